This is an optimization exercise on Yosys and OpenROAD, whose aim is small area and a short achievable clock period, not a production implementation.
Only simulation tests tie the RTL to the original design; equivalence was not proved.
Runs are listed by start time; runs that overlapped did not see each other's results, and the first one shown may already differ from the original design.
The series may have gaps, and a smaller design here may also do less where the tests do not look.

`config.mk`:
```
export PLATFORM = sky130hd
export DESIGN_NAME = apb_diag_buffer
export DESIGN_NICKNAME = apb_diag_buffer
export VERILOG_FILES = /design/flow/design.v
export SDC_FILE = /design/flow/constraint.sdc
export NUM_CORES = 4
export LEC_CHECK = 0
export CAP_MARGIN = 20
export CORE_MARGIN = 2
export CORE_UTILIZATION = 40
export SLEW_MARGIN = 20
```
`constraint.sdc`:
```
create_clock -name core_clock -period 5.0 [get_ports {pclk}]
set_input_delay 1.0000 -clock core_clock [delete_from_list [all_inputs] [get_ports {pclk}]]
set_output_delay 1.0000 -clock core_clock [all_outputs]
set_load 0.01 [all_outputs]
```
`design.v`:
```
package apb_diag_pkg;
   localparam logic [11:0] OFF_CTRL   = 12'h000;
   localparam logic [11:0] OFF_STATUS = 12'h004;
   localparam logic [11:0] OFF_DROP   = 12'h008;
   localparam logic [11:0] OFF_POP    = 12'h00C;
   localparam int CTRL_EN      = 0;
   localparam int CTRL_CLR     = 1;
   localparam int CTRL_OVWR    = 2;
   localparam int CTRL_THR_LSB = 8;
   localparam int CTRL_THR_W   = 8;
   localparam int STAT_EMPTY = 16;
   localparam int STAT_FULL  = 17;
   typedef enum logic {
      IDLE = 1'b0,
      WAIT = 1'b1
   } state_e;
endpackage
module diag_buf_ram #(
   parameter int DEPTH = 64,
   parameter int AW    = $clog2(DEPTH)
) (
   input  logic          clk_i,
   input  logic          we_i,
   input  logic [AW-1:0] waddr_i,
   input  logic [31:0]   wdata_i,
   input  logic          re_i,
   input  logic [AW-1:0] raddr_i,
   output logic [31:0]   rdata_o
);
   logic [31:0] mem_q [DEPTH];
   always_ff @(posedge clk_i) begin
      if (we_i) begin
         mem_q[waddr_i] <= wdata_i;
      end
      if (re_i) begin
         rdata_o <= mem_q[raddr_i];
      end
   end
endmodule
import apb_diag_pkg::*;
module apb_diag_buffer #(
   parameter int DEPTH = 64,
   parameter int CNT_W = $clog2(DEPTH) + 1
) (
   input  logic        pclk,
   input  logic        preset_n,
   input  logic [11:0] paddr,
   input  logic        psel,
   input  logic        penable,
   input  logic        pwrite,
   input  logic [31:0] pwdata,
   input  logic [3:0]  pstrb,
   output logic        pready,
   output logic [31:0] prdata,
   output logic        pslverr,
   input  logic        evt_valid,
   input  logic [31:0] evt_data,
   output logic        irq
);
   localparam int AW = $clog2(DEPTH);
   logic             state_q, state_d;
   logic [AW-1:0]    wr_ptr_q, wr_ptr_d;
   logic [AW-1:0]    rd_ptr_q, rd_ptr_d;
   logic [CNT_W-1:0] count_q, count_d;
   logic [15:0]      drop_q, drop_d;
   logic             en_q, en_d;
   logic             ovwr_q, ovwr_d;
   logic [7:0]       thresh_q, thresh_d;
   logic             irq_q, irq_d;
   logic             live_q;
   logic        access;
   logic        empty, full;
   logic        ram_we, ram_re;
   logic [31:0] ram_rdata;
   logic        do_pop, clr;
   logic        push, grow, ovr, drop;
   logic        rdy_c, err_c;
   logic [31:0] rdata_c;
   logic [31:0] ctrl_rd, status_rd;
   logic        unused_bits;
   assign access = psel && penable && live_q;
   assign empty  = (count_q == '0);
   assign full   = (count_q == CNT_W'(DEPTH));
   always_comb begin
      ctrl_rd                                 = '0;
      ctrl_rd[CTRL_EN]                        = en_q;
      ctrl_rd[CTRL_OVWR]                      = ovwr_q;
      ctrl_rd[CTRL_THR_LSB +: CTRL_THR_W]     = thresh_q;
      status_rd                               = '0;
      status_rd[CNT_W-1:0]                    = count_q;
      status_rd[STAT_EMPTY]                   = empty;
      status_rd[STAT_FULL]                    = full;
   end
   always_comb begin
      state_d  = state_q;
      wr_ptr_d = wr_ptr_q;
      rd_ptr_d = rd_ptr_q;
      count_d  = count_q;
      drop_d   = drop_q;
      en_d     = en_q;
      ovwr_d   = ovwr_q;
      thresh_d = thresh_q;
      ram_re   = 1'b0;
      ram_we   = 1'b0;
      do_pop   = 1'b0;
      clr      = 1'b0;
      rdy_c    = 1'b0;
      err_c    = 1'b0;
      rdata_c  = '0;
      if (access) begin
         if (state_q == WAIT) begin
            rdy_c   = 1'b1;
            rdata_c = ram_rdata;
            do_pop  = 1'b1;
            state_d = IDLE;
         end else if (pwrite) begin
            rdy_c = 1'b1;
            if (paddr == OFF_CTRL) begin
               if (pstrb[0]) begin
                  en_d   = pwdata[CTRL_EN];
                  ovwr_d = pwdata[CTRL_OVWR];
                  clr    = pwdata[CTRL_CLR];
               end
               if (pstrb[1]) begin
                  thresh_d = pwdata[CTRL_THR_LSB +: CTRL_THR_W];
               end
            end else begin
               err_c = 1'b1;
            end
         end else begin
            rdy_c = 1'b1;
            case (paddr)
               OFF_CTRL:   rdata_c = ctrl_rd;
               OFF_STATUS: rdata_c = status_rd;
               OFF_DROP:   rdata_c = {16'h0000, drop_q};
               OFF_POP: begin
                  if (empty) begin
                     err_c = 1'b1;
                  end else begin
                     rdy_c   = 1'b0;
                     ram_re  = 1'b1;
                     state_d = WAIT;
                  end
               end
               default:    err_c = 1'b1;
            endcase
         end
      end
      push = en_q && evt_valid && !clr;
      grow = push && (!full || do_pop);
      ovr  = push && full && !do_pop && ovwr_q;
      drop = push && full && !do_pop;
      ram_we = grow || ovr;
      if (ram_we) begin
         wr_ptr_d = wr_ptr_q + AW'(1);
      end
      if (do_pop || ovr) begin
         rd_ptr_d = rd_ptr_q + AW'(1);
      end
      if (grow && !do_pop) begin
         count_d = count_q + CNT_W'(1);
      end else if (!grow && do_pop) begin
         count_d = count_q - CNT_W'(1);
      end
      if (drop && (drop_q != 16'hFFFF)) begin
         drop_d = drop_q + 16'd1;
      end
      if (clr) begin
         wr_ptr_d = '0;
         rd_ptr_d = '0;
         count_d  = '0;
         drop_d   = '0;
         ram_we   = 1'b0;
      end
   end
   assign irq_d = en_q && (thresh_q != 8'd0) && (32'(count_q) >= 32'(thresh_q));
   always_ff @(posedge pclk or negedge preset_n) begin
      if (!preset_n) begin
         state_q  <= IDLE;
         wr_ptr_q <= '0;
         rd_ptr_q <= '0;
         count_q  <= '0;
         drop_q   <= '0;
         en_q     <= 1'b0;
         ovwr_q   <= 1'b0;
         thresh_q <= '0;
         irq_q    <= 1'b0;
         live_q   <= 1'b0;
      end else begin
         state_q  <= state_d;
         wr_ptr_q <= wr_ptr_d;
         rd_ptr_q <= rd_ptr_d;
         count_q  <= count_d;
         drop_q   <= drop_d;
         en_q     <= en_d;
         ovwr_q   <= ovwr_d;
         thresh_q <= thresh_d;
         irq_q    <= irq_d;
         live_q   <= 1'b1;
      end
   end
   diag_buf_ram #(
      .DEPTH (DEPTH),
      .AW    (AW)
   ) u_ram (
      .clk_i   (pclk),
      .we_i    (ram_we),
      .waddr_i (wr_ptr_q),
      .wdata_i (evt_data),
      .re_i    (ram_re),
      .raddr_i (rd_ptr_q),
      .rdata_o (ram_rdata)
   );
   assign pready  = rdy_c;
   assign prdata  = rdata_c;
   assign pslverr = err_c;
   assign irq     = irq_q;
   assign unused_bits = ^{pwdata[31:16], pwdata[7:3], pstrb[3:2]};
endmodule
```
`run.sh`:
```
#!/bin/bash
# synth_recipe.tcl (not shown) runs the flow's synth.tcl, then flattens the netlist and writes it again
# the make line also repeats each setting of config.mk as NAME=value (left out here)
make -C /OpenROAD-flow-scripts/flow DESIGN_CONFIG=/design/flow/config.mk WORK_HOME=/design/flow/orfs CLKGATE_MAP_FILE= SYNTH_SCRIPT=/design/flow/synth_recipe.tcl finish
```
==> results.txt, run 1 <==
outcome complete, no violations; gpl congestion 0.815; Synth Cell Area a little over 80000 um2; post-route ant nets 0; DRT iter0 DRCs ~4200; commonest register cell after synthesis edfxtp_1; CTS tree done; largest net degree at the start of global routing between 70 and 80; Min-Delay Path Class in2async; async set-reset flop share out of synthesis ~2.3%; detailed-route DRC error count 0; Synth cell types between 60 and 70; cell breakdown of the critical path clkdlybuf4s50_1 > nor4_1 > nand3_1 > nor3_2 > a22oi_1 > o21ai_0 > clkdlybuf4s50_1; Die Ht around 460 um; Setup Buffers After CTS 0; number of I/O port buffers a little under 100; Max-Cap Viols 0; # IOs 121; number of global-route vias before repair 41100; Clk Latency, worst-skew pair roughly 0.86 ns; Placement Rows between 150 and 200; #FFs+latches synth around 2100; R2R Setup Slk approximately 0.90 ns; worst path bufs/invs 2; CTS sink cnt approximately 2100; register area share after synthesis about 77%; worst reg2reg path depth 6; Final setup viols 0; Routed WL approximately 210000 um; DIE WIDTH around 460 um; CP Max Fanout 9; Yosys warning total 2; reg2reg start rd_ptr_q[0]; initial antenna violation count 9; RR Endpoint u_ram.rdata_o[16]; WP data arrival 3.66 ns; post-route clock skew roughly 0.045 ns; Worst setup SP type input port; Mapped Avg Cell Area approximately 21 um2; layout net count approximately 4300; gr ovfl total 0; core region area roughly 200000 um2; Initial Utilization 40.2%; family with the most delay on the worst path simple AND/OR/NAND/NOR gates; htree depth 4; Area growth syn-to-layout 15.0%; minimum clock period ~4.7 ns; DRT Pass-1 Iters 6; Post-DP Area between 80000 and 90000 um2; Fin. Hold Viols 0; fin area approximately 95000 um2; Setup TNS 0 ns; Avg WL per Cell 29.6 um; Clock Tree Root clkbuf_16; Req. time, crit path 4.00 ns; post-synth net total 4050; Total GRT Usage 19.9%; share of cells above drive strength 1 a little under a quarter; Max Slew Vio Count 0; CP Class in2out; Avg Vias per Cell 5.76; die area 209000 um2; Syn Inst Count 3947; Setup WS pre-CTS about 0.33 ns; Final HPWL DP 121000 um; Most common cell on crit path clkdlybuf4s50_1; number of synthesized flops with an enable pin 2080; period utilization 93.2%; slowest stage delay, CP slightly below 0.6 ns; CTS Buffer Depth 3; hold-fix buffer count after cts 0; final worst slack approximately 0.34 ns; via count ~41000; Critical Path Slowest Stage Cell clkdlybuf4s50_1; PostCTS Resize Cnt 0; Worst setup EP type output port; highest-count cells in the layout ignoring fill and taps 2080 x edfxtp_1, 400 x mux4_2, 295 x mux2i_1; first-pass GRT wire length 301000 um; Least-Margin Pin Slew roughly 1.1 ns; clk slew on worst S/H paths roughly 0.06 ns; CTS buffer count 212; RSZ-0062 raised after global routing false; commonest non-fill, non-tap cell in the layout edfxtp_1; achievable clock frequency 215 MHz; Max-Slew Margin vs Limit 29.5%
## per-layer routing
layer / track usage (%) / up-vias / share of wire (%)
met3: 3.16 / 283 / 6.9
met2: 31.6 / 1616 / 48
met5: 0 / - / 0
met4: 5.13 / 0 / 2.2
li1: - / 17100 / -
met1: 28.9 / 22000 / 43
## kinds of logic after synthesis
family	Yosys count	share of synthesized area [%]
xor+xnor	26	0.277
buf+inv	241	1.32
fa+ha+maj	17	0.268
other cells	1	0.00456
flops	2128	77.4
simple gates	375	2.27
mux	708	14.7
compound gates	451	3.70
## state kept, by name (all words and copies together), names as in the netlist
| signal | count |
|---|---|
| u_ram.rdata_o | 32 |
| wr_ptr_q | 6 |
| drop_q | 16 |
| ovwr_q | 1 |
| state_q | 1 |
| rd_ptr_q | 6 |
| thresh_q | 8 |
| irq_q | 1 |
| count_q | 7 |
| en_q | 1 |
| live_q | 1 |
| u_ram.mem_q | 2048 |
## worst max-delay path by stage
stage                  start  slack, ns  cells past startpoint                  to
floorplan           paddr[9]       0.18                      4    u_ram.rdata_o[0]
global placement    paddr[8]       0.39                      7          prdata[15]
detailed placement  paddr[3]       0.33                     10  u_ram.mem_q[2][29]
CTS                 paddr[8]       0.34                      7           prdata[8]
global route        paddr[1]       0.09                      7           prdata[8]
finish              paddr[8]       0.34                      7           prdata[8]
## per-stage QoR
step | hold WS, ns | std cells | utilization [%]
6_report | 0.277 | 7115 | 46.3
5_1_grt | 0.301 | 7106 | 46.2
2_1_floorplan | 0.494 | 3947 | -
4_1_cts | 0.244 | 7104 | 46.2
3_3_place_gp | 0.514 | 6705 | 42.9
3_5_place_dp | 0.513 | 6706 | 42.9
## cell usage after synthesis (22+ instances only)
cell type	instances	area share (%)
edfxtp_1	2080	76
mux4_2	400	11
mux2i_1	295	3.6
nor2_1	158	0.72
clkbuf_1	98	0.45
a21oi_1	90	0.55
a22oi_1	81	0.74
buf_2	72	0.44
o22ai_1	72	0.55
nand2_1	67	0.31
o21ai_0	65	0.40
a211oi_1	52	0.47
dfrtp_1	48	1.5
nand3_1	38	0.23
o221ai_1	37	0.39
buf_1	33	0.15
xnor2_1	23	0.25
buf_4	22	0.20
## layout make-up
class,count,area [um2]
inverter,14,52.6
fill,17000,110000
antenna,11,27.5
clock inverter,139,1270
tap,2688,3360
timing repair buffer,298,2630
multi-input combinational,1578,18000
clock buffer,259,5520
sequential,2128,63700
Power of run 1 is not shown: the default activity estimate is doubtful for this run.
==> inputs of run 2 (changes only) <==
==> design.v (replaced) <==
package apb_diag_pkg;
   localparam logic [11:0] OFF_CTRL   = 12'h000;
   localparam logic [11:0] OFF_STATUS = 12'h004;
   localparam logic [11:0] OFF_DROP   = 12'h008;
   localparam logic [11:0] OFF_POP    = 12'h00C;
   localparam int CTRL_EN      = 0;
   localparam int CTRL_CLR     = 1;
   localparam int CTRL_OVWR    = 2;
   localparam int CTRL_THR_LSB = 8;
   localparam int CTRL_THR_W   = 8;
   localparam int STAT_EMPTY = 16;
   localparam int STAT_FULL  = 17;
   typedef enum logic {
      IDLE = 1'b0,
      WAIT = 1'b1
   } state_e;
endpackage
module diag_buf_ram #(
   parameter int DEPTH = 64,
   parameter int AW    = $clog2(DEPTH)
) (
   input  logic          clk_i,
   input  logic          we_i,
   input  logic [AW-1:0] waddr_i,
   input  logic [31:0]   wdata_i,
   input  logic [AW-1:0] raddr_i,
   output logic [31:0]   rdata_o
);
   logic [31:0]    mem_q [DEPTH];
   logic [DEPTH-1:0] rsel;
   for (genvar i = 0; i < DEPTH; i++) begin : g_row
      always_ff @(posedge clk_i) begin
         if (we_i && (waddr_i == AW'(i))) begin
            mem_q[i] <= wdata_i;
         end
      end
      assign rsel[i] = (raddr_i == AW'(i));
   end
   always_comb begin
      rdata_o = '0;
      for (int i = 0; i < DEPTH; i++) begin
         rdata_o = rdata_o | ({32{rsel[i]}} & mem_q[i]);
      end
   end
endmodule
import apb_diag_pkg::*;
module apb_diag_buffer #(
   parameter int DEPTH = 64,
   parameter int CNT_W = $clog2(DEPTH) + 1
) (
   input  logic        pclk,
   input  logic        preset_n,
   input  logic [11:0] paddr,
   input  logic        psel,
   input  logic        penable,
   input  logic        pwrite,
   input  logic [31:0] pwdata,
   input  logic [3:0]  pstrb,
   output logic        pready,
   output logic [31:0] prdata,
   output logic        pslverr,
   input  logic        evt_valid,
   input  logic [31:0] evt_data,
   output logic        irq
);
   localparam int AW = $clog2(DEPTH);
   logic [AW-1:0]    wr_ptr_q, wr_ptr_d;
   logic [AW-1:0]    rd_ptr_q, rd_ptr_d;
   logic [CNT_W-1:0] count_q, count_d;
   logic [15:0]      drop_q, drop_d;
   logic             en_q, en_d;
   logic             ovwr_q, ovwr_d;
   logic [7:0]       thresh_q, thresh_d;
   logic             irq_q, irq_d;
   logic             popw_q;           
   logic             rdy_q, rdy_d;
   logic             err_q, err_d;
   logic [31:0]      rdata_q, rdata_d;
   logic        access, wr_ctrl, clr;
   logic        full, do_pop;
   logic        push, grow, ovr, drop;
   logic        ram_we;
   logic [31:0] ram_rdata;
   logic [CNT_W-1:0] cnt_s;
   logic [15:0]      drop_s;
   logic             grow_s, drop_inc_s, empty_s, full_s;
   logic             a_ctrl, a_stat, a_drop, a_pop;
   logic [31:0]      regmux;
   assign access  = psel && penable;
   assign wr_ctrl = access && pwrite && (paddr == OFF_CTRL);
   assign clr     = wr_ctrl && pstrb[0] && pwdata[CTRL_CLR];
   assign full    = count_q[CNT_W-1];
   assign do_pop  = popw_q;
   assign push = en_q && evt_valid && !clr;
   assign grow = push && (!full || do_pop);
   assign ovr  = push && full && !do_pop && ovwr_q;
   assign drop = push && full && !do_pop;
   always_comb begin
      en_d     = en_q;
      ovwr_d   = ovwr_q;
      thresh_d = thresh_q;
      if (wr_ctrl) begin
         if (pstrb[0]) begin
            en_d   = pwdata[CTRL_EN];
            ovwr_d = pwdata[CTRL_OVWR];
         end
         if (pstrb[1]) begin
            thresh_d = pwdata[CTRL_THR_LSB +: CTRL_THR_W];
         end
      end
      wr_ptr_d = wr_ptr_q + AW'(grow || ovr);
      rd_ptr_d = rd_ptr_q + AW'(do_pop || ovr);
      count_d  = count_q;
      if (grow && !do_pop) begin
         count_d = count_q + CNT_W'(1);
      end else if (!grow && do_pop) begin
         count_d = count_q - CNT_W'(1);
      end
      drop_d = drop_q + 16'(drop && (drop_q != 16'hFFFF));
      if (clr) begin
         wr_ptr_d = '0;
         rd_ptr_d = '0;
         count_d  = '0;
         drop_d   = '0;
      end
   end
   assign ram_we = !full || (en_q && evt_valid && (ovwr_q || do_pop));
   assign grow_s     = en_q && evt_valid && !full;
   assign drop_inc_s = en_q && evt_valid && full && (drop_q != 16'hFFFF);
   assign cnt_s      = count_q + CNT_W'(grow_s);
   assign drop_s     = drop_q + 16'(drop_inc_s);
   assign empty_s    = (count_q == '0) && !grow_s;
   assign full_s     = cnt_s[CNT_W-1];
   assign a_ctrl = (paddr == OFF_CTRL);
   assign a_stat = (paddr == OFF_STATUS);
   assign a_drop = (paddr == OFF_DROP);
   assign a_pop  = (paddr == OFF_POP);
   always_comb begin
      regmux = '0;
      if (a_ctrl) begin
         regmux[CTRL_EN]                    = en_q;
         regmux[CTRL_OVWR]                  = ovwr_q;
         regmux[CTRL_THR_LSB +: CTRL_THR_W] = thresh_q;
      end
      if (a_stat) begin
         regmux[CNT_W-1:0]  = cnt_s;
         regmux[STAT_EMPTY] = empty_s;
         regmux[STAT_FULL]  = full_s;
      end
      if (a_drop) begin
         regmux[15:0] = drop_s;
      end
   end
   always_comb begin
      if (penable) begin
         rdata_d = ram_rdata;
         rdy_d   = 1'b1;
         err_d   = 1'b0;
      end else begin
         rdata_d = regmux;
         rdy_d   = !(psel && !pwrite && a_pop && !empty_s);
         if (pwrite) begin
            err_d = !a_ctrl;
         end else begin
            err_d = !(a_ctrl || a_stat || a_drop || a_pop) || (a_pop && empty_s);
         end
      end
   end
   assign irq_d = en_q && (thresh_q != 8'd0) && (32'(count_q) >= 32'(thresh_q));
   always_ff @(posedge pclk or negedge preset_n) begin
      if (!preset_n) begin
         wr_ptr_q <= '0;
         rd_ptr_q <= '0;
         count_q  <= '0;
         drop_q   <= '0;
         en_q     <= 1'b0;
         ovwr_q   <= 1'b0;
         thresh_q <= '0;
         irq_q    <= 1'b0;
         popw_q   <= 1'b0;
      end else begin
         wr_ptr_q <= wr_ptr_d;
         rd_ptr_q <= rd_ptr_d;
         count_q  <= count_d;
         drop_q   <= drop_d;
         en_q     <= en_d;
         ovwr_q   <= ovwr_d;
         thresh_q <= thresh_d;
         irq_q    <= irq_d;
         popw_q   <= access && !rdy_q;
      end
   end
   always_ff @(posedge pclk) begin
      rdy_q   <= rdy_d;
      err_q   <= err_d;
      rdata_q <= rdata_d;
   end
   diag_buf_ram #(
      .DEPTH (DEPTH),
      .AW    (AW)
   ) u_ram (
      .clk_i   (pclk),
      .we_i    (ram_we),
      .waddr_i (wr_ptr_q),
      .wdata_i (evt_data),
      .raddr_i (rd_ptr_q),
      .rdata_o (ram_rdata)
   );
   assign pready  = rdy_q;
   assign prdata  = rdata_q;
   assign pslverr = err_q;
   assign irq     = irq_q;
endmodule
==> results.txt, run 2 <==
outcome complete, no violations; Clk Latency, worst-skew pair roughly 0.87 ns; Post-synth top cells 2048 x edfxtp_1, 806 x a22oi_1, 241 x and3_1, 204 x nand2_1, 157 x nor2_1; Max-Cap Viols 0; met3 Track Usage GR around 12%; commonest non-fill, non-tap cell in the layout edfxtp_1; Initial Utilization between 40 and 50%; Final setup viols 0; CTS sink cnt 2129; Max Slew Vio Count 0; largest cells by area after synthesis edfxtp_1 78%, a22oi_1 7.7%, and3_1 1.9%; number of I/O port buffers between 90 and 100; gpl congestion around 0.89; WP data arrival about 5.3 ns; Fin. Hold Viols 0; largest net degree at the start of global routing between 60 and 70; via count 52900; RR Endpoint rdata_q[8]; Yosys top cell by area edfxtp_1; DRT Pass-1 Iters 12; Most common cell on crit path buf_4; number of global-route vias before repair between 40000 and 50000; DRT iter0 DRCs 11300; Mapped Avg Cell Area 17.4 um2; top-count cell post-synth edfxtp_1; async set-reset flop share out of synthesis under 10%; Setup TNS 0 ns; hold-fix buffer count after cts 0; gr busiest metal met2; R2R Setup Slk 0.32 ns; post-route clock skew 0.0548 ns; Final HPWL DP about 190000 um; DIE WIDTH 447 um; Synth cell types 67; post-route ant nets 0; CP Class reg2reg; Avg Vias per Cell about 6.9; CTS buffer count approximately 210; Yosys warning total 3; number of synthesized flops with an enable pin 2048; register area share after synthesis between 80% and 90%; share of the synthesized area in the top cell type between 70% and 80%; CTS Buffer Depth 3; Critical Path Slowest Stage Cell dfrtp_1; met1 usage a little over two fifths; cell breakdown of the critical path buf_4 > nand4b_1 > nor2_4 > a2111oi_1 > buf_4 > nand3_1 > nor4_1 > a31oi_1; Max-Slew Margin vs Limit approximately 14%; biggest regs u_ram.mem_q: 2048 flops, rdata_q: 32 flops, drop_q: 16 flops; detailed-route DRC error count 0; Min-Delay Path Class in2async; die area 200000 um2; final worst slack approximately 0.32 ns; achievable clock frequency 214 MHz; Placement Rows ~160; PostCTS Resize Cnt 0; first-pass GRT wire length 437000 um; Least-Margin Pin Slew roughly 1.3 ns; # IOs approximately 120; minimum clock period between 4 and 5 ns; global-route met2 utilization ~47%; Worst setup SP type flop; Setup WS pre-CTS between 0.5 and 0.6 ns; slowest stage delay, CP roughly 1.1 ns; Setup Buffers After CTS 0; Area growth syn-to-layout 17.9%; gr ovfl total 0; core region area 195000 um2; highest-count cells in the layout ignoring fill and taps 2048 x edfxtp_1, 806 x a22oi_1, 243 x buf_4; Synth Cell Area ~78000 um2; share of cells above drive strength 1 between 10% and 20%; reg2reg start rd_ptr_q[2]; #FFs+latches synth around 2100; minimum hold slack between 0.15 and 0.2 ns; worst reg2reg path depth 8; layout net count ~5000; Most flops, register u_ram.mem_q; Routed WL 336000 um; clk slew on worst S/H paths about 0.06 ns; Clock Tree Root clkbuf_16; Syn Inst Count 4499; Avg WL per Cell 43.7 um; post-synth net total 4608; initial antenna violation count 38; period utilization around 94%; htree depth 4; RSZ-0062 raised after global routing false; Total GRT Usage between 30% and 40%; Worst setup EP type flop; CP Max Fanout 24; max reg flops 2048; commonest register cell after synthesis edfxtp_1; Req. time, crit path 5.66 ns; Die Ht approximately 450 um; CTS tree done
[run 2: kinds of logic (layout without fill, tap and decap cells)]
family	Yosys count	in the layout	synth area share (%)
fa+ha+maj	23	23	0.377
buf+inv	276	806	1.51
flops	2129	2129	80.8
compound gates	1028	1028	9.99
simple gates	990	990	6.71
mux	9	9	0.123
xor+xnor	44	44	0.491
other cells	0	22	0
[run 2: how the worst max path moves through the flow]
stage | depth (start not counted) | slack (ns) | from | endpoint
final | 8 | 0.32 | rd_ptr_q[2] | rdata_q[8]
after global routing | 8 | 0.40 | rd_ptr_q[2] | rdata_q[8]
after CTS | 8 | 0.55 | rd_ptr_q[2] | rdata_q[8]
after detailed placement | 8 | 0.54 | rd_ptr_q[2] | rdata_q[8]
after global placement | 15 | 0.57 | paddr[1] | count_q[6]
after floorplan | 14 | 1.28 | paddr[7] | count_q[6]
[run 2: layout make-up]
class	count	area [um2]
fillers	16200	102000
clock buffers	275	5570
well taps	2624	3280
clock inverters	111	1050
repair buffers	402	4160
inverters	18	67.6
diodes	22	55.1
multi-input cells	2094	14900
flip-flops and latches	2129	63400
[run 2: stage by stage]
stage,cell area [um2],std cells,utilization (%)
final,92400,7675,47.5
after global routing,92400,7660,47.4
after CTS,92200,7648,47.3
after floorplan,78400,4499,-
after global placement,85500,7258,43.9
after detailed placement,85600,7262,43.9
[run 2: per-layer routing]
layer	wire length, um	up-vias
li1	-	19300
met1	113000	26900
met2	142000	5468
met3	58000	1188
met4	23000	30
met5	206	-
[run 2: worst max-delay path: cells and delay by family, from the launching register on]
| kind | cells | cell delay [ns] |
|---|---|---|
| AND/OR/NAND/NOR | 4 | 1.49 |
| AO/OA/AOI/OAI | 2 | 1.33 |
| flip-flops | 1 | 1.10 |
| buffers and inverters | 2 | 0.57 |
Power of run 2 is not shown: the default activity estimate is doubtful for this run.
==> inputs of run 3 (changes only) <==
--- a/config.mk
+++ b/config.mk
@@ -6,6 +6,8 @@
 export NUM_CORES = 4
 export LEC_CHECK = 0
+export ABC_CLOCK_PERIOD_IN_PS = 2500
 export CAP_MARGIN = 20
 export CORE_MARGIN = 2
 export CORE_UTILIZATION = 40
+export SETUP_SLACK_MARGIN = 2.5
 export SLEW_MARGIN = 20
==> results.txt, run 3 <==
commonest non-fill, non-tap cell in the layout edfxtp_1; share of cells above drive strength 1 between 20% and 30%; post-route ant nets 0; period utilization 60.2%; WP data arrival ~3.8 ns; Setup WS pre-CTS 0.593 ns; Setup TNS 0 ns; via count 57000; CP Max Fanout 8; multi-input logic area between 15000 and 20000 um2; DIE WIDTH 447 um; Clk Latency, worst-skew pair roughly 0.92 ns; Max-Slew Margin vs Limit 24.3%; Min-Delay Path Class in2async; Req. time, crit path just under 6 ns; die area about 200000 um2; #FFs+latches synth between 2000 and 2500; post-synth net total ~4600; commonest register cell after synthesis edfxtp_1; Final setup viols 0; CTS tree done; Yosys warning total 3; register area share after synthesis 80.8%; DRT iter0 DRCs roughly 12000; Routed WL roughly 370000 um; post-route clock skew about 0.086 ns; Avg WL per Cell roughly 45 um; FF/Latch Area between 60000 and 70000 um2; layout net count roughly 5400; Layout Cells excl Fill 8110; minimum hold slack between 0.15 and 0.2 ns; Synth Cell Area a little under 80000 um2; Final HPWL DP approximately 190000 um; Post-synth top cells 2048 x edfxtp_1, 806 x a22oi_1, 241 x and3_1, 204 x nand2_1, 157 x nor2_1; Total GRT Usage around 36%; async set-reset flop share out of synthesis under 10%; minimum clock period between 3 and 4 ns; largest net degree at the start of global routing 65; Area growth syn-to-layout 29.0%; DRT Pass-1 Iters 10; CTS Buffer Depth 3; number of I/O port buffers 97; Clock Tree Root clkbuf_16; Synth cell types 67; clk slew on worst S/H paths 0.06 ns; Yosys top cell by area edfxtp_1; htree depth 4; gpl congestion 0.895; number of synthesized flops with an enable pin between 2000 and 2500; CTS sink cnt around 2100; Least-Margin Pin Slew 1.14 ns; Placement Rows between 150 and 200; Max Slew Vio Count 0; highest-count cells in the layout ignoring fill and taps 2048 x edfxtp_1, 736 x a22oi_1, 432 x buf_4; detailed-route DRC error count 0; Syn Inst Count between 4000 and 5000; CTS buffer count around 200; Most flops, register u_ram.mem_q; CP Class reg2reg; share of the synthesized area in the top cell type between 70 and 80%; biggest regs u_ram.mem_q: 2048 flops, rdata_q: 32 flops, drop_q: 16 flops; number of global-route vias before repair roughly 50000; outcome complete, no violations; Worst setup EP type flop; achievable clock frequency around 330 MHz; Initial Utilization around 40%; top-count cell post-synth edfxtp_1; first-pass GRT wire length roughly 470000 um; placed cell count about 7300; Avg Vias per Cell 7.03; RSZ-0062 raised after global routing true; largest cells by area after synthesis edfxtp_1 78%, a22oi_1 7.7%, and3_1 1.9%; Worst setup SP type flop; Max-Cap Viols 0; core region area around 190000 um2; # IOs 121; Die Ht between 400 and 500 um; Fin. Hold Viols 0; initial antenna violation count 38; fill cell count between 15000 and 20000; gr ovfl total 0; max reg flops ~2000; Mapped Avg Cell Area roughly 17 um2; hold-fix buffer count after cts 0; final worst slack roughly 2 ns
run 3: final timing paths:
path,startpoint,to,slack [ns],cells after the start
min in group core_clock,rdy_q,popw_q,0.43,1
max in group asynchronous,preset_n,rd_ptr_q[3],4.32,1
worst min register to register,rdy_q,popw_q,0.43,1
worst min-delay path,preset_n,thresh_q[3],0.19,1
worst max-delay path,rd_ptr_q[1],rdata_q[11],1.99,14
worst max register to register,rd_ptr_q[1],rdata_q[11],1.99,14
run 3: cell families after synthesis:
logic type	after synthesis	synth area share, %
xor gates and xnor gates	44	0.491
muxes	9	0.123
DFF	2129	80.8
and+or+nand+nor	990	6.71
buffers and inverters	276	1.51
AOI/OAI and AO/OA	1028	9.99
adders and majority gates	23	0.377
run 3: cell type report:
class                           count  area share [%]
Antenna cell                       25          0.0619
Clock buffer                      262            5.38
Clock inverter                    113            1.42
Inverter                           18          0.0668
Multi-Input combinational cell   2104            17.8
Sequential cell                  2129            62.7
Tap cell                         2624            3.25
Timing Repair Buffer              835            9.38
run 3: per-layer routing:
metal | GRT usage [%] | share of wire, % | up-vias
met1 | 44.0 | 32 | 28600
met2 | 50.0 | 41 | 6399
met4 | 22.3 | 8.4 | 49
li1 | - | - | 20200
met5 | 1.66 | 0.32 | -
met3 | 16.8 | 19 | 1687
run 3: per-stage QoR:
stage          cell area, um2  utilization, %
2_1_floorplan           79100               -
3_3_place_gp            85800            44.0
3_5_place_dp            85800            44.0
4_1_cts                 99000            50.8
5_1_grt                101000            51.9
6_report               101000            51.9
run 3: repair_timing:
item	in CTS	in global routing
gates resized for setup	693	265
cloned	20	4
pin swaps	222	186
setup buffers	342	67
endpoints found under the setup margin	1617	144
run 3: worst max-delay path: stages, from the launching register on:
cell	delay (ns)
dfrtp_4	0.50
buf_12	0.16
buf_12	0.14
nand4b_1	0.19
buf_4	0.16
buf_6	0.13
nor2_4	0.46
buf_12	0.20
buf_16	0.21
buf_6	0.13
buf_6	0.11
a22oi_2	0.07
nand2_1	0.11
nor4_2	0.05
a31oi_2	0.26
Power of run 3 is not shown: the default activity estimate is doubtful for this run.
==> inputs of run 4 (changes only) <==
--- a/design.v
+++ b/design.v
@@ -24,8 +24,9 @@
    input  logic [AW-1:0] waddr_i,
    input  logic [31:0]   wdata_i,
-   input  logic [AW-1:0] raddr_i,
+   input  logic [7:0]    rlo_i,
+   input  logic [7:0]    rhi_i,
    output logic [31:0]   rdata_o
 );
-   logic [31:0]    mem_q [DEPTH];
+   logic [31:0]      mem_q [DEPTH];
    logic [DEPTH-1:0] rsel;
    for (genvar i = 0; i < DEPTH; i++) begin : g_row
@@ -35,5 +36,5 @@
          end
       end
-      assign rsel[i] = (raddr_i == AW'(i));
+      assign rsel[i] = rhi_i[i / 8] && rlo_i[i % 8];
    end
    always_comb begin
@@ -66,5 +67,6 @@
    localparam int AW = $clog2(DEPTH);
    logic [AW-1:0]    wr_ptr_q, wr_ptr_d;
-   logic [AW-1:0]    rd_ptr_q, rd_ptr_d;
+   logic [7:0]       rlo_q, rlo_d;       
+   logic [7:0]       rhi_q, rhi_d;       
    logic [CNT_W-1:0] count_q, count_d;
    logic [15:0]      drop_q, drop_d;
@@ -74,4 +76,5 @@
    logic             irq_q, irq_d;
    logic             popw_q;           
+   logic             wrc_q;            
    logic             rdy_q, rdy_d;
    logic             err_q, err_d;
@@ -81,4 +84,6 @@
    logic        push, grow, ovr, drop;
    logic        ram_we;
+   logic [CNT_W-1:0] cnt_inc, cnt_dec;
+   logic [15:0]      drop_inc;
    logic [31:0] ram_rdata;
    logic [CNT_W-1:0] cnt_s;
@@ -88,8 +93,11 @@
    logic [31:0]      regmux;
    assign access  = psel && penable;
-   assign wr_ctrl = access && pwrite && (paddr == OFF_CTRL);
+   assign wr_ctrl = wrc_q;
    assign clr     = wr_ctrl && pstrb[0] && pwdata[CTRL_CLR];
    assign full    = count_q[CNT_W-1];
    assign do_pop  = popw_q;
+   assign cnt_inc  = count_q + CNT_W'(1);
+   assign cnt_dec  = count_q - CNT_W'(1);
+   assign drop_inc = (drop_q == 16'hFFFF) ? drop_q : drop_q + 16'd1;
    assign push = en_q && evt_valid && !clr;
    assign grow = push && (!full || do_pop);
@@ -110,15 +118,22 @@
       end
       wr_ptr_d = wr_ptr_q + AW'(grow || ovr);
-      rd_ptr_d = rd_ptr_q + AW'(do_pop || ovr);
-      count_d  = count_q;
-      if (grow && !do_pop) begin
-         count_d = count_q + CNT_W'(1);
-      end else if (!grow && do_pop) begin
-         count_d = count_q - CNT_W'(1);
-      end
-      drop_d = drop_q + 16'(drop && (drop_q != 16'hFFFF));
+      rlo_d = rlo_q;
+      rhi_d = rhi_q;
+      if (do_pop || ovr) begin
+         rlo_d = {rlo_q[6:0], rlo_q[7]};
+         if (rlo_q[7]) begin
+            rhi_d = {rhi_q[6:0], rhi_q[7]};
+         end
+      end
+      if (do_pop) begin
+         count_d = grow ? count_q : cnt_dec;
+      end else begin
+         count_d = grow ? cnt_inc : count_q;
+      end
+      drop_d = drop ? drop_inc : drop_q;
       if (clr) begin
          wr_ptr_d = '0;
-         rd_ptr_d = '0;
+         rlo_d    = 8'd1;
+         rhi_d    = 8'd1;
          count_d  = '0;
          drop_d   = '0;
@@ -127,7 +142,7 @@
    assign ram_we = !full || (en_q && evt_valid && (ovwr_q || do_pop));
    assign grow_s     = en_q && evt_valid && !full;
-   assign drop_inc_s = en_q && evt_valid && full && (drop_q != 16'hFFFF);
-   assign cnt_s      = count_q + CNT_W'(grow_s);
-   assign drop_s     = drop_q + 16'(drop_inc_s);
+   assign drop_inc_s = en_q && evt_valid && full;
+   assign cnt_s      = grow_s ? cnt_inc : count_q;
+   assign drop_s     = drop_inc_s ? drop_inc : drop_q;
    assign empty_s    = (count_q == '0) && !grow_s;
    assign full_s     = cnt_s[CNT_W-1];
@@ -171,5 +186,6 @@
       if (!preset_n) begin
          wr_ptr_q <= '0;
-         rd_ptr_q <= '0;
+         rlo_q    <= 8'd1;
+         rhi_q    <= 8'd1;
          count_q  <= '0;
          drop_q   <= '0;
@@ -179,7 +195,9 @@
          irq_q    <= 1'b0;
          popw_q   <= 1'b0;
+         wrc_q    <= 1'b0;
       end else begin
          wr_ptr_q <= wr_ptr_d;
-         rd_ptr_q <= rd_ptr_d;
+         rlo_q    <= rlo_d;
+         rhi_q    <= rhi_d;
          count_q  <= count_d;
          drop_q   <= drop_d;
@@ -189,4 +207,5 @@
          irq_q    <= irq_d;
          popw_q   <= access && !rdy_q;
+         wrc_q    <= psel && !penable && pwrite && (paddr == OFF_CTRL);
       end
    end
@@ -204,5 +223,6 @@
       .waddr_i (wr_ptr_q),
       .wdata_i (evt_data),
-      .raddr_i (rd_ptr_q),
+      .rlo_i   (rlo_q),
+      .rhi_i   (rhi_q),
       .rdata_o (ram_rdata)
    );
--- a/config.mk
+++ b/config.mk
@@ -6,8 +6,10 @@
 export NUM_CORES = 4
 export LEC_CHECK = 0
-export ABC_CLOCK_PERIOD_IN_PS = 2500
 export CAP_MARGIN = 20
 export CORE_MARGIN = 2
-export CORE_UTILIZATION = 40
-export SETUP_SLACK_MARGIN = 2.5
+export CORE_UTILIZATION = 60
+export CTS_CLUSTER_DIAMETER = 100
+export CTS_CLUSTER_SIZE = 30
+export PLACE_DENSITY = 0.7
+export SETUP_SLACK_MARGIN = 2.4
 export SLEW_MARGIN = 20
==> results.txt, run 4 <==
outcome complete, no violations; placed cell count 6289; FF/Latch Area ~64000 um2; Critical Path Slowest Stage Cell or4_4; layout net count around 4900; Final HPWL DP 159000 um; CTS buffer count just over 80; CTS tree done; commonest non-fill, non-tap cell in the layout edfxtp_1; CP Class reg2reg; Fin. Hold Viols 0; top-count cell post-synth edfxtp_1; Max-Slew Margin vs Limit between 10% and 20%; family with the most delay on the worst path simple AND/OR/NAND/NOR gates; biggest regs u_ram.mem_q: 2048 flops, rdata_q: 32 flops, drop_q: 16 flops; highest-count cells in the layout ignoring fill and taps 2048 x edfxtp_1, 608 x a22oi_1, 262 x buf_4; commonest register cell after synthesis edfxtp_1; htree depth 3; post-synth net total ~4700; Layout Cells excl Fill 6663; WP data arrival ~3.6 ns; Initial Utilization about three fifths; Mapped Avg Cell Area 17.4 um2; number of global-route vias before repair 48200; slowest stage delay, CP between 0.5 and 0.6 ns; DRT iter0 DRCs 13800; Clk Latency, worst-skew pair approximately 0.78 ns; Avg WL per Cell around 47 um; Synth Cell Area between 70000 and 80000 um2; Clock Tree Root clkbuf_16; CP Max Fanout 6; number of I/O port buffers between 90 and 100; largest net degree at the start of global routing 71; Max-Cap Viols 0; Avg Vias per Cell between 8 and 9; Routed WL about 310000 um; period utilization 58.7%; Placement Rows roughly 130; # IOs about 120; Req. time, crit path between 5 and 6 ns; Syn Inst Count roughly 4600; gpl congestion around 0.90; Post-synth top cells 2048 x edfxtp_1, 623 x a22oi_1, 197 x a21oi_1, 175 x clkbuf_1, 166 x nor2_1; CTS sink cnt around 2100; detailed-route DRC error count 0; post-route ant nets 0; Least-Margin Pin Slew about 1.3 ns; initial antenna violation count 28; Worst setup SP type flop; clk slew on worst S/H paths ~0.12 ns; multi-input logic area 15700 um2; share of the synthesized area in the top cell type 77.6%; Yosys warning total 3; cell breakdown of the critical path buf_4 > buf_12 > and2_1 > a22oi_1 > nand4_1 > or4_4 > nor4_4 > a21oi_1; DRT Pass-1 Iters 13; Final setup viols 0; minimum hold slack 0.401 ns; fill cell count a little over 8000; Die Ht ~370 um; first-pass GRT wire length around 410000 um; via count 54300; Yosys top cell by area edfxtp_1; Area growth syn-to-layout 14.3%; Max Slew Vio Count 0; Min-Delay Path Class in2async; post-route clock skew a little under 0.04 ns; Worst setup EP type flop; RSZ-0062 raised after global routing true; achievable clock frequency about 340 MHz; Total GRT Usage 44.6%; #FFs+latches synth 2140; max reg flops ~2000; Setup TNS 0 ns; Most flops, register u_ram.mem_q; Synth cell types 69; minimum clock period 2.93 ns; DIE WIDTH around 370 um; core region area 131000 um2; worst path bufs/invs 2; number of synthesized flops with an enable pin 2048; largest cells by area after synthesis edfxtp_1 78%, a22oi_1 5.9%, dfrtp_1 1.8%; CTS Buffer Depth 3; async set-reset flop share out of synthesis around 2.7%; die area between 100000 and 150000 um2; register area share after synthesis about four fifths; share of cells above drive strength 1 17.4%; gr ovfl total 0
-- run 4: cell types whose count changed after synthesis, moves of 100 or more --
cell      change
a22oi_1     -183
a222oi_1    +107
and3_1      -224
buf_1       +100
nand2_1     -134
o22ai_1     +127
a21oi_1     +180
-- run 4: per-layer routing --
metal | vias to the layer above | track usage, % | wire length (um)
met3 | 1484 | 18.7 | 63700
met1 | 26600 | 59.0 | 95600
li1 | 19600 | - | -
met5 | - | 0.463 | 443
met4 | 30 | 27.0 | 26100
met2 | 6592 | 61.5 | 128000
-- run 4: cell type report --
type,instances,area share (%)
sequential,2140,70.4
multi-input combinational,2047,17.3
timing repair buffer,537,6.99
clock buffer,137,2.56
tap,1755,2.43
inverter,27,0.187
clock inverter,8,0.113
antenna,12,0.0332
-- run 4: path summary, 6_finish.rpt --
check | startpoint | to | slack (ns) | depth (start not counted)
max | rhi_q[7] | rdata_q[10] | 2.07 | 8
min | preset_n | drop_q[13] | 0.40 | 2
max reg2reg | rhi_q[7] | rdata_q[10] | 2.07 | 8
min reg2reg | rdy_q | popw_q | 0.40 | 1
max in group asynchronous | preset_n | rlo_q[7] | 3.98 | 2
min in group core_clock | rdy_q | popw_q | 0.40 | 1
-- run 4: cells by family (layout without fill, tap and decap cells) --
group	after synthesis	in the layout	share of synthesized area (%)
AO/OA/AOI/OAI	1455	1455	13.7
XOR/XNOR	27	27	0.299
adder cells (fa/ha/maj)	13	13	0.205
buffers and inverters	365	709	1.83
flip-flops	2140	2140	80.3
multiplexers	17	17	0.232
other	0	12	0
AND/OR/NAND/NOR	535	535	3.38
-- run 4: worst register-to-register path, stage by stage, from the launching register on --
cell     delay, ns
dfrtp_4       0.52
buf_4         0.19
buf_12        0.15
and2_1        0.32
a22oi_1       0.34
nand4_1       0.18
or4_4         0.57
nor4_4        0.41
a21oi_1       0.13
-- run 4: what timing repair did --
item / CTS / global route
resized for setup: 256 / 164
setup endpoints to repair: 1727 / 508
hold buffers: 0 / 0
gates cloned: 9 / 9
pin swaps: 43 / 89
setup buffers: 133 / 64
-- run 4: stage by stage --
stage	utilization, %	instance area (um2)	setup WS, ns
after floorplan	-	79700	2.24
after global placement	63.8	83700	0.975
after detailed placement	63.8	83700	0.989
after CTS	67.7	88800	2.24
after global routing	68.9	90500	2.15
final	69.0	90500	2.07
Power of run 4 is not shown: the default activity estimate is doubtful for this run.
==> inputs of run 5 (changes only) <==
--- a/design.v
+++ b/design.v
@@ -20,14 +20,12 @@
    parameter int AW    = $clog2(DEPTH)
 ) (
-   input  logic          clk_i,
-   input  logic          we_i,
-   input  logic [AW-1:0] waddr_i,
-   input  logic [31:0]   wdata_i,
-   input  logic [7:0]    rlo_i,
-   input  logic [7:0]    rhi_i,
-   output logic [31:0]   rdata_o
+   input  logic             clk_i,
+   input  logic             we_i,
+   input  logic [AW-1:0]    waddr_i,
+   input  logic [31:0]      wdata_i,
+   input  logic [DEPTH-1:0] rsel_i,
+   output logic [31:0]      rdata_o
 );
-   logic [31:0]      mem_q [DEPTH];
-   logic [DEPTH-1:0] rsel;
+   logic [31:0] mem_q [DEPTH];
    for (genvar i = 0; i < DEPTH; i++) begin : g_row
       always_ff @(posedge clk_i) begin
@@ -36,10 +34,9 @@
          end
       end
-      assign rsel[i] = rhi_i[i / 8] && rlo_i[i % 8];
    end
    always_comb begin
       rdata_o = '0;
       for (int i = 0; i < DEPTH; i++) begin
-         rdata_o = rdata_o | ({32{rsel[i]}} & mem_q[i]);
+         rdata_o = rdata_o | ({32{rsel_i[i]}} & mem_q[i]);
       end
    end
@@ -67,6 +64,5 @@
    localparam int AW = $clog2(DEPTH);
    logic [AW-1:0]    wr_ptr_q, wr_ptr_d;
-   logic [7:0]       rlo_q, rlo_d;       
-   logic [7:0]       rhi_q, rhi_d;       
+   logic [DEPTH-1:0] rsel_q, rsel_d;     
    logic [CNT_W-1:0] count_q, count_d;
    logic [15:0]      drop_q, drop_d;
@@ -118,11 +114,7 @@
       end
       wr_ptr_d = wr_ptr_q + AW'(grow || ovr);
-      rlo_d = rlo_q;
-      rhi_d = rhi_q;
+      rsel_d = rsel_q;
       if (do_pop || ovr) begin
-         rlo_d = {rlo_q[6:0], rlo_q[7]};
-         if (rlo_q[7]) begin
-            rhi_d = {rhi_q[6:0], rhi_q[7]};
-         end
+         rsel_d = {rsel_q[DEPTH-2:0], rsel_q[DEPTH-1]};
       end
       if (do_pop) begin
@@ -134,6 +126,5 @@
       if (clr) begin
          wr_ptr_d = '0;
-         rlo_d    = 8'd1;
-         rhi_d    = 8'd1;
+         rsel_d   = DEPTH'(1);
          count_d  = '0;
          drop_d   = '0;
@@ -186,6 +177,5 @@
       if (!preset_n) begin
          wr_ptr_q <= '0;
-         rlo_q    <= 8'd1;
-         rhi_q    <= 8'd1;
+         rsel_q   <= DEPTH'(1);
          count_q  <= '0;
          drop_q   <= '0;
@@ -198,6 +188,5 @@
       end else begin
          wr_ptr_q <= wr_ptr_d;
-         rlo_q    <= rlo_d;
-         rhi_q    <= rhi_d;
+         rsel_q   <= rsel_d;
          count_q  <= count_d;
          drop_q   <= drop_d;
@@ -223,6 +212,5 @@
       .waddr_i (wr_ptr_q),
       .wdata_i (evt_data),
-      .rlo_i   (rlo_q),
-      .rhi_i   (rhi_q),
+      .rsel_i  (rsel_q),
       .rdata_o (ram_rdata)
    );
--- a/config.mk
+++ b/config.mk
@@ -12,4 +12,4 @@
 export CTS_CLUSTER_SIZE = 30
 export PLACE_DENSITY = 0.7
-export SETUP_SLACK_MARGIN = 2.4
+export SETUP_SLACK_MARGIN = 2.7
 export SLEW_MARGIN = 20
==> results.txt, run 5 <==
outcome complete, no violations; Yosys warning total 3; largest net degree at the start of global routing 66; Synth cell types 60; Mapped Avg Cell Area about 18 um2; initial antenna violation count 22; Req. time, crit path between 5 and 6 ns; Yosys top cell by area edfxtp_1; clk slew on worst S/H paths 0.11 ns; Syn Inst Count 4398; simple-gate share of the synthesized area under 10%; top-count cell post-synth edfxtp_1; Clk Latency, worst-skew pair approximately 0.79 ns; Critical Path Slowest Stage Cell dfrtp_2; minimum hold slack between 0.3 and 0.4 ns; period utilization between 50% and 60%; commonest non-fill, non-tap cell in the layout edfxtp_1; first-pass GRT wire length ~420000 um; Max Slew Vio Count 0; placed cell count 6166; DIE WIDTH around 370 um; share of the synthesized area in the top cell type 77.7%; Placement Rows between 100 and 150; share of cells above drive strength 1 around a fifth; Avg WL per Cell 49.0 um; Routed WL between 300000 and 400000 um; multiplexer share of the synthesized area less than 1%; achievable clock frequency between 300 and 400 MHz; CTS sink cnt roughly 2200; worst path bufs/invs 1; Min-Delay Path Class in2async; CTS buffer count 84; layout net count around 4800; post-synthesis compound-gate area fraction approximately an eighth; highest-count cells in the layout ignoring fill and taps 2048 x edfxtp_1, 485 x a22oi_1, 275 x buf_4; FF/Latch Area around 65000 um2; Clock Tree Root clkbuf_16; Max-Slew Margin vs Limit 21.9%; async set-reset flop share out of synthesis approximately 4.8%; Least-Margin Pin Slew around 1.2 ns; htree depth 3; Avg Vias per Cell around 8.1; gr ovfl total 0; core region area between 100000 and 150000 um2; fill cell count roughly 8100; WP data arrival 3.30 ns; Worst setup SP type flop; fin area just over 90000 um2; slowest stage delay, CP slightly below 0.7 ns; Final HPWL DP approximately 170000 um; minimum clock period roughly 2.7 ns; Worst setup EP type flop; Synth Cell Area ~80000 um2; worst setup path start rsel_q[3]; max reg flops approximately 2000; Area growth syn-to-layout 14.8%; xor/xnor cell area share of the yosys netlist less than 1%; via count 53700; Post-DP Area between 80000 and 90000 um2; CP Max Fanout 13; post-synth net total ~4500; multi-input logic area 14800 um2; #FFs+latches synth ~2200; register area share after synthesis roughly four fifths; gpl congestion a little over 0.9; area share of fa/ha/maj cells after synthesis 0.205%; main combinational cell family by area after synthesis compound AO/OA/AOI/OAI gates; CTS tree done; family with the most delay on the worst path compound AO/OA/AOI/OAI gates; Layout Cells excl Fill around 6600; biggest regs u_ram.mem_q: 2048 flops, rsel_q: 64 flops, rdata_q: 32 flops; Most flops, register u_ram.mem_q; Post-synth top cells 2048 x edfxtp_1, 496 x a22oi_1, 253 x a221oi_1, 248 x a22o_1, 242 x clkbuf_1; commonest register cell after synthesis edfxtp_1; DRT iter0 DRCs between 10000 and 15000; Total GRT Usage 46.6%; Setup TNS 0 ns; cell breakdown of the critical path buf_4 > a221oi_1 > nand4_1 > o41ai_4 > o31ai_1; number of synthesized flops with an enable pin approximately 2000; detailed-route DRC error count 0; Final setup viols 0; number of global-route vias before repair 47500; RSZ-0062 raised after global routing true; post-route ant nets 0; die area 135000 um2; reg2reg start rsel_q[3]; CTS Buffer Depth 3; Max-Cap Viols 0; number of I/O port buffers between 90 and 100; # IOs roughly 120; Initial Utilization about 60%; Die Ht 367 um; largest cells by area after synthesis edfxtp_1 78%, a22oi_1 4.7%, dfrtp_1 3.3%; DRT Pass-1 Iters 10; hold-fix buffer count after cts 0; Fin. Hold Viols 0; post-route clock skew about 0.038 ns; CP Class reg2reg
==> run 5: changes by cell type in the layout (fill, tap and decap cells not counted), sizes merged, moves of 127 or more <==
| cell | before | now |
|---|---|---|
| a221oi | 60 | 256 |
| a21oi | 197 | 29 |
| a22o | 89 | 248 |
| o22ai | 128 | 1 |
| a22oi | 624 | 496 |
| nand4 | 31 | 164 |
==> run 5: stage by stage <==
stage | util [%] | setup WS [ns]
2_1_floorplan | - | 2.21
3_3_place_gp | 63.8 | 0.888
3_5_place_dp | 63.8 | 0.872
4_1_cts | 68.1 | 2.47
5_1_grt | 69.2 | 2.42
6_report | 69.3 | 2.32
==> run 5: area by class of cell <==
type | instances | share of cell area [%]
Tap cell | 1755 | 2.41
Clock inverter | 11 | 0.139
Clock buffer | 147 | 2.64
Antenna cell | 23 | 0.0633
Multi-Input combinational cell | 1897 | 16.3
Sequential cell | 2188 | 71.6
Inverter | 8 | 0.0330
Timing Repair Buffer | 570 | 6.88
==> run 5: worst paths after layout <==
kind / cells past startpoint / slack [ns] / endpoint
worst min-delay path: 1 / 0.35 / rsel_q[53]
worst max register to register: 5 / 2.32 / rdata_q[7]
min in group core_clock: 1 / 0.40 / popw_q
worst max-delay path: 5 / 2.32 / rdata_q[7]
worst min register to register: 1 / 0.40 / popw_q
max in group asynchronous: 2 / 3.79 / popw_q
==> run 5: repair_timing <==
item                                    in CTS  in global routing
endpoints found under the setup margin    2192               1119
cloned                                       5                  6
resized for setup                          471                165
setup buffers                              181                 56
pin swaps                                   85                 68
==> run 5: per-layer routing <==
layer  track usage (%)  up-vias  wire [um]
met5                 0        -        223
met2              64.5     6795     131000
met4              30.8       26      29300
met3              21.3     1664      66600
met1              59.4    26200      96100
li1                  -    19000          -
==> run 5: logic make-up after synthesis <==
group                      after synthesis
AOI/OAI and AO/OA                     1179
DFF                                   2188
and+or+nand+nor                        665
xor gates and xnor gates                24
muxes                                   15
adders and majority gates               13
buffers and inverters                  314
Power of run 5 is not shown: the default activity estimate is doubtful for this run.
==> inputs of run 6 (changes only) <==
==> flow/run.sh (new file) <==
#!/bin/bash
# Layout flow: the standard flow (standard synthesis unchanged), with the
# port buffers inserted as buf_4 instead of the placer's default delay buffer.
set -euo pipefail
bash standard.sh "BUFFER_PORTS_ARGS=-buffer_cell sky130_fd_sc_hd__buf_4" finish > flow_make.log 2>&1
==> standard.sh (new file) <==
#!/bin/bash
# synth_recipe.tcl (not shown) runs the flow's synth.tcl, then flattens the netlist and writes it again
# the make line also repeats each setting of config.mk as NAME=value (left out here)
make -C /OpenROAD-flow-scripts/flow DESIGN_CONFIG=/design/flow/config.mk WORK_HOME=/design/flow/orfs CLKGATE_MAP_FILE= SYNTH_SCRIPT=/design/flow/synth_recipe.tcl "${@:-finish}"
removed: run.sh
==> results.txt, run 6 <==
CTS sink cnt roughly 2200; worst reg2reg path depth 7; async set-reset flop share out of synthesis 4.84%; #FFs+latches synth 2188; DIE WIDTH about 370 um; share of the synthesized area in the top cell type 77.7%; top-count cell post-synth edfxtp_1; htree depth 3; Min-Delay Path Class in2async; Fin. Hold Viols 0; # IOs ~120; via count 54200; RSZ-0062 raised after global routing true; Critical Path Slowest Stage Cell dfrtp_4; Syn Inst Count 4398; gpl congestion 0.909; gr busiest metal met2; worst setup path start rsel_q[49]; post-route clock skew 0.0491 ns; R2R Setup Slk ~2.5 ns; layout net count around 5000; Worst setup EP type flop; Avg WL per Cell about 50 um; register area share after synthesis 81.9%; WP data arrival between 3 and 4 ns; max reg flops around 2000; Yosys warning total 3; CTS Buffer Depth 3; achievable clock frequency 393 MHz; Total GRT Usage around 47%; core region area around 130000 um2; met1 usage around 60%; Least-Margin Pin Slew ~1.1 ns; largest net degree at the start of global routing between 100 and 150; Max Slew Vio Count 0; RR Endpoint rdata_q[11]; Clk Latency, worst-skew pair 0.79 ns; CTS tree done; highest-count cells in the layout ignoring fill and taps 2048 x edfxtp_1, 482 x a22oi_1, 405 x buf_4; Area growth syn-to-layout 15.0%; largest cells by area after synthesis edfxtp_1 78%, a22oi_1 4.7%, dfrtp_1 3.3%; slowest stage delay, CP approximately 0.56 ns; Synth cell types 60; met3 Track Usage GR between 20% and 30%; post-synth net total ~4500; share of cells above drive strength 1 between 20% and 30%; Setup TNS 0 ns; DRT Pass-1 Iters 10; number of I/O port buffers 97; reg2reg start rsel_q[49]; outcome complete, no violations; minimum clock period about 2.5 ns; Final HPWL DP between 150000 and 200000 um; die area about 130000 um2; Mapped Avg Cell Area around 18 um2; Post-synth top cells 2048 x edfxtp_1, 496 x a22oi_1, 253 x a221oi_1, 248 x a22o_1, 242 x clkbuf_1; period utilization 50.9%; global-route met2 utilization 64.6%; first-pass GRT wire length between 400000 and 500000 um; Clock Tree Root clkbuf_16; gr ovfl total 0; DRT iter0 DRCs roughly 14000; Placement Rows about 130; cell breakdown of the critical path buf_4 > buf_8 > a22o_1 > a221oi_2 > nand4_1 > nor4_4 > a21oi_2; Most flops, register u_ram.mem_q; CP Max Fanout 14; Max-Slew Margin vs Limit about a quarter; Avg Vias per Cell a little over 8; biggest regs u_ram.mem_q: 2048 flops, rsel_q: 64 flops, rdata_q: 32 flops; number of global-route vias before repair 48400; Die Ht about 370 um; Final setup viols 0; number of synthesized flops with an enable pin ~2000; CP Class reg2reg; Req. time, crit path between 5 and 6 ns; Synth Cell Area just under 80000 um2; hold-fix buffer count after cts 0; Initial Utilization around 60%; initial antenna violation count 15; commonest register cell after synthesis edfxtp_1; clk slew on worst S/H paths between 0.1 and 0.15 ns; post-route ant nets 0; Yosys top cell by area edfxtp_1; Worst setup SP type flop; detailed-route DRC error count 0; Max-Cap Viols 0; CTS buffer count 84; Routed WL around 330000 um; commonest non-fill, non-tap cell in the layout edfxtp_1
==> run 6: cell counts after synthesis <==
Identical to the previous run, type by type.
==> run 6: logic make-up after synthesis <==
logic type,synth area share [%]
adder cells (fa/ha/maj),0.205
AO/OA/AOI/OAI,11.7
XOR/XNOR,0.265
AND/OR/NAND/NOR,4.18
multiplexers,0.209
flip-flops,81.9
buffers and inverters,1.54
==> run 6: per-stage QoR <==
step	utilization (%)	instance area, um2	hold slack (ns)	setup WS (ns)	instances
after floorplan	-	79700	0.450	2.21	4398
after global placement	63.7	83600	0.418	1.35	6157
after detailed placement	63.7	83600	0.421	1.34	6157
after CTS	68.0	89300	0.433	2.47	6535
after global routing	69.3	91000	0.449	2.46	6615
final	69.4	91100	0.432	2.46	6627
==> run 6: routing by layer <==
metal  up-vias  part of all wire, %
li1      19000                    -
met1     26500                   29
met2      6897                   41
met3      1739                   21
met4        16                  9.4
met5         -                0.033
==> run 6: worst max path at each step <==
stage / end / slack, ns / cells past startpoint
2_1_floorplan: u_ram.mem_q[58][0] / 2.21 / 4
3_3_place_gp: u_ram.mem_q[8][30] / 1.35 / 7
3_5_place_dp: u_ram.mem_q[8][31] / 1.34 / 7
4_1_cts: rdata_q[7] / 2.47 / 6
5_1_grt: rdata_q[6] / 2.46 / 6
6_report: rdata_q[11] / 2.46 / 7
==> run 6: repair_timing <==
action | CTS | global route
pin swaps | 76 | 67
hold endpoints to repair | 0 | 0
setup buffers | 219 | 69
gates resized for setup | 271 | 185
endpoints found under the setup margin | 2090 | 994
cloned | 4 | 11
==> run 6: layout make-up <==
type / instances / area [um2]
Fill cell: 8178 / 40200
Antenna cell: 12 / 30.0
Multi-Input combinational cell: 1897 / 14700
Timing Repair Buffer: 612 / 6500
Clock inverter: 10 / 134
Inverter: 8 / 30.0
Clock buffer: 145 / 2350
Sequential cell: 2188 / 65100
Tap cell: 1755 / 2200
==> run 6: critical path, delay by kind of cell (launching register included) <==
| family | cells | cell delay [ns] |
|---|---|---|
| AOI/OAI and AO/OA | 3 | 0.56 |
| buffers and inverters | 2 | 0.36 |
| DFF | 1 | 0.56 |
| and+or+nand+nor | 2 | 0.91 |
Power of run 6 is not shown: the default activity estimate is doubtful for this run.
==> inputs of run 7 (changes only) <==
--- a/design.v
+++ b/design.v
@@ -25,5 +25,6 @@
    input  logic [31:0]      wdata_i,
    input  logic [DEPTH-1:0] rsel_i,
-   output logic [31:0]      rdata_o
+   output logic [31:0]      rdata_lo_o,
+   output logic [31:0]      rdata_hi_o
 );
    logic [31:0] mem_q [DEPTH];
@@ -36,7 +37,9 @@
    end
    always_comb begin
-      rdata_o = '0;
-      for (int i = 0; i < DEPTH; i++) begin
-         rdata_o = rdata_o | ({32{rsel_i[i]}} & mem_q[i]);
+      rdata_lo_o = '0;
+      rdata_hi_o = '0;
+      for (int i = 0; i < DEPTH / 2; i++) begin
+         rdata_lo_o = rdata_lo_o | ({32{rsel_i[i]}} & mem_q[i]);
+         rdata_hi_o = rdata_hi_o | ({32{rsel_i[i + DEPTH / 2]}} & mem_q[i + DEPTH / 2]);
       end
    end
@@ -75,5 +78,6 @@
    logic             rdy_q, rdy_d;
    logic             err_q, err_d;
-   logic [31:0]      rdata_q, rdata_d;
+   logic [31:0]      rdata_d, rdhi_d;
+   logic [31:0]      rdlo_n_q, rdhi_n_q;
    logic        access, wr_ctrl, clr;
    logic        full, do_pop;
@@ -82,5 +86,5 @@
    logic [CNT_W-1:0] cnt_inc, cnt_dec;
    logic [15:0]      drop_inc;
-   logic [31:0] ram_rdata;
+   logic [31:0] ram_rdata_lo, ram_rdata_hi;
    logic [CNT_W-1:0] cnt_s;
    logic [15:0]      drop_s;
@@ -160,9 +164,11 @@
    always_comb begin
       if (penable) begin
-         rdata_d = ram_rdata;
+         rdata_d = ram_rdata_lo;
+         rdhi_d  = ram_rdata_hi;
          rdy_d   = 1'b1;
          err_d   = 1'b0;
       end else begin
          rdata_d = regmux;
+         rdhi_d  = '0;
          rdy_d   = !(psel && !pwrite && a_pop && !empty_s);
          if (pwrite) begin
@@ -202,5 +208,6 @@
       rdy_q   <= rdy_d;
       err_q   <= err_d;
-      rdata_q <= rdata_d;
+      rdlo_n_q <= ~rdata_d;
+      rdhi_n_q <= ~rdhi_d;
    end
    diag_buf_ram #(
@@ -213,8 +220,9 @@
       .wdata_i (evt_data),
       .rsel_i  (rsel_q),
-      .rdata_o (ram_rdata)
+      .rdata_lo_o (ram_rdata_lo),
+      .rdata_hi_o (ram_rdata_hi)
    );
    assign pready  = rdy_q;
-   assign prdata  = rdata_q;
+   assign prdata  = ~(rdlo_n_q & rdhi_n_q);
    assign pslverr = err_q;
    assign irq     = irq_q;
==> results.txt, run 7 <==
outcome complete, no violations; #FFs+latches synth about 2200; post-route clock skew roughly 0.023 ns; Clk Latency, worst-skew pair approximately 0.76 ns; post-route ant nets 0; Layout Cells excl Fill ~6600; Most flops, register u_ram.mem_q; largest net degree at the start of global routing 129; DRT Pass-1 Iters 8; number of synthesized flops with an enable pin ~2000; WP data arrival 2.84 ns; Total GRT Usage approximately two fifths; main combinational cell family by area after synthesis compound AO/OA/AOI/OAI gates; async set-reset flop share out of synthesis under 10%; Max-Slew Margin vs Limit 45.8%; Mapped Avg Cell Area roughly 18 um2; Max-Cap Viols 0; share of cells above drive strength 1 approximately 18%; via count 49600; Syn Inst Count about 4500; Least-Margin Pin Slew roughly 0.81 ns; core region area between 100000 and 150000 um2; CTS sink cnt roughly 2200; Die Ht between 300 and 400 um; max reg flops about 2000; CTS tree done; CP Class reg2reg; Post-synth top cells 2048 x edfxtp_1, 711 x a22oi_1, 269 x clkbuf_1, 213 x nand2_1, 146 x nand4_1; minimum clock period 2.45 ns; Worst setup SP type flop; htree depth 3; register area share after synthesis around four fifths; Yosys warning total 3; fill cell count 8422; placed cell count about 6200; CP Max Fanout 32; RSZ-0062 raised after global routing true; highest-count cells in the layout ignoring fill and taps 2048 x edfxtp_1, 710 x a22oi_1, 320 x buf_4; number of global-route vias before repair approximately 46000; commonest non-fill, non-tap cell in the layout edfxtp_1; achievable clock frequency 409 MHz; DIE WIDTH around 370 um; die area 136000 um2; # IOs between 100 and 150; fin area 90000 um2; number of I/O port buffers between 90 and 100; Routed WL between 200000 and 300000 um; multiplexer share of the synthesized area 0.255%; commonest register cell after synthesis edfxtp_1; Avg WL per Cell approximately 40 um; post-synthesis compound-gate area fraction about an eighth; layout net count ~4800; clk slew on worst S/H paths about 0.12 ns; Worst setup EP type flop; largest cells by area after synthesis edfxtp_1 77%, a22oi_1 6.7%, dfrtp_1 3.3%; Max Slew Vio Count 0; Final HPWL DP roughly 140000 um; Post-DP Area ~84000 um2; period utilization 48.9%; CTS buffer count 84; share of the synthesized area in the top cell type between 70 and 80%; detailed-route DRC error count 0; Avg Vias per Cell 7.58; DRT iter0 DRCs 10100; simple-gate share of the synthesized area approximately 4.2%; Yosys top cell by area edfxtp_1; gpl congestion 0.879; area share of fa/ha/maj cells after synthesis less than 1%; Fin. Hold Viols 0; Req. time, crit path ~5.4 ns; first-pass GRT wire length approximately 360000 um; Area growth syn-to-layout 12.6%; Clock Tree Root clkbuf_16; Initial Utilization roughly three fifths; Synth Cell Area 80000 um2; final core utilization between 60 and 70%; biggest regs u_ram.mem_q: 2048 flops, rsel_q: 64 flops; Synth cell types between 60 and 70; gr ovfl total 0; top-count cell post-synth edfxtp_1; xor/xnor cell area share of the yosys netlist 0.219%; Setup TNS 0 ns; CTS Buffer Depth 3; initial antenna violation count 11; Min-Delay Path Class in2async; post-synth net total roughly 4600; Placement Rows 133; Final setup viols 0
[run 7: cell count changes after synthesis, sizes merged, moves of 28 or more]
cell / before / now
a22oi: 496 / 711
a221oi: 256 / 141
a22o: 248 / 143
nand3: 83 / 139
nor3: 54 / 11
o41ai: 4 / 47
dfxtp: 34 / 66
clkbuf: 242 / 271
nand2: 186 / 214
[run 7: cells by family (layout without fill, tap and decap cells)]
group / Yosys count / count (layout)
flops: 2220 / 2220
compound gates: 1214 / 1215
simple gates: 681 / 683
buf+inv: 323 / 615
xor+xnor: 20 / 20
mux: 19 / 19
fa+ha+maj: 13 / 13
other cells: 0 / 13
[run 7: stage by stage]
stage | hold WS (ns) | setup WS (ns)
final | 0.289 | 2.55
after global routing | 0.317 | 2.55
after CTS | 0.287 | 2.58
after detailed placement | 0.426 | 1.06
after global placement | 0.421 | 1.04
after floorplan | 0.450 | 2.22
[run 7: critical path, cell delays in order, from the launching register on]
cell and delay, ns:
dfrtp_1 0.53, nor2b_1 0.39, nand2_1 0.44, nor2_4 0.21, clkbuf_8 0.46
[run 7: worst paths after layout]
path                                        to         from  cells past startpoint  slack, ns
max                        u_ram.mem_q[17][26]  wr_ptr_q[0]                      4       2.55
max reg2reg                u_ram.mem_q[17][26]  wr_ptr_q[0]                      4       2.55
min in group core_clock                 popw_q        rdy_q                      1       0.44
max in group asynchronous           rsel_q[18]     preset_n                      2       3.54
min                                 count_q[0]     preset_n                      1       0.29
min reg2reg                             popw_q        rdy_q                      1       0.44
[run 7: routing by layer]
layer	GRT usage (%)	part of all wire (%)
met1	52.1	33
met2	59.0	46
met3	9.35	15
met4	17.5	5.5
met5	0	0.019
[run 7: what timing repair did]
action / in CTS / in global routing
gates resized for setup: 296 / 87
pin swaps: 70 / 26
setup buffers: 116 / 64
cloned: 5 / 3
setup endpoints to repair: 2049 / 1486
hold buffers: 0 / 0
[run 7: area by class of cell]
type,count,area (um2),area share (%)
multi-input combinational,1950,14700,16.3
timing repair buffer,470,4930,5.47
clock buffer,130,2340,2.60
sequential,2220,65800,73.1
clock inverter,5,46.3,0.0514
antenna,13,32.5,0.0361
inverter,10,37.5,0.0417
tap,1755,2200,2.44
Power of run 7 is not shown: the default activity estimate is doubtful for this run.
==> inputs of run 8 (changes only) <==
--- a/config.mk
+++ b/config.mk
@@ -12,4 +12,4 @@
 export CTS_CLUSTER_SIZE = 30
 export PLACE_DENSITY = 0.7
-export SETUP_SLACK_MARGIN = 2.7
+export SETUP_SLACK_MARGIN = 2.85
 export SLEW_MARGIN = 20
==> results.txt, run 8 <==
Setup TNS 0 ns; Fin. Hold Viols 0; Post-DP Area about 84000 um2; largest cells by area after synthesis edfxtp_1 77%, a22oi_1 6.7%, dfrtp_1 3.3%; fin area about 94000 um2; commonest non-fill, non-tap cell in the layout edfxtp_1; Area growth syn-to-layout 17.0%; achievable clock frequency 398 MHz; Die Ht around 370 um; Final setup viols 0; clk slew on worst S/H paths between 0.1 and 0.15 ns; DRT Pass-1 Iters 9; Final HPWL DP about 140000 um; gr ovfl total 0; number of global-route vias before repair 46700; Initial Utilization 60.7%; register area share after synthesis about four fifths; Yosys warning total 3; #FFs+latches synth 2220; Avg WL per Cell approximately 44 um; core region area approximately 130000 um2; DRT iter0 DRCs 12000; DIE WIDTH 369 um; Min-Delay Path Class in2async; die area ~140000 um2; htree depth 3; Max Slew Vio Count 0; highest-count cells in the layout ignoring fill and taps 2048 x edfxtp_1, 711 x a22oi_1, 337 x buf_4; RSZ-0062 raised after global routing true; CTS sink cnt approximately 2200; outcome complete, no violations; period utilization between 50% and 60%; Post-synth top cells 2048 x edfxtp_1, 711 x a22oi_1, 269 x clkbuf_1, 213 x nand2_1, 146 x nand4_1; CTS tree done; Clock Tree Root clkbuf_16; gpl congestion approximately 0.86; Max-Slew Margin vs Limit 39.8%; Clk Latency, worst-skew pair a little under 0.8 ns; initial antenna violation count 23; share of the synthesized area in the top cell type around 77%; top-count cell post-synth edfxtp_1; first-pass GRT wire length 376000 um; Mapped Avg Cell Area between 15 and 20 um2; CP Class reg2out; commonest register cell after synthesis edfxtp_1; biggest regs u_ram.mem_q: 2048 flops, rsel_q: 64 flops; Synth Cell Area 80000 um2; Least-Margin Pin Slew between 0.9 and 1 ns; Syn Inst Count between 4000 and 5000; # IOs between 100 and 150; Worst setup SP type flop; fill cell count ~7800; post-route ant nets 0; post-route clock skew approximately 0.053 ns; Avg Vias per Cell 7.81; number of I/O port buffers 97; Yosys top cell by area edfxtp_1; async set-reset flop share out of synthesis 4.77%; WP data arrival about 1.5 ns; Most flops, register u_ram.mem_q; share of cells above drive strength 1 21.8%; Max-Cap Viols 0; CTS Buffer Depth 3; Total GRT Usage 40.7%; max reg flops roughly 2000; Synth cell types 62; CP Max Fanout 1; Worst setup EP type output port; layout net count around 5000; CTS buffer count between 80 and 90; Routed WL between 200000 and 300000 um; via count 52600; hold-fix buffer count after cts 0; detailed-route DRC error count 0; final core utilization 71.0%; Req. time, crit path 4.00 ns; minimum clock period roughly 2.5 ns; Placement Rows 133; post-synth net total 4589; largest net degree at the start of global routing between 60 and 70; number of synthesized flops with an enable pin between 2000 and 2500
[run 8: kinds of logic (layout without fill, tap and decap cells)]
logic type	after synthesis	in the layout	share of synthesized area, %
flip-flops	2220	2220	81.9
AO/OA/AOI/OAI	1214	1214	11.7
AND/OR/NAND/NOR	681	684	4.23
buffers and inverters	323	796	1.54
XOR/XNOR	20	20	0.219
multiplexers	19	19	0.255
adder cells (fa/ha/maj)	13	13	0.203
other	0	12	0
[run 8: repair_timing]
item / CTS / global route
gates resized for setup: 436 / 191
endpoints found under the setup margin: 2142 / 1479
gates cloned: 8 / 58
pin swaps: 68 / 73
setup buffers: 204 / 83
[run 8: final timing paths]
kind	to	slack (ns)	startpoint	cells after the start
min in group core_clock	thresh_q[4]	0.49	pwdata[12]	2
worst max-delay path	prdata[14]	2.49	rdlo_n_q[14]	2
max in group asynchronous	rsel_q[34]	3.79	preset_n	2
worst min-delay path	rsel_q[13]	0.28	preset_n	1
worst max register to register	rdlo_n_q[13]	2.63	rsel_q[15]	7
worst min register to register	popw_q	0.52	rdy_q	1
[run 8: layout make-up]
| cell class | count | area, um2 | area share [%] |
|---|---|---|---|
| multi-input combinational | 1950 | 14900 | 15.9 |
| inverter | 10 | 37.5 | 0.0401 |
| sequential | 2220 | 65800 | 70.4 |
| timing repair buffer | 632 | 8100 | 8.66 |
| clock inverter | 8 | 87.6 | 0.0936 |
| tap | 1755 | 2200 | 2.35 |
| clock buffer | 146 | 2380 | 2.54 |
| antenna | 12 | 30.0 | 0.0321 |
[run 8: stage by stage]
step,setup WS [ns],hold WS [ns],std cells
3_3_place_gp,1.32,0.483,6214
4_1_cts,2.52,0.299,6580
3_5_place_dp,1.27,0.485,6214
6_report,2.49,0.284,6733
5_1_grt,2.52,0.340,6721
2_1_floorplan,2.22,0.450,4490
[run 8: layer usage]
layer  vias to the layer above  track usage, %  share of wire [%]
met5                         -               0              0.078
met4                        32            19.3                6.6
met3                      1157            13.2                 20
met2                      5917            58.3                 42
met1                     26100            57.1                 32
li1                      19400               -                  -
[run 8: worst max-delay path, cell delays in order, from the launching register on]
cell and delay (ns):
dfxtp_4 0.51, nand2_4 0.11, buf_6 0.14
Power of run 8 is not shown: the default activity estimate is doubtful for this run.
==> inputs of run 9 (changes only) <==
--- a/design.v
+++ b/design.v
@@ -22,5 +22,6 @@
    input  logic             clk_i,
    input  logic             we_i,
-   input  logic [AW-1:0]    waddr_i,
+   input  logic [7:0]       wlo_i,      
+   input  logic [7:0]       whi_i,      
    input  logic [31:0]      wdata_i,
    input  logic [DEPTH-1:0] rsel_i,
@@ -31,5 +32,5 @@
    for (genvar i = 0; i < DEPTH; i++) begin : g_row
       always_ff @(posedge clk_i) begin
-         if (we_i && (waddr_i == AW'(i))) begin
+         if (we_i && wlo_i[i % 8] && whi_i[i / 8]) begin
             mem_q[i] <= wdata_i;
          end
@@ -66,5 +67,8 @@
 );
    localparam int AW = $clog2(DEPTH);
-   logic [AW-1:0]    wr_ptr_q, wr_ptr_d;
+   logic [7:0]       wlo_q, wlo_d;       
+   logic [7:0]       whi_q, whi_d;       
+   logic             acc_q, acc_d;       
+   logic             popw_d;
    logic [DEPTH-1:0] rsel_q, rsel_d;     
    logic [CNT_W-1:0] count_q, count_d;
@@ -117,5 +121,12 @@
          end
       end
-      wr_ptr_d = wr_ptr_q + AW'(grow || ovr);
+      wlo_d = wlo_q;
+      whi_d = whi_q;
+      if (grow || ovr) begin
+         wlo_d = {wlo_q[6:0], wlo_q[7]};
+         if (wlo_q[7]) begin
+            whi_d = {whi_q[6:0], whi_q[7]};
+         end
+      end
       rsel_d = rsel_q;
       if (do_pop || ovr) begin
@@ -129,5 +140,6 @@
       drop_d = drop ? drop_inc : drop_q;
       if (clr) begin
-         wr_ptr_d = '0;
+         wlo_d    = 8'd1;
+         whi_d    = 8'd1;
          rsel_d   = DEPTH'(1);
          count_d  = '0;
@@ -135,5 +147,7 @@
       end
    end
-   assign ram_we = !full || (en_q && evt_valid && (ovwr_q || do_pop));
+   assign ram_we = !full || (evt_valid && acc_q);
+   assign popw_d = access && !rdy_q;
+   assign acc_d  = en_d && (ovwr_d || popw_d);
    assign grow_s     = en_q && evt_valid && !full;
    assign drop_inc_s = en_q && evt_valid && full;
@@ -182,5 +196,7 @@
    always_ff @(posedge pclk or negedge preset_n) begin
       if (!preset_n) begin
-         wr_ptr_q <= '0;
+         wlo_q    <= 8'd1;
+         whi_q    <= 8'd1;
+         acc_q    <= 1'b0;
          rsel_q   <= DEPTH'(1);
          count_q  <= '0;
@@ -193,5 +209,7 @@
          wrc_q    <= 1'b0;
       end else begin
-         wr_ptr_q <= wr_ptr_d;
+         wlo_q    <= wlo_d;
+         whi_q    <= whi_d;
+         acc_q    <= acc_d;
          rsel_q   <= rsel_d;
          count_q  <= count_d;
@@ -201,5 +219,5 @@
          thresh_q <= thresh_d;
          irq_q    <= irq_d;
-         popw_q   <= access && !rdy_q;
+         popw_q   <= popw_d;
          wrc_q    <= psel && !penable && pwrite && (paddr == OFF_CTRL);
       end
@@ -217,5 +235,6 @@
       .clk_i   (pclk),
       .we_i    (ram_we),
-      .waddr_i (wr_ptr_q),
+      .wlo_i   (wlo_q),
+      .whi_i   (whi_q),
       .wdata_i (evt_data),
       .rsel_i  (rsel_q),
--- a/config.mk
+++ b/config.mk
@@ -12,4 +12,4 @@
 export CTS_CLUSTER_SIZE = 30
 export PLACE_DENSITY = 0.7
-export SETUP_SLACK_MARGIN = 2.85
+export SETUP_SLACK_MARGIN = 2.7
 export SLEW_MARGIN = 20
==> results.txt, run 9 <==
CP Max Fanout 21; CTS buffer count 84; gpl congestion 0.925; largest net degree at the start of global routing roughly 130; via count ~49000; global-route met2 utilization between 50% and 60%; Yosys warning total 3; Worst setup EP type flop; minimum clock period 2.42 ns; Post-synth top cells 2048 x edfxtp_1, 678 x a22oi_1, 262 x clkbuf_1, 219 x nand2_1, 157 x a22o_1; first-pass GRT wire length around 360000 um; Worst setup SP type flop; met1 usage between 50 and 60%; FF/Latch Area around 66000 um2; met3 Track Usage GR 9.62%; highest-count cells in the layout ignoring fill and taps 2048 x edfxtp_1, 678 x a22oi_1, 265 x buf_4; detailed-route DRC error count 0; Avg Vias per Cell 7.57; outcome complete, no violations; Most flops, register u_ram.mem_q; register area share after synthesis 81.8%; number of global-route vias before repair approximately 46000; post-synth net total roughly 4600; Synth cell types 70; fill cell count between 8000 and 9000; layout net count around 4700; Least-Margin Pin Slew about 1 ns; Placement Rows ~130; CTS Buffer Depth 3; gr busiest metal met2; Max-Slew Margin vs Limit about a third; Routed WL between 200000 and 300000 um; Yosys top cell by area edfxtp_1; period utilization approximately half; biggest regs u_ram.mem_q: 2048 flops, rsel_q: 64 flops; Final HPWL DP 141000 um; post-route ant nets 0; top-count cell post-synth edfxtp_1; achievable clock frequency roughly 410 MHz; Final setup viols 0; gr ovfl total 0; number of synthesized flops with an enable pin ~2000; share of the synthesized area in the top cell type between 70% and 80%; Setup TNS 0 ns; commonest register cell after synthesis edfxtp_1; RSZ-0062 raised after global routing true; worst reg2reg path depth 4; #FFs+latches synth 2231; Clk Latency, worst-skew pair about 0.73 ns; Req. time, crit path around 5.4 ns; Post-DP Area 83500 um2; max reg flops approximately 2000; htree depth 3; Avg WL per Cell 40.9 um; Clock Tree Root clkbuf_16; post-route clock skew approximately 0.028 ns; fin area about 88000 um2; CTS tree done; DRT Pass-1 Iters 6; async set-reset flop share out of synthesis 5.24%; commonest non-fill, non-tap cell in the layout edfxtp_1; Max-Cap Viols 0; # IOs 121; initial antenna violation count 12; Fin. Hold Viols 0; Min-Delay Path Class in2async; Max Slew Vio Count 0; WP data arrival between 2 and 3 ns; Die Ht 370 um; Area growth syn-to-layout 9.72%; hold-fix buffer count after cts 0; CTS sink cnt 2231; CP Class reg2reg; Initial Utilization around 60%; DRT iter0 DRCs a little under 10000; DIE WIDTH roughly 370 um; clk slew on worst S/H paths ~0.11 ns; die area 137000 um2; number of I/O port buffers 97; Synth Cell Area between 80000 and 90000 um2; multi-input logic area 14200 um2; largest cells by area after synthesis edfxtp_1 77%, a22oi_1 6.3%, dfrtp_1 3.5%; Total GRT Usage approximately two fifths; Syn Inst Count 4498; core region area 133000 um2; Mapped Avg Cell Area around 18 um2; share of cells above drive strength 1 between 15 and 20%
[run 9: cell types whose count changed in the layout (fill, tap and decap cells not counted), moves of 22 or more]
cell	before	now
a221oi_1	129	153
a22oi_1	711	678
and2_4	0	55
buf_12	114	12
buf_16	35	2
buf_4	337	265
clkbuf_16	131	89
dfrtp_1	21	46
dfrtp_4	55	33
nor2_4	66	5
o21ai_0	79	104
[run 9: repair_timing]
action / in CTS / in global routing
cloned: 9 / 1
pin swaps: 41 / 14
endpoints found under the hold margin: 0 / 0
gates resized for setup: 304 / 59
setup buffers: 57 / 38
endpoints found under the setup margin: 2191 / 558
[run 9: final timing paths]
path / start / to / slack [ns]
worst max-delay path: count_q[6] / u_ram.mem_q[52][24] / 2.58
worst min-delay path: preset_n / thresh_q[1] / 0.33
worst max register to register: count_q[6] / u_ram.mem_q[52][24] / 2.58
worst min register to register: rdy_q / popw_q / 0.43
max in group asynchronous: preset_n / rsel_q[35] / 3.61
min in group core_clock: rdy_q / popw_q / 0.43
[run 9: cell type report]
class / instances / area share (%)
Timing Repair Buffer: 351 / 3.55
Sequential cell: 2231 / 74.9
Antenna cell: 4 / 0.0113
Tap cell: 1768 / 2.51
Inverter: 19 / 0.0809
Clock buffer: 154 / 2.80
Clock inverter: 2 / 0.0255
Multi-Input combinational cell: 1949 / 16.1
[run 9: cells by family (layout without fill, tap and decap cells)]
logic type	count (synthesis)	in the layout	synth area share, %
other cells	0	4	0
xor+xnor	15	15	0.163
simple gates	664	674	4.32
mux	16	16	0.215
flops	2231	2231	81.8
compound gates	1233	1233	11.8
buf+inv	328	526	1.57
fa+ha+maj	11	11	0.171
[run 9: critical path, stage by stage (launching register included)]
cell and delay (ns):
dfrtp_2 0.48, a21boi_4 0.25, nor2_2 0.38, and2_4 0.60, buf_4 0.37
[run 9: routing by layer]
layer / up-vias / part of all wire (%) / routed length, um
met5: - / 0.034 / 91
met4: 12 / 6.1 / 16200
met3: 827 / 16 / 42200
met2: 4635 / 44 / 116000
met1: 24800 / 34 / 90400
li1: 18800 / - / -
[run 9: stage by stage]
| step | hold WS [ns] | utilization [%] | setup slack, ns | std cells |
|---|---|---|---|---|
| floorplan | 0.465 | - | 2.47 | 4498 |
| global route | 0.398 | 66.2 | 2.60 | 6477 |
| finish | 0.333 | 66.2 | 2.58 | 6478 |
| CTS | 0.355 | 65.7 | 2.53 | 6435 |
| detailed placement | 0.428 | 62.7 | 1.32 | 6213 |
| global placement | 0.426 | 62.7 | 1.35 | 6213 |
Power of run 9 is not shown: the default activity estimate is doubtful for this run.
==> inputs of run 10 (changes only) <==
--- a/config.mk
+++ b/config.mk
@@ -10,5 +10,5 @@
 export CORE_UTILIZATION = 60
 export CTS_CLUSTER_DIAMETER = 100
-export CTS_CLUSTER_SIZE = 30
+export CTS_CLUSTER_SIZE = 24
 export PLACE_DENSITY = 0.7
 export SETUP_SLACK_MARGIN = 2.7
==> results.txt, run 10 <==
Most flops, register u_ram.mem_q; largest cells by area after synthesis edfxtp_1 77%, a22oi_1 6.3%, dfrtp_1 3.5%; Placement Rows between 100 and 150; via count around 49000; initial antenna violation count 9; #FFs+latches synth between 2000 and 2500; share of the synthesized area in the top cell type 76.5%; number of I/O port buffers between 90 and 100; worst reg2reg path depth 3; Area growth syn-to-layout 10.1%; hold-fix buffer count after cts 0; first-pass GRT wire length around 360000 um; Req. time, crit path roughly 4 ns; Initial Utilization between 60 and 70%; die area around 140000 um2; async set-reset flop share out of synthesis under 10%; CP Class reg2out; minimum clock period 2.40 ns; Final HPWL DP 141000 um; Min-Delay Path Class in2async; post-route ant nets 0; Synth cell types 70; post-route clock skew around 0.019 ns; number of global-route vias before repair ~46000; largest net degree at the start of global routing approximately 130; CTS tree done; commonest non-fill, non-tap cell in the layout edfxtp_1; fill cell count 8796; CTS Buffer Depth 3; Yosys top cell by area edfxtp_1; DIE WIDTH approximately 370 um; Avg Vias per Cell between 7 and 8; detailed-route DRC error count 0; register area share after synthesis around four fifths; post-synth net total approximately 4600; CP Max Fanout 1; Max-Slew Margin vs Limit between 30% and 40%; Synth Cell Area around 80000 um2; Setup TNS 0 ns; gr ovfl total 0; outcome complete, no violations; Routed WL approximately 270000 um; Mapped Avg Cell Area 17.9 um2; Fin. Hold Viols 0; core region area ~130000 um2; Worst setup EP type output port; achievable clock frequency slightly above 400 MHz; gpl congestion between 0.9 and 1; # IOs 121; top-count cell post-synth edfxtp_1; RSZ-0062 raised after global routing true; Yosys warning total 3; Die Ht 370 um; highest-count cells in the layout ignoring fill and taps 2048 x edfxtp_1, 678 x a22oi_1, 253 x buf_4; CTS sink cnt approximately 2200; layout net count between 4000 and 5000; max reg flops just over 2000; CTS buffer count around 100; Syn Inst Count between 4000 and 5000; htree depth 3; clk slew on worst S/H paths 0.10 ns; Worst setup SP type flop; commonest register cell after synthesis edfxtp_1; WP data arrival between 1 and 1.5 ns; biggest regs u_ram.mem_q: 2048 flops, rsel_q: 64 flops; Max Slew Vio Count 0; Clock Tree Root clkbuf_16; Least-Margin Pin Slew ~1.0 ns; Total GRT Usage ~39%; share of cells above drive strength 1 15.5%; Clk Latency, worst-skew pair roughly 0.76 ns; Max-Cap Viols 0; DRT iter0 DRCs ~9700; number of synthesized flops with an enable pin between 2000 and 2500; Avg WL per Cell slightly above 40 um; Final setup viols 0; Post-synth top cells 2048 x edfxtp_1, 678 x a22oi_1, 262 x clkbuf_1, 219 x nand2_1, 157 x a22o_1; DRT Pass-1 Iters 9; period utilization 48.1%
run 10: worst paths after layout:
path	start	to	slack [ns]
min in group core_clock	rdy_q	popw_q	0.43
worst max-delay path	rdlo_n_q[14]	prdata[14]	2.60
max in group asynchronous	preset_n	rsel_q[53]	3.61
worst max register to register	count_q[6]	u_ram.mem_q[11][24]	2.63
worst min register to register	rdy_q	popw_q	0.43
worst min-delay path	preset_n	thresh_q[1]	0.29
run 10: stage by stage:
step | hold slack (ns) | util [%] | cells | setup WS [ns] | instance area (um2)
6_report | 0.294 | 66.4 | 6490 | 2.60 | 88500
5_1_grt | 0.350 | 66.4 | 6487 | 2.60 | 88500
4_1_cts | 0.310 | 66.0 | 6454 | 2.51 | 87900
3_5_place_dp | 0.428 | 62.7 | 6213 | 1.32 | 83500
3_3_place_gp | 0.426 | 62.7 | 6213 | 1.35 | 83500
2_1_floorplan | 0.465 | - | 4498 | 2.47 | 80500
run 10: logic make-up after synthesis:
| kind of cell | Yosys count | synth area share, % |
|---|---|---|
| muxes | 16 | 0.215 |
| adders and majority gates | 11 | 0.171 |
| DFF | 2231 | 81.8 |
| buffers and inverters | 328 | 1.57 |
| AOI/OAI and AO/OA | 1233 | 11.8 |
| xor gates and xnor gates | 15 | 0.163 |
| and+or+nand+nor | 664 | 4.32 |
run 10: worst max-delay path: stages (launching register included):
cell and delay (ns):
dfxtp_4 0.45, nand2_4 0.06, buf_6 0.12
run 10: cell type report:
| class | instances | area, um2 | share of cell area, % |
|---|---|---|---|
| Clock inverter | 3 | 28.8 | 0.0325 |
| Timing Repair Buffer | 331 | 2910 | 3.29 |
| Multi-Input combinational cell | 1951 | 14300 | 16.1 |
| Clock buffer | 182 | 2920 | 3.30 |
| Antenna cell | 5 | 12.5 | 0.0141 |
| Sequential cell | 2231 | 66100 | 74.7 |
| Tap cell | 1768 | 2210 | 2.50 |
| Inverter | 19 | 71.3 | 0.0806 |
run 10: repair_timing:
action | in CTS | in global routing
setup buffers | 44 | 31
gates resized for setup | 289 | 60
pin swaps | 34 | 21
cloned | 12 | 0
setup endpoints to repair | 2192 | 238
run 10: metal layers:
layer	global-route usage (%)	share of wire, %
met5	0	0.026
met4	20.1	6.3
met3	10.2	16
met2	56.6	44
met1	53.8	34
Power of run 10 is not shown: the default activity estimate is doubtful for this run.
==> inputs of run 11 (changes only) <==
--- a/design.v
+++ b/design.v
@@ -26,6 +26,6 @@
    input  logic [31:0]      wdata_i,
    input  logic [DEPTH-1:0] rsel_i,
-   output logic [31:0]      rdata_lo_o,
-   output logic [31:0]      rdata_hi_o
+   output logic [31:0]      rdata_lo_n_o,
+   output logic [31:0]      rdata_hi_n_o
 );
    logic [31:0] mem_q [DEPTH];
@@ -37,12 +37,85 @@
       end
    end
-   always_comb begin
-      rdata_lo_o = '0;
-      rdata_hi_o = '0;
-      for (int i = 0; i < DEPTH / 2; i++) begin
-         rdata_lo_o = rdata_lo_o | ({32{rsel_i[i]}} & mem_q[i]);
-         rdata_hi_o = rdata_hi_o | ({32{rsel_i[i + DEPTH / 2]}} & mem_q[i + DEPTH / 2]);
-      end
-   end
+   for (genvar b = 0; b < 32; b++) begin : g_bit
+      diag_sel32_n u_lo (
+         .sel_i (rsel_i[31:0]),
+         .d_i   ({mem_q[31][b], mem_q[30][b], mem_q[29][b], mem_q[28][b],
+                  mem_q[27][b], mem_q[26][b], mem_q[25][b], mem_q[24][b],
+                  mem_q[23][b], mem_q[22][b], mem_q[21][b], mem_q[20][b],
+                  mem_q[19][b], mem_q[18][b], mem_q[17][b], mem_q[16][b],
+                  mem_q[15][b], mem_q[14][b], mem_q[13][b], mem_q[12][b],
+                  mem_q[11][b], mem_q[10][b], mem_q[9][b],  mem_q[8][b],
+                  mem_q[7][b],  mem_q[6][b],  mem_q[5][b],  mem_q[4][b],
+                  mem_q[3][b],  mem_q[2][b],  mem_q[1][b],  mem_q[0][b]}),
+         .y_n_o (rdata_lo_n_o[b])
+      );
+      diag_sel32_n u_hi (
+         .sel_i (rsel_i[63:32]),
+         .d_i   ({mem_q[63][b], mem_q[62][b], mem_q[61][b], mem_q[60][b],
+                  mem_q[59][b], mem_q[58][b], mem_q[57][b], mem_q[56][b],
+                  mem_q[55][b], mem_q[54][b], mem_q[53][b], mem_q[52][b],
+                  mem_q[51][b], mem_q[50][b], mem_q[49][b], mem_q[48][b],
+                  mem_q[47][b], mem_q[46][b], mem_q[45][b], mem_q[44][b],
+                  mem_q[43][b], mem_q[42][b], mem_q[41][b], mem_q[40][b],
+                  mem_q[39][b], mem_q[38][b], mem_q[37][b], mem_q[36][b],
+                  mem_q[35][b], mem_q[34][b], mem_q[33][b], mem_q[32][b]}),
+         .y_n_o (rdata_hi_n_o[b])
+      );
+   end
+endmodule
+module diag_sel32_n (
+   input  logic [31:0] sel_i,
+   input  logic [31:0] d_i,
+   output logic        y_n_o
+);
+   logic [10:0] t_n;    
+   logic [2:0]  u;      
+   for (genvar k = 0; k < 10; k++) begin : g_aoi
+      diag_aoi222 u_aoi (
+         .a1 (sel_i[3*k]),   .a2 (d_i[3*k]),
+         .b1 (sel_i[3*k+1]), .b2 (d_i[3*k+1]),
+         .c1 (sel_i[3*k+2]), .c2 (d_i[3*k+2]),
+         .y  (t_n[k])
+      );
+   end
+   diag_aoi22 u_aoi_last (
+      .a1 (sel_i[30]), .a2 (d_i[30]),
+      .b1 (sel_i[31]), .b2 (d_i[31]),
+      .y  (t_n[10])
+   );
+   diag_nand4 u_n0 (.a (t_n[0]), .b (t_n[1]), .c (t_n[2]),  .d (t_n[3]), .y (u[0]));
+   diag_nand4 u_n1 (.a (t_n[4]), .b (t_n[5]), .c (t_n[6]),  .d (t_n[7]), .y (u[1]));
+   diag_nand3 u_n2 (.a (t_n[8]), .b (t_n[9]), .c (t_n[10]), .y (u[2]));
+   diag_nor3  u_o  (.a (u[0]),   .b (u[1]),   .c (u[2]),   .y (y_n_o));
+endmodule
+module diag_aoi222 (
+   input  logic a1, a2, b1, b2, c1, c2,
+   output logic y
+);
+   assign y = ~((a1 & a2) | (b1 & b2) | (c1 & c2));
+endmodule
+module diag_aoi22 (
+   input  logic a1, a2, b1, b2,
+   output logic y
+);
+   assign y = ~((a1 & a2) | (b1 & b2));
+endmodule
+module diag_nand4 (
+   input  logic a, b, c, d,
+   output logic y
+);
+   assign y = ~(a & b & c & d);
+endmodule
+module diag_nand3 (
+   input  logic a, b, c,
+   output logic y
+);
+   assign y = ~(a & b & c);
+endmodule
+module diag_nor3 (
+   input  logic a, b, c,
+   output logic y
+);
+   assign y = ~(a | b | c);
 endmodule
 import apb_diag_pkg::*;
@@ -90,5 +163,5 @@
    logic [CNT_W-1:0] cnt_inc, cnt_dec;
    logic [15:0]      drop_inc;
-   logic [31:0] ram_rdata_lo, ram_rdata_hi;
+   logic [31:0] ram_rdata_lo_n, ram_rdata_hi_n;
    logic [CNT_W-1:0] cnt_s;
    logic [15:0]      drop_s;
@@ -178,11 +251,11 @@
    always_comb begin
       if (penable) begin
-         rdata_d = ram_rdata_lo;
-         rdhi_d  = ram_rdata_hi;
+         rdata_d = ram_rdata_lo_n;
+         rdhi_d  = ram_rdata_hi_n;
          rdy_d   = 1'b1;
          err_d   = 1'b0;
       end else begin
-         rdata_d = regmux;
-         rdhi_d  = '0;
+         rdata_d = ~regmux;
+         rdhi_d  = '1;
          rdy_d   = !(psel && !pwrite && a_pop && !empty_s);
          if (pwrite) begin
@@ -226,6 +299,6 @@
       rdy_q   <= rdy_d;
       err_q   <= err_d;
-      rdlo_n_q <= ~rdata_d;
-      rdhi_n_q <= ~rdhi_d;
+      rdlo_n_q <= rdata_d;
+      rdhi_n_q <= rdhi_d;
    end
    diag_buf_ram #(
@@ -239,6 +312,6 @@
       .wdata_i (evt_data),
       .rsel_i  (rsel_q),
-      .rdata_lo_o (ram_rdata_lo),
-      .rdata_hi_o (ram_rdata_hi)
+      .rdata_lo_n_o (ram_rdata_lo_n),
+      .rdata_hi_n_o (ram_rdata_hi_n)
    );
    assign pready  = rdy_q;
--- a/config.mk
+++ b/config.mk
@@ -14,2 +14,3 @@
 export SETUP_SLACK_MARGIN = 2.7
 export SLEW_MARGIN = 20
+export SYNTH_HIERARCHICAL = 1
==> results.txt, run 11 <==
post-synth net total 4024; Final HPWL DP between 100000 and 150000 um; Mapped Avg Cell Area about 20 um2; largest net degree at the start of global routing 95; share of the synthesized area in the top cell type 78.0%; post-route clock skew 0.0450 ns; Post-DP Area between 80000 and 90000 um2; Die Ht between 300 and 400 um; htree depth 3; clk slew on worst S/H paths about 0.10 ns; Yosys top cell by area edfxtp_1; Syn Inst Count 3927; CTS tree done; Routed WL approximately 220000 um; top-count cell post-synth edfxtp_1; commonest register cell after synthesis edfxtp_1; Req. time, crit path 5.67 ns; detailed-route DRC error count 0; Placement Rows 133; number of synthesized flops with an enable pin between 2000 and 2500; core region area approximately 130000 um2; gr ovfl total 0; slowest stage delay, CP ~0.58 ns; number of I/O port buffers 97; first-pass GRT wire length just under 300000 um; CTS Buffer Depth 3; Post-synth top cells 2048 x edfxtp_1, 641 x a222oi_1, 201 x nand2_1, 136 x nand4_1, 114 x dfrtp_1; highest-count cells in the layout ignoring fill and taps 2048 x edfxtp_1, 641 x a222oi_1, 177 x buf_4; die area roughly 130000 um2; outcome complete, no violations; fin area 87400 um2; achievable clock frequency ~370 MHz; Fin. Hold Viols 0; Worst setup SP type flop; Yosys warning total 9; Avg WL per Cell roughly 36 um; Worst setup EP type flop; period utilization between 50% and 60%; initial antenna violation count 5; gpl congestion around 0.85; CP Max Fanout 5; hold-fix buffer count after cts 0; Initial Utilization 60.2%; largest cells by area after synthesis edfxtp_1 78%, a222oi_1 8.1%, dfrtp_1 3.6%; family with the most delay on the worst path simple AND/OR/NAND/NOR gates; biggest regs u_ram.mem_q: 2048 flops, rsel_q: 64 flops; Least-Margin Pin Slew 1.33 ns; via count ~45000; CP Class reg2reg; Setup TNS 0 ns; Max-Slew Margin vs Limit 11.1%; RSZ-0062 raised after global routing true; commonest non-fill, non-tap cell in the layout edfxtp_1; Max-Cap Viols 0; Total GRT Usage 30.5%; Avg Vias per Cell around 7.3; number of global-route vias before repair ~41000; worst path bufs/invs 2; DRT Pass-1 Iters 9; cell breakdown of the critical path buf_12 > a222oi_1 > nand4_1 > nor3_4 > inv_1 > a222oi_1; Critical Path Slowest Stage Cell nand4_1; Area growth syn-to-layout 10.8%; Clock Tree Root clkbuf_16; Min-Delay Path Class in2async; CTS buffer count 103; async set-reset flop share out of synthesis about 5.2%; Max Slew Vio Count 0; layout net count roughly 4400; # IOs between 100 and 150; post-route ant nets 0; share of cells above drive strength 1 between 10% and 20%; Most common cell on crit path a222oi_1; Synth Cell Area between 70000 and 80000 um2; Most flops, register u_ram.mem_q; max reg flops around 2000; WP data arrival 3.34 ns; CTS sink cnt between 2000 and 2500; #FFs+latches synth 2231; Clk Latency, worst-skew pair roughly 0.77 ns; minimum clock period about 2.7 ns; fill cell count 8500; Final setup viols 0; Synth cell types 70; DRT iter0 DRCs roughly 9600; DIE WIDTH between 300 and 400 um; register area share after synthesis a little over four fifths
-- run 11: changes by cell type in the layout (fill, tap and decap cells not counted), moves of 39 or more --
cell | before | now
a22oi_2 | 0 | 64
a22o_1 | 157 | 2
and2_4 | 49 | 0
a22oi_1 | 678 | 0
and3_4 | 1 | 87
a221oi_1 | 153 | 1
nand2b_1 | 1 | 49
nand3_1 | 115 | 76
a222oi_1 | 18 | 641
nor3_2 | 0 | 54
buf_4 | 253 | 177
-- run 11: Yosys stat by module, one instance, submodules excluded, a selection --
module	flops+latches	copies in the design	cells inside
diag_aoi22	0	64	1
diag_nand3	0	64	1
diag_nand4	0	128	1
diag_aoi222	0	640	1
apb_diag_buffer	183	1	849
diag_nor3	0	64	1
-- run 11: logic make-up (layout without fill, tap and decap cells) --
kind of cell,Yosys count,in the layout,synth area share (%)
AO/OA/AOI/OAI,852,852,10.3
XOR/XNOR,22,22,0.244
adder cells (fa/ha/maj),11,11,0.175
buffers and inverters,81,455,0.470
flip-flops,2231,2231,83.4
multiplexers,26,26,0.351
other,0,7,0
AND/OR/NAND/NOR,704,737,5.11
-- run 11: worst register-to-register path, delay by kind of cell (launching register included) --
| family | cells | cell delay, ns |
|---|---|---|
| and+or+nand+nor | 2 | 1.05 |
| buffers and inverters | 2 | 0.28 |
| DFF | 1 | 0.57 |
| AOI/OAI and AO/OA | 2 | 0.68 |
-- run 11: worst paths after layout --
kind,to,slack (ns),startpoint,cells past startpoint
hold / removal,count_q[2],0.30,preset_n,1
min in group core_clock,rdy_q,0.43,psel,2
setup reg to reg,rdlo_n_q[15],2.33,rsel_q[18],6
max in group asynchronous,rsel_q[23],3.52,preset_n,2
setup / recovery,rdlo_n_q[15],2.33,rsel_q[18],6
hold reg to reg,popw_q,0.46,rdy_q,1
-- run 11: through the flow --
stage	utilization (%)	setup WS, ns	hold WS [ns]	instances
6_report	66.7	2.33	0.302	6096
4_1_cts	66.2	2.55	0.313	6043
2_1_floorplan	-	2.71	0.453	3927
5_1_grt	66.7	2.34	0.347	6089
3_3_place_gp	62.8	1.44	0.437	5801
3_5_place_dp	62.8	1.40	0.443	5801
-- run 11: layout make-up --
cell class / instances / area, um2 / share of cell area, %
antenna: 7 / 17.5 / 0.0200
clock buffer: 179 / 2930 / 3.35
clock inverter: 6 / 86.3 / 0.0988
inverter: 19 / 71.3 / 0.0816
multi-input combinational: 1648 / 13800 / 15.8
sequential: 2231 / 65900 / 75.5
tap: 1755 / 2200 / 2.51
timing repair buffer: 251 / 2330 / 2.67
-- run 11: what timing repair did --
item | 4_1_cts | 5_1_grt
setup buffers | 51 | 17
pin swaps | 98 | 92
gates resized for setup | 271 | 80
endpoints found under the setup margin | 2184 | 1232
cloned | 6 | 29
-- run 11: metal layers --
layer  routed length (um)  up-vias  global-route usage [%]  part of all wire, %
met5                   23        -                       0                0.011
met4                 6340        4                    7.47                  2.9
met3                31300      345                    7.67                   14
met2                99600     3245                    46.8                   46
met1                80000    22900                    44.7                   37
li1                     -    18200                       -                    -
Power of run 11 is not shown: the default activity estimate is doubtful for this run.
==> inputs of run 12 (changes only) <==
==> flow/run.sh (replaced) <==
#!/bin/bash
# Layout flow: the standard flow (standard synthesis unchanged), with the
# port buffers inserted as buf_4 instead of the placer's default delay buffer,
# and clock tree synthesis without dummy loads.
set -euo pipefail
bash standard.sh "BUFFER_PORTS_ARGS=-buffer_cell sky130_fd_sc_hd__buf_4" \
   "CTS_ARGS=-sink_clustering_enable -repair_clock_nets -sink_clustering_size 24 -sink_clustering_max_diameter 100 -dont_use_dummy_load" \
   finish > flow_make.log 2>&1
==> results.txt, run 12 <==
outcome complete, no violations; async set-reset flop share out of synthesis about 5.2%; Req. time, crit path roughly 5.4 ns; Avg WL per Cell ~36 um; Min-Delay Path Class in2async; Worst setup EP type flop; share of the synthesized area in the top cell type between 70% and 80%; Final setup viols 0; clk slew on worst S/H paths roughly 0.09 ns; RSZ-0062 raised after global routing true; # IOs roughly 120; met1 wire length 78500 um; commonest non-fill, non-tap cell in the layout edfxtp_1; share of cells above drive strength 1 between 10% and 20%; multi-input logic area between 10000 and 15000 um2; Final HPWL DP ~110000 um; highest-count cells in the layout ignoring fill and taps 2048 x edfxtp_1, 641 x a222oi_1, 177 x buf_4; gr ovfl total 0; number of global-route vias before repair 40800; die area ~130000 um2; biggest regs u_ram.mem_q: 2048 flops, rsel_q: 64 flops; Max-Slew Margin vs Limit 4.31%; Initial Utilization between 60% and 70%; Setup TNS 0 ns; Most flops, register u_ram.mem_q; DRT iter0 DRCs slightly below 10000; Post-synth top cells 2048 x edfxtp_1, 641 x a222oi_1, 201 x nand2_1, 136 x nand4_1, 114 x dfrtp_1; post-route ant nets 0; post-synth net total between 4000 and 5000; worst path bufs/invs 0; post-route clock skew slightly below 0.08 ns; Mapped Avg Cell Area around 20 um2; largest cells by area after synthesis edfxtp_1 78%, a222oi_1 8.1%, dfrtp_1 3.6%; top-count cell post-synth edfxtp_1; Max-Cap Viols 0; Fin. Hold Viols 0; Least-Margin Pin Slew approximately 1.4 ns; number of I/O port buffers between 90 and 100; Critical Path Slowest Stage Cell dfrtp_1; via count about 45000; #FFs+latches synth approximately 2200; WP data arrival roughly 3.0 ns; Yosys warning total 9; Avg Vias per Cell between 7 and 8; Clock Tree Root clkbuf_16; final worst slack 2.41 ns; Synth cell types 70; Placement Rows around 130; Routed WL 217000 um; CP Max Fanout 32; final core utilization 66.5%; CTS buffer count ~100; CTS tree done; CTS sink cnt approximately 2200; Total GRT Usage 31.1%; Syn Inst Count between 3000 and 4000; Max Slew Vio Count 0; Die Ht ~370 um; layout net count ~4400; slowest stage delay, CP ~1.3 ns; fill cell count between 8000 and 9000; FF/Latch Area 65900 um2; gpl congestion between 0.8 and 0.9; placed cell count 5801; htree depth 3; metal2 WL between 90000 and 100000 um; max reg flops slightly above 2000; Worst setup SP type flop; hold-fix buffer count after cts 0; largest net degree at the start of global routing 95; CP Class reg2reg; detailed-route DRC error count 0; family with the most delay on the worst path flip-flops; DIE WIDTH approximately 370 um; period utilization between 50% and 60%; Yosys top cell by area edfxtp_1; CTS Buffer Depth 3; core region area between 100000 and 150000 um2; achievable clock frequency between 300 and 400 MHz; Clk Latency, worst-skew pair ~0.77 ns; initial antenna violation count 3; cell breakdown of the critical path and3_4; Layout Cells excl Fill around 6000; met3 routed WL approximately 33000 um; commonest register cell after synthesis edfxtp_1; number of synthesized flops with an enable pin 2048; Area growth syn-to-layout 10.4%; DRT Pass-1 Iters 10; Synth Cell Area 78900 um2; Setup WS pre-CTS 1.40 ns; register area share after synthesis a little over four fifths; minimum clock period roughly 2.6 ns; first-pass GRT wire length 297000 um; highest metal used met4
==> run 12: layer usage <==
| layer | GRT usage [%] | vias up |
|---|---|---|
| met1 | 45.1 | 22900 |
| met4 | 8.12 | 0 |
| met2 | 47.4 | 3321 |
| li1 | - | 18100 |
| met3 | 8.40 | 313 |
| met5 | 0 | - |
==> run 12: cells by family (layout without fill, tap and decap cells) <==
logic type,Yosys count,in the layout,synth area share (%)
AOI/OAI and AO/OA,852,852,10.3
xor gates and xnor gates,22,22,0.244
adders and majority gates,11,11,0.175
buffers and inverters,81,376,0.470
DFF,2231,2231,83.4
muxes,26,26,0.351
other,0,1,0
and+or+nand+nor,704,740,5.11
==> run 12: per-module statistics from Yosys (local to each module, per instance), a selection <==
module,cell area [um2],cells,flops+latches,copies in the design
diag_nor3,10.0,1,0,64
apb_diag_buffer,7950,849,183,1
diag_nand4,6.26,1,0,128
diag_nand3,5.00,1,0,64
diag_aoi222,10.0,1,0,640
diag_aoi22,12.5,1,0,64
==> run 12: through the flow <==
stage                     hold WS [ns]  instance area [um2]
after floorplan                  0.453                79000
after global placement           0.437                82300
after detailed placement         0.443                82300
after CTS                        0.312                86400
after global routing             0.352                87000
final                            0.319                87000
==> run 12: final cells by class <==
| type | instances | share of cell area [%] |
|---|---|---|
| timing repair buffer | 254 | 2.75 |
| sequential | 2231 | 75.7 |
| tap | 1755 | 2.52 |
| multi-input combinational | 1651 | 15.9 |
| inverter | 19 | 0.0819 |
| clock buffer | 103 | 2.96 |
| antenna | 1 | 0.00287 |
==> run 12: worst paths after layout <==
kind,startpoint,end,depth (start not counted),slack (ns)
max,wlo_q[4],u_ram.mem_q[36][10],1,2.41
min,preset_n,count_q[2],1,0.32
max reg2reg,wlo_q[4],u_ram.mem_q[36][10],1,2.41
min reg2reg,rdy_q,popw_q,1,0.43
max in group asynchronous,preset_n,rsel_q[23],2,3.50
min in group core_clock,psel,rdy_q,2,0.42
==> run 12: timing repair <==
item	CTS	global route
gates cloned	22	16
pin swaps	100	90
gates resized for setup	294	66
setup buffers	50	20
endpoints found under the setup margin	2188	1281
Power of run 12 is not shown: the default activity estimate is doubtful for this run.
==> inputs of run 13 (changes only) <==
==> design.v: back to that of run 9 <==
--- a/config.mk
+++ b/config.mk
@@ -14,3 +14,2 @@
 export SETUP_SLACK_MARGIN = 2.7
 export SLEW_MARGIN = 20
-export SYNTH_HIERARCHICAL = 1
==> results.txt, run 13 <==
commonest non-fill, non-tap cell in the layout edfxtp_1; gpl congestion 0.925; post-synth net total about 4600; gr ovfl total 0; top-count cell post-synth edfxtp_1; number of synthesized flops with an enable pin approximately 2000; largest cells by area after synthesis edfxtp_1 77%, a22oi_1 6.3%, dfrtp_1 3.5%; Clock Tree Root clkbuf_16; async set-reset flop share out of synthesis 5.24%; WP data arrival 1.41 ns; Critical Path Slowest Stage Cell dfxtp_4; first-pass GRT wire length approximately 360000 um; RSZ-0062 raised after global routing true; Area growth syn-to-layout 10.0%; CP Max Fanout 1; period utilization ~48%; Fin. Hold Viols 0; Synth cell types 70; hold-fix buffer count after cts 0; Post-synth top cells 2048 x edfxtp_1, 678 x a22oi_1, 262 x clkbuf_1, 219 x nand2_1, 157 x a22o_1; Routed WL around 270000 um; CP Class reg2out; Yosys top cell by area edfxtp_1; Avg Vias per Cell around 7.7; die area roughly 140000 um2; Req. time, crit path about 4.0 ns; Least-Margin Pin Slew ~1.0 ns; highest-count cells in the layout ignoring fill and taps 2048 x edfxtp_1, 678 x a22oi_1, 268 x buf_4; htree depth 3; cell breakdown of the critical path nand2_2 > buf_6; family with the most delay on the worst path flip-flops; CTS Buffer Depth 3; Max-Cap Viols 0; Total GRT Usage between 30% and 40%; number of I/O port buffers between 90 and 100; largest net degree at the start of global routing ~130; clk slew on worst S/H paths about 0.10 ns; achievable clock frequency 415 MHz; CTS buffer count between 100 and 150; commonest register cell after synthesis edfxtp_1; Worst setup EP type output port; DRT iter0 DRCs between 9000 and 10000; #FFs+latches synth 2231; post-route clock skew 0.0444 ns; Clk Latency, worst-skew pair ~0.77 ns; minimum clock period 2.41 ns; Placement Rows between 100 and 150; register area share after synthesis ~82%; share of cells above drive strength 1 between 15 and 20%; share of the synthesized area in the top cell type roughly 77%; number of global-route vias before repair 45900; Max-Slew Margin vs Limit between 30% and 40%; CTS tree done; Final setup viols 0; layout net count roughly 4800; Die Ht roughly 370 um; detailed-route DRC error count 0; Syn Inst Count about 4500; biggest regs u_ram.mem_q: 2048 flops, rsel_q: 64 flops; Setup TNS 0 ns; DRT Pass-1 Iters 9; Most flops, register u_ram.mem_q; Synth Cell Area around 80000 um2; Mapped Avg Cell Area 17.9 um2; Final HPWL DP approximately 140000 um; core region area 133000 um2; initial antenna violation count 9; outcome complete, no violations; final core utilization 66.3%; Initial Utilization between 60% and 70%; # IOs 121; Worst setup SP type flop; Max Slew Vio Count 0; max reg flops between 2000 and 2500; Yosys warning total 3; Avg WL per Cell 41.8 um; DIE WIDTH between 300 and 400 um; CTS sink cnt between 2000 and 2500; post-route ant nets 0; Min-Delay Path Class in2async; worst path bufs/invs 1; via count ~49000; slowest stage delay, CP between 0.4 and 0.5 ns
## run 13: cell types whose count changed in the layout (fill, tap and decap cells not counted), sizes merged, moves of 18 or more
cell	before	now
nor3	80	9
a221oi	3	155
buf	252	357
o21ai	79	111
a22o	2	157
and3	107	6
a22oi	64	678
and2	1	83
o41ai	1	48
nand2	201	219
nand2b	50	1
a222oi	641	18
nand3	80	119
## run 13: metal layers
metal / global-route usage, % / share of wire, % / vias to the layer above
met3: 10.3 / 16 / 855
met4: 19.0 / 6.0 / 8
met2: 56.7 / 44 / 4683
met5: 0 / 0.034 / -
met1: 53.9 / 34 / 25000
li1: - / - / 18800
## run 13: per-stage QoR
step	setup slack [ns]	instances	area, um2	hold slack, ns
2_1_floorplan	2.47	4498	80500	0.465
3_3_place_gp	1.35	6213	83500	0.426
3_5_place_dp	1.32	6213	83500	0.428
4_1_cts	2.50	6385	87700	0.315
5_1_grt	2.59	6436	88400	0.362
6_report	2.59	6439	88400	0.278
## run 13: worst paths after layout
path | startpoint | to | slack [ns] | cells past startpoint
setup / recovery | rdhi_n_q[10] | prdata[10] | 2.59 | 2
hold / removal | preset_n | thresh_q[1] | 0.28 | 1
setup reg to reg | count_q[6] | u_ram.mem_q[45][22] | 2.60 | 4
hold reg to reg | rdy_q | popw_q | 0.43 | 1
max in group asynchronous | preset_n | rsel_q[43] | 3.61 | 2
min in group core_clock | rdy_q | popw_q | 0.43 | 1
## run 13: area by class of cell
cell class	count	area [um2]
Multi-Input combinational cell	1957	14300
Clock buffer	103	2580
Fill cell	8770	44900
Timing Repair Buffer	357	3200
Inverter	19	71.3
Tap cell	1768	2210
Antenna cell	4	10.0
Sequential cell	2231	66100
## run 13: repair_timing
| action | in CTS | in global routing |
|---|---|---|
| endpoints found under the hold margin | 0 | 0 |
| endpoints found under the setup margin | 2189 | 530 |
| resized for setup | 298 | 67 |
| cloned | 11 | 7 |
| pin swaps | 41 | 22 |
| setup buffers | 58 | 43 |
## run 13: logic make-up after synthesis
logic type | Yosys count | synth area share (%)
mux | 16 | 0.215
xor+xnor | 15 | 0.163
flops | 2231 | 81.8
fa+ha+maj | 11 | 0.171
buf+inv | 328 | 1.57
simple gates | 664 | 4.32
compound gates | 1233 | 11.8
## run 13: worst register-to-register path, stage by stage (launching register included)
cell and delay, ns:
dfrtp_2 0.51, a21boi_4 0.26, nor2_2 0.46, and2_4 0.43, buf_6 0.39
Power of run 13 is not shown: the default activity estimate is doubtful for this run.
==> inputs of run 14 (changes only) <==
--- a/design.v
+++ b/design.v
@@ -26,6 +26,6 @@
    input  logic [31:0]      wdata_i,
    input  logic [DEPTH-1:0] rsel_i,
-   output logic [31:0]      rdata_lo_o,
-   output logic [31:0]      rdata_hi_o
+   output logic [32*11-1:0] t_lo_n_o,    
+   output logic [32*11-1:0] t_hi_n_o     
 );
    logic [31:0] mem_q [DEPTH];
@@ -37,12 +37,63 @@
       end
    end
-   always_comb begin
-      rdata_lo_o = '0;
-      rdata_hi_o = '0;
-      for (int i = 0; i < DEPTH / 2; i++) begin
-         rdata_lo_o = rdata_lo_o | ({32{rsel_i[i]}} & mem_q[i]);
-         rdata_hi_o = rdata_hi_o | ({32{rsel_i[i + DEPTH / 2]}} & mem_q[i + DEPTH / 2]);
-      end
-   end
+   for (genvar b = 0; b < 32; b++) begin : g_bit
+      diag_sel32_n u_lo (
+         .sel_i (rsel_i[31:0]),
+         .d_i   ({mem_q[31][b], mem_q[30][b], mem_q[29][b], mem_q[28][b],
+                  mem_q[27][b], mem_q[26][b], mem_q[25][b], mem_q[24][b],
+                  mem_q[23][b], mem_q[22][b], mem_q[21][b], mem_q[20][b],
+                  mem_q[19][b], mem_q[18][b], mem_q[17][b], mem_q[16][b],
+                  mem_q[15][b], mem_q[14][b], mem_q[13][b], mem_q[12][b],
+                  mem_q[11][b], mem_q[10][b], mem_q[9][b],  mem_q[8][b],
+                  mem_q[7][b],  mem_q[6][b],  mem_q[5][b],  mem_q[4][b],
+                  mem_q[3][b],  mem_q[2][b],  mem_q[1][b],  mem_q[0][b]}),
+         .t_n_o (t_lo_n_o[11*b +: 11])
+      );
+      diag_sel32_n u_hi (
+         .sel_i (rsel_i[63:32]),
+         .d_i   ({mem_q[63][b], mem_q[62][b], mem_q[61][b], mem_q[60][b],
+                  mem_q[59][b], mem_q[58][b], mem_q[57][b], mem_q[56][b],
+                  mem_q[55][b], mem_q[54][b], mem_q[53][b], mem_q[52][b],
+                  mem_q[51][b], mem_q[50][b], mem_q[49][b], mem_q[48][b],
+                  mem_q[47][b], mem_q[46][b], mem_q[45][b], mem_q[44][b],
+                  mem_q[43][b], mem_q[42][b], mem_q[41][b], mem_q[40][b],
+                  mem_q[39][b], mem_q[38][b], mem_q[37][b], mem_q[36][b],
+                  mem_q[35][b], mem_q[34][b], mem_q[33][b], mem_q[32][b]}),
+         .t_n_o (t_hi_n_o[11*b +: 11])
+      );
+   end
+endmodule
+module diag_sel32_n (
+   input  logic [31:0] sel_i,
+   input  logic [31:0] d_i,
+   output logic [10:0] t_n_o
+);
+   logic [10:0] t_n;    
+   for (genvar k = 0; k < 10; k++) begin : g_aoi
+      diag_aoi222 u_aoi (
+         .a1 (sel_i[3*k]),   .a2 (d_i[3*k]),
+         .b1 (sel_i[3*k+1]), .b2 (d_i[3*k+1]),
+         .c1 (sel_i[3*k+2]), .c2 (d_i[3*k+2]),
+         .y  (t_n[k])
+      );
+   end
+   diag_aoi22 u_aoi_last (
+      .a1 (sel_i[30]), .a2 (d_i[30]),
+      .b1 (sel_i[31]), .b2 (d_i[31]),
+      .y  (t_n[10])
+   );
+   assign t_n_o = t_n;
+endmodule
+module diag_aoi222 (
+   input  logic a1, a2, b1, b2, c1, c2,
+   output logic y
+);
+   assign y = ~((a1 & a2) | (b1 & b2) | (c1 & c2));
+endmodule
+module diag_aoi22 (
+   input  logic a1, a2, b1, b2,
+   output logic y
+);
+   assign y = ~((a1 & a2) | (b1 & b2));
 endmodule
 import apb_diag_pkg::*;
@@ -90,5 +141,6 @@
    logic [CNT_W-1:0] cnt_inc, cnt_dec;
    logic [15:0]      drop_inc;
-   logic [31:0] ram_rdata_lo, ram_rdata_hi;
+   logic [31:0] ram_rdata_lo_n, ram_rdata_hi_n;
+   logic [32*11-1:0] t_lo_n, t_hi_n;
    logic [CNT_W-1:0] cnt_s;
    logic [15:0]      drop_s;
@@ -178,11 +230,11 @@
    always_comb begin
       if (penable) begin
-         rdata_d = ram_rdata_lo;
-         rdhi_d  = ram_rdata_hi;
+         rdata_d = ram_rdata_lo_n;
+         rdhi_d  = ram_rdata_hi_n;
          rdy_d   = 1'b1;
          err_d   = 1'b0;
       end else begin
-         rdata_d = regmux;
-         rdhi_d  = '0;
+         rdata_d = ~regmux;
+         rdhi_d  = '1;
          rdy_d   = !(psel && !pwrite && a_pop && !empty_s);
          if (pwrite) begin
@@ -192,4 +244,8 @@
          end
       end
+   end
+   for (genvar b = 0; b < 32; b++) begin : g_rd
+      assign ram_rdata_lo_n[b] = &t_lo_n[11*b +: 11];
+      assign ram_rdata_hi_n[b] = &t_hi_n[11*b +: 11];
    end
    assign irq_d = en_q && (thresh_q != 8'd0) && (32'(count_q) >= 32'(thresh_q));
@@ -226,6 +282,6 @@
       rdy_q   <= rdy_d;
       err_q   <= err_d;
-      rdlo_n_q <= ~rdata_d;
-      rdhi_n_q <= ~rdhi_d;
+      rdlo_n_q <= rdata_d;
+      rdhi_n_q <= rdhi_d;
    end
    diag_buf_ram #(
@@ -239,6 +295,6 @@
       .wdata_i (evt_data),
       .rsel_i  (rsel_q),
-      .rdata_lo_o (ram_rdata_lo),
-      .rdata_hi_o (ram_rdata_hi)
+      .t_lo_n_o (t_lo_n),
+      .t_hi_n_o (t_hi_n)
    );
    assign pready  = rdy_q;
--- a/config.mk
+++ b/config.mk
@@ -14,2 +14,3 @@
 export SETUP_SLACK_MARGIN = 2.7
 export SLEW_MARGIN = 20
+export SYNTH_HIERARCHICAL = 1
==> results.txt, run 14 <==
Final HPWL DP 116000 um; top-count cell post-synth edfxtp_1; Critical Path Slowest Stage Cell nor3_2; initial antenna violation count 15; post-route clock skew between 0.05 and 0.06 ns; Post-synth top cells 2048 x edfxtp_1, 640 x a222oi_1, 196 x nand2_1, 149 x nand4_1, 114 x dfrtp_1; htree depth 3; Post-DP Area 81700 um2; fin area approximately 86000 um2; worst reg2reg path depth 6; async set-reset flop share out of synthesis ~5.2%; detailed-route DRC error count 0; max reg flops roughly 2000; Most flops, register u_ram.mem_q; Min-Delay Path Class in2async; Setup TNS 0 ns; outcome complete, no violations; period utilization 48.6%; largest net degree at the start of global routing 71; DIE WIDTH approximately 370 um; CTS buffer count a little over 100; CP Class reg2reg; Worst setup SP type flop; Placement Rows ~130; register area share after synthesis a little over four fifths; Initial Utilization around three fifths; Max Slew Vio Count 0; number of I/O port buffers 97; Avg Vias per Cell 7.42; Final setup viols 0; WP data arrival approximately 3.1 ns; layout net count between 4000 and 5000; commonest non-fill, non-tap cell in the layout edfxtp_1; RR Endpoint rdlo_n_q[10]; clk slew on worst S/H paths 0.09 ns; CTS tree done; Max-Cap Viols 0; cell breakdown of the critical path buf_12 > buf_4 > a222oi_1 > nand4_1 > nor3_2 > a21o_1; Yosys warning total 9; gr ovfl total 0; Least-Margin Pin Slew slightly above 0.9 ns; Mapped Avg Cell Area 20.2 um2; DRT Pass-1 Iters 11; highest-count cells in the layout ignoring fill and taps 2048 x edfxtp_1, 640 x a222oi_1, 176 x buf_4; post-synth net total slightly below 4000; first-pass GRT wire length roughly 290000 um; die area roughly 130000 um2; slowest stage delay, CP about 0.57 ns; achievable clock frequency roughly 410 MHz; Fin. Hold Viols 0; commonest register cell after synthesis edfxtp_1; share of the synthesized area in the top cell type 78.6%; CTS sink cnt 2231; share of cells above drive strength 1 15.4%; DRT iter0 DRCs about 10000; Yosys top cell by area edfxtp_1; Routed WL 211000 um; Max-Slew Margin vs Limit 39.3%; core region area 129000 um2; Worst setup EP type flop; Synth Cell Area around 78000 um2; #FFs+latches synth around 2200; gpl congestion 0.843; Area growth syn-to-layout 9.58%; largest cells by area after synthesis edfxtp_1 79%, a222oi_1 8.2%, dfrtp_1 3.6%; Clock Tree Root clkbuf_16; number of synthesized flops with an enable pin around 2000; biggest regs u_ram.mem_q: 2048 flops, rsel_q: 64 flops; post-route ant nets 0; RSZ-0062 raised after global routing true; number of global-route vias before repair 40500; fill cell count 8488; via count around 44000; Total GRT Usage roughly 31%; minimum clock period roughly 2.4 ns; Avg WL per Cell approximately 36 um; # IOs 121; Clk Latency, worst-skew pair 0.75 ns; reg2reg start rsel_q[24]; Synth cell types 66; CTS Buffer Depth 3; Syn Inst Count approximately 3900; CP Max Fanout 12; Die Ht roughly 370 um; final core utilization 66.2%; R2R Setup Slk about 2.6 ns; Req. time, crit path roughly 5.7 ns
==> run 14: changes by cell type after synthesis, sizes merged, moves of 23 or more <==
cell / change
a221oi: -154
and3: +65
a222oi: +622
nand3: -50
and2: -63
o31ai: +52
a22oi: -614
clkbuf: -235
nand2: -23
o41ai: -46
a22o: -156
==> run 14: through the flow <==
stage / hold slack, ns / setup slack (ns) / instances
floorplan: 0.465 / 2.49 / 3869
global placement: 0.418 / 1.67 / 5737
detailed placement: 0.429 / 1.65 / 5737
CTS: 0.253 / 2.42 / 5863
global route: 0.316 / 2.55 / 5896
finish: 0.247 / 2.57 / 5900
==> run 14: cell families after synthesis <==
logic type,share of synthesized area [%]
compound gates,11.0
xor+xnor,0.168
fa+ha+maj,0.176
buf+inv,0.398
flops,84.0
mux,0.237
simple gates,4.04
==> run 14: area by class of cell <==
cell class / count / area [um2] / area share (%)
Sequential cell: 2231 / 65900 / 76.9
Inverter: 21 / 78.8 / 0.0919
Clock buffer: 103 / 2580 / 3.01
Multi-Input combinational cell: 1573 / 13000 / 15.2
Tap cell: 1742 / 2180 / 2.54
Antenna cell: 4 / 10.0 / 0.0117
Timing Repair Buffer: 226 / 1950 / 2.27
==> run 14: per-layer routing <==
layer	global-route usage, %	vias to the layer above	wire, um
li1	-	17800	-
met1	45.9	22400	80200
met2	47.2	3241	97500
met3	5.77	288	27000
met4	9.81	8	6660
met5	0	-	49
==> run 14: worst max-delay path by stage <==
stage	from	endpoint	slack, ns	cells after the start
floorplan	paddr[1]	rdlo_n_q[14]	2.49	6
global placement	paddr[1]	rdlo_n_q[12]	1.67	6
detailed placement	paddr[1]	rdlo_n_q[12]	1.65	6
CTS	count_q[6]	u_ram.mem_q[47][31]	2.42	3
global route	count_q[6]	u_ram.mem_q[20][19]	2.55	3
finish	rsel_q[24]	rdlo_n_q[10]	2.57	6
==> run 14: what timing repair did <==
item	in CTS	in global routing
hold endpoints to repair	0	0
resized for setup	204	103
cloned	0	10
hold buffers	0	0
setup buffers	23	23
pin swaps	54	108
endpoints found under the setup margin	2156	2126
==> run 14: worst max-delay path: cells and delay by family, from the launching register on <==
kind	cells	cell delay (ns)
and+or+nand+nor	2	1.05
buffers and inverters	2	0.30
DFF	1	0.51
AOI/OAI and AO/OA	2	0.49
==> run 14: per-module statistics from Yosys (local to each module, per instance), a selection <==
module | cell area, um2 | copies in the design
diag_aoi22 | 12.5 | 64
diag_aoi222 | 10.0 | 640
apb_diag_buffer | 9110 | 1
Power of run 14 is not shown: the default activity estimate is doubtful for this run.
==> inputs of run 15 (changes only) <==
--- a/design.v
+++ b/design.v
@@ -21,7 +21,5 @@
 ) (
    input  logic             clk_i,
-   input  logic             we_i,
-   input  logic [7:0]       wlo_i,      
-   input  logic [7:0]       whi_i,      
+   input  logic [DEPTH-1:0] we_i,       
    input  logic [31:0]      wdata_i,
    input  logic [DEPTH-1:0] rsel_i,
@@ -32,5 +30,5 @@
    for (genvar i = 0; i < DEPTH; i++) begin : g_row
       always_ff @(posedge clk_i) begin
-         if (we_i && wlo_i[i % 8] && whi_i[i / 8]) begin
+         if (we_i[i]) begin
             mem_q[i] <= wdata_i;
          end
@@ -139,4 +137,5 @@
    logic        push, grow, ovr, drop;
    logic        ram_we;
+   logic [DEPTH-1:0] row_we;
    logic [CNT_W-1:0] cnt_inc, cnt_dec;
    logic [15:0]      drop_inc;
@@ -201,4 +200,7 @@
    assign ram_we = !full || (evt_valid && acc_q);
    assign popw_d = access && !rdy_q;
+   for (genvar i = 0; i < DEPTH; i++) begin : g_we
+      assign row_we[i] = ram_we && wlo_q[i % 8] && whi_q[i / 8];
+   end
    assign acc_d  = en_d && (ovwr_d || popw_d);
    assign grow_s     = en_q && evt_valid && !full;
@@ -290,7 +292,5 @@
    ) u_ram (
       .clk_i   (pclk),
-      .we_i    (ram_we),
-      .wlo_i   (wlo_q),
-      .whi_i   (whi_q),
+      .we_i    (row_we),
       .wdata_i (evt_data),
       .rsel_i  (rsel_q),
==> flow/run.sh (replaced) <==
#!/bin/bash
# Layout flow: the standard flow (standard synthesis unchanged), with the
# port buffers inserted as buf_4 instead of the placer's default delay buffer.
set -euo pipefail
bash standard.sh "BUFFER_PORTS_ARGS=-buffer_cell sky130_fd_sc_hd__buf_4" finish > flow_make.log 2>&1
==> results.txt, run 15 <==
DRT iter0 DRCs between 10000 and 15000; FF/Latch Area roughly 66000 um2; Post-synth top cells 2048 x edfxtp_1, 640 x a222oi_1, 194 x nand2_1, 150 x nand4_1, 114 x dfrtp_1; Clock Tree Root clkbuf_16; minimum clock period around 2.4 ns; highest metal used met5; number of global-route vias before repair 40900; Die Ht ~370 um; cell breakdown of the critical path inv_1 > a21oi_4 > nor2b_4 > and2_4; R2R Setup Slk about 2.6 ns; number of synthesized flops with an enable pin about 2000; Routed WL around 220000 um; Worst setup SP type flop; detailed-route DRC error count 0; Worst setup EP type flop; share of the synthesized area in the top cell type between 70 and 80%; Synth Cell Area 78300 um2; hold-fix buffer count after cts 0; Most flops, register u_ram.mem_q; Syn Inst Count approximately 3900; Synth cell types between 60 and 70; max reg flops approximately 2000; fill cell count roughly 8400; # IOs approximately 120; CTS buffer count 103; Max-Slew Margin vs Limit between 20% and 30%; die area 133000 um2; #FFs+latches synth roughly 2200; register area share after synthesis a little over four fifths; post-route ant nets 0; commonest register cell after synthesis edfxtp_1; Total GRT Usage 31.8%; CTS Buffer Depth 3; Final HPWL DP about 120000 um; layout net count 4279; Area growth syn-to-layout 10.5%; largest cells by area after synthesis edfxtp_1 79%, a222oi_1 8.2%, dfrtp_1 3.6%; post-route clock skew roughly 0.024 ns; met1 wire length ~81000 um; Min-Delay Path Class in2async; achievable clock frequency just over 400 MHz; highest-count cells in the layout ignoring fill and taps 2048 x edfxtp_1, 640 x a222oi_1, 167 x buf_4; Placement Rows ~130; Critical Path Slowest Stage Cell and2_4; Mapped Avg Cell Area 20.2 um2; gpl congestion between 0.8 and 0.9; Yosys top cell by area edfxtp_1; Final setup viols 0; first-pass GRT wire length 299000 um; Least-Margin Pin Slew 1.14 ns; top-count cell post-synth edfxtp_1; Post-DP Area roughly 80000 um2; WP data arrival between 2 and 3 ns; multi-input logic area ~13000 um2; share of cells above drive strength 1 roughly 16%; DIE WIDTH 365 um; via count ~44000; outcome complete, no violations; biggest regs u_ram.mem_q: 2048 flops, rsel_q: 64 flops; reg2reg start count_q[6]; worst setup path start count_q[6]; Max-Cap Viols 0; CTS sink cnt ~2200; gr ovfl total 0; Setup TNS 0 ns; Fin. Hold Viols 0; final core utilization about 67%; Clk Latency, worst-skew pair approximately 0.75 ns; slowest stage delay, CP between 0.6 and 0.7 ns; htree depth 3; Req. time, crit path approximately 5.4 ns; post-synth net total 3970; async set-reset flop share out of synthesis 5.24%; Max Slew Vio Count 0; worst reg2reg path depth 4; fin area about 87000 um2; CTS tree done; met3 routed WL between 20000 and 30000 um; CP Max Fanout 32; clk slew on worst S/H paths roughly 0.10 ns; RSZ-0062 raised after global routing true; Initial Utilization 60.5%; number of I/O port buffers 97; RR Endpoint u_ram.mem_q[7][15]; commonest non-fill, non-tap cell in the layout edfxtp_1; initial antenna violation count 12; DRT Pass-1 Iters 10; Avg WL per Cell 36.1 um; Yosys warning total 9; largest net degree at the start of global routing between 70 and 80; metal2 WL roughly 100000 um; CP Class reg2reg; Avg Vias per Cell 7.36; core region area 129000 um2; period utilization between 40% and 50%
## run 15: how the worst max path moves through the flow
stage / slack (ns) / cells past startpoint / endpoint
finish: 2.59 / 4 / u_ram.mem_q[7][15]
global route: 2.56 / 4 / rdhi_n_q[0]
CTS: 2.52 / 5 / rdlo_n_q[6]
detailed placement: 1.92 / 6 / rdlo_n_q[17]
global placement: 1.94 / 6 / rdlo_n_q[17]
floorplan: 2.45 / 3 / rdy_q
## run 15: kinds of logic (layout without fill, tap and decap cells)
group                    after synthesis  count (layout)  synth area share (%)
XOR/XNOR                              19              19                 0.212
multiplexers                          18              18                 0.246
AND/OR/NAND/NOR                      605             632                  4.10
flip-flops                          2231            2231                  83.9
AO/OA/AOI/OAI                        922             922                  11.0
other                                  0               5                     0
buffers and inverters                 67             439                 0.356
adder cells (fa/ha/maj)               11              11                 0.176
## run 15: critical path, delay by kind of cell (launching register included)
family,cells,cell delay [ns]
and+or+nand+nor,2,1.17
DFF,1,0.49
buffers and inverters,1,0.17
AOI/OAI and AO/OA,1,0.14
## run 15: metal layers
layer	track usage [%]	up-vias
met1	46.9	22700
li1	-	17900
met5	0	-
met2	48.0	3318
met4	10.3	8
met3	7.14	329
## run 15: final cells by class
class / count / area share, %
Timing Repair Buffer: 229 / 2.42
Antenna cell: 5 / 0.0145
Clock inverter: 7 / 0.0780
Sequential cell: 2231 / 76.2
Tap cell: 1742 / 2.52
Clock buffer: 188 / 3.39
Inverter: 15 / 0.0650
Multi-Input combinational cell: 1602 / 15.3
## run 15: repair_timing
item / 4_1_cts / 5_1_grt
gates resized for setup: 233 / 67
setup buffers: 20 / 27
pin swaps: 67 / 64
cloned: 15 / 14
endpoints found under the setup margin: 1475 / 1538
## run 15: modules after synthesis, one instance, submodules excluded, a selection
module / cells inside / copies in the design / flip-flops and latches / area [um2]
diag_aoi22: 1 / 64 / 0 / 12.5
apb_diag_buffer: 1121 / 1 / 183 / 9620
diag_aoi222: 1 / 640 / 0 / 10.0
## run 15: per-stage QoR
step / instances / setup WS, ns / hold WS [ns]
floorplan: 3873 / 2.45 / 0.465
global placement: 5743 / 1.94 / 0.448
detailed placement: 5743 / 1.92 / 0.444
CTS: 5973 / 2.52 / 0.321
global route: 6014 / 2.56 / 0.361
finish: 6019 / 2.59 / 0.321
Power of run 15 is not shown: the default activity estimate is doubtful for this run.
==> inputs of run 16 (changes only) <==
--- a/design.v
+++ b/design.v
@@ -21,5 +21,7 @@
 ) (
    input  logic             clk_i,
-   input  logic [DEPTH-1:0] we_i,       
+   input  logic             we_i,
+   input  logic [7:0]       wlo_i,      
+   input  logic [7:0]       whi_i,      
    input  logic [31:0]      wdata_i,
    input  logic [DEPTH-1:0] rsel_i,
@@ -30,5 +32,5 @@
    for (genvar i = 0; i < DEPTH; i++) begin : g_row
       always_ff @(posedge clk_i) begin
-         if (we_i[i]) begin
+         if (we_i && wlo_i[i % 8] && whi_i[i / 8]) begin
             mem_q[i] <= wdata_i;
          end
@@ -137,5 +139,4 @@
    logic        push, grow, ovr, drop;
    logic        ram_we;
-   logic [DEPTH-1:0] row_we;
    logic [CNT_W-1:0] cnt_inc, cnt_dec;
    logic [15:0]      drop_inc;
@@ -200,7 +201,4 @@
    assign ram_we = !full || (evt_valid && acc_q);
    assign popw_d = access && !rdy_q;
-   for (genvar i = 0; i < DEPTH; i++) begin : g_we
-      assign row_we[i] = ram_we && wlo_q[i % 8] && whi_q[i / 8];
-   end
    assign acc_d  = en_d && (ovwr_d || popw_d);
    assign grow_s     = en_q && evt_valid && !full;
@@ -292,5 +290,7 @@
    ) u_ram (
       .clk_i   (pclk),
-      .we_i    (row_we),
+      .we_i    (ram_we),
+      .wlo_i   (wlo_q),
+      .whi_i   (whi_q),
       .wdata_i (evt_data),
       .rsel_i  (rsel_q),
--- a/config.mk
+++ b/config.mk
@@ -10,5 +10,5 @@
 export CORE_UTILIZATION = 60
 export CTS_CLUSTER_DIAMETER = 100
-export CTS_CLUSTER_SIZE = 24
+export CTS_CLUSTER_SIZE = 30
 export PLACE_DENSITY = 0.7
 export SETUP_SLACK_MARGIN = 2.7
==> results.txt, run 16 <==
Placement Rows between 100 and 150; Die Ht around 370 um; Least-Margin Pin Slew ~0.9 ns; fill cell count 8541; DRT Pass-1 Iters 8; CP Class reg2reg; post-synth net total 3966; async set-reset flop share out of synthesis under 10%; Min-Delay Path Class in2async; Area growth syn-to-layout 9.26%; Clock Tree Root clkbuf_16; Yosys top cell by area edfxtp_1; Most flops, register u_ram.mem_q; initial antenna violation count 18; Max-Slew Margin vs Limit about two fifths; Max Slew Vio Count 0; share of cells above drive strength 1 between 10% and 20%; # IOs between 100 and 150; reg2reg start rsel_q[24]; placed cell count between 5000 and 6000; minimum clock period ~2.4 ns; Total GRT Usage between 30% and 40%; number of I/O port buffers 97; Routed WL approximately 210000 um; FF/Latch Area approximately 66000 um2; Clk Latency, worst-skew pair around 0.72 ns; Synth cell types 66; CP Max Fanout 7; detailed-route DRC error count 0; Setup TNS 0 ns; Fin. Hold Viols 0; CTS tree done; final worst slack ~2.6 ns; Post-synth top cells 2048 x edfxtp_1, 640 x a222oi_1, 196 x nand2_1, 149 x nand4_1, 114 x dfrtp_1; RSZ-0062 raised after global routing true; Final setup viols 0; #FFs+latches synth roughly 2200; Worst setup SP type flop; biggest regs u_ram.mem_q: 2048 flops, rsel_q: 64 flops; commonest register cell after synthesis edfxtp_1; max reg flops just over 2000; Mapped Avg Cell Area just over 20 um2; post-route ant nets 0; Avg Vias per Cell between 7 and 8; Avg WL per Cell between 30 and 40 um; WP data arrival roughly 3.1 ns; clk slew on worst S/H paths ~0.11 ns; highest-count cells in the layout ignoring fill and taps 2048 x edfxtp_1, 640 x a222oi_1, 170 x buf_4; worst reg2reg path depth 6; first-pass GRT wire length a little under 300000 um; htree depth 3; R2R Setup Slk 2.56 ns; gr ovfl total 0; CTS buffer count between 80 and 90; number of synthesized flops with an enable pin 2048; DRT iter0 DRCs just over 10000; Req. time, crit path around 5.7 ns; core region area roughly 130000 um2; Layout Cells excl Fill 5936; largest cells by area after synthesis edfxtp_1 79%, a222oi_1 8.2%, dfrtp_1 3.6%; Max-Cap Viols 0; commonest non-fill, non-tap cell in the layout edfxtp_1; via count around 43000; CTS Buffer Depth 3; largest net degree at the start of global routing 71; DIE WIDTH roughly 370 um; die area around 130000 um2; capture point of the worst path rdlo_n_q[10]; hold-fix buffer count after cts 0; gpl congestion 0.843; layout net count 4221; number of global-route vias before repair slightly above 40000; Yosys warning total 9; Final HPWL DP approximately 120000 um; top-count cell post-synth edfxtp_1; Syn Inst Count between 3000 and 4000; RR Endpoint rdlo_n_q[10]; register area share after synthesis between 80% and 90%; multi-input logic area 13000 um2; achievable clock frequency about 400 MHz; outcome complete, no violations; Synth Cell Area just under 80000 um2; post-route clock skew 0.0304 ns; worst setup path start rsel_q[24]; period utilization roughly half; CTS sink cnt ~2200; share of the synthesized area in the top cell type 78.6%; Setup WS pre-CTS about 1.6 ns; Worst setup EP type flop; Initial Utilization about three fifths
==> run 16: worst max-delay path, stage by stage (launching register included) <==
cell	delay, ns
dfrtp_4	0.55
buf_12	0.17
buf_4	0.14
a222oi_1	0.34
nand4_1	0.47
nor3_2	0.57
a21o_1	0.14
==> run 16: timing repair <==
action | CTS | global route
resized for setup | 199 | 108
setup buffers | 18 | 19
endpoints found under the setup margin | 2148 | 2125
pin swaps | 54 | 95
gates cloned | 0 | 6
==> run 16: cell families (layout without fill, tap and decap cells) <==
kind of cell	after synthesis	after routing	synth area share, %
and+or+nand+nor	595	600	4.04
DFF	2231	2231	84.0
buffers and inverters	75	393	0.398
other	0	2	0
adders and majority gates	11	11	0.176
xor gates and xnor gates	15	15	0.168
muxes	17	17	0.237
AOI/OAI and AO/OA	925	925	11.0
==> run 16: how the worst min path moves through the flow <==
stage,from,endpoint,slack (ns),cells after the start
floorplan,rdy_q,popw_q,0.47,1
global placement,rdy_q,popw_q,0.42,1
detailed placement,rdy_q,popw_q,0.43,1
CTS,preset_n,rsel_q[3],0.27,1
global route,preset_n,rsel_q[3],0.31,1
finish,preset_n,rsel_q[3],0.26,1
==> run 16: layer usage <==
metal | vias to the layer above | track usage (%) | routed length (um)
li1 | 17800 | - | -
met1 | 22300 | 46.4 | 80400
met2 | 3070 | 47.0 | 96400
met3 | 275 | 5.01 | 26200
met4 | 10 | 9.11 | 6010
met5 | - | 0 | 55
==> run 16: stage by stage <==
| stage | hold slack [ns] | util, % | cell area (um2) |
|---|---|---|---|
| after floorplan | 0.465 | - | 78400 |
| after global placement | 0.418 | 63.1 | 81700 |
| after detailed placement | 0.429 | 63.1 | 81700 |
| after CTS | 0.274 | 65.6 | 84900 |
| after global routing | 0.307 | 66.0 | 85500 |
| final | 0.259 | 66.0 | 85500 |
==> run 16: layout make-up <==
class | count | share of cell area (%)
clock buffer | 150 | 2.82
tap | 1742 | 2.55
multi-input combinational | 1568 | 15.2
antenna | 2 | 0.00585
inverter | 21 | 0.0922
clock inverter | 4 | 0.0688
sequential | 2231 | 77.1
timing repair buffer | 218 | 2.17
==> run 16: modules after synthesis (local to each module, per instance), a selection <==
module / times used / cells inside / flip-flops and latches / cell area, um2
diag_aoi222: 640 / 1 / 0 / 10.0
apb_diag_buffer: 1 / 1047 / 183 / 9110
diag_aoi22: 64 / 1 / 0 / 12.5
Power of run 16 is not shown: the default activity estimate is doubtful for this run.
==> inputs of run 17 (changes only) <==
==> flow/run.sh (replaced) <==
#!/bin/bash
# Layout flow: the standard flow (standard synthesis unchanged), with the
# port buffers inserted as buf_4 instead of the placer's default delay buffer,
# and clock tree synthesis without dummy loads.
set -euo pipefail
bash standard.sh "BUFFER_PORTS_ARGS=-buffer_cell sky130_fd_sc_hd__buf_4" \
   "CTS_ARGS=-sink_clustering_enable -repair_clock_nets -sink_clustering_size 24 -sink_clustering_max_diameter 100 -dont_use_dummy_load" \
   finish > flow_make.log 2>&1
--- a/config.mk
+++ b/config.mk
@@ -10,7 +10,7 @@
 export CORE_UTILIZATION = 60
 export CTS_CLUSTER_DIAMETER = 100
-export CTS_CLUSTER_SIZE = 30
+export CTS_CLUSTER_SIZE = 24
 export PLACE_DENSITY = 0.7
-export SETUP_SLACK_MARGIN = 2.7
+export SETUP_SLACK_MARGIN = 2.6
 export SLEW_MARGIN = 20
 export SYNTH_HIERARCHICAL = 1
==> results.txt, run 17 <==
Synth cell types 66; xor/xnor cell area share of the yosys netlist less than 1%; post-route ant nets 0; Routed WL approximately 220000 um; biggest regs u_ram.mem_q: 2048 flops, rsel_q: 64 flops; core region area 129000 um2; Worst setup SP type flop; #FFs+latches synth 2231; share of the synthesized area in the top cell type roughly 80%; Clk Latency, worst-skew pair slightly below 0.8 ns; DRT iter0 DRCs around 11000; Max-Cap Viols 0; Post-DP Area a little over 80000 um2; Avg WL per Cell approximately 37 um; achievable clock frequency 397 MHz; Avg Vias per Cell approximately 7.5; CTS sink cnt between 2000 and 2500; outcome complete, no violations; number of synthesized flops with an enable pin between 2000 and 2500; fin area 86100 um2; main combinational cell family by area after synthesis compound AO/OA/AOI/OAI gates; max reg flops 2048; largest cells by area after synthesis edfxtp_1 79%, a222oi_1 8.2%, dfrtp_1 3.6%; post-synth net total 3966; worst reg2reg path depth 1; Placement Rows between 100 and 150; die area between 100000 and 150000 um2; Setup WS pre-CTS around 1.7 ns; Max-Slew Margin vs Limit under 10%; Req. time, crit path 5.39 ns; CP Max Fanout 18; Least-Margin Pin Slew ~1.4 ns; Yosys warning total 9; Post-synth top cells 2048 x edfxtp_1, 640 x a222oi_1, 196 x nand2_1, 149 x nand4_1, 114 x dfrtp_1; Total GRT Usage a little under a third; share of cells above drive strength 1 15.5%; Syn Inst Count 3869; Critical Path Slowest Stage Cell dfrtp_1; period utilization between 50 and 60%; number of global-route vias before repair around 40000; RSZ-0062 raised after global routing true; fill cell count between 8000 and 9000; Yosys top cell by area edfxtp_1; CTS tree done; Final HPWL DP approximately 120000 um; Clock Tree Root clkbuf_16; layout net count approximately 4300; # IOs 121; family with the most delay on the worst path flip-flops; Most flops, register u_ram.mem_q; htree depth 3; area share of fa/ha/maj cells after synthesis 0.176%; Fin. Hold Viols 0; CTS Buffer Depth 3; initial antenna violation count 15; Worst setup EP type flop; register area share after synthesis between 80% and 90%; number of I/O port buffers just under 100; via count ~45000; final core utilization ~66%; post-synthesis compound-gate area fraction roughly 11%; WP data arrival between 2 and 3 ns; Die Ht between 300 and 400 um; largest net degree at the start of global routing ~120; Area growth syn-to-layout 9.99%; clk slew on worst S/H paths 0.10 ns; simple-gate share of the synthesized area around 4.0%; top-count cell post-synth edfxtp_1; Max Slew Vio Count 0; gpl congestion ~0.86; hold-fix buffer count after cts 0; highest-count cells in the layout ignoring fill and taps 2048 x edfxtp_1, 640 x a222oi_1, 196 x buf_4; worst path bufs/invs 0; Worst path depth 1; multiplexer share of the synthesized area less than 1%; detailed-route DRC error count 0; final worst slack ~2.5 ns; async set-reset flop share out of synthesis about 5.2%; Setup TNS 0 ns; slowest stage delay, CP 1.31 ns; commonest register cell after synthesis edfxtp_1; cell breakdown of the critical path and3_2; Synth Cell Area 78300 um2; Initial Utilization between 60% and 70%; DRT Pass-1 Iters 10; minimum clock period about 2.5 ns; post-route clock skew between 0.06 and 0.07 ns; CTS buffer count approximately 100; first-pass GRT wire length 292000 um; CP Class reg2reg; gr ovfl total 0; DIE WIDTH roughly 370 um; Mapped Avg Cell Area 20.2 um2; Min-Delay Path Class in2async; Final setup viols 0; commonest non-fill, non-tap cell in the layout edfxtp_1
-- run 17: cell counts after synthesis --
Identical to the previous run, type by type.
-- run 17: worst paths after layout --
check	slack (ns)	endpoint	start
setup / recovery	2.48	u_ram.mem_q[45][10]	wlo_q[5]
max in group asynchronous	3.67	rsel_q[27]	preset_n
setup reg to reg	2.48	u_ram.mem_q[45][10]	wlo_q[5]
hold / removal	0.21	thresh_q[5]	preset_n
min in group core_clock	0.45	popw_q	rdy_q
hold reg to reg	0.45	popw_q	rdy_q
-- run 17: Yosys stat by module, one instance, submodules excluded, a selection --
module,times used,area (um2),flops+latches,cells
diag_aoi22,64,12.5,0,1
diag_aoi222,640,10.0,0,1
apb_diag_buffer,1,9110,183,1047
-- run 17: per-layer routing --
metal  track usage (%)  wire length (um)  vias up
met2              48.0            102000     3606
li1                  -                 -    18000
met4              8.50              6920       10
met3              6.13             31200      340
met1              45.6             80300    22600
met5                 0                92        -
-- run 17: final cells by class --
class,count,area (um2),share of cell area [%]
Multi-Input combinational cell,1612,13300,15.5
Antenna cell,3,7.51,0.00872
Tap cell,1742,2180,2.53
Clock buffer,103,2580,2.99
Inverter,21,78.8,0.0916
Timing Repair Buffer,232,2020,2.34
Sequential cell,2231,65900,76.6
-- run 17: per-stage QoR --
step,hold slack [ns],std cells
after global routing,0.242,5942
after global placement,0.435,5735
after detailed placement,0.442,5735
after floorplan,0.465,3869
after CTS,0.196,5847
final,0.212,5944
-- run 17: cells by family (layout without fill, tap and decap cells) --
logic type | count (synthesis) | count (layout)
compound gates | 925 | 925
xor+xnor | 15 | 15
fa+ha+maj | 11 | 11
buf+inv | 75 | 356
flops | 2231 | 2231
mux | 17 | 17
other cells | 0 | 3
simple gates | 595 | 644
-- run 17: what timing repair did --
item	in CTS	in global routing
resized for setup	156	124
hold endpoints to repair	0	0
setup endpoints to repair	2136	2022
gates cloned	0	51
pin swaps	29	77
setup buffers	9	43
Power of run 17 is not shown: the default activity estimate is doubtful for this run.
==> inputs of run 18 (changes only) <==
--- a/config.mk
+++ b/config.mk
@@ -8,9 +8,9 @@
 export CAP_MARGIN = 20
 export CORE_MARGIN = 2
-export CORE_UTILIZATION = 60
+export CORE_UTILIZATION = 65
 export CTS_CLUSTER_DIAMETER = 100
 export CTS_CLUSTER_SIZE = 24
-export PLACE_DENSITY = 0.7
-export SETUP_SLACK_MARGIN = 2.6
+export PLACE_DENSITY = 0.75
+export SETUP_SLACK_MARGIN = 2.7
 export SLEW_MARGIN = 20
 export SYNTH_HIERARCHICAL = 1
==> results.txt, run 18 <==
outcome complete, no violations; Die Ht 351 um; Min-Delay Path Class in2async; Worst setup EP type flop; post-synth net total about 4000; Req. time, crit path about 5.3 ns; Synth Cell Area about 80000 um2; highest-count cells in the layout ignoring fill and taps 2048 x edfxtp_1, 640 x a222oi_1, 168 x buf_4; via count about 44000; DRT Pass-1 Iters 21; Clk Latency, worst-skew pair between 0.7 and 0.8 ns; Max-Slew Margin vs Limit 27.9%; CTS Buffer Depth 3; CTS buffer count 103; minimum clock period between 2 and 3 ns; worst path bufs/invs 1; Final setup viols 0; top-count cell post-synth edfxtp_1; initial antenna violation count 8; commonest register cell after synthesis edfxtp_1; Max-Cap Viols 0; detailed-route DRC error count 0; slowest stage delay, CP 1.03 ns; gr ovfl total 0; Max Slew Vio Count 0; max reg flops 2048; core region area about 120000 um2; number of global-route vias before repair ~41000; DRT iter0 DRCs around 11000; CP Max Fanout 65; Synth cell types 66; # IOs 121; htree depth 3; Yosys top cell by area edfxtp_1; Routed WL about 200000 um; Mapped Avg Cell Area approximately 20 um2; share of the synthesized area in the top cell type 78.6%; WP data arrival approximately 3.0 ns; Avg WL per Cell roughly 36 um; hold-fix buffer count after cts 0; achievable clock frequency about 380 MHz; commonest non-fill, non-tap cell in the layout edfxtp_1; gpl congestion about 0.9; period utilization 52.7%; Setup TNS 0 ns; #FFs+latches synth between 2000 and 2500; cell breakdown of the critical path nand2_1 > buf_4 > and3_2; biggest regs u_ram.mem_q: 2048 flops, rsel_q: 64 flops; layout net count approximately 4200; Post-synth top cells 2048 x edfxtp_1, 640 x a222oi_1, 196 x nand2_1, 149 x nand4_1, 114 x dfrtp_1; CP Class reg2reg; Placement Rows roughly 130; CTS tree done; largest cells by area after synthesis edfxtp_1 79%, a222oi_1 8.2%, dfrtp_1 3.6%; Clock Tree Root clkbuf_16; Avg Vias per Cell 7.62; RSZ-0062 raised after global routing true; Final HPWL DP approximately 110000 um; Yosys warning total 9; Most flops, register u_ram.mem_q; number of synthesized flops with an enable pin slightly above 2000; async set-reset flop share out of synthesis 5.24%; share of cells above drive strength 1 between 15 and 20%; Initial Utilization between 60 and 70%; family with the most delay on the worst path simple AND/OR/NAND/NOR gates; Least-Margin Pin Slew ~1.1 ns; first-pass GRT wire length between 200000 and 300000 um; Fin. Hold Viols 0; register area share after synthesis a little over four fifths; Area growth syn-to-layout 9.18%; Syn Inst Count 3869; post-route clock skew 0.0779 ns; DIE WIDTH 351 um; CTS sink cnt about 2200; Critical Path Slowest Stage Cell and3_2; Worst setup SP type flop; number of I/O port buffers between 90 and 100; largest net degree at the start of global routing between 80 and 90; die area approximately 120000 um2; post-route ant nets 0; Total GRT Usage roughly a third; clk slew on worst S/H paths approximately 0.09 ns
-- run 18: cell counts after synthesis --
No cell type changed its count.
-- run 18: per-module statistics from Yosys (local to each module, per instance), excerpt --
module,cells inside,times used,cell area [um2]
diag_aoi222,1,640,10.0
diag_aoi22,1,64,12.5
apb_diag_buffer,1047,1,9110
-- run 18: per-layer routing --
layer	share of wire (%)	track usage (%)	routed length, um	vias to the layer above
met3	14	6.29	29600	357
met5	0.011	0	23	-
met2	46	50.3	93900	3621
met1	36	48.8	73600	22100
li1	-	-	-	17800
met4	3.8	11.9	7700	4
-- run 18: kinds of logic (layout without fill, tap and decap cells) --
logic type	Yosys count	after routing	synth area share [%]
compound gates	925	925	11.0
xor+xnor	15	15	0.168
fa+ha+maj	11	11	0.176
buf+inv	75	353	0.398
flops	2231	2231	84.0
mux	17	17	0.237
other cells	0	2	0
simple gates	595	595	4.04
-- run 18: worst reg2reg max path: cells and delay by family (launching register included) --
family,cells,cell delay [ns]
AND/OR/NAND/NOR,2,1.20
buffers and inverters,1,0.53
flip-flops,1,0.50
-- run 18: layout make-up --
cell class | count | area, um2
Timing Repair Buffer | 229 | 2070
Antenna cell | 2 | 5.00
Sequential cell | 2231 | 65900
Tap cell | 1612 | 2020
Inverter | 21 | 78.8
Multi-Input combinational cell | 1563 | 12800
Clock buffer | 103 | 2580
Fill cell | 7041 | 34200
-- run 18: stage by stage --
stage	std cells	area, um2	hold WS (ns)	util, %	setup WS [ns]
after floorplan	3869	78400	0.465	-	2.49
after global placement	5600	81500	0.439	68.1	1.84
after detailed placement	5600	81500	0.432	68.1	1.78
after CTS	5737	85000	0.342	71.0	2.43
after global routing	5759	85400	0.362	71.4	2.32
final	5761	85400	0.335	71.4	2.36
-- run 18: worst paths after layout --
kind | from | end | slack [ns] | cells past startpoint
max | count_q[6] | u_ram.mem_q[49][7] | 2.36 | 3
min | preset_n | rsel_q[1] | 0.34 | 1
max in group asynchronous | preset_n | whi_q[0] | 3.61 | 2
min in group core_clock | rdy_q | popw_q | 0.46 | 1
min reg2reg | rdy_q | popw_q | 0.46 | 1
max reg2reg | count_q[6] | u_ram.mem_q[49][7] | 2.36 | 3
-- run 18: timing repair --
action / in CTS / in global routing
pin swaps: 58 / 68
cloned: 2 / 1
setup buffers: 32 / 21
endpoints found under the setup margin: 2151 / 2096
resized for setup: 213 / 66
Power of run 18 is not shown: the default activity estimate is doubtful for this run.

separate check: timing with driven ports:
How much do the figures lean on ideal ports? The routed layouts below were timed once more, with nothing changed but the port constraints.
Step 1, drivers: a clkbuf_16 drives pclk and a buf_2 each remaining input, both assumed.
Step 2 times the ports against the registers' clock, not the clock port: input delays grow and output delays shrink by t, the midpoint of the rising clock arrivals with the driver on.
Slacks: no drivers / after step 1 / after step 2; pairs: no drivers / after step 1.
| run | shift t [ns] | setup slack, ns | hold WS [ns] | slew at the worst register clock pin (ns) |
|---|---|---|---|---|
| run 1 | 0.921 | 0.342 / 0.318 / 0.278 | 0.277 / 0.209 / 0.525 | 0.07 / 0.07 |
| run 2 | 0.941 | 0.322 / 0.322 / 0.322 | 0.189 / 0.162 / 0.404 | 0.07 / 0.07 |
| run 3 | 0.959 | 1.991 / 1.991 / 1.475 | 0.194 / 0.158 / 0.426 | 0.08 / 0.08 |
| run 4 | 0.839 | 2.066 / 2.066 / 1.580 | 0.401 / 0.340 / 0.402 | 0.12 / 0.12 |
| run 5 | 0.859 | 2.318 / 2.318 / 1.680 | 0.352 / 0.292 / 0.405 | 0.12 / 0.12 |
| run 6 | 0.855 | 2.456 / 2.456 / 1.750 | 0.432 / 0.367 / 0.440 | 0.12 / 0.12 |
| run 7 | 0.827 | 2.553 / 2.518 / 1.974 | 0.289 / 0.230 / 0.440 | 0.12 / 0.12 |
| run 8 | 0.819 | 2.489 / 2.414 / 1.892 | 0.284 / 0.238 / 0.518 | 0.12 / 0.12 |
| run 9 | 0.788 | 2.576 / 2.557 / 1.956 | 0.333 / 0.328 / 0.434 | 0.12 / 0.12 |
| run 10 | 0.836 | 2.596 / 2.514 / 1.929 | 0.294 / 0.281 / 0.430 | 0.10 / 0.10 |
| run 11 | 0.826 | 2.326 / 2.326 / 1.967 | 0.302 / 0.264 / 0.458 | 0.10 / 0.10 |
| run 12 | 0.810 | 2.406 / 2.406 / 2.021 | 0.319 / 0.278 / 0.434 | 0.10 / 0.10 |
| run 13 | 0.825 | 2.591 / 2.514 / 1.932 | 0.278 / 0.270 / 0.427 | 0.10 / 0.10 |
| run 14 | 0.799 | 2.569 / 2.536 / 1.985 | 0.247 / 0.212 / 0.457 | 0.10 / 0.10 |
| run 15 | 0.812 | 2.595 / 2.560 / 1.929 | 0.321 / 0.286 / 0.457 | 0.10 / 0.10 |
| run 16 | 0.786 | 2.560 / 2.556 / 1.949 | 0.259 / 0.225 / 0.447 | 0.12 / 0.12 |
| run 17 | 0.810 | 2.482 / 2.482 / 1.908 | 0.212 / 0.177 / 0.455 | 0.10 / 0.10 |
| run 18 | 0.781 | 2.363 / 2.363 / 1.675 | 0.335 / 0.290 / 0.457 | 0.10 / 0.10 |
After both steps setup and hold are still met in every run listed. The setup slack of run 6, which loses most, moves by 0.000 ns with the drivers and by -0.706 ns with both steps.
